This design comes from an exercise in tuning for small area, a short achievable clock period and few clock cycles per item on the open sky130 flow, not from production work.
At most, simulation tests tie the RTL to the original design; equivalence was not proved.
Runs are listed by start time; runs that overlapped did not see each other's results, and the first one shown may already differ from the original design.
The series may have gaps, and a smaller design here may also do less where the tests do not look.
Function not checked in runs 15 to 18, 26 and 27: the RTL went through the layout flow alone.

### design/flow/constraint.sdc
create_clock -name core_clock -period 20.0 [get_ports {i_clk}]
set_input_delay 4.0000 -clock core_clock [delete_from_list [all_inputs] [get_ports {i_clk}]]
set_output_delay 4.0000 -clock core_clock [all_outputs]
set_load 0.01 [all_outputs]
### design/flow/config.mk
export PLATFORM = sky130hd
export DESIGN_NAME = aes_inv_sub_bytes
export DESIGN_NICKNAME = aes_inv_sub_bytes
export VERILOG_FILES = /design/flow/design.v
export SDC_FILE = /design/flow/constraint.sdc
export NUM_CORES = 4
export LEC_CHECK = 0
export CAP_MARGIN = 20
export CORE_MARGIN = 2
export CORE_UTILIZATION = 40
export SLEW_MARGIN = 20
### design/flow/run.sh
#!/bin/bash
# synth_recipe.tcl (not shown) runs the flow's synth.tcl, then flattens the netlist and writes it again
# the make line also repeats each setting of config.mk as NAME=value (left out here)
make -C /OpenROAD-flow-scripts/flow DESIGN_CONFIG=/design/flow/config.mk WORK_HOME=/design/flow/orfs CLKGATE_MAP_FILE= SYNTH_SCRIPT=/design/flow/synth_recipe.tcl finish
### design/flow/design.v
module aes_inv_sub_bytes #(
  parameter int unsigned LANES = 4
) (
  input  logic         i_clk,
  input  logic         i_rst,
  input  logic         i_valid,
  input  logic [127:0] i_data,
  output logic         o_ready,
  output logic         o_valid,
  input  logic         i_ready,
  output logic [127:0] o_data
);
  localparam int unsigned DW     = 128;
  localparam int unsigned NCHUNK = 16 / LANES;
  localparam int unsigned CW     = (NCHUNK > 1) ? $clog2(NCHUNK) : 1;
  localparam logic [CW-1:0] LAST_CHUNK = CW'(NCHUNK - 1);
  localparam logic [7:0]    AFF_C      = 8'h05;
  typedef enum logic [1:0] {IDLE, BUSY, DONE} state_t;
  state_t        state_q, state_d;
  logic [DW-1:0] data_q, data_d;
  logic [CW-1:0] cnt_q, cnt_d;
  logic          o_valid_q, o_valid_d;
  logic          o_ready_q, o_ready_d;
  logic          take;
  function automatic logic [7:0] gf_mul(input logic [7:0] a, input logic [7:0] b);
    logic [7:0] p, aa;
    p  = 8'h00;
    aa = a;
    for (int i = 0; i < 8; i++) begin
      if (b[i]) p = p ^ aa;
      aa = aa[7] ? ({aa[6:0], 1'b0} ^ 8'h1b) : {aa[6:0], 1'b0};
    end
    gf_mul = p;
  endfunction
  function automatic logic [7:0] gf_inv(input logic [7:0] x);
    logic [7:0] x2, x3, x6, x12, x15, x30, x60, x120, x240, x252;
    x2   = gf_mul(x, x);
    x3   = gf_mul(x2, x);
    x6   = gf_mul(x3, x3);
    x12  = gf_mul(x6, x6);
    x15  = gf_mul(x12, x3);
    x30  = gf_mul(x15, x15);
    x60  = gf_mul(x30, x30);
    x120 = gf_mul(x60, x60);
    x240 = gf_mul(x120, x120);
    x252 = gf_mul(x240, x12);
    gf_inv = gf_mul(x252, x2);
  endfunction
  function automatic logic [7:0] inv_affine(input logic [7:0] b);
    logic [7:0] r;
    for (int i = 0; i < 8; i++) begin
      r[i] = b[(i + 2) % 8] ^ b[(i + 5) % 8] ^ b[(i + 7) % 8] ^ AFF_C[i];
    end
    inv_affine = r;
  endfunction
  assign take = (state_q == IDLE) && o_ready_q && i_valid;
  always_comb begin
    state_d = state_q;
    data_d  = data_q;
    cnt_d   = cnt_q;
    unique case (state_q)
      IDLE: begin
        if (take) begin
          data_d  = i_data;
          cnt_d   = '0;
          state_d = BUSY;
        end
      end
      BUSY: begin
        for (int l = 0; l < int'(LANES); l++) begin
          int k;
          k = int'(cnt_q) * int'(LANES) + l;
          data_d[127 - 8*k -: 8] = gf_inv(inv_affine(data_q[127 - 8*k -: 8]));
        end
        cnt_d = cnt_q + CW'(1);
        if (cnt_q == LAST_CHUNK) begin
          cnt_d   = '0;
          state_d = DONE;
        end
      end
      DONE: begin
        if (o_valid_q && i_ready) state_d = IDLE;
      end
      default: state_d = IDLE;
    endcase
    o_valid_d = (state_q == DONE) && (state_d == DONE);
    o_ready_d = (state_q == IDLE) && (state_d == IDLE);
  end
  always_ff @(posedge i_clk or posedge i_rst) begin
    if (i_rst) begin
      state_q   <= IDLE;
      data_q    <= '0;
      cnt_q     <= '0;
      o_valid_q <= 1'b0;
      o_ready_q <= 1'b1;
    end else begin
      state_q   <= state_d;
      data_q    <= data_d;
      cnt_q     <= cnt_d;
      o_valid_q <= o_valid_d;
      o_ready_q <= o_ready_d;
    end
  end
  assign o_valid = o_valid_q;
  assign o_ready = o_ready_q;
  assign o_data  = data_q;
endmodule
==> impl_metrics.json, run 1 <==
{
  "rows": 134,
  "hold_path_class": "flop to flop",
  "drt-total-wl_um": 173000,
  "path_class": "flop to flop",
  "synthDistinctLibCells": 132,
  "drv_cap": 0,
  "clock_skew_ns": 0.0176,
  "cts_buffer_depth": 2,
  "crit_start": "cnt_q[0]",
  "post-route-period-util_pct": 94.9,
  "hold_violations": 0,
  "syn_area_per_cell_um2": 7.96,
  "placed_cells": 8707,
  "ys_seq_elements": 134,
  "vias_per_cell": 5.72,
  "syn_inst": 6715,
  "antenna_found_initial": 8,
  "whs_ns": 0.468,
  "drt-initial-drc-count": 4573,
  "synth_warnings": 1,
  "synth_top_cell_by_area": "xnor2_1",
  "crit_slowest_cell": "xnor3_4",
  "syn_nets": 6882,
  "r2r_cells": 69,
  "cts.clk_slew.worst_paths_ns": 0.08,
  "clock_sinks": 134,
  "setup_ws_ns": 1.03,
  "synth.top_cell.area_share_pct": 19.9,
  "wire_per_inst_um": 19.7,
  "gp_congestion": 0.929,
  "finish.instance_area_um2": 61800,
  "route.detailed.drc": 0,
  "final.min_clock_period_ns": 18.97,
  "dieWidth_um": 369,
  "tightest_slew_ns": 1.13,
  "relSlewSlack_pct": 24.5,
  "clockRootBuffer": "clkbuf_16",
  "initial_utilization_pct": 40.2,
  "fmax_mhz": 52.7,
  "cts_hold_buf": 0,
  "hpwl_um": 130000,
  "cpMostUsedCell": "xnor2_1",
  "end_kind": "flop",
  "grt-ovfl-total": 0,
  "io_buffers": 261,
  "r2r_end": "data_q[94]",
  "synth-edff-count": 0,
  "ys_seq_area_share_pct": 6.28,
  "dr.pass1.iters": 7,
  "grt_pass1_wl_um": 272000,
  "yosysMostFrequentCell": "xnor2_1",
  "place_ws_ns": -0.731,
  "cts_tree": "done",
  "area_growth_pct": 15.7,
  "synthFlopType": "dfrtp_1",
  "die_h_um": 369,
  "core_um2": 133000,
  "io_pins": 262,
  "synth_area_um2": 53400,
  "arrival_ns": 19.31,
  "clk-insertion-delay-late_ns": 0.49,
  "setup_viol": 0,
  "synthTopCellsByArea": "xnor2_1, xnor3_1, dfrtp_1, xor2_1, nor2_1",
  "grt_use_total_pct": 24.3,
  "rr_startpoint": "cnt_q[0]",
  "outcome": "finished clean",
  "postRouteAntennaNets": 0,
  "crit_end": "data_q[94]",
  "async_reset_ff_share_pct": 100,
  "drv_slew": 0,
  "htreeDepth": 4,
  "placed_cell_area_um2": 59600,
  "die-area_um2": 136000,
  "nets": 7190,
  "synthTopCellsByCount": "xnor2_1, nor2_1, nand2_1",
  "worstSetupStartpointType": "flop",
  "slowest_delay_ns": 0.65,
  "required_ns": 20.33,
  "grt_max_degree": 72,
  "vias": 50400,
  "drive_gt1_share_pct": 14.3,
  "cts_buffers": 17,
  "path_max_fanout": 22,
  "r2r_slack_ns": 1.03,
  "first_global_vias": 47100,
  "layout.cells.non_filler": 8805
}
[layer usage]
layer,part of all wire (%),track usage [%]
met1,46,34.6
met3,6.9,3.53
met4,1.6,4.80
met2,46,39.0
met5,0.019,0
[cell families (layout without fill, tap and decap cells)]
family          after synthesis  in the layout  synth area share (%)
fa+ha+maj                    40             40                 0.913
simple gates               2144           2144                  18.7
compound gates             1432           1432                  18.1
flops                       134            134                  6.28
other cells                   0              1                     0
xor+xnor                   2046           2047                  44.6
mux                         294            294                  6.27
buf+inv                     625            945                  5.17
[flip-flops by register name (all words and copies together), names as in the netlist]
register	flops
data_q	128
o_ready_q	1
cnt_q	2
state_q	2
o_valid_q	1
[area by class of cell]
type | instances | area (um2)
fillers | 12900 | 71100
multi-input cells | 5957 | 48600
repair buffers | 761 | 6440
flip-flops and latches | 134 | 3360
well taps | 1768 | 2210
inverters | 152 | 583
clock buffers | 21 | 470
clock inverters | 11 | 136
diodes | 1 | 2.50
[repair_timing]
item,CTS,global route
pin swaps,3,25
setup buffers,9,54
gates cloned,0,1
hold endpoints to repair,0,0
resized for setup,22,142
setup endpoints to repair,68,128
[critical path, delay by kind of cell, from the launching register on]
kind / cells / cell delay, ns
xor+xnor: 30 / 9.43
buf+inv: 10 / 1.67
compound gates: 7 / 1.76
flops: 1 / 0.44
simple gates: 14 / 2.83
mux: 4 / 1.28
fa+ha+maj: 4 / 1.34
[worst min-delay path by stage]
stage / from / to / slack (ns) / depth (start not counted)
2_1_floorplan: state_q[1] / o_ready_q / 0.42 / 1
3_3_place_gp: state_q[0] / o_ready_q / 0.46 / 1
3_5_place_dp: state_q[0] / o_ready_q / 0.47 / 1
4_1_cts: state_q[0] / o_ready_q / 0.47 / 1
5_1_grt: state_q[0] / o_ready_q / 0.51 / 1
6_report: state_q[0] / o_ready_q / 0.47 / 1
[placed cells by master (no fill, tap or decap), types with 131 or more instances in the layout]
| master | count |
|---|---|
| xnor2_2 | 159 |
| a21oi_1 | 297 |
| nand2_1 | 505 |
| xor2_1 | 352 |
| a22oi_1 | 132 |
| nand3_1 | 165 |
| buf_4 | 492 |
| mux2i_1 | 218 |
| clkdlybuf4s50_1 | 261 |
| o21ai_0 | 268 |
| xnor2_1 | 1120 |
| nor3_1 | 178 |
| nor2_1 | 805 |
| dfrtp_1 | 131 |
| xnor3_1 | 267 |
[stage by stage]
step           utilization [%]  TNS [ns]
2_1_floorplan                -         0
3_3_place_gp              44.8    -13.09
3_5_place_dp              44.8    -23.81
4_1_cts                   45.5         0
5_1_grt                   46.5    -0.402
6_report                  46.5         0
Testbench counts, summed over its fixed seeds: cycles 3,064, items 384.
Power of run 1 is left out: the tool's default activity adds up to more than one toggle a clock period on the data nets, which glitch-free logic cannot reach.
==> inputs of run 2 (changes only) <==
==> design/flow/design.v (replaced) <==
module aes_inv_sub_bytes (
  input  logic         i_clk,
  input  logic         i_rst,
  input  logic         i_valid,
  input  logic [127:0] i_data,
  output logic         o_ready,
  output logic         o_valid,
  input  logic         i_ready,
  output logic [127:0] o_data
);
  function automatic logic [1:0] g4m(input logic [1:0] a, input logic [1:0] b);
    logic k, l0;
    k   = (a[1] ^ a[0]) & (b[1] ^ b[0]);
    l0  = a[0] & b[0];
    g4m = {k ^ l0, (a[1] & b[1]) ^ l0};
  endfunction
  function automatic logic [1:0] g4sq(input logic [1:0] a);
    g4sq = {a[1], a[1] ^ a[0]};
  endfunction
  function automatic logic [1:0] g4n(input logic [1:0] a);
    g4n = {a[1]^a[0], a[1]};
  endfunction
  function automatic logic [3:0] g16m(input logic [3:0] a, input logic [3:0] b);
    logic [1:0] l0;
    l0   = g4m(a[1:0], b[1:0]);
    g16m = {g4m(a[3:2] ^ a[1:0], b[3:2] ^ b[1:0]) ^ l0, g4n(g4m(a[3:2], b[3:2])) ^ l0};
  endfunction
  function automatic logic [3:0] g16sq(input logic [3:0] a);
    g16sq = {g4sq(a[3:2]), g4n(g4sq(a[3:2])) ^ g4sq(a[1:0])};
  endfunction
  function automatic logic [3:0] g16inv(input logic [3:0] a);
    logic [1:0] d, di;
    d      = g4n(g4sq(a[3:2])) ^ g4m(a[3:2], a[1:0]) ^ g4sq(a[1:0]);
    di     = g4sq(d);
    g16inv = {g4m(a[3:2], di), g4m(a[3:2] ^ a[1:0], di)};
  endfunction
  function automatic logic [7:0] inv_sbox(input logic [7:0] a);
    logic [7:0] t, o, y;
    logic [3:0] d, di;
    t[0] = a[3];
    t[1] = a[2]^a[3]^a[5]^a[6];
    t[2] = a[1]^a[2]^a[6];
    t[3] = ~(a[5]^a[7]);
    t[4] = ~(a[1]^a[2]^a[7]);
    t[5] = a[3]^a[4]^a[5]^a[6];
    t[6] = ~(a[0]^a[3]);
    t[7] = a[1]^a[2]^a[6]^a[7];
    d  = g16m(g16sq(t[7:4]), 4'd9) ^ g16m(t[7:4], t[3:0]) ^ g16sq(t[3:0]);
    di = g16inv(d);
    o  = {g16m(t[7:4], di), g16m(t[7:4] ^ t[3:0], di)};
    y[0] = o[0]^o[1]^o[2]^o[4];
    y[1] = o[4]^o[6]^o[7];
    y[2] = o[1]^o[4]^o[5];
    y[3] = o[1]^o[4]^o[6]^o[7];
    y[4] = o[1]^o[3]^o[4];
    y[5] = o[1]^o[2]^o[5]^o[7];
    y[6] = o[2]^o[3]^o[6]^o[7];
    y[7] = o[1]^o[2]^o[5];
    inv_sbox = y;
  endfunction
  logic [127:0] in_q, skid_q, out_q, sub;
  logic         in_v_q, skid_v_q, out_v_q, ready_q;
  logic         take, out_free, in_load, skid_v_d;
  for (genvar k = 0; k < 16; k++) begin : g_sbox
    assign sub[8*k +: 8] = inv_sbox(in_q[8*k +: 8]);
  end
  assign take     = ready_q & i_valid;
  assign out_free = ~out_v_q | i_ready;             
  assign in_load  = out_free | ~in_v_q;             
  assign skid_v_d = skid_v_q ? ~out_free : (take & in_v_q & ~out_free);
  always_ff @(posedge i_clk or posedge i_rst) begin
    if (i_rst) begin
      in_v_q   <= 1'b0;
      skid_v_q <= 1'b0;
      out_v_q  <= 1'b0;
      ready_q  <= 1'b1;
    end else begin
      if (out_free) out_v_q <= in_v_q;
      if (in_load)  in_v_q  <= skid_v_q | take;
      skid_v_q <= skid_v_d;
      ready_q  <= ~skid_v_d;
    end
  end
  always_ff @(posedge i_clk) begin
    if (out_free) out_q  <= sub;
    if (in_load)  in_q   <= skid_v_q ? skid_q : i_data;
    if (!skid_v_q) skid_q <= i_data;
  end
  assign o_ready = ready_q;
  assign o_valid = out_v_q;
  assign o_data  = out_q;
endmodule
==> run 2 against run 1 <==
  * Clock skew rose by 0.015 ns
  * Routed wire length fell by 48%
  * Register-to-register slack improved by 12 ns
  * Hold slack barely moved
  * Synthesized area fell by 24%
  * Global-route usage fell by 7.3 points
  * Non-clock buffer count fell by 486
  * Synthesized cell count fell by 36%
  * Via count fell by 40%
  * Worst setup slack improved by 12 ns
  * Highest routed layer unchanged
==> impl_metrics.json, run 2 <==
{
  "die-area_um2": 104000,
  "synthFlopType": "edfxtp_1",
  "slowest_delay_ns": 0.81,
  "dieWidth_um": 322,
  "synthTopCellsByCount": "xnor2_1, xor2_1, nand2_1",
  "synthDistinctLibCells": 125,
  "cp_top_family": "XOR/XNOR gates",
  "synth_warnings": 1,
  "holdPathStages": 1,
  "core_um2": 100000,
  "clock_sinks": 388,
  "cts_setup_buffers": 0,
  "area_growth_pct": 12.6,
  "drt-total-wl_um": 91000,
  "first_global_vias": 28400,
  "rsz0062_at_grt": "no",
  "dr.pass1.iters": 6,
  "drt-initial-drc-count": 1974,
  "hold_end": "skid_q[58]",
  "setup_viol": 0,
  "clk-insertion-delay-late_ns": 0.63,
  "synth.top_cell.area_share_pct": 19.0,
  "gp_congestion": 0.826,
  "io_pins": 262,
  "async_reset_ff_share_pct": 1.03,
  "clock_skew_ns": 0.0327,
  "hold_violations": 0,
  "r2r_end": "out_q[45]",
  "end_kind": "flop",
  "drv_cap": 0,
  "r2r_cells": 22,
  "cts_buffer_depth": 3,
  "r2r_slack_ns": 12.79,
  "reg.largest.list": "in_q: 128 flops, out_q: 128 flops, skid_q: 128 flops",
  "cts.clk_slew.worst_paths_ns": 0.06,
  "path_max_fanout": 16,
  "vias_per_cell": 5.22,
  "crit_slowest_cell": "xor2_1",
  "crit_chain": "xnor2_4, xor2_1, ha_1, xor2_1, xnor2_1, xnor2_1, xnor2_1, xor2_1, inv_1, ha_1, inv_1, xnor2_1, xnor2_1, xnor2_1, xnor2_2, mux2i_1, o22a_1, xor2_1, nor2_1, xor2_1, xnor3_1, xnor2_1",
  "worstSetupStartpointType": "flop",
  "cts_buffers": 49,
  "yosysMostFrequentCell": "xnor2_1",
  "hold_path_class": "flop to flop",
  "postRouteAntennaNets": 0,
  "outcome": "finished clean",
  "fmax_mhz": 139,
  "tns_ns": 0,
  "path_class": "flop to flop",
  "grt_use_total_pct": 17.1,
  "cpMostUsedCell": "xnor2_1",
  "critical_path_buf_inv_count": 2,
  "io_buffers": 261,
  "synthTopCellsByArea": "edfxtp_1, xnor2_1, xor2_1, dfxtp_1, xnor3_1",
  "relSlewSlack_pct": 34.6,
  "ys_seq_area_share_pct": 25.5,
  "antenna_found_initial": 5,
  "hpwl_um": 67300,
  "route.detailed.drc": 0,
  "vias": 30300,
  "postCtsResizedCells": 0,
  "synth_area_um2": 40500,
  "syn_inst": 4309,
  "initial_utilization_pct": 40.4,
  "holdCritStartpoint": "skid_q[58]",
  "grt_max_degree": 71,
  "synth_top_cell_by_area": "edfxtp_1",
  "arrival_ns": 7.56,
  "cts_tree": "done",
  "rows": 116,
  "required_ns": 20.35,
  "final.min_clock_period_ns": 7.21,
  "cts_hold_buf": 0,
  "syn_area_per_cell_um2": 9.41,
  "htreeDepth": 2,
  "drive_gt1_share_pct": 9.64,
  "final_common_cell": "xnor2_1",
  "rr_startpoint": "in_q[41]",
  "wire_per_inst_um": 15.7,
  "drv_slew": 0,
  "grt_pass1_wl_um": 148000,
  "clockRootBuffer": "clkbuf_16",
  "post-route-period-util_pct": 36.0,
  "tightest_slew_ns": 0.978,
  "nets": 4619,
  "grt-ovfl-total": 0,
  "syn_nets": 4521,
  "layout_common_cells": "xnor2_1, xor2_1, nand2_1, nor2_1, clkdlybuf4s50_1",
  "die_h_um": 322,
  "synth-edff-count": 256,
  "ys_seq_elements": 388
}
run 2: changes by cell type in the layout (fill, tap and decap cells not counted), moves of 174 or more:
| cell | delta |
|---|---|
| nor2_1 | -510 |
| xnor2_1 | -446 |
| edfxtp_1 | +256 |
| xnor3_1 | -174 |
| nand2_1 | -203 |
| buf_4 | -478 |
run 2: kinds of logic (layout without fill, tap and decap cells):
group           after synthesis  count (layout)  share of synthesized area, %
buf+inv                     405             544                          4.23
xor+xnor                   1179            1179                          31.4
simple gates               1052            1052                          12.5
mux                         330             330                          8.76
other cells                   0               1                             0
compound gates              851             851                          14.6
fa+ha+maj                   104             104                          3.06
flops                       388             388                          25.5
run 2: worst max path at each step:
stage,from,to,slack (ns),cells past startpoint
floorplan,i_ready,in_q[0],12.60,2
global placement,in_q[41],out_q[45],12.69,23
detailed placement,in_q[42],out_q[45],12.57,22
CTS,in_q[41],out_q[45],12.49,22
global route,in_q[41],out_q[45],12.19,22
finish,in_q[41],out_q[45],12.79,22
run 2: stage by stage:
step	cells	setup WS, ns	hold WS [ns]	area [um2]	utilization (%)
3_3_place_gp	5713	12.69	0.452	43900	43.8
2_1_floorplan	4309	12.60	0.446	40500	-
3_5_place_dp	5713	12.57	0.458	43900	43.8
6_report	5806	12.79	0.468	45600	45.5
4_1_cts	5805	12.49	0.472	45600	45.5
5_1_grt	5806	12.19	0.482	45600	45.5
run 2: area by class of cell:
class	count	area [um2]
fillers	9584	54600
multi-input cells	3516	28500
flip-flops and latches	388	10400
repair buffers	275	2720
well taps	1357	1700
clock buffers	62	1360
inverters	177	669
clock inverters	30	349
diodes	1	2.50
run 2: metal layers:
metal	share of wire (%)	track usage (%)
met3	3.7	2.44
met1	49	24.0
met2	46	27.6
met4	1.7	4.01
met5	0.029	0
Testbench counts for the RTL of run 2, summed over its fixed seeds: cycles 400, items 384.
Power of run 2 is left out for the same reason.
==> inputs of run 3 (changes only) <==
==> design/flow/flow/run.sh (new file) <==
#!/bin/bash
# Standard ORFS layout (standard.sh), except that Yosys's final ABC technology mapping
# uses an area-oriented script (flow/map.abc) instead of ORFS's speed script. All other
# synthesis steps, and so the registers and their names, are the standard synthesis's.
set -euo pipefail
W=$PWD
{
  cat <<'TCL'
proc abc {args} {
  set i [lsearch -exact $args -script]
  if {$i >= 0} { lset args [expr {$i + 1}] $::env(FLOW_ABC_SCRIPT) }
  yosys abc {*}$args
}
TCL
  cat "$W/synth_recipe.tcl"
} > "$W/flow_synth.tcl"
sed "s#$W/synth_recipe.tcl#$W/flow_synth.tcl#g" "$W/standard.sh" > "$W/flow_standard.sh"
grep -q flow_synth.tcl "$W/flow_standard.sh"
export FLOW_ABC_SCRIPT="$W/flow/map.abc"
bash "$W/flow_standard.sh" finish > "$W/flow_make.log" 2>&1
==> design/flow/flow/map.abc (new file) <==
&get -n
&st
&dch -f
&nf -R 1000
&put
==> design/flow/standard.sh (new file) <==
#!/bin/bash
# synth_recipe.tcl (not shown) runs the flow's synth.tcl, then flattens the netlist and writes it again
# the make line also repeats each setting of config.mk as NAME=value (left out here)
make -C /OpenROAD-flow-scripts/flow DESIGN_CONFIG=/design/flow/config.mk WORK_HOME=/design/flow/orfs CLKGATE_MAP_FILE= SYNTH_SCRIPT=/design/flow/synth_recipe.tcl "${@:-finish}"
removed: design/flow/run.sh
==> run 3 against run 2 <==
  * Core utilization is 2.5 points higher
  * First-iteration DRC count is 78% lower
  * Hold slack lost 0.0096 ns
  * Global-route usage decreased by 1.5 points
  * Cell count decreased by 30%
  * Via count decreased by 39%
  * Register-to-register slack better by 0.93 ns
==> impl_metrics.json, run 3 <==
{
  "dr.pass1.iters": 4,
  "synth_area_um2": 28900,
  "cts_buffer_depth": 3,
  "die-area_um2": 74400,
  "htreeDepth": 2,
  "synthTopCellsByCount": "xnor2_1, xor2_1, nand2_1",
  "grt_max_degree": 82,
  "clock_sinks": 388,
  "synth.top_cell.area_share_pct": 30.9,
  "tightest_slew_ns": 0.787,
  "initial_utilization_pct": 40.4,
  "wire_per_inst_um": 14.2,
  "ys_seq_elements": 388,
  "cts_hold_buf": 0,
  "relSlewSlack_pct": 47.1,
  "io_buffers": 261,
  "rr_startpoint": "in_q[73]",
  "grt-ovfl-total": 0,
  "worstSetupStartpointType": "flop",
  "cts.clk_slew.worst_paths_ns": 0.06,
  "syn_inst": 2789,
  "synth_warnings": 1,
  "fmax_mhz": 159,
  "async_reset_ff_share_pct": 1.03,
  "yosysMostFrequentCell": "xnor2_1",
  "rows": 98,
  "antenna_found_initial": 6,
  "vias_per_cell": 4.54,
  "hold_end": "skid_q[88]",
  "required_ns": 20.31,
  "r2r_cells": 24,
  "clk-insertion-delay-late_ns": 0.59,
  "r2r_end": "out_q[77]",
  "crit_slowest_cell": "xnor2_1",
  "drv_cap": 0,
  "first_global_vias": 19600,
  "reg.largest.list": "in_q: 128 flops, out_q: 128 flops, skid_q: 128 flops",
  "syn_area_per_cell_um2": 10.4,
  "synth_top_cell_by_area": "xnor2_1",
  "syn_nets": 3001,
  "vias": 18500,
  "route.detailed.drc": 0,
  "cts_tree": "done",
  "post-route-period-util_pct": 31.4,
  "tns_ns": 0,
  "core_um2": 71500,
  "synthTopCellsByArea": "xnor2_1, edfxtp_1, xor2_1, dfxtp_1, mux2_1",
  "synthDistinctLibCells": 22,
  "end_kind": "flop",
  "r2r_slack_ns": 13.72,
  "hpwl_um": 46700,
  "holdCritStartpoint": "skid_q[88]",
  "crit_chain": "xor2_1, xnor2_1, xnor2_1, xnor2_1, xnor2_1, nor2_1, xnor2_1, xnor2_1, clkinv_1, ha_1, xnor2_1, xnor2_1, xnor2_1, xnor2_1, nand2_1, xor2_1, xor2_1, clkinv_1, nor2_1, xnor2_1, xnor2_1, xnor2_1, xor2_1, xor2_1",
  "path_class": "flop to flop",
  "slowest_delay_ns": 0.59,
  "arrival_ns": 6.59,
  "postRouteAntennaNets": 0,
  "drt-initial-drc-count": 432,
  "final_common_cell": "xnor2_1",
  "cts_setup_buffers": 0,
  "hold_violations": 0,
  "dieWidth_um": 273,
  "cts_buffers": 45,
  "hold_path_class": "flop to flop",
  "layout_common_cells": "xnor2_1, xor2_1, nand2_1, clkdlybuf4s50_1, edfxtp_1",
  "grt_use_total_pct": 15.6,
  "postCtsResizedCells": 0,
  "nets": 3314,
  "final.min_clock_period_ns": 6.28,
  "outcome": "finished clean",
  "io_pins": 262,
  "clock_skew_ns": 0.0196,
  "cpMostUsedCell": "xnor2_1",
  "rsz0062_at_grt": "no",
  "setup_viol": 0,
  "die_h_um": 273,
  "holdPathStages": 1,
  "antenna_cells": 0,
  "area_growth_pct": 18.7,
  "drt-total-wl_um": 58100,
  "gp_congestion": 0.872,
  "drv_slew": 0,
  "path_max_fanout": 6,
  "drive_gt1_share_pct": 2.52,
  "synth-edff-count": 256,
  "synthFlopType": "edfxtp_1",
  "ys_seq_area_share_pct": 35.8,
  "clockRootBuffer": "clkbuf_16",
  "whs_ns": 0.459,
  "grt_pass1_wl_um": 96000
}
## run 3: cell types whose count changed after synthesis, moves of 129 or more
| cell | delta |
|---|---|
| inv_1 | -158 |
| xor2_1 | +164 |
| a21oi_1 | -161 |
| o21ai_0 | -154 |
| mux2_1 | +129 |
| xnor2_1 | +344 |
| mux2i_1 | -136 |
| mux2_2 | -167 |
## run 3: how the worst max path moves through the flow
stage                   from        end  slack [ns]  cells past startpoint
global placement     i_ready  in_q[103]       13.37                      4
floorplan            i_ready   out_q[0]       12.24                      2
CTS                 in_q[73]  out_q[77]       13.66                     24
global route        in_q[57]  out_q[61]       13.13                     24
finish              in_q[73]  out_q[77]       13.72                     24
detailed placement   i_ready  in_q[100]       13.33                      4
## run 3: cells by family after synthesis
kind of cell               synth area share, %
buffers and inverters                     1.25
muxes                                     5.86
adders and majority gates                 3.46
DFF                                       35.8
AOI/OAI and AO/OA                        0.874
xor gates and xnor gates                  45.4
and+or+nand+nor                           7.34
## run 3: layout make-up
cell class,instances,area [um2]
Timing Repair Buffer,266,2670
Inverter,96,365
Multi-Input combinational cell,2305,18200
Tap cell,950,1190
Fill cell,6530,37200
Clock buffer,61,1280
Clock inverter,23,250
Sequential cell,388,10400
## run 3: worst max-delay path, delay by kind of cell, from the launching register on
| kind | cells | cell delay (ns) |
|---|---|---|
| AND/OR/NAND/NOR | 3 | 0.34 |
| flip-flops | 1 | 0.41 |
| buffers and inverters | 2 | 0.34 |
| adder cells (fa/ha/maj) | 1 | 0.24 |
| XOR/XNOR | 18 | 4.67 |
## run 3: through the flow
| stage | util, % | instance area [um2] | setup WS, ns | cells |
|---|---|---|---|---|
| 2_1_floorplan | - | 28900 | 12.24 | 2789 |
| 4_1_cts | 48.0 | 34300 | 13.66 | 4088 |
| 3_5_place_dp | 45.8 | 32800 | 13.33 | 4004 |
| 3_3_place_gp | 45.8 | 32800 | 13.37 | 4004 |
| 5_1_grt | 48.0 | 34300 | 13.13 | 4089 |
| 6_report | 48.0 | 34300 | 13.72 | 4089 |
## run 3: layer usage
metal / vias to the layer above / share of wire, % / track usage (%)
met3: 77 / 4.1 / 2.84
met1: 8677 / 44 / 18.9
met5: - / 0.031 / 0
li1: 9566 / - / -
met2: 221 / 50 / 28.3
met4: 4 / 2.1 / 4.05
Power of run 3 is left out for the same reason.
==> inputs of run 4 (changes only) <==
==> design/flow/flow/run.sh (replaced) <==
#!/bin/bash
# Standard ORFS layout (standard.sh), except that:
#  - Yosys's final ABC technology mapping uses flow/map.abc instead of ORFS's speed script
#    (all other synthesis steps, and so the registers and their names, are the standard ones);
#  - the make variables listed in flow/make_args (one VAR=value per line) are added.
set -euo pipefail
W=$PWD
{
  cat <<'TCL'
proc abc {args} {
  set i [lsearch -exact $args -script]
  if {$i >= 0} { lset args [expr {$i + 1}] $::env(FLOW_ABC_SCRIPT) }
  yosys abc {*}$args
}
TCL
  cat "$W/synth_recipe.tcl"
} > "$W/flow_synth.tcl"
sed "s#$W/synth_recipe.tcl#$W/flow_synth.tcl#g" "$W/standard.sh" > "$W/flow_standard.sh"
grep -q flow_synth.tcl "$W/flow_standard.sh"
export FLOW_ABC_SCRIPT="$W/flow/map.abc"
args=()
if [[ -f "$W/flow/make_args" ]]; then
  while IFS= read -r line; do
    [[ -n "$line" && "$line" != \#* ]] && args+=("$line")
  done < "$W/flow/make_args"
fi
bash "$W/flow_standard.sh" "${args[@]}" finish > "$W/flow_make.log" 2>&1
==> design/flow/flow/make_args (new file) <==
BUFFER_PORTS_ARGS=-buffer_cell sky130_fd_sc_hd__buf_2
--- a/design/flow/config.mk
+++ b/design/flow/config.mk
@@ -8,4 +8,5 @@
 export CAP_MARGIN = 20
 export CORE_MARGIN = 2
 export CORE_UTILIZATION = 40
+export CTS_BUF_LIST = sky130_fd_sc_hd__clkbuf_4 sky130_fd_sc_hd__clkbuf_8
 export SLEW_MARGIN = 20
==> run 4 against run 3 <==
  * Synthesized cell count unchanged
  * Clock skew rose by 0.012 ns
  * Core utilization decreased by 1.9 points
  * Non-clock buffer count down 1
  * Worst setup slack got worse by 0.025 ns
  * First-iteration DRC count grew 22%
  * Critical path type unchanged
  * Cell count is 1.1% higher
  * Fmax shrank 0.40%
==> impl_metrics.json, run 4 <==
{
  "cpMostUsedCell": "xnor2_1",
  "synthDistinctLibCells": 22,
  "htreeDepth": 3,
  "setup_ws_ns": 13.69,
  "core_um2": 71500,
  "synth-edff-count": 256,
  "initial_utilization_pct": 40.4,
  "crit_start": "in_q[81]",
  "synth_xor_area_share_pct": 45.4,
  "arrival_ns": 6.65,
  "outcome": "finished clean",
  "final.min_clock_period_ns": 6.31,
  "drv_cap": 0,
  "cts_tree": "done",
  "antenna_found_initial": 6,
  "die-area_um2": 74400,
  "final_util_pct": 46.1,
  "required_ns": 20.34,
  "tns_ns": 0,
  "drt-initial-drc-count": 529,
  "synth_compound_area_share_pct": 0.874,
  "cts_hold_buf": 0,
  "drv_slew": 0,
  "slowest_delay_ns": 0.59,
  "cts_setup_buffers": 0,
  "grt_pass1_wl_um": 96200,
  "syn_inst": 2789,
  "area_growth_pct": 14.1,
  "end_kind": "flop",
  "whs_ns": 0.462,
  "nets": 3337,
  "place_ws_ns": 13.74,
  "postRouteAntennaNets": 0,
  "io_pins": 262,
  "synthFlopType": "edfxtp_1",
  "die_h_um": 273,
  "fmax_mhz": 159,
  "synth.top_cell.area_share_pct": 30.9,
  "synth_warnings": 1,
  "dieWidth_um": 273,
  "synth_top_cell_by_area": "xnor2_1",
  "worstSetupStartpointType": "flop",
  "synthTopCellsByArea": "xnor2_1, edfxtp_1, xor2_1, dfxtp_1, mux2_1",
  "clockRootBuffer": "clkbuf_8",
  "synth_comb_area_leader": "XOR/XNOR gates",
  "path_max_fanout": 5,
  "crit_end": "out_q[83]",
  "async_reset_ff_share_pct": 1.03,
  "post-route-period-util_pct": 31.5,
  "final_common_cell": "xnor2_1",
  "ys_seq_elements": 388,
  "drive_gt1_share_pct": 12.3,
  "rsz0062_at_grt": "no",
  "r2r_end": "out_q[83]",
  "crit_slowest_cell": "xnor2_1",
  "rows": 98,
  "rr_startpoint": "in_q[81]",
  "grt-ovfl-total": 0,
  "ys_seq_area_share_pct": 35.8,
  "hold_violations": 0,
  "vias": 18700,
  "path_class": "flop to flop",
  "grt_use_total_pct": 15.7,
  "postCtsResizedCells": 0,
  "r2r_slack_ns": 13.69,
  "yosys.area_share.simple_pct": 7.34,
  "gp_congestion": 0.899,
  "synth_area_um2": 28900,
  "hold_path_class": "flop to flop",
  "dr.pass1.iters": 5,
  "tightest_slew_ns": 1.04,
  "cts.clk_slew.worst_paths_ns": 0.06,
  "layout_common_cells": "xnor2_1, xor2_1, nand2_1, buf_2, edfxtp_1",
  "wire_per_inst_um": 14.1,
  "setup_viol": 0,
  "yosysMostFrequentCell": "xnor2_1",
  "r2r_cells": 21,
  "hpwl_um": 46600,
  "crit_chain": "xor2_1, xnor2_1, xnor2_1, xnor2_1, xnor2_1, nor2_1, xnor2_1, xnor2_1, clkinv_1, mux2_1, xnor2_1, xor2_1, nand2_1, xnor2_1, xnor2_1, nand2b_1, a21oi_1, xnor2_1, xnor2_1, xnor2_1, xor2_1",
  "clk-insertion-delay-late_ns": 0.63,
  "synthMuxAreaShare_pct": 5.86,
  "io_buffers": 261,
  "relSlewSlack_pct": 30.6,
  "grt_max_degree": 75,
  "synthTopCellsByCount": "xnor2_1, xor2_1, nand2_1",
  "vias_per_cell": 4.53,
  "drt-total-wl_um": 58200,
  "syn_area_per_cell_um2": 10.4,
  "route.detailed.drc": 0,
  "cts_buffers": 69,
  "first_global_vias": 19700,
  "synthAdderAreaFrac_pct": 3.46,
  "clock_sinks": 388,
  "cts_buffer_depth": 3,
  "fillCellCount": 6691,
  "reg.largest.list": "in_q: 128 flops, out_q: 128 flops, skid_q: 128 flops",
  "clock_skew_ns": 0.0320,
  "syn_nets": 3001
}
run 4: cell count changes in the layout (fill, tap and decap cells not counted), sizes merged:
cell	before	now
bufinv	3	7
buf	5	265
diode	0	3
clkdlybuf4s50	261	0
clkinv	106	109
clkinvlp	4	6
clkbuf	61	95
inv	6	4
run 4: cells by family (layout without fill, tap and decap cells):
family,after synthesis,count (layout)
xor gates and xnor gates,1497,1497
DFF,388,388
buffers and inverters,96,486
AOI/OAI and AO/OA,45,45
and+or+nand+nor,530,530
muxes,153,153
other,0,3
adders and majority gates,80,80
run 4: routing by layer:
metal | routed length [um] | vias to the layer above | GRT usage, %
met5 | 13 | - | 0
met4 | 1400 | 2 | 5.47
met2 | 28700 | 267 | 27.8
li1 | - | 9629 | -
met1 | 25600 | 8730 | 19.2
met3 | 2410 | 82 | 2.74
run 4: layout make-up:
class,instances,area [um2],area share (%)
Multi-Input combinational cell,2305,18200,55.2
Sequential cell,388,10400,31.4
Timing Repair Buffer,265,1340,4.05
Tap cell,950,1190,3.60
Clock buffer,95,1180,3.57
Inverter,96,365,1.11
Clock inverter,30,354,1.07
Antenna cell,3,7.51,0.0228
run 4: how the worst min path moves through the flow:
stage | end | startpoint | cells past startpoint | slack (ns)
2_1_floorplan | skid_q[0] | skid_q[0] | 1 | 0.44
3_3_place_gp | skid_q[58] | skid_q[58] | 1 | 0.44
3_5_place_dp | skid_q[101] | skid_q[101] | 1 | 0.45
4_1_cts | skid_q[96] | skid_q[96] | 1 | 0.46
5_1_grt | skid_q[119] | skid_q[119] | 1 | 0.47
6_report | skid_q[96] | skid_q[96] | 1 | 0.46
run 4: stage by stage:
stage	instance area [um2]	instances
CTS	33000	4129
global route	33000	4131
floorplan	28900	2789
finish	33000	4132
detailed placement	31400	4004
global placement	31400	4004
run 4: worst max-delay path: cells and delay by family, from the launching register on:
kind | cells | cell delay, ns
XOR/XNOR | 15 | 4.44
AND/OR/NAND/NOR | 3 | 0.41
AO/OA/AOI/OAI | 1 | 0.17
multiplexers | 1 | 0.34
flip-flops | 1 | 0.44
buffers and inverters | 1 | 0.21
Power of run 4 is left out for the same reason.
==> inputs of run 5 (changes only) <==
==> design/flow/flow/make_args (replaced) <==
BUFFER_PORTS_ARGS=-buffer_cell sky130_fd_sc_hd__buf_2
SETUP_SLACK_MARGIN=14.8
==> run 5 against run 4 <==
  * Via count increased by 16%
  * Core utilization increased by 19 points
  * Die area unchanged
  * Non-clock buffer count increased by 539
  * Synthesized area unchanged
  * Cell count increased by 13%
  * Synthesized cell count unchanged
  * Global-route usage increased by 1.2 points
  * Critical path depth increased by 5
  * Clock skew decreased by 0.0080 ns
  * Routed wire length increased by 30%
  * Cell area increased by 41%
  * Critical path type unchanged
  * Largest cell class unchanged
  * Highest routed layer unchanged
==> impl_metrics.json, run 5 <==
{
  "cts.clk_slew.worst_paths_ns": 0.06,
  "synth.top_cell.area_share_pct": 30.9,
  "core_um2": 71500,
  "synth_warnings": 1,
  "final.min_clock_period_ns": 5.37,
  "postRouteAntennaNets": 0,
  "rows": 98,
  "drive_gt1_share_pct": 52.4,
  "cp_top_family": "XOR/XNOR gates",
  "gp_congestion": 0.884,
  "path_max_fanout": 3,
  "layout_common_cells": "buf_4, xnor2_2, xnor2_1, edfxtp_1, buf_2",
  "wire_per_inst_um": 16.2,
  "cts_buffers": 72,
  "synthAdderAreaFrac_pct": 3.46,
  "final_common_cell": "buf_4",
  "synthTopCellsByCount": "xnor2_1, xor2_1, nand2_1",
  "grt_pass1_wl_um": 104000,
  "setup_viol": 0,
  "htreeDepth": 3,
  "drt-initial-drc-count": 775,
  "crit_slowest_cell": "edfxtp_1",
  "drv_cap": 0,
  "synth_area_um2": 28900,
  "syn_inst": 2789,
  "antenna_found_initial": 6,
  "initial_utilization_pct": 40.4,
  "relSlewSlack_pct": 34.4,
  "finish.instance_area_um2": 46600,
  "synthMuxAreaShare_pct": 5.86,
  "synth_compound_area_share_pct": 0.874,
  "ys_seq_elements": 388,
  "syn_area_per_cell_um2": 10.4,
  "tightest_slew_ns": 0.984,
  "fmax_mhz": 186,
  "vias_per_cell": 4.62,
  "hpwl_um": 45000,
  "synth_xor_area_share_pct": 45.4,
  "end_kind": "flop",
  "synthDistinctLibCells": 22,
  "clk-insertion-delay-late_ns": 0.65,
  "synthFlopType": "edfxtp_1",
  "placed_cell_area_um2": 31700,
  "whs_ns": 0.461,
  "yosysMostFrequentCell": "xnor2_1",
  "cpMostUsedCell": "xnor2_2",
  "cts_buffer_depth": 3,
  "post-route-period-util_pct": 26.9,
  "io_pins": 262,
  "synth_comb_area_leader": "XOR/XNOR gates",
  "tns_ns": 0,
  "clockRootBuffer": "clkbuf_8",
  "arrival_ns": 5.75,
  "slowest_delay_ns": 0.48,
  "drt-total-wl_um": 75700,
  "first_global_vias": 21300,
  "placed_cells": 4002,
  "synth_top_cell_by_area": "xnor2_1",
  "path_class": "flop to flop",
  "yosys.area_share.simple_pct": 7.34,
  "ys_seq_area_share_pct": 35.8,
  "drv_slew": 0,
  "io_buffers": 261,
  "vias": 21600,
  "synth-edff-count": 256,
  "area_growth_pct": 61.4,
  "cts_tree": "done",
  "hold_violations": 0,
  "rsz0062_at_grt": "yes",
  "grt_max_degree": 130,
  "fillCellCount": 4995,
  "outcome": "finished clean",
  "hold_path_class": "flop to flop",
  "clock_sinks": 388,
  "dieWidth_um": 273,
  "critical_path_buf_inv_count": 4,
  "die-area_um2": 74400,
  "die_h_um": 273,
  "route.detailed.drc": 0,
  "grt_use_total_pct": 16.9,
  "grt-ovfl-total": 0,
  "async_reset_ff_share_pct": 1.03,
  "worstSetupStartpointType": "flop",
  "nets": 3879,
  "required_ns": 20.38,
  "synthTopCellsByArea": "xnor2_1, edfxtp_1, xor2_1, dfxtp_1, mux2_1",
  "syn_nets": 3001,
  "reg.largest.list": "in_q: 128 flops, out_q: 128 flops, skid_q: 128 flops",
  "clock_skew_ns": 0.0240,
  "dr.pass1.iters": 5,
  "layout.cells.non_filler": 4677
}
## run 5: cell counts after synthesis
Identical to the previous run, type by type.
## run 5: final timing paths
check                           start          to  slack, ns  cells past startpoint
max in group asynchronous       i_rst     ready_q      16.58                      2
min                        skid_q[80]  skid_q[80]       0.46                      1
min reg2reg                skid_q[80]  skid_q[80]       0.46                      1
max                          in_q[33]   out_q[35]      14.63                     26
max reg2reg                  in_q[33]   out_q[35]      14.63                     26
min in group asynchronous       i_rst     out_v_q       3.22                      2
## run 5: per-stage QoR
step           setup slack, ns  utilization (%)
3_5_place_dp             13.82             44.3
5_1_grt                  14.35             65.2
3_3_place_gp             13.90             44.3
6_report                 14.63             65.2
2_1_floorplan            14.81                -
4_1_cts                  14.65             54.0
## run 5: worst reg2reg max path, stage by stage (launching register included)
cell and delay (ns):
edfxtp_1 0.48, xor2_4 0.37, xnor2_4 0.16, buf_12 0.18, xnor2_4 0.24, nand2_2 0.14, xnor2_2 0.23, xnor2_2 0.13
xnor2_2 0.24, inv_2 0.08, ha_4 0.19, xnor2_4 0.13, xnor2_2 0.20, xnor2_1 0.08, buf_4 0.16, xnor2_4 0.20
nand2_2 0.09, xnor2_2 0.15, buf_4 0.17, xnor2_4 0.21, nor2_2 0.06, a211oi_2 0.24, xnor2_2 0.13, xnor2_2 0.16
xnor2_1 0.28, xor2_1 0.27, xnor2_1 0.10
## run 5: layer usage
metal	vias up	track usage [%]	part of all wire, %
met2	374	30.8	55
met5	-	0	0.086
met1	10500	19.8	38
met3	145	3.37	4.0
met4	10	5.84	2.7
li1	10500	-	-
## run 5: repair_timing
action	in CTS	in global routing
endpoints found under the setup margin	307	243
resized for setup	493	824
pin swaps	210	586
hold buffers	0	0
setup buffers	216	325
## run 5: cell families after synthesis
kind of cell,count (synthesis)
DFF,388
AOI/OAI and AO/OA,45
adders and majority gates,80
muxes,153
buffers and inverters,96
xor gates and xnor gates,1497
and+or+nand+nor,530
## run 5: final cells by class
type / instances / area [um2] / share of cell area (%)
inverter: 96 / 378 / 0.810
tap: 950 / 1190 / 2.55
sequential: 388 / 10400 / 22.2
clock buffer: 104 / 1290 / 2.77
multi-input combinational: 2305 / 27300 / 58.5
clock inverter: 29 / 304 / 0.652
timing repair buffer: 804 / 5820 / 12.5
antenna: 1 / 2.50 / 0.00537
Power of run 5 is left out for the same reason.
==> inputs of run 6 (changes only) <==
==> design/flow/flow/make_args (replaced) <==
BUFFER_PORTS_ARGS=-buffer_cell sky130_fd_sc_hd__buf_1
SETUP_SLACK_MARGIN=13.9
--- a/design/flow/config.mk
+++ b/design/flow/config.mk
@@ -7,6 +7,7 @@
 export LEC_CHECK = 0
 export CAP_MARGIN = 20
 export CORE_MARGIN = 2
-export CORE_UTILIZATION = 40
+export CORE_UTILIZATION = 65
 export CTS_BUF_LIST = sky130_fd_sc_hd__clkbuf_4 sky130_fd_sc_hd__clkbuf_8
+export PLACE_DENSITY = 0.75
 export SLEW_MARGIN = 20
==> run 6 against run 5 <==
  * Still clean
  * Synthesized area stayed put
  * First-iteration DRC count is 3.4% lower
  * Global-route usage grew 7.5 points
  * Cell area fell by 28%
  * Via count shrank 12%
  * Critical endpoint is now out_q[19]
==> impl_metrics.json, run 6 <==
{
  "cpMostUsedCell": "xnor2_1",
  "syn_area_per_cell_um2": 10.4,
  "crit_slowest_cell": "edfxtp_1",
  "core_um2": 44000,
  "fmax_mhz": 174,
  "synth_area_um2": 28900,
  "rsz0062_at_grt": "yes",
  "postRouteAntennaNets": 0,
  "io_pins": 262,
  "cts_buffer_depth": 3,
  "worstSetupStartpointType": "flop",
  "slowest_delay_ns": 0.49,
  "syn_nets": 3001,
  "die_h_um": 215,
  "area_growth_pct": 16.1,
  "synthDistinctLibCells": 22,
  "placed_cells": 3644,
  "clock_sinks": 388,
  "drt-total-wl_um": 57300,
  "grt_use_total_pct": 24.4,
  "reg.largest.list": "in_q: 128 flops, out_q: 128 flops, skid_q: 128 flops",
  "tightest_slew_ns": 1.04,
  "ys_seq_area_share_pct": 35.8,
  "tns_ns": 0,
  "hold_path_class": "flop to flop",
  "grt-ovfl-total": 0,
  "rows": 77,
  "arrival_ns": 6.13,
  "setup_viol": 0,
  "synth_top_cell_by_area": "xnor2_1",
  "clockRootBuffer": "clkbuf_8",
  "cts_hold_buf": 0,
  "cts_buffers": 67,
  "placed_cell_area_um2": 30700,
  "cts_tree": "done",
  "drv_slew": 0,
  "yosysMostFrequentCell": "xnor2_1",
  "crit_chain": "xor2_1, xnor2_1, xnor2_2, ha_1, xnor2_1, xnor2_1, xnor2_1, xnor2_1, clkinv_1, ha_1, xnor2_1, xnor2_1, xnor2_1, xnor2_1, nor2_2, xnor2_2, nand2_1, xnor2_1, xnor2_1, xnor2_2, xor2_1, xnor2_1, xor2_1",
  "finish.instance_area_um2": 33600,
  "antenna_found_initial": 8,
  "path_max_fanout": 5,
  "synth_warnings": 1,
  "fillCellCount": 3072,
  "hpwl_um": 42700,
  "drive_gt1_share_pct": 9.21,
  "cts.clk_slew.worst_paths_ns": 0.06,
  "layout.cells.non_filler": 3777,
  "htreeDepth": 3,
  "dieWidth_um": 215,
  "layout_common_cells": "xnor2_1, xor2_1, nand2_1, buf_1, edfxtp_1",
  "grt_max_degree": 130,
  "die-area_um2": 46200,
  "vias_per_cell": 5.03,
  "vias": 19000,
  "route.detailed.drc": 0,
  "wire_per_inst_um": 15.2,
  "initial_utilization_pct": 65.7,
  "drt-initial-drc-count": 749,
  "ys_seq_elements": 388,
  "clk-insertion-delay-late_ns": 0.66,
  "clock_skew_ns": 0.0393,
  "synthFlopType": "edfxtp_1",
  "end_kind": "flop",
  "required_ns": 20.39,
  "syn_inst": 2789,
  "synthTopCellsByArea": "xnor2_1, edfxtp_1, xor2_1, dfxtp_1, mux2_1",
  "path_class": "flop to flop",
  "final_util_pct": 76.2,
  "relSlewSlack_pct": 30.6,
  "outcome": "finished clean",
  "post-route-period-util_pct": 28.7,
  "grt_pass1_wl_um": 93100,
  "final_common_cell": "xnor2_1",
  "hold_violations": 0,
  "synth-edff-count": 256,
  "gp_congestion": 0.908,
  "final.min_clock_period_ns": 5.74,
  "synth.top_cell.area_share_pct": 30.9,
  "synthTopCellsByCount": "xnor2_1, xor2_1, nand2_1",
  "dr.pass1.iters": 5,
  "io_buffers": 261,
  "first_global_vias": 19800,
  "async_reset_ff_share_pct": 1.03,
  "nets": 3339,
  "drv_cap": 0
}
==> run 6: cell types whose count changed in the layout (fill, tap and decap cells not counted), moves of 99 or more <==
cell	delta
xnor2_4	-99
buf_1	+261
xnor2_1	+468
xor2_1	+184
buf_2	-246
buf_4	-475
xnor2_2	-369
==> run 6: area by class of cell <==
cell class                      instances  area, um2  share of cell area, %
Multi-Input combinational cell       2305      19600                   58.3
Tap cell                              592        741                   2.21
Clock inverter                         24        235                  0.701
Antenna cell                            3       7.51                 0.0224
Inverter                               96        365                   1.09
Sequential cell                       388      10400                   30.9
Clock buffer                          100       1240                   3.69
Timing Repair Buffer                  269       1060                   3.17
==> run 6: final timing paths <==
kind,startpoint,to,slack (ns),cells after the start
setup / recovery,in_q[21],out_q[19],14.26,23
hold / removal,skid_q[53],skid_q[53],0.46,1
setup reg to reg,in_q[21],out_q[19],14.26,23
hold reg to reg,skid_q[53],skid_q[53],0.46,1
max in group asynchronous,i_rst,ready_q,16.58,2
min in group asynchronous,i_rst,in_v_q,3.20,2
==> run 6: through the flow <==
stage | hold slack, ns | setup slack, ns
2_1_floorplan | 0.435 | 13.84
3_3_place_gp | 0.441 | 13.81
3_5_place_dp | 0.447 | 13.68
4_1_cts | 0.465 | 13.89
5_1_grt | 0.477 | 13.80
6_report | 0.460 | 14.26
==> run 6: cell families after synthesis <==
logic type,share of synthesized area (%)
AOI/OAI and AO/OA,0.874
xor gates and xnor gates,45.4
adders and majority gates,3.46
buffers and inverters,1.25
DFF,35.8
muxes,5.86
and+or+nand+nor,7.34
==> run 6: worst max-delay path: cells and delay by family, from the launching register on <==
| family | cells | cell delay (ns) |
|---|---|---|
| xor gates and xnor gates | 18 | 4.11 |
| DFF | 1 | 0.49 |
| adders and majority gates | 2 | 0.48 |
| and+or+nand+nor | 2 | 0.26 |
| buffers and inverters | 1 | 0.12 |
==> run 6: timing repair <==
action / 4_1_cts / 5_1_grt
pin swaps: 0 / 7
endpoints found under the setup margin: 25 / 128
setup buffers: 0 / 5
resized for setup: 9 / 165
==> run 6: metal layers <==
| metal | wire length [um] | track usage, % |
|---|---|---|
| met5 | 57 | 0 |
| met4 | 1430 | 8.40 |
| met3 | 2370 | 4.70 |
| met2 | 28500 | 42.7 |
| met1 | 25000 | 30.1 |
Power of run 6 is left out for the same reason.
==> inputs of run 7 (changes only) <==
==> design/flow/flow/make_args (replaced) <==
BUFFER_PORTS_ARGS=-buffer_cell sky130_fd_sc_hd__buf_1
==> run 7 against run 6 <==
  * Non-clock buffer count down 3
  * Clock-buffer cell count down 21
  * Synthesized area unchanged
  * Hold slack better by 0.00078 ns
  * Critical path type unchanged
  * Die area unchanged
  * First-iteration DRC count down 0.67%
  * Cell count down 0.34%
==> impl_metrics.json, run 7 <==
{
  "core_um2": 44000,
  "grt_max_degree": 66,
  "cts_hold_buf": 0,
  "vias": 18800,
  "grt_use_total_pct": 23.9,
  "clockRootBuffer": "clkbuf_8",
  "layout.cells.non_filler": 3764,
  "synth-edff-count": 256,
  "rows": 77,
  "final.min_clock_period_ns": 6.30,
  "holdPathStages": 1,
  "htreeDepth": 2,
  "vias_per_cell": 5.01,
  "synthTopCellsByCount": "xnor2_1, xor2_1, nand2_1",
  "gp_congestion": 0.879,
  "yosysMostFrequentCell": "xnor2_1",
  "synth_top_cell_by_area": "xnor2_1",
  "synth_compound_area_share_pct": 0.874,
  "arrival_ns": 6.70,
  "placed_cells": 3647,
  "final_common_cell": "xnor2_1",
  "synthTopCellsByArea": "xnor2_1, edfxtp_1, xor2_1, dfxtp_1, mux2_1",
  "rr_startpoint": "in_q[33]",
  "clk-insertion-delay-late_ns": 0.65,
  "route.detailed.drc": 0,
  "cts_tree": "done",
  "holdCritStartpoint": "skid_q[50]",
  "synth_area_um2": 28900,
  "ys_seq_elements": 388,
  "antenna_found_initial": 5,
  "syn_inst": 2789,
  "path_class": "flop to flop",
  "drv_cap": 0,
  "postCtsResizedCells": 0,
  "area_growth_pct": 10.7,
  "initial_utilization_pct": 65.7,
  "worstSetupStartpointType": "flop",
  "nets": 3330,
  "die_h_um": 215,
  "cts_setup_buffers": 0,
  "required_ns": 20.40,
  "reg.largest.list": "in_q: 128 flops, out_q: 128 flops, skid_q: 128 flops",
  "cts.clk_slew.worst_paths_ns": 0.06,
  "wire_per_inst_um": 14.4,
  "tns_ns": 0,
  "grt-ovfl-total": 0,
  "hold_path_class": "flop to flop",
  "synthFlopType": "edfxtp_1",
  "hpwl_um": 42900,
  "r2r_cells": 24,
  "drt-initial-drc-count": 744,
  "syn_nets": 3001,
  "fillCellCount": 3275,
  "fmax_mhz": 159,
  "post-route-period-util_pct": 31.5,
  "hold_end": "skid_q[50]",
  "synth.top_cell.area_share_pct": 30.9,
  "hold_violations": 0,
  "syn_area_per_cell_um2": 10.4,
  "first_global_vias": 19600,
  "async_reset_ff_share_pct": 1.03,
  "dieWidth_um": 215,
  "end_kind": "flop",
  "relSlewSlack_pct": 38.9,
  "synth_xor_area_share_pct": 45.4,
  "cts_buffer_depth": 3,
  "grt_pass1_wl_um": 92000,
  "drt-total-wl_um": 54300,
  "cts_buffers": 61,
  "clock_skew_ns": 0.0264,
  "layout_common_cells": "xnor2_1, xor2_1, nand2_1, buf_1, edfxtp_1",
  "drive_gt1_share_pct": 3.72,
  "outcome": "finished clean",
  "path_max_fanout": 5,
  "yosys.area_share.simple_pct": 7.34,
  "drv_slew": 0,
  "r2r_slack_ns": 13.70,
  "synthMuxAreaShare_pct": 5.86,
  "synthDistinctLibCells": 22,
  "tightest_slew_ns": 0.917,
  "die-area_um2": 46200,
  "io_pins": 262,
  "rsz0062_at_grt": "no",
  "synth_comb_area_leader": "XOR/XNOR gates",
  "setup_viol": 0,
  "dr.pass1.iters": 5,
  "synthAdderAreaFrac_pct": 3.46,
  "postRouteAntennaNets": 0,
  "ys_seq_area_share_pct": 35.8,
  "io_buffers": 261,
  "r2r_end": "out_q[35]",
  "synth_warnings": 1,
  "clock_sinks": 388
}
[run 7: cell counts after synthesis]
Identical to the previous run, type by type.
[run 7: layout make-up]
class                      instances  area (um2)  area share (%)
tap                              592         741            2.31
antenna                            2        5.00          0.0156
timing repair buffer             266        1020            3.18
multi-input combinational       2305       18200            56.9
sequential                       388       10400            32.3
clock buffer                      79        1020            3.20
inverter                          96         365            1.14
clock inverter                    36         300           0.938
[run 7: kinds of logic after synthesis]
| kind of cell | count (synthesis) |
|---|---|
| xor gates and xnor gates | 1497 |
| and+or+nand+nor | 530 |
| DFF | 388 |
| muxes | 153 |
| buffers and inverters | 96 |
| adders and majority gates | 80 |
| AOI/OAI and AO/OA | 45 |
[run 7: how the worst max path moves through the flow]
stage | from | endpoint | slack [ns] | cells after the start
3_5_place_dp | i_ready | in_q[112] | 13.62 | 5
4_1_cts | in_q[33] | out_q[35] | 13.68 | 24
6_report | in_q[33] | out_q[35] | 13.70 | 24
5_1_grt | in_q[33] | out_q[35] | 13.04 | 24
3_3_place_gp | i_ready | in_q[112] | 13.70 | 5
2_1_floorplan | i_ready | out_q[0] | 12.24 | 2
[run 7: layer usage]
metal | global-route usage, % | wire [um] | vias up
li1 | - | - | 9638
met1 | 30.8 | 24700 | 8836
met2 | 41.7 | 26500 | 288
met3 | 4.01 | 2090 | 73
met4 | 5.88 | 922 | 6
met5 | 0 | 47 | -
[run 7: worst max-delay path, cell delays in order (launching register included)]
cell	delay, ns
edfxtp_1	0.42
xor2_1	0.22
xnor2_1	0.54
xnor2_1	0.32
xnor2_1	0.24
xnor2_1	0.34
nor2_1	0.11
xnor2_1	0.16
xnor2_1	0.35
clkinv_1	0.15
ha_1	0.23
xnor2_1	0.13
xnor2_1	0.14
xnor2_1	0.30
xnor2_1	0.19
nand2_1	0.10
xnor2_1	0.39
xnor2_1	0.27
nor2_1	0.12
a211oi_1	0.33
xnor2_1	0.14
xnor2_1	0.28
xnor2_1	0.21
xor2_1	0.26
xnor2_1	0.09
[run 7: metrics by stage]
stage	util (%)	instance area, um2	worst slack, ns	hold WS [ns]
after floorplan	-	28900	12.24	0.435
after global placement	69.7	30700	13.70	0.443
after detailed placement	69.7	30700	13.62	0.449
after CTS	72.7	32000	13.68	0.466
after global routing	72.7	32000	13.04	0.476
final	72.7	32000	13.70	0.461
Power of run 7 is left out for the same reason.
==> inputs of run 8 (changes only) <==
==> design/flow/design.v (replaced) <==
module aes_inv_sub_bytes (
  input  logic         i_clk,
  input  logic         i_rst,
  input  logic         i_valid,
  input  logic [127:0] i_data,
  output logic         o_ready,
  output logic         o_valid,
  input  logic         i_ready,
  output logic [127:0] o_data
);
  logic [127:0] mapped, in_q, skid_q, out_q, sub;
  logic         in_v_q, skid_v_q, out_v_q, ready_q;
  logic         take, out_free, in_load, skid_v_d;
  for (genvar k = 0; k < 16; k++) begin : g_byte
    aes_inv_sub_bytes_map u_map (.a(i_data[8*k +: 8]), .y(mapped[8*k +: 8]));
    aes_inv_sub_bytes_inv u_inv (.a(in_q[8*k +: 8]), .y(sub[8*k +: 8]));
  end
  assign take     = ready_q & i_valid;
  assign out_free = ~out_v_q | i_ready;             
  assign in_load  = out_free | ~in_v_q;             
  assign skid_v_d = skid_v_q ? ~out_free : (take & in_v_q & ~out_free);
  always_ff @(posedge i_clk or posedge i_rst) begin
    if (i_rst) begin
      in_v_q   <= 1'b0;
      skid_v_q <= 1'b0;
      out_v_q  <= 1'b0;
      ready_q  <= 1'b1;
    end else begin
      if (out_free) out_v_q <= in_v_q;
      if (in_load)  in_v_q  <= skid_v_q | take;
      skid_v_q <= skid_v_d;
      ready_q  <= ~skid_v_d;
    end
  end
  always_ff @(posedge i_clk) begin
    if (out_free) out_q  <= sub;
    if (in_load)  in_q   <= skid_v_q ? skid_q : mapped;
    if (!skid_v_q) skid_q <= mapped;
  end
  assign o_ready = ready_q;
  assign o_valid = out_v_q;
  assign o_data  = out_q;
endmodule
module aes_inv_sub_bytes_map (
  input  logic [7:0] a,
  output logic [7:0] y
);
  logic n0, n1, n2, n3, n4, n5, n6, n7, n8, n9, n10, n11, n12, n13, n14, n15;
  assign n0 = a[0] ^ a[1];
  assign n1 = n0 ^ a[2];
  assign n2 = n1 ^ a[5];
  assign n3 = ~n2;
  assign n4 = a[2] ^ a[4];
  assign n5 = n4 ^ a[5];
  assign n6 = ~n5;
  assign n7 = a[0] ^ a[5];
  assign n8 = n0 ^ a[5];
  assign n9 = ~n8;
  assign n10 = n2 ^ a[6];
  assign n11 = n0 ^ a[7];
  assign n12 = a[3] ^ a[5];
  assign n13 = n12 ^ a[6];
  assign n14 = a[1] ^ a[4];
  assign n15 = n14 ^ a[6];
  assign y = {n15, n13, n11, n10, n9, n7, n6, n3};
endmodule
module aes_inv_sub_bytes_inv (
  input  logic [7:0] a,
  output logic [7:0] y
);
  logic n0, n1, n2, n3, n4, n5, n6, n7, n8, n9, n10, n11, n12, n13, n14, n15, n16, n17, n18, n19, n20, n21, n22, n23, n24, n25, n26, n27, n28, n29, n30, n31, n32, n33, n34, n35, n36, n37, n38, n39, n40, n41, n42, n43, n44, n45, n46, n47, n48, n49, n50, n51, n52, n53, n54, n55, n56, n57, n58, n59, n60, n61, n62, n63, n64, n65, n66, n67, n68, n69, n70, n71, n72, n73, n74, n75, n76, n77, n78, n79, n80, n81, n82, n83, n84, n85, n86, n87, n88, n89, n90, n91, n92, n93, n94, n95, n96, n97, n98, n99, n100, n101, n102, n103, n104, n105, n106, n107, n108, n109, n110, n111, n112, n113, n114, n115, n116, n117, n118, n119, n120, n121, n122, n123, n124, n125, n126, n127, n128, n129, n130, n131, n132, n133, n134, n135, n136, n137, n138, n139, n140, n141, n142, n143, n144, n145, n146, n147;
  assign n0 = a[4] ^ a[0];
  assign n1 = a[5] ^ a[1];
  assign n2 = a[6] ^ a[2];
  assign n3 = a[7] ^ a[3];
  assign n4 = n2 ^ n0;
  assign n5 = n3 ^ n1;
  assign n6 = n5 ^ n4;
  assign n7 = n6 ^ n4;
  assign n8 = n7 ^ n6;
  assign n9 = n1 ^ n0;
  assign n10 = n9 ^ n0;
  assign n11 = n9 ^ n8;
  assign n12 = n10 ^ n6;
  assign n13 = n3 ^ n2;
  assign n14 = n13 ^ n2;
  assign n15 = n13 ^ n8;
  assign n16 = n14 ^ n6;
  assign n17 = n15 ^ n11;
  assign n18 = n16 ^ n12;
  assign n19 = n18 ^ n17;
  assign n20 = n19 ^ n18;
  assign n21 = n12 ^ n11;
  assign n22 = n21 ^ n11;
  assign n23 = n11 ^ n20;
  assign n24 = n22 ^ n18;
  assign n25 = n16 ^ n15;
  assign n26 = n25 ^ n20;
  assign n27 = n15 ^ n18;
  assign n28 = a[6] ^ a[4];
  assign n29 = a[7] ^ a[5];
  assign n30 = a[2] ^ a[0];
  assign n31 = a[3] ^ a[1];
  assign n32 = n29 ^ n28;
  assign n33 = n31 ^ n30;
  assign n34 = n32 & n33;
  assign n35 = n28 & n30;
  assign n36 = n29 & n31;
  assign n37 = n36 ^ n35;
  assign n38 = n34 ^ n35;
  assign n39 = n38 ^ n37;
  assign n40 = a[5] ^ a[4];
  assign n41 = a[1] ^ a[0];
  assign n42 = n40 & n41;
  assign n43 = a[4] & a[0];
  assign n44 = a[5] & a[1];
  assign n45 = n44 ^ n43;
  assign n46 = n42 ^ n43;
  assign n47 = n45 ^ n39;
  assign n48 = n46 ^ n37;
  assign n49 = a[7] ^ a[6];
  assign n50 = a[3] ^ a[2];
  assign n51 = n49 & n50;
  assign n52 = a[6] & a[2];
  assign n53 = a[7] & a[3];
  assign n54 = n53 ^ n52;
  assign n55 = n51 ^ n52;
  assign n56 = n54 ^ n39;
  assign n57 = n55 ^ n37;
  assign n58 = n23 ^ n47;
  assign n59 = n24 ^ n48;
  assign n60 = n26 ^ n56;
  assign n61 = n27 ^ n57;
  assign n62 = n60 ^ n58;
  assign n63 = n61 ^ n59;
  assign n64 = n63 ^ n62;
  assign n65 = n64 ^ n62;
  assign n66 = n65 ^ n64;
  assign n67 = n61 ^ n60;
  assign n68 = n59 ^ n58;
  assign n69 = n67 & n68;
  assign n70 = n60 & n58;
  assign n71 = n61 & n59;
  assign n72 = n71 ^ n70;
  assign n73 = n69 ^ n70;
  assign n74 = n66 ^ n72;
  assign n75 = n64 ^ n73;
  assign n76 = n75 ^ n74;
  assign n77 = n75 ^ n76;
  assign n78 = n77 & n67;
  assign n79 = n76 & n60;
  assign n80 = n75 & n61;
  assign n81 = n80 ^ n79;
  assign n82 = n78 ^ n79;
  assign n83 = n77 & n68;
  assign n84 = n76 & n58;
  assign n85 = n75 & n59;
  assign n86 = n85 ^ n84;
  assign n87 = n83 ^ n84;
  assign n88 = n86 ^ n81;
  assign n89 = n87 ^ n82;
  assign n90 = n89 ^ n88;
  assign n91 = n90 & n32;
  assign n92 = n88 & n28;
  assign n93 = n89 & n29;
  assign n94 = n93 ^ n92;
  assign n95 = n91 ^ n92;
  assign n96 = n95 ^ n94;
  assign n97 = n82 ^ n81;
  assign n98 = n97 & n40;
  assign n99 = n81 & a[4];
  assign n100 = n82 & a[5];
  assign n101 = n100 ^ n99;
  assign n102 = n98 ^ n99;
  assign n103 = n101 ^ n96;
  assign n104 = n102 ^ n94;
  assign n105 = n87 ^ n86;
  assign n106 = n105 & n49;
  assign n107 = n86 & a[6];
  assign n108 = n87 & a[7];
  assign n109 = n108 ^ n107;
  assign n110 = n106 ^ n107;
  assign n111 = n109 ^ n96;
  assign n112 = n110 ^ n94;
  assign n113 = n90 & n33;
  assign n114 = n88 & n30;
  assign n115 = n89 & n31;
  assign n116 = n115 ^ n114;
  assign n117 = n113 ^ n114;
  assign n118 = n117 ^ n116;
  assign n119 = n97 & n41;
  assign n120 = n81 & a[0];
  assign n121 = n82 & a[1];
  assign n122 = n121 ^ n120;
  assign n123 = n119 ^ n120;
  assign n124 = n122 ^ n118;
  assign n125 = n123 ^ n116;
  assign n126 = n105 & n50;
  assign n127 = n86 & a[2];
  assign n128 = n87 & a[3];
  assign n129 = n128 ^ n127;
  assign n130 = n126 ^ n127;
  assign n131 = n129 ^ n118;
  assign n132 = n130 ^ n116;
  assign n133 = n103 ^ n125;
  assign n134 = n111 ^ n131;
  assign n135 = n103 ^ n104;
  assign n136 = n135 ^ n111;
  assign n137 = n136 ^ n112;
  assign n138 = n137 ^ n125;
  assign n139 = n103 ^ n111;
  assign n140 = n139 ^ n112;
  assign n141 = n104 ^ n112;
  assign n142 = n141 ^ n124;
  assign n143 = n142 ^ n131;
  assign n144 = n143 ^ n132;
  assign n145 = n141 ^ n125;
  assign n146 = n135 ^ n131;
  assign n147 = n146 ^ n132;
  assign y = {n132, n147, n145, n144, n140, n138, n134, n133};
endmodule
==> design/flow/flow/make_args (replaced) <==
BUFFER_PORTS_ARGS=-buffer_cell sky130_fd_sc_hd__buf_1
SETUP_SLACK_MARGIN=13.9
==> run 8 against run 7 <==
  * Register-to-register slack gained 0.62 ns
  * Sequential share of layout area grew 1.2 points
  * Hold slack better by 0.0011 ns
  * Cell count is 2.9% lower
  * Critical endpoint is now out_q[82]
  * Largest cell class unchanged
  * Still clean on timing, DRC and antenna
  * Via count is 1.6% lower
  * Die area decreased by 4.2%
  * Core utilization grew 0.98 points
  * Cell area down 3.4%
  * Synthesized area is 4.2% lower
  * Flip-flop and latch count unchanged
  * First-iteration DRC count up 17%
  * Fmax is 11% higher
==> impl_metrics.json, run 8 <==
{
  "outcome": "finished clean",
  "path_max_fanout": 5,
  "first_global_vias": 18700,
  "cts_buffer_depth": 3,
  "post-route-period-util_pct": 28.4,
  "final.min_clock_period_ns": 5.68,
  "tightest_slew_ns": 1.03,
  "ys_seq_area_share_pct": 37.4,
  "layout_common_cells": "xnor2_1, xor2_1, nand2_1, buf_1, edfxtp_1",
  "arrival_ns": 6.06,
  "synth.top_cell.area_share_pct": 31.8,
  "drv_slew": 0,
  "initial_utilization_pct": 66.0,
  "core_um2": 41900,
  "tns_ns": 0,
  "vias": 18500,
  "grt_use_total_pct": 24.2,
  "synth_warnings": 1,
  "antenna_cells": 0,
  "drive_gt1_share_pct": 4.21,
  "clock_sinks": 388,
  "hold_violations": 0,
  "relSlewSlack_pct": 31.5,
  "synth_top_cell_by_area": "xnor2_1",
  "synthDistinctLibCells": 27,
  "ys_seq_elements": 388,
  "die-area_um2": 44200,
  "cts_hold_buf": 0,
  "drt-initial-drc-count": 869,
  "clock_skew_ns": 0.0300,
  "syn_inst": 2727,
  "cts_buffers": 68,
  "grt_pass1_wl_um": 87500,
  "synthTopCellsByCount": "xnor2_1, xor2_1, nand2_1",
  "io_pins": 262,
  "gp_congestion": 0.908,
  "cts.clk_slew.worst_paths_ns": 0.06,
  "synthTopCellsByArea": "xnor2_1, edfxtp_1, xor2_1, dfxtp_1, ha_1",
  "synth-edff-count": 256,
  "drt-total-wl_um": 52900,
  "htreeDepth": 3,
  "path_class": "flop to flop",
  "clk-insertion-delay-late_ns": 0.66,
  "grt_max_degree": 130,
  "antenna_found_initial": 0,
  "die_h_um": 210,
  "end_kind": "flop",
  "vias_per_cell": 5.07,
  "async_reset_ff_share_pct": 1.03,
  "syn_nets": 2955,
  "r2r_cells": 21,
  "synthFlopType": "edfxtp_1",
  "final_common_cell": "xnor2_1",
  "rows": 75,
  "nets": 3289,
  "hpwl_um": 40600,
  "route.detailed.drc": 0,
  "cts_tree": "done",
  "setup_viol": 0,
  "clockRootBuffer": "clkbuf_8",
  "hold_path_class": "flop to flop",
  "holdPathStages": 1,
  "fmax_mhz": 176,
  "syn_area_per_cell_um2": 10.1,
  "required_ns": 20.38,
  "postRouteAntennaNets": 0,
  "yosysMostFrequentCell": "xnor2_1",
  "synth_area_um2": 27700,
  "rsz0062_at_grt": "no",
  "reg.largest.list": "in_q: 128 flops, out_q: 128 flops, skid_q: 128 flops",
  "area_growth_pct": 11.7,
  "wire_per_inst_um": 14.5,
  "dieWidth_um": 210,
  "io_buffers": 261,
  "worstSetupStartpointType": "flop",
  "drv_cap": 0,
  "grt-ovfl-total": 0,
  "dr.pass1.iters": 5
}
==> run 8: cell types whose count changed after synthesis, sizes merged, moves of 16 or more <==
| cell | before | now |
|---|---|---|
| nor2 | 211 | 228 |
| ha | 80 | 96 |
| mux2i | 23 | 0 |
| clkinv | 96 | 44 |
| nor2b | 19 | 38 |
| xor2 | 477 | 408 |
| o21ai | 14 | 122 |
| mux2 | 130 | 16 |
| nand2 | 266 | 311 |
==> run 8: final timing paths <==
path	start	slack, ns	end
min in group asynchronous	i_rst	3.20	out_v_q
max in group asynchronous	i_rst	16.59	ready_q
worst min register to register	skid_q[99]	0.46	skid_q[99]
worst min-delay path	skid_q[99]	0.46	skid_q[99]
worst max-delay path	in_q[86]	14.32	out_q[82]
worst max register to register	in_q[86]	14.32	out_q[82]
==> run 8: kinds of logic after synthesis <==
family / after synthesis / synth area share, %
xor gates and xnor gates: 1418 / 45.2
and+or+nand+nor: 625 / 9.24
DFF: 388 / 37.4
AOI/OAI and AO/OA: 140 / 2.61
adders and majority gates: 96 / 4.34
buffers and inverters: 44 / 0.597
muxes: 16 / 0.651
==> run 8: routing by layer <==
layer | wire (um) | global-route usage [%] | part of all wire (%) | vias up
li1 | - | - | - | 9473
met1 | 24400 | 32.1 | 46 | 8613
met2 | 25100 | 40.9 | 48 | 368
met3 | 2290 | 4.11 | 4.3 | 77
met4 | 1060 | 6.97 | 2.0 | 0
met5 | 0 | 0 | 0 | -
==> run 8: cell type report <==
cell class	count	area, um2
clock buffer	102	1290
clock inverter	22	200
fill	3131	11000
inverter	44	170
multi-input combinational	2295	17200
sequential	388	10400
tap	539	674
timing repair buffer	264	1000
==> run 8: worst max-delay path, stage by stage (launching register included) <==
cell and delay [ns]:
edfxtp_1 0.47, xnor2_1 0.39, nor2_1 0.12, xnor2_1 0.34, xnor2_1 0.14, xnor2_1 0.32, clkinv_1 0.13, ha_1 0.33
xnor2_1 0.18, xnor2_1 0.11, xnor2_1 0.28, xor2_1 0.25, nand2_1 0.16, xnor2_1 0.35, xnor2_1 0.25, nor2_1 0.10
xnor2_1 0.35, xor2_1 0.32, xnor2_1 0.21, xnor2_1 0.34, xnor2_1 0.15, xnor2_1 0.15
==> run 8: repair_timing <==
action                                  CTS  global route
endpoints found under the setup margin    0             3
setup buffers                             0             0
resized for setup                         0             5
==> run 8: through the flow <==
stage          std cells  instance area (um2)  hold slack [ns]  util [%]  setup WS (ns)
2_1_floorplan       2727                27700            0.427         -          13.84
3_3_place_gp        3530                29400            0.442      70.0          14.05
3_5_place_dp        3530                29400            0.449      70.0          13.99
4_1_cts             3654                30900            0.464      73.6          14.30
5_1_grt             3654                30900            0.481      73.7          13.87
6_report            3654                30900            0.462      73.7          14.32
Testbench counts for the RTL of run 8, summed over its fixed seeds: cycles 400, items 384.
Power of run 8 is left out for the same reason.
==> inputs of run 9 (changes only) <==
==> design/flow/flow/make_args (replaced) <==
BUFFER_PORTS_ARGS=-buffer_cell sky130_fd_sc_hd__buf_1
SETUP_SLACK_MARGIN=14.2
==> run 9 against run 8 <==
  * Core utilization is 1.1 points higher
  * Synthesized area unchanged
  * Largest cell class unchanged
  * Worst setup slack improved by 0.18 ns
  * Clock-buffer cell count did not move
  * Routed wire length is 0.87% higher
  * Register-to-register slack improved by 0.18 ns
  * Still clean
  * Fmax grew 3.2%
  * Hold slack is essentially flat
  * Cell area rose by 1.5%
  * Flip-flop and latch count is the same
  * Die area did not move
==> impl_metrics.json, run 9 <==
{
  "outcome": "finished clean",
  "io_buffers": 261,
  "synthDistinctLibCells": 27,
  "grt_max_degree": 130,
  "drv_slew": 0,
  "path_class": "flop to flop",
  "antenna_cells": 0,
  "drive_gt1_share_pct": 6.32,
  "async_reset_ff_share_pct": 1.03,
  "fmax_mhz": 182,
  "syn_area_per_cell_um2": 10.1,
  "holdCritStartpoint": "skid_q[99]",
  "cts_buffer_depth": 3,
  "hold_violations": 0,
  "synth.top_cell.area_share_pct": 31.8,
  "arrival_ns": 5.89,
  "gp_congestion": 0.908,
  "ff_latch_area_um2": 10400,
  "postRouteAntennaNets": 0,
  "synthFlopType": "edfxtp_1",
  "dr.pass1.iters": 5,
  "layout_common_cells": "xnor2_1, xor2_1, nand2_1, buf_1, edfxtp_1",
  "rr_startpoint": "in_q[87]",
  "synthMuxAreaShare_pct": 0.651,
  "synth_comb_area_leader": "XOR/XNOR gates",
  "placed_cell_area_um2": 29400,
  "synthTopCellsByArea": "xnor2_1, edfxtp_1, xor2_1, dfxtp_1, ha_1",
  "route.detailed.drc": 0,
  "reg.largest.list": "in_q: 128 flops, out_q: 128 flops, skid_q: 128 flops",
  "dieWidth_um": 210,
  "hpwl_um": 40600,
  "post-route-period-util_pct": 27.5,
  "cts_tree": "done",
  "final.min_clock_period_ns": 5.51,
  "antenna_found_initial": 0,
  "whs_ns": 0.461,
  "area_growth_pct": 13.4,
  "die_h_um": 210,
  "yosys.area_share.simple_pct": 9.24,
  "syn_nets": 2955,
  "rows": 75,
  "vias_per_cell": 5.09,
  "grt-ovfl-total": 0,
  "initial_utilization_pct": 66.0,
  "ys_seq_area_share_pct": 37.4,
  "synthTopCellsByCount": "xnor2_1, xor2_1, nand2_1",
  "required_ns": 20.38,
  "cts.clk_slew.worst_paths_ns": 0.06,
  "final_util_pct": 74.8,
  "worstSetupStartpointType": "flop",
  "wire_per_inst_um": 14.6,
  "drt-total-wl_um": 53400,
  "clock_skew_ns": 0.0301,
  "setup_viol": 0,
  "synth_top_cell_by_area": "xnor2_1",
  "synth_compound_area_share_pct": 2.61,
  "vias": 18600,
  "htreeDepth": 3,
  "fillCellCount": 3049,
  "synth-edff-count": 256,
  "path_max_fanout": 5,
  "multiInputGateArea_um2": 17700,
  "synth_warnings": 1,
  "ys_seq_elements": 388,
  "drv_cap": 0,
  "hold_path_class": "flop to flop",
  "end_kind": "flop",
  "first_global_vias": 18700,
  "yosysMostFrequentCell": "xnor2_1",
  "finish.instance_area_um2": 31400,
  "tightest_slew_ns": 1.03,
  "synth_area_um2": 27700,
  "grt_pass1_wl_um": 87500,
  "r2r_slack_ns": 14.49,
  "core_um2": 41900,
  "clockRootBuffer": "clkbuf_8",
  "io_pins": 262,
  "synth_xor_area_share_pct": 45.2,
  "die-area_um2": 44200,
  "grt_use_total_pct": 24.2,
  "clock_sinks": 388,
  "relSlewSlack_pct": 31.3,
  "rsz0062_at_grt": "yes",
  "nets": 3291,
  "clk-insertion-delay-late_ns": 0.66,
  "synthAdderAreaFrac_pct": 4.34,
  "final_common_cell": "xnor2_1",
  "syn_inst": 2727,
  "cts_buffers": 68,
  "crit_start": "in_q[87]",
  "drt-initial-drc-count": 897,
  "tns_ns": 0
}
-- run 9: cell counts after synthesis --
No cell type changed its count.
-- run 9: through the flow --
step,worst slack [ns],cells
after floorplan,13.84,2727
after global placement,14.05,3530
after detailed placement,13.99,3530
after CTS,14.30,3654
after global routing,14.09,3656
final,14.49,3656
-- run 9: per-layer routing --
| layer | wire length (um) | GRT usage, % |
|---|---|---|
| met1 | 24200 | 32.1 |
| met2 | 25600 | 40.9 |
| met4 | 1060 | 6.97 |
| met5 | 0 | 0 |
| met3 | 2490 | 4.11 |
-- run 9: worst paths after layout --
| check | to | cells after the start |
|---|---|---|
| hold reg to reg | skid_q[99] | 1 |
| setup / recovery | out_q[82] | 21 |
| max in group asynchronous | ready_q | 2 |
| min in group asynchronous | out_v_q | 2 |
| setup reg to reg | out_q[82] | 21 |
| hold / removal | skid_q[99] | 1 |
-- run 9: repair_timing --
| item | CTS | global route |
|---|---|---|
| setup endpoints to repair | 0 | 30 |
| hold buffers | 0 | 0 |
| setup buffers | 0 | 2 |
| gates resized for setup | 0 | 69 |
-- run 9: area by class of cell --
class	count	share of cell area [%]
timing repair buffer	266	3.24
clock buffer	102	4.11
sequential	388	33.0
clock inverter	22	0.638
tap	539	2.15
multi-input combinational	2295	56.3
inverter	44	0.542
-- run 9: cells by family (layout without fill, tap and decap cells) --
family,Yosys count,in the layout
AO/OA/AOI/OAI,140,140
XOR/XNOR,1418,1418
adder cells (fa/ha/maj),96,96
buffers and inverters,44,434
flip-flops,388,388
multiplexers,16,16
AND/OR/NAND/NOR,625,625
-- run 9: critical path, cell delays in order (launching register included) --
cell	delay, ns
edfxtp_1	0.49
xor2_2	0.31
nand2_1	0.11
xnor2_1	0.32
xnor2_1	0.14
xnor2_1	0.30
clkinv_1	0.13
ha_1	0.32
xnor2_1	0.18
xnor2_1	0.11
xnor2_1	0.28
xor2_1	0.24
and2_0	0.22
xor2_1	0.31
xnor2_1	0.27
nor2_1	0.13
xnor2_2	0.27
xor2_1	0.35
xnor2_1	0.29
xnor2_2	0.15
xnor2_1	0.17
xnor2_1	0.15
Power of run 9 is left out for the same reason.
==> inputs of run 10 (changes only) <==
==> design/flow/flow/make_args (replaced) <==
BUFFER_PORTS_ARGS=-buffer_cell sky130_fd_sc_hd__buf_1
SETUP_SLACK_MARGIN=14.5
==> run 10 against run 9 <==
  * Still clean on timing, DRC and antenna
  * Clock skew increased by 0.0024 ns
  * Flip-flop and latch count unchanged
  * Non-clock buffer count increased by 16
  * Synthesized cell count unchanged
==> impl_metrics.json, run 10 <==
{
  "outcome": "finished clean",
  "hold_violations": 0,
  "setup_viol": 0,
  "postRouteAntennaNets": 0,
  "core_um2": 41900,
  "cts_buffer_depth": 3,
  "yosysMostFrequentCell": "xnor2_1",
  "wire_per_inst_um": 14.9,
  "final.min_clock_period_ns": 5.32,
  "die_h_um": 210,
  "htreeDepth": 3,
  "drt-initial-drc-count": 900,
  "io_buffers": 261,
  "initial_utilization_pct": 66.0,
  "clk-insertion-delay-late_ns": 0.65,
  "drv_cap": 0,
  "arrival_ns": 5.58,
  "drt-total-wl_um": 54800,
  "required_ns": 20.26,
  "clock_sinks": 388,
  "place_ws_ns": 13.99,
  "grt-ovfl-total": 0,
  "synthTopCellsByCount": "xnor2_1, xor2_1, nand2_1",
  "cts_tree": "done",
  "worstSetupStartpointType": "input port",
  "antenna_found_initial": 1,
  "ys_seq_elements": 388,
  "relSlewSlack_pct": 32.0,
  "first_global_vias": 18700,
  "drive_gt1_share_pct": 11.3,
  "syn_inst": 2727,
  "clock_skew_ns": 0.0325,
  "syn_nets": 2955,
  "synthFlopType": "edfxtp_1",
  "cts_hold_buf": 0,
  "rsz0062_at_grt": "yes",
  "vias": 18700,
  "clockRootBuffer": "clkbuf_8",
  "cts.clk_slew.worst_paths_ns": 0.06,
  "area_growth_pct": 17.6,
  "synth_top_cell_by_area": "xnor2_1",
  "grt_pass1_wl_um": 87700,
  "path_class": "input port to flop",
  "rr_startpoint": "in_q[86]",
  "synthTopCellsByArea": "xnor2_1, edfxtp_1, xor2_1, dfxtp_1, ha_1",
  "syn_area_per_cell_um2": 10.1,
  "synth_warnings": 1,
  "placed_cell_area_um2": 29400,
  "hold_path_class": "flop to flop",
  "drv_slew": 0,
  "whs_ns": 0.461,
  "synthDistinctLibCells": 27,
  "cts_buffers": 68,
  "synth-edff-count": 256,
  "reg.largest.list": "in_q: 128 flops, out_q: 128 flops, skid_q: 128 flops",
  "gp_congestion": 0.908,
  "async_reset_ff_share_pct": 1.03,
  "path_max_fanout": 69,
  "vias_per_cell": 5.10,
  "ys_seq_area_share_pct": 37.4,
  "tightest_slew_ns": 1.02,
  "dr.pass1.iters": 5,
  "fmax_mhz": 188,
  "hpwl_um": 40600,
  "holdCritStartpoint": "skid_q[99]",
  "grt_max_degree": 130,
  "setup_ws_ns": 14.68,
  "end_kind": "flop",
  "route.detailed.drc": 0,
  "synth_area_um2": 27700,
  "crit_start": "i_ready",
  "rows": 75,
  "grt_use_total_pct": 24.3,
  "dieWidth_um": 210,
  "nets": 3307,
  "die-area_um2": 44200,
  "post-route-period-util_pct": 26.6,
  "synth.top_cell.area_share_pct": 31.8,
  "final_common_cell": "xnor2_1",
  "tns_ns": 0,
  "finish.instance_area_um2": 32600,
  "layout_common_cells": "xnor2_1, xor2_1, nand2_1, buf_1, edfxtp_1",
  "io_pins": 262
}
==> run 10: cell counts after synthesis <==
No cell type changed its count.
==> run 10: metal layers <==
| metal | track usage [%] | vias to the layer above | share of wire [%] |
|---|---|---|---|
| li1 | - | 9473 | - |
| met1 | 32.2 | 8787 | 45 |
| met2 | 41.0 | 396 | 49 |
| met3 | 4.11 | 85 | 4.2 |
| met4 | 7.14 | 0 | 2.0 |
| met5 | 0 | - | 0 |
==> run 10: what timing repair did <==
item,CTS,global route
hold endpoints to repair,0,0
setup endpoints to repair,9,64
cloned,0,0
gates resized for setup,14,205
setup buffers,0,18
pin swaps,0,31
==> run 10: kinds of logic after synthesis <==
kind of cell,synth area share (%)
flip-flops,37.4
XOR/XNOR,45.2
multiplexers,0.651
buffers and inverters,0.597
AND/OR/NAND/NOR,9.24
AO/OA/AOI/OAI,2.61
adder cells (fa/ha/maj),4.34
==> run 10: final cells by class <==
type / count / area, um2
clock buffers: 102 / 1290
diodes: 1 / 2.50
clock inverters: 22 / 200
fillers: 2872 / 9390
well taps: 539 / 674
multi-input cells: 2295 / 18700
flip-flops and latches: 388 / 10400
repair buffers: 282 / 1140
inverters: 44 / 170
==> run 10: critical path: stages <==
cell	delay (ns)
buf_1	0.07
nor2b_1	0.14
inv_6	0.51
buf_4	0.82
==> run 10: through the flow <==
stage,instances,utilization (%)
2_1_floorplan,2727,-
3_3_place_gp,3530,70.0
3_5_place_dp,3530,70.0
4_1_cts,3654,73.8
5_1_grt,3673,77.6
6_report,3673,77.6
==> run 10: final timing paths <==
check | endpoint | slack [ns] | depth (start not counted)
min in group asynchronous | out_v_q | 3.20 | 2
max | out_q[40] | 14.68 | 4
max in group asynchronous | ready_q | 16.59 | 2
min | skid_q[99] | 0.46 | 1
max reg2reg | out_q[82] | 14.74 | 21
min reg2reg | skid_q[99] | 0.46 | 1
Power of run 10 is left out for the same reason.
==> inputs of run 11 (changes only) <==
==> design/flow/flow/make_args (replaced) <==
BUFFER_PORTS_ARGS=-buffer_cell sky130_fd_sc_hd__buf_1
SETUP_SLACK_MARGIN=14.8
==> run 11 against run 10 <==
  * Still clean on timing, DRC and antenna
  * Routed wire length increased by 17%
  * Non-clock buffer count grew 168
  * Fmax grew 0.38%
  * Die area stayed put
  * Hold slack better by 0.0035 ns
  * Core utilization grew 7.9 points
  * Flip-flop and latch count unchanged
  * Via count up 7.1%
  * Highest routed layer unchanged
==> impl_metrics.json, run 11 <==
{
  "fmax_mhz": 189,
  "path_class": "flop to flop",
  "rsz0062_at_grt": "yes",
  "grt_pass1_wl_um": 89500,
  "drt-met1-wl_um": 25700,
  "dr.pass1.iters": 7,
  "syn_inst": 2727,
  "crit_chain": "xnor2_2, nor2_4, xor2_2, buf_4, xnor2_4, xnor2_2, clkinv_1, ha_4, xnor2_2, xnor2_1, xnor2_1, xor2_1, and2_4, xnor2_2, xnor2_2, xor2_1, nor2_1, xnor2_1, xnor2_1, xor2_1, xnor2_2, xnor2_1",
  "cpMostUsedCell": "xnor2_2",
  "holdCritStartpoint": "skid_q[32]",
  "fillCellCount": 2223,
  "area_growth_pct": 29.7,
  "arrival_ns": 5.69,
  "tns_ns": 0,
  "nets": 3474,
  "htreeDepth": 3,
  "hpwl_um": 40400,
  "clock_sinks": 388,
  "clockRootBuffer": "clkbuf_8",
  "antenna_found_initial": 0,
  "rr_startpoint": "in_q[13]",
  "dieWidth_um": 210,
  "post-route-period-util_pct": 26.5,
  "syn_area_per_cell_um2": 10.1,
  "synthDistinctLibCells": 27,
  "core_um2": 41900,
  "r2r_end": "out_q[14]",
  "die_h_um": 210,
  "layout_common_cells": "xnor2_1, xor2_1, nand2_1, edfxtp_1, xnor2_2",
  "antenna_cells": 0,
  "clock_skew_ns": 0.0331,
  "drive_gt1_share_pct": 24.6,
  "crit_slowest_cell": "edfxtp_1",
  "required_ns": 20.39,
  "drt-total-wl_um": 64300,
  "synth_top_cell_by_area": "xnor2_1",
  "postRouteAntennaNets": 0,
  "yosysMostFrequentCell": "xnor2_1",
  "vias_per_cell": 5.23,
  "vias": 20100,
  "grt_max_degree": 130,
  "grt-ovfl-total": 0,
  "cts_buffers": 67,
  "r2r_slack_ns": 14.70,
  "io_buffers": 261,
  "async_reset_ff_share_pct": 1.03,
  "reg.largest.list": "in_q: 128 flops, out_q: 128 flops, skid_q: 128 flops",
  "setup_viol": 0,
  "synth_area_um2": 27700,
  "wire_per_inst_um": 16.8,
  "wl_met2_um": 33500,
  "final_util_pct": 85.6,
  "drv_slew": 0,
  "ys_seq_area_share_pct": 37.4,
  "gp_congestion": 0.880,
  "synthFlopType": "edfxtp_1",
  "final.min_clock_period_ns": 5.30,
  "hold_path_class": "flop to flop",
  "die-area_um2": 44200,
  "initial_utilization_pct": 66.0,
  "ys_seq_elements": 388,
  "synth-edff-count": 256,
  "first_global_vias": 19300,
  "syn_nets": 2955,
  "relSlewSlack_pct": 23.9,
  "clk-insertion-delay-late_ns": 0.66,
  "hold_violations": 0,
  "cts_buffer_depth": 3,
  "outcome": "finished clean",
  "io_pins": 262,
  "cts_tree": "done",
  "cts.clk_slew.worst_paths_ns": 0.06,
  "end_kind": "flop",
  "grt_use_total_pct": 24.8,
  "tightest_slew_ns": 1.14,
  "drv_cap": 0,
  "slowest_delay_ns": 0.50,
  "routed-wl-met3_um": 2990,
  "rows": 75,
  "cts_hold_buf": 0,
  "worstSetupStartpointType": "flop",
  "r2r_cells": 22,
  "hold_end": "skid_q[32]",
  "highest_layer": "met4",
  "holdPathStages": 1,
  "synth_warnings": 1,
  "final_common_cell": "xnor2_1",
  "route.detailed.drc": 0,
  "synthTopCellsByCount": "xnor2_1, xor2_1, nand2_1",
  "synthTopCellsByArea": "xnor2_1, edfxtp_1, xor2_1, dfxtp_1, ha_1",
  "path_max_fanout": 3,
  "drt-initial-drc-count": 1114,
  "synth.top_cell.area_share_pct": 31.8
}
-- run 11: worst max-delay path by stage --
stage	startpoint	end	slack [ns]	cells past startpoint
detailed placement	in_q[75]	out_q[74]	14.33	21
finish	in_q[13]	out_q[14]	14.70	22
floorplan	i_data[113]	in_q[116]	14.79	5
global route	in_q[61]	out_q[58]	14.48	22
global placement	i_ready	in_q[66]	14.41	3
CTS	ready_q	o_ready	14.64	1
-- run 11: final cells by class --
cell class / instances / area [um2] / share of cell area [%]
tap: 539 / 674 / 1.88
sequential: 388 / 10400 / 28.9
multi-input combinational: 2295 / 20700 / 57.7
clock inverter: 27 / 269 / 0.750
timing repair buffer: 450 / 2550 / 7.10
inverter: 44 / 178 / 0.495
clock buffer: 94 / 1170 / 3.27
-- run 11: cell families (layout without fill, tap and decap cells) --
group	count (synthesis)	in the layout	share of synthesized area [%]
DFF	388	388	37.4
buffers and inverters	44	615	0.597
muxes	16	16	0.651
and+or+nand+nor	625	625	9.24
AOI/OAI and AO/OA	140	140	2.61
xor gates and xnor gates	1418	1418	45.2
adders and majority gates	96	96	4.34
-- run 11: critical path: cells and delay by family, from the launching register on --
family        cells  cell delay [ns]
xor+xnor         16             3.57
simple gates      3             0.40
flops             1             0.50
buf+inv           2             0.33
fa+ha+maj         1             0.24
-- run 11: per-layer routing --
layer / vias up / global-route usage (%)
met5: - / 0
met4: 0 / 8.93
met3: 143 / 4.35
met2: 554 / 43.7
met1: 9603 / 30.7
li1: 9766 / -
-- run 11: what timing repair did --
action	in CTS	in global routing
resized for setup	148	408
setup buffers	26	161
pin swaps	35	172
endpoints found under the setup margin	134	167
cloned	0	0
-- run 11: per-stage QoR --
stage / hold WS (ns) / std cells / setup slack (ns) / cell area (um2)
finish: 0.465 / 3837 / 14.70 / 35900
global route: 0.484 / 3837 / 14.48 / 35900
CTS: 0.468 / 3676 / 14.64 / 32200
detailed placement: 0.449 / 3529 / 14.33 / 29700
global placement: 0.441 / 3529 / 14.41 / 29700
floorplan: 0.427 / 2727 / 14.79 / 28000
Power of run 11 is left out for the same reason.
==> inputs of run 12 (changes only) <==
==> design/flow/design.v (replaced) <==
module aes_inv_sub_bytes (
  input  logic         i_clk,
  input  logic         i_rst,
  input  logic         i_valid,
  input  logic [127:0] i_data,
  output logic         o_ready,
  output logic         o_valid,
  input  logic         i_ready,
  output logic [127:0] o_data
);
  logic [127:0] mapped, in_q, skid_q, out_q, sub;
  logic         in_v_q, skid_v_q, out_v_q, ready_q;
  logic         take, out_free, in_load, skid_v_d;
  for (genvar k = 0; k < 16; k++) begin : g_byte
    aes_inv_sub_bytes_map u_map (.a(i_data[8*k +: 8]), .y(mapped[8*k +: 8]));
    aes_inv_sub_bytes_inv u_inv (.a(in_q[8*k +: 8]), .y(sub[8*k +: 8]));
  end
  assign take     = ready_q & i_valid;
  assign out_free = ~out_v_q | i_ready;             
  assign in_load  = out_free | ~in_v_q;             
  assign skid_v_d = skid_v_q ? ~out_free : (take & in_v_q & ~out_free);
  always_ff @(posedge i_clk or posedge i_rst) begin
    if (i_rst) begin
      in_v_q   <= 1'b0;
      skid_v_q <= 1'b0;
      out_v_q  <= 1'b0;
      ready_q  <= 1'b1;
    end else begin
      if (out_free) out_v_q <= in_v_q;
      if (in_load)  in_v_q  <= skid_v_q | take;
      skid_v_q <= skid_v_d;
      ready_q  <= ~skid_v_d;
    end
  end
  always_ff @(posedge i_clk) begin
    if (out_free) out_q  <= sub;
    if (in_load)  in_q   <= skid_v_q ? skid_q : mapped;
    if (!skid_v_q) skid_q <= mapped;
  end
  assign o_ready = ready_q;
  assign o_valid = out_v_q;
  assign o_data  = out_q;
endmodule
module aes_inv_sub_bytes_map (
  input  logic [7:0] a,
  output logic [7:0] y
);
  logic n0, n1, n2, n3, n4, n5, n6, n7, n8, n9, n10, n11, n12, n13, n14, n15;
  assign n0 = a[0] ^ a[5];
  assign n1 = a[0] ^ a[1];
  assign n2 = n1 ^ a[5];
  assign n3 = ~n2;
  assign n4 = a[1] ^ a[2];
  assign n5 = ~n4;
  assign n6 = n1 ^ a[2];
  assign n7 = n6 ^ a[4];
  assign n8 = a[3] ^ a[5];
  assign n9 = n8 ^ a[6];
  assign n10 = a[1] ^ a[4];
  assign n11 = n10 ^ a[6];
  assign n12 = n6 ^ a[3];
  assign n13 = a[0] ^ a[4];
  assign n14 = n13 ^ a[6];
  assign n15 = n14 ^ a[7];
  assign y = {n15, n12, n11, n9, n7, n5, n3, n0};
endmodule
module aes_inv_sub_bytes_inv (
  input  logic [7:0] a,
  output logic [7:0] y
);
  logic n0, n1, n2, n3, n4, n5, n6, n7, n8, n9, n10, n11, n12, n13, n14, n15, n16, n17, n18, n19, n20, n21, n22, n23, n24, n25, n26, n27, n28, n29, n30, n31, n32, n33, n34, n35, n36, n37, n38, n39, n40, n41, n42, n43, n44, n45, n46, n47, n48, n49, n50, n51, n52, n53, n54, n55, n56, n57, n58, n59, n60, n61, n62, n63, n64, n65, n66, n67, n68, n69, n70, n71, n72, n73, n74, n75, n76, n77, n78, n79, n80, n81, n82, n83, n84, n85, n86, n87, n88, n89, n90, n91, n92, n93, n94, n95, n96, n97, n98, n99, n100, n101, n102, n103, n104, n105, n106, n107, n108, n109, n110, n111, n112, n113, n114, n115, n116, n117, n118, n119, n120, n121, n122, n123, n124, n125, n126, n127, n128, n129, n130, n131, n132, n133, n134, n135, n136, n137, n138, n139, n140, n141, n142, n143, n144, n145, n146, n147, n148, n149, n150, n151, n152, n153, n154, n155, n156, n157, n158, n159, n160, n161, n162, n163, n164, n165, n166, n167, n168, n169, n170, n171, n172, n173, n174, n175, n176, n177, n178, n179, n180, n181;
  assign n0 = a[4] ^ a[0];
  assign n1 = a[5] ^ a[1];
  assign n2 = a[6] ^ a[2];
  assign n3 = a[7] ^ a[3];
  assign n4 = n1 ^ n0;
  assign n5 = n4 ^ n0;
  assign n6 = n2 ^ n0;
  assign n7 = n3 ^ n1;
  assign n8 = n7 ^ n6;
  assign n9 = n8 ^ n6;
  assign n10 = n3 ^ n2;
  assign n11 = n10 ^ n2;
  assign n12 = n11 ^ n10;
  assign n13 = n12 ^ n4;
  assign n14 = n10 ^ n5;
  assign n15 = n8 ^ n4;
  assign n16 = n9 ^ n5;
  assign n17 = n14 ^ n13;
  assign n18 = n15 ^ n13;
  assign n19 = n16 ^ n14;
  assign n20 = n19 ^ n18;
  assign n21 = n20 ^ n18;
  assign n22 = n16 ^ n15;
  assign n23 = n22 ^ n16;
  assign n24 = n23 ^ n17;
  assign n25 = n16 ^ n13;
  assign n26 = n18 ^ n17;
  assign n27 = n21 ^ n13;
  assign n28 = a[5] ^ a[4];
  assign n29 = a[1] ^ a[0];
  assign n30 = n28 & n29;
  assign n31 = a[4] & a[0];
  assign n32 = a[5] & a[1];
  assign n33 = n32 ^ n31;
  assign n34 = n30 ^ n31;
  assign n35 = a[6] ^ a[4];
  assign n36 = a[7] ^ a[5];
  assign n37 = a[2] ^ a[0];
  assign n38 = a[3] ^ a[1];
  assign n39 = n36 ^ n35;
  assign n40 = n38 ^ n37;
  assign n41 = n39 & n40;
  assign n42 = n35 & n37;
  assign n43 = n36 & n38;
  assign n44 = n43 ^ n42;
  assign n45 = n41 ^ n42;
  assign n46 = a[7] ^ a[6];
  assign n47 = a[3] ^ a[2];
  assign n48 = n46 & n47;
  assign n49 = a[6] & a[2];
  assign n50 = a[7] & a[3];
  assign n51 = n50 ^ n49;
  assign n52 = n48 ^ n49;
  assign n53 = n52 ^ n51;
  assign n54 = n53 ^ n33;
  assign n55 = n51 ^ n34;
  assign n56 = n44 ^ n33;
  assign n57 = n45 ^ n34;
  assign n58 = n24 ^ n54;
  assign n59 = n25 ^ n55;
  assign n60 = n26 ^ n56;
  assign n61 = n27 ^ n57;
  assign n62 = ~n58;
  assign n63 = ~n59;
  assign n64 = ~n60;
  assign n65 = ~n61;
  assign n66 = n58 & n63;
  assign n67 = n66 & n64;
  assign n68 = n67 & n65;
  assign n69 = n62 & n59;
  assign n70 = n69 & n64;
  assign n71 = n70 & n65;
  assign n72 = n68 | n71;
  assign n73 = n58 & n59;
  assign n74 = n73 & n60;
  assign n75 = n74 & n65;
  assign n76 = n72 | n75;
  assign n77 = n62 & n63;
  assign n78 = n77 & n64;
  assign n79 = n78 & n61;
  assign n80 = n76 | n79;
  assign n81 = n67 & n61;
  assign n82 = n80 | n81;
  assign n83 = n73 & n64;
  assign n84 = n83 & n61;
  assign n85 = n82 | n84;
  assign n86 = n77 & n60;
  assign n87 = n86 & n61;
  assign n88 = n85 | n87;
  assign n89 = n66 & n60;
  assign n90 = n89 & n61;
  assign n91 = n88 | n90;
  assign n92 = n83 & n65;
  assign n93 = n71 | n92;
  assign n94 = n86 & n65;
  assign n95 = n93 | n94;
  assign n96 = n69 & n60;
  assign n97 = n96 & n65;
  assign n98 = n95 | n97;
  assign n99 = n98 | n81;
  assign n100 = n99 | n87;
  assign n101 = n100 | n90;
  assign n102 = n96 & n61;
  assign n103 = n101 | n102;
  assign n104 = n97 | n75;
  assign n105 = n104 | n79;
  assign n106 = n70 & n61;
  assign n107 = n105 | n106;
  assign n108 = n107 | n87;
  assign n109 = n108 | n90;
  assign n110 = n109 | n102;
  assign n111 = n74 & n61;
  assign n112 = n110 | n111;
  assign n113 = n89 & n65;
  assign n114 = n94 | n113;
  assign n115 = n114 | n97;
  assign n116 = n115 | n75;
  assign n117 = n116 | n81;
  assign n118 = n117 | n84;
  assign n119 = n118 | n87;
  assign n120 = n119 | n111;
  assign n121 = n103 ^ n91;
  assign n122 = n121 & n28;
  assign n123 = n91 & a[4];
  assign n124 = n103 & a[5];
  assign n125 = n124 ^ n123;
  assign n126 = n122 ^ n123;
  assign n127 = n112 ^ n91;
  assign n128 = n120 ^ n103;
  assign n129 = n128 ^ n127;
  assign n130 = n129 & n39;
  assign n131 = n127 & n35;
  assign n132 = n128 & n36;
  assign n133 = n132 ^ n131;
  assign n134 = n130 ^ n131;
  assign n135 = n120 ^ n112;
  assign n136 = n135 & n46;
  assign n137 = n112 & a[6];
  assign n138 = n120 & a[7];
  assign n139 = n138 ^ n137;
  assign n140 = n136 ^ n137;
  assign n141 = n140 ^ n139;
  assign n142 = n141 ^ n125;
  assign n143 = n139 ^ n126;
  assign n144 = n133 ^ n125;
  assign n145 = n134 ^ n126;
  assign n146 = n121 & n29;
  assign n147 = n91 & a[0];
  assign n148 = n103 & a[1];
  assign n149 = n148 ^ n147;
  assign n150 = n146 ^ n147;
  assign n151 = n129 & n40;
  assign n152 = n127 & n37;
  assign n153 = n128 & n38;
  assign n154 = n153 ^ n152;
  assign n155 = n151 ^ n152;
  assign n156 = n135 & n47;
  assign n157 = n112 & a[2];
  assign n158 = n120 & a[3];
  assign n159 = n158 ^ n157;
  assign n160 = n156 ^ n157;
  assign n161 = n160 ^ n159;
  assign n162 = n161 ^ n149;
  assign n163 = n159 ^ n150;
  assign n164 = n154 ^ n149;
  assign n165 = n155 ^ n150;
  assign n166 = n142 ^ n144;
  assign n167 = n166 ^ n163;
  assign n168 = n167 ^ n165;
  assign n169 = n142 ^ n162;
  assign n170 = n144 ^ n145;
  assign n171 = n170 ^ n163;
  assign n172 = n171 ^ n165;
  assign n173 = n143 ^ n144;
  assign n174 = n145 ^ n163;
  assign n175 = n174 ^ n164;
  assign n176 = n174 ^ n165;
  assign n177 = n142 ^ n143;
  assign n178 = n177 ^ n144;
  assign n179 = n178 ^ n145;
  assign n180 = n179 ^ n162;
  assign n181 = n180 ^ n163;
  assign y = {n163, n181, n176, n175, n173, n172, n169, n168};
endmodule
==> design/flow/flow/make_args (replaced) <==
BUFFER_PORTS_ARGS=-buffer_cell sky130_fd_sc_hd__buf_1
SETUP_SLACK_MARGIN=14.5
==> run 12 against run 11 <==
  * Highest routed layer unchanged
  * Hold slack improved by 0.0019 ns
  * Routed wire length decreased by 21%
  * Critical path depth decreased by 21
==> impl_metrics.json, run 12 <==
{
  "arrival_ns": 1.36,
  "syn_nets": 2780,
  "setup_ws_ns": 14.64,
  "layout_common_cells": "xnor2_1, xor2_1, nand2_1, buf_1, edfxtp_1",
  "vias_per_cell": 5.11,
  "yosysMostFrequentCell": "xnor2_1",
  "rsz0062_at_grt": "no",
  "synthDistinctLibCells": 23,
  "cts.clk_slew.worst_paths_ns": 0.06,
  "die_h_um": 205,
  "async_reset_ff_share_pct": 1.03,
  "crit_chain": "buf_2",
  "first_global_vias": 18000,
  "slowest_delay_ns": 0.54,
  "tns_ns": 0,
  "tightest_slew_ns": 1.04,
  "ys_seq_elements": 388,
  "cts_buffer_depth": 3,
  "area_growth_pct": 11.9,
  "synth.top_cell.area_share_pct": 29.8,
  "vias": 17900,
  "drive_gt1_share_pct": 4.12,
  "htreeDepth": 2,
  "drt-total-wl_um": 51100,
  "relSlewSlack_pct": 30.5,
  "io_pins": 262,
  "antenna_found_initial": 1,
  "critical_path_buf_inv_count": 1,
  "drv_slew": 0,
  "rows": 73,
  "synth_area_um2": 26100,
  "clockRootBuffer": "clkbuf_8",
  "ys_seq_area_share_pct": 39.6,
  "postRouteAntennaNets": 0,
  "post-route-period-util_pct": 26.8,
  "grt-ovfl-total": 0,
  "initial_utilization_pct": 65.8,
  "synthTopCellsByArea": "xnor2_1, edfxtp_1, xor2_1, dfxtp_1, nand2_1",
  "wire_per_inst_um": 14.6,
  "path_class": "flop to primary output",
  "synth_warnings": 1,
  "final.min_clock_period_ns": 5.36,
  "whs_ns": 0.467,
  "drt-initial-drc-count": 728,
  "setup_viol": 0,
  "cts_tree": "done",
  "crit_start": "ready_q",
  "cts_setup_buffers": 0,
  "required_ns": 16.00,
  "clock_sinks": 388,
  "reg.largest.list": "in_q: 128 flops, out_q: 128 flops, skid_q: 128 flops",
  "drv_cap": 0,
  "syn_area_per_cell_um2": 10.1,
  "hold_path_class": "flop to flop",
  "synth-edff-count": 256,
  "grt_pass1_wl_um": 85000,
  "crit_slowest_cell": "dfstp_2",
  "final_common_cell": "xnor2_1",
  "dr.pass1.iters": 5,
  "io_buffers": 261,
  "fmax_mhz": 187,
  "cts_buffers": 61,
  "synthTopCellsByCount": "xnor2_1, xor2_1, nand2_1",
  "outcome": "finished clean",
  "end_kind": "primary output",
  "synth_top_cell_by_area": "xnor2_1",
  "hpwl_um": 39400,
  "synthFlopType": "edfxtp_1",
  "worstSetupStartpointType": "flop",
  "place_ws_ns": 14.03,
  "cts_hold_buf": 0,
  "dieWidth_um": 205,
  "nets": 3107,
  "grt_use_total_pct": 24.8,
  "clk-insertion-delay-late_ns": 0.66,
  "core_um2": 39700,
  "gp_congestion": 0.921,
  "grt_max_degree": 130,
  "cp_top_family": "flip-flops",
  "holdCritStartpoint": "skid_q[55]",
  "hold_violations": 0,
  "clock_skew_ns": 0.0119,
  "syn_inst": 2584,
  "path_max_fanout": 3,
  "route.detailed.drc": 0,
  "die-area_um2": 41800,
  "rr_startpoint": "in_q[117]"
}
## run 12: kinds of logic after synthesis
group | synth area share, %
AO/OA/AOI/OAI | 4.82
flip-flops | 39.6
adder cells (fa/ha/maj) | 3.06
XOR/XNOR | 42.3
AND/OR/NAND/NOR | 9.76
buffers and inverters | 0.474
## run 12: worst register-to-register path: cells and delay by family (launching register included)
family                    cells  cell delay, ns
xor gates and xnor gates     10            2.63
buffers and inverters         1            0.19
AOI/OAI and AO/OA             2            0.74
and+or+nand+nor               2            0.19
DFF                           1            0.48
## run 12: worst paths after layout
path	endpoint	slack [ns]	cells past startpoint
setup reg to reg	out_q[114]	15.54	15
hold / removal	skid_q[55]	0.47	2
min in group asynchronous	out_v_q	3.24	2
hold reg to reg	skid_q[55]	0.47	2
max in group asynchronous	ready_q	16.55	2
setup / recovery	o_ready	14.64	1
## run 12: routing by layer
layer	up-vias	global-route usage [%]	share of wire, %
met5	-	0	0
met2	345	42.4	48
li1	9101	-	-
met1	8312	31.9	45
met4	0	9.27	2.7
met3	92	3.39	4.1
## run 12: area by class of cell
type | instances | area [um2]
Clock buffer | 90 | 1140
Multi-Input combinational cell | 2163 | 15700
Antenna cell | 2 | 5.00
Clock inverter | 26 | 272
Timing Repair Buffer | 264 | 1000
Sequential cell | 388 | 10400
Tap cell | 525 | 657
Inverter | 33 | 129
Fill cell | 2925 | 10500
## run 12: metrics by stage
| step | cell area, um2 | cells | util (%) |
|---|---|---|---|
| floorplan | 26200 | 2584 | - |
| global placement | 27800 | 3373 | 70.0 |
| detailed placement | 27800 | 3373 | 70.0 |
| CTS | 29200 | 3489 | 73.6 |
| global route | 29200 | 3490 | 73.6 |
| finish | 29200 | 3491 | 73.6 |
## run 12: repair_timing
action,in CTS,in global routing
setup endpoints to repair,1,0
resized for setup,1,0
hold endpoints to repair,0,0
Testbench counts for the RTL of run 12, summed over its fixed seeds: cycles 400, items 384.
Power of run 12 is left out for the same reason.
==> inputs of run 13 (changes only) <==
--- a/design/flow/config.mk
+++ b/design/flow/config.mk
@@ -8,6 +8,8 @@
 export CAP_MARGIN = 20
 export CORE_MARGIN = 2
 export CORE_UTILIZATION = 65
-export CTS_BUF_LIST = sky130_fd_sc_hd__clkbuf_4 sky130_fd_sc_hd__clkbuf_8
+export CTS_BUF_LIST = sky130_fd_sc_hd__clkbuf_16
+export CTS_CLUSTER_DIAMETER = 50
+export CTS_CLUSTER_SIZE = 20
 export PLACE_DENSITY = 0.75
 export SLEW_MARGIN = 20
==> run 13 against run 12 <==
  * Critical path type unchanged
  * Largest cell class unchanged
  * Still clean on timing, DRC and antenna
  * Non-clock buffer count unchanged
  * Flip-flop and latch count is the same
  * Die area is the same
  * Global-route usage is 0.13 points lower
  * Synthesized area did not move
  * Critical path depth did not move
==> impl_metrics.json, run 13 <==
{
  "drt-initial-drc-count": 761,
  "cts_setup_buffers": 0,
  "route.detailed.drc": 0,
  "grt_most_used_layer": "met2",
  "tightest_slew_ns": 1.04,
  "clock_skew_ns": 0.0210,
  "clk-insertion-delay-late_ns": 0.56,
  "synthTopCellsByCount": "xnor2_1, xor2_1, nand2_1",
  "syn_area_per_cell_um2": 10.1,
  "die-area_um2": 41800,
  "antenna_found_initial": 1,
  "first_global_vias": 17800,
  "crit_slowest_cell": "dfstp_2",
  "drive_gt1_share_pct": 2.57,
  "cts.clk_slew.worst_paths_ns": 0.07,
  "vias_per_cell": 5.14,
  "io_buffers": 261,
  "synth_xor_area_share_pct": 42.3,
  "clockRootBuffer": "clkbuf_16",
  "yosysMostFrequentCell": "xnor2_1",
  "cts_hold_buf": 0,
  "path_max_fanout": 3,
  "grt_use_total_pct": 24.6,
  "synthDistinctLibCells": 23,
  "nets": 3084,
  "gp_congestion": 0.921,
  "cts_tree": "done",
  "post-route-period-util_pct": 26.8,
  "synth_compound_area_share_pct": 4.82,
  "setup_viol": 0,
  "grt.met3_usage_pct": 2.96,
  "path_class": "flop to primary output",
  "synthTopCellsByArea": "xnor2_1, edfxtp_1, xor2_1, dfxtp_1, nand2_1",
  "drt-total-wl_um": 50900,
  "synthMuxAreaShare_pct": 0,
  "initial_utilization_pct": 65.8,
  "worstSetupStartpointType": "flop",
  "end_kind": "primary output",
  "hpwl_um": 39400,
  "cp_top_family": "flip-flops",
  "hold_path_class": "flop to flop",
  "dr.pass1.iters": 5,
  "io_pins": 262,
  "ys_seq_area_share_pct": 39.6,
  "cts_buffers": 38,
  "postCtsResizedCells": 0,
  "ys_seq_elements": 388,
  "grt-ovfl-total": 0,
  "outcome": "finished clean",
  "drv_slew": 0,
  "synth_area_um2": 26100,
  "crit_chain": "buf_1",
  "relSlewSlack_pct": 30.6,
  "arrival_ns": 1.35,
  "use_met1_pct": 31.9,
  "fmax_mhz": 187,
  "final.min_clock_period_ns": 5.35,
  "dieWidth_um": 205,
  "yosys.area_share.simple_pct": 9.76,
  "grt.met2_usage_pct": 42.8,
  "clock_sinks": 388,
  "syn_inst": 2584,
  "required_ns": 16.00,
  "rows": 73,
  "final_common_cell": "xnor2_1",
  "drv_cap": 0,
  "async_reset_ff_share_pct": 1.03,
  "tns_ns": 0,
  "layout_common_cells": "xnor2_1, xor2_1, nand2_1, buf_1, edfxtp_1",
  "hold_violations": 0,
  "vias": 17700,
  "rsz0062_at_grt": "no",
  "cts_buffer_depth": 3,
  "wire_per_inst_um": 14.8,
  "synth_top_cell_by_area": "xnor2_1",
  "slowest_delay_ns": 0.54,
  "grt_pass1_wl_um": 84400,
  "synth.top_cell.area_share_pct": 29.8,
  "synthFlopType": "edfxtp_1",
  "postRouteAntennaNets": 0,
  "synth-edff-count": 256,
  "syn_nets": 2780,
  "synthAdderAreaFrac_pct": 3.06,
  "die_h_um": 205,
  "area_growth_pct": 11.7,
  "htreeDepth": 2,
  "synth_warnings": 1,
  "reg.largest.list": "in_q: 128 flops, out_q: 128 flops, skid_q: 128 flops",
  "synth_comb_area_leader": "XOR/XNOR gates",
  "grt_max_degree": 130,
  "core_um2": 39700,
  "critical_path_buf_inv_count": 1
}
## run 13: worst paths after layout
path / startpoint / end / slack (ns) / cells past startpoint
max: ready_q / o_ready / 14.65 / 1
min: skid_q[109] / skid_q[109] / 0.47 / 2
max reg2reg: in_q[117] / out_q[114] / 15.51 / 15
min reg2reg: skid_q[109] / skid_q[109] / 0.47 / 2
max in group asynchronous: i_rst / ready_q / 16.47 / 2
min in group asynchronous: i_rst / out_v_q / 3.32 / 2
## run 13: routing by layer
layer  vias to the layer above  wire, um
li1                       9049         -
met1                      8259     22800
met2                       332     24800
met3                        74      2000
met4                         0      1210
met5                         -         0
## run 13: through the flow
step / hold WS [ns] / cell area (um2) / util, % / setup slack (ns) / instances
after floorplan: 0.427 / 26200 / - / 13.84 / 2584
after global placement: 0.444 / 27800 / 70.0 / 14.04 / 3373
after detailed placement: 0.456 / 27800 / 70.0 / 14.03 / 3373
after CTS: 0.472 / 29200 / 73.5 / 14.62 / 3442
after global routing: 0.496 / 29200 / 73.5 / 14.60 / 3443
final: 0.471 / 29200 / 73.5 / 14.65 / 3444
## run 13: final cells by class
class | instances | area [um2]
Sequential cell | 388 | 10400
Tap cell | 525 | 657
Clock inverter | 29 | 355
Timing Repair Buffer | 264 | 1010
Multi-Input combinational cell | 2163 | 15700
Clock buffer | 40 | 1000
Fill cell | 2897 | 10500
Inverter | 33 | 129
Antenna cell | 2 | 5.00
## run 13: cell families (layout without fill, tap and decap cells)
family / count (synthesis) / in the layout
XOR/XNOR: 1261 / 1261
AND/OR/NAND/NOR: 598 / 598
flip-flops: 388 / 388
AO/OA/AOI/OAI: 240 / 240
adder cells (fa/ha/maj): 64 / 64
buffers and inverters: 33 / 366
other: 0 / 2
Power of run 13 is left out for the same reason.
==> inputs of run 14 (changes only) <==
--- a/design/flow/config.mk
+++ b/design/flow/config.mk
@@ -8,8 +8,8 @@
 export CAP_MARGIN = 20
 export CORE_MARGIN = 2
 export CORE_UTILIZATION = 65
-export CTS_BUF_LIST = sky130_fd_sc_hd__clkbuf_16
+export CTS_BUF_LIST = sky130_fd_sc_hd__clkbuf_8
 export CTS_CLUSTER_DIAMETER = 50
-export CTS_CLUSTER_SIZE = 20
+export CTS_CLUSTER_SIZE = 14
 export PLACE_DENSITY = 0.75
 export SLEW_MARGIN = 20
==> run 14 against run 13 <==
  * Flip-flop and latch count unchanged
  * Fmax decreased by 1.3%
  * Synthesized cell count unchanged
  * Critical endpoint unchanged
  * Highest routed layer unchanged
==> impl_metrics.json, run 14 <==
{
  "cts_buffer_depth": 3,
  "post-route-period-util_pct": 27.1,
  "core_um2": 39700,
  "end_kind": "primary output",
  "synth.top_cell.area_share_pct": 29.8,
  "rsz0062_at_grt": "no",
  "synthTopCellsByArea": "xnor2_1, edfxtp_1, xor2_1, dfxtp_1, nand2_1",
  "clock_sinks": 388,
  "grt_use_total_pct": 24.3,
  "cts_hold_buf": 0,
  "drt-total-wl_um": 50200,
  "syn_inst": 2584,
  "syn_nets": 2780,
  "drive_gt1_share_pct": 2.36,
  "synthTopCellsByCount": "xnor2_1, xor2_1, nand2_1",
  "grt_max_degree": 130,
  "clock_skew_ns": 0.0298,
  "reg.largest.list": "in_q: 128 flops, out_q: 128 flops, skid_q: 128 flops",
  "hold_violations": 0,
  "arrival_ns": 1.42,
  "synth_top_cell_by_area": "xnor2_1",
  "clockRootBuffer": "clkbuf_8",
  "fmax_mhz": 184,
  "cts.clk_slew.worst_paths_ns": 0.09,
  "synth_warnings": 1,
  "hold_path_class": "flop to flop",
  "synthFlopType": "edfxtp_1",
  "outcome": "finished clean",
  "yosysMostFrequentCell": "xnor2_1",
  "cts_setup_buffers": 0,
  "synth-edff-count": 256,
  "synth_area_um2": 26100,
  "crit_chain": "buf_1",
  "postRouteAntennaNets": 0,
  "grt_pass1_wl_um": 83400,
  "dr.pass1.iters": 5,
  "layout_common_cells": "xnor2_1, xor2_1, nand2_1, buf_1, edfxtp_1",
  "die_h_um": 205,
  "grt-ovfl-total": 0,
  "gp_congestion": 0.921,
  "cp_top_family": "flip-flops",
  "worstSetupStartpointType": "flop",
  "area_growth_pct": 9.73,
  "drv_slew": 0,
  "async_reset_ff_share_pct": 1.03,
  "tightest_slew_ns": 1.03,
  "first_global_vias": 17700,
  "slowest_delay_ns": 0.55,
  "nets": 3086,
  "io_buffers": 261,
  "tns_ns": 0,
  "io_pins": 262,
  "syn_area_per_cell_um2": 10.1,
  "drt-initial-drc-count": 752,
  "drv_cap": 0,
  "cts_tree": "done",
  "die-area_um2": 41800,
  "hpwl_um": 39400,
  "critical_path_buf_inv_count": 1,
  "rows": 73,
  "dieWidth_um": 205,
  "relSlewSlack_pct": 31.3,
  "synthDistinctLibCells": 23,
  "cts_buffers": 40,
  "vias": 17700,
  "final.min_clock_period_ns": 5.42,
  "vias_per_cell": 5.12,
  "setup_viol": 0,
  "postCtsResizedCells": 0,
  "crit_slowest_cell": "dfstp_2",
  "ys_seq_elements": 388,
  "ys_seq_area_share_pct": 39.6,
  "final_common_cell": "xnor2_1",
  "clk-insertion-delay-late_ns": 0.63,
  "wire_per_inst_um": 14.5,
  "path_max_fanout": 3,
  "htreeDepth": 2,
  "initial_utilization_pct": 65.8,
  "path_class": "flop to primary output",
  "route.detailed.drc": 0,
  "antenna_found_initial": 1,
  "required_ns": 16.00
}
[run 14: cell count changes in the layout (fill, tap and decap cells not counted)]
cell	delta
clkinv_4	-2
inv_8	-4
clkinvlp_4	+4
clkinv_8	-3
bufinv_16	+1
inv_1	+11
clkbuf_8	+43
inv_12	-5
buf_4	+1
buf_6	-1
clkbuf_16	-40
[run 14: layout make-up]
| type | count | area (um2) |
|---|---|---|
| clock buffer | 43 | 592 |
| sequential | 388 | 10400 |
| clock inverter | 31 | 264 |
| inverter | 33 | 129 |
| antenna | 2 | 5.00 |
| fill | 2998 | 11000 |
| multi-input combinational | 2163 | 15700 |
| timing repair buffer | 264 | 1000 |
| tap | 525 | 657 |
[run 14: routing by layer]
metal  global-route usage (%)  vias up  wire length [um]
met2                     42.1      335             24500
met5                        0        -                 0
met3                     2.86       73              2120
met1                     31.5     8202             22400
li1                         -     9041                 -
met4                     8.18        0              1130
[run 14: worst paths after layout]
path / startpoint / end / slack, ns / cells past startpoint
setup reg to reg: in_q[117] / out_q[114] / 15.51 / 15
hold reg to reg: skid_q[63] / skid_q[63] / 0.47 / 2
hold / removal: skid_q[63] / skid_q[63] / 0.47 / 2
setup / recovery: ready_q / o_ready / 14.58 / 1
min in group asynchronous: i_rst / out_v_q / 3.25 / 2
max in group asynchronous: i_rst / ready_q / 16.54 / 2
[run 14: cell families (layout without fill, tap and decap cells)]
family                     after synthesis  in the layout  synth area share [%]
xor gates and xnor gates              1261           1261                  42.3
and+or+nand+nor                        598            598                  9.76
buffers and inverters                   33            371                 0.474
AOI/OAI and AO/OA                      240            240                  4.82
other                                    0              2                     0
adders and majority gates               64             64                  3.06
DFF                                    388            388                  39.6
[run 14: tightest hold or removal path, cell delays in order, from the launching register on]
cell and delay, ns:
dfxtp_1 0.31, nand2_1 0.04, o21ai_0 0.08
[run 14: stage by stage]
stage                     hold WS, ns  worst slack, ns  std cells  instance area (um2)  util [%]
final                           0.467            14.58       3449                28700      72.2
after global routing            0.501            14.52       3448                28700      72.2
after CTS                       0.475            14.52       3447                28700      72.2
after detailed placement        0.456            14.03       3373                27800      70.0
after global placement          0.444            14.04       3373                27800      70.0
after floorplan                 0.427            13.84       2584                26200         -
Power of run 14 is left out for the same reason.
==> inputs of run 15 (changes only) <==
==> design/flow/design.v (replaced) <==
module aes_inv_sub_bytes (
  input  logic         i_clk,
  input  logic         i_rst,
  input  logic         i_valid,
  input  logic [127:0] i_data,
  output logic         o_ready,
  output logic         o_valid,
  input  logic         i_ready,
  output logic [127:0] o_data
);
  logic [127:0] mapped, in_q, skid_q, out_q, sub;
  logic         in_v_q, skid_v_q, out_v_q, ready_q;
  logic         take, out_free, in_load, skid_v_d;
  for (genvar k = 0; k < 16; k++) begin : g_byte
    aes_inv_sub_bytes_map u_map (.a(i_data[8*k +: 8]), .y(mapped[8*k +: 8]));
    aes_inv_sub_bytes_inv u_inv (.a(in_q[8*k +: 8]), .y(sub[8*k +: 8]));
  end
  assign take     = ready_q & i_valid;
  assign out_free = ~out_v_q | i_ready;             
  assign in_load  = out_free | ~in_v_q;             
  assign skid_v_d = skid_v_q ? ~out_free : (take & in_v_q & ~out_free);
  always_ff @(posedge i_clk or posedge i_rst) begin
    if (i_rst) begin
      in_v_q   <= 1'b0;
      skid_v_q <= 1'b0;
      out_v_q  <= 1'b0;
      ready_q  <= 1'b1;
    end else begin
      if (out_free) out_v_q <= in_v_q;
      if (in_load)  in_v_q  <= skid_v_q | take;
      skid_v_q <= skid_v_d;
      ready_q  <= ~skid_v_d;
    end
  end
  always_ff @(posedge i_clk) begin
    if (out_free) out_q  <= sub;
    if (in_load)  in_q   <= skid_v_q ? skid_q : mapped;
    if (!skid_v_q) skid_q <= mapped;
  end
  assign o_ready = ready_q;
  assign o_valid = out_v_q;
  assign o_data  = out_q;
endmodule
module aes_inv_sub_bytes_map (
  input  logic [7:0] a,
  output logic [7:0] y
);
  logic n0, n1, n2, n3, n4, n5, n6, n7, n8, n9, n10, n11, n12, n13, n14, n15, n16;
  assign n0 = a[1] ^ a[3];
  assign n1 = n0 ^ a[4];
  assign n2 = n1 ^ a[5];
  assign n3 = a[1] ^ a[4];
  assign n4 = n3 ^ a[6];
  assign n5 = a[2] ^ a[5];
  assign n6 = n5 ^ a[6];
  assign n7 = n6 ^ a[7];
  assign n8 = a[0] ^ a[1];
  assign n9 = n8 ^ a[7];
  assign n10 = ~a[1];
  assign n11 = n8 ^ a[5];
  assign n12 = ~n11;
  assign n13 = n8 ^ a[4];
  assign n14 = a[2] ^ a[4];
  assign n15 = n14 ^ a[5];
  assign n16 = ~n15;
  assign y = {n16, n13, n12, n10, n9, n7, n4, n2};
endmodule
module aes_inv_sub_bytes_inv (
  input  logic [7:0] a,
  output logic [7:0] y
);
  logic n0, n1, n2, n3, n4, n5, n6, n7, n8, n9, n10, n11, n12, n13, n14, n15, n16, n17, n18, n19, n20, n21, n22, n23, n24, n25, n26, n27, n28, n29, n30, n31, n32, n33, n34, n35, n36, n37, n38, n39, n40, n41, n42, n43, n44, n45, n46, n47, n48, n49, n50, n51, n52, n53, n54, n55, n56, n57, n58, n59, n60, n61, n62, n63, n64, n65, n66, n67, n68, n69, n70, n71, n72, n73, n74, n75, n76, n77, n78, n79, n80, n81, n82, n83, n84, n85, n86, n87, n88, n89, n90, n91, n92, n93, n94, n95, n96, n97, n98, n99, n100, n101, n102, n103, n104, n105, n106, n107, n108, n109, n110, n111, n112, n113, n114, n115, n116, n117, n118, n119, n120, n121, n122, n123, n124, n125, n126, n127, n128, n129, n130, n131, n132, n133, n134, n135, n136, n137, n138, n139, n140, n141, n142, n143, n144, n145, n146, n147, n148, n149, n150, n151, n152, n153, n154, n155, n156, n157, n158, n159, n160, n161, n162, n163, n164, n165, n166, n167, n168, n169, n170, n171, n172, n173, n174, n175, n176, n177, n178, n179, n180, n181;
  assign n0 = a[4] ^ a[0];
  assign n1 = a[5] ^ a[1];
  assign n2 = a[6] ^ a[2];
  assign n3 = a[7] ^ a[3];
  assign n4 = n2 ^ n0;
  assign n5 = n3 ^ n1;
  assign n6 = n5 ^ n4;
  assign n7 = n6 ^ n4;
  assign n8 = n7 ^ n6;
  assign n9 = n1 ^ n0;
  assign n10 = n9 ^ n0;
  assign n11 = n9 ^ n7;
  assign n12 = n10 ^ n8;
  assign n13 = n3 ^ n2;
  assign n14 = n13 ^ n2;
  assign n15 = n13 ^ n7;
  assign n16 = n14 ^ n8;
  assign n17 = n15 ^ n11;
  assign n18 = n16 ^ n12;
  assign n19 = n18 ^ n17;
  assign n20 = n17 ^ n19;
  assign n21 = n12 ^ n11;
  assign n22 = n12 ^ n17;
  assign n23 = n21 ^ n20;
  assign n24 = n16 ^ n15;
  assign n25 = n24 ^ n15;
  assign n26 = n15 ^ n17;
  assign n27 = n25 ^ n20;
  assign n28 = a[6] ^ a[4];
  assign n29 = a[7] ^ a[5];
  assign n30 = a[2] ^ a[0];
  assign n31 = a[3] ^ a[1];
  assign n32 = n29 ^ n28;
  assign n33 = n31 ^ n30;
  assign n34 = n32 & n33;
  assign n35 = n28 & n30;
  assign n36 = n29 & n31;
  assign n37 = n36 ^ n35;
  assign n38 = n34 ^ n35;
  assign n39 = n38 ^ n37;
  assign n40 = a[5] ^ a[4];
  assign n41 = a[1] ^ a[0];
  assign n42 = n40 & n41;
  assign n43 = a[4] & a[0];
  assign n44 = a[5] & a[1];
  assign n45 = n44 ^ n43;
  assign n46 = n42 ^ n43;
  assign n47 = n45 ^ n38;
  assign n48 = n46 ^ n39;
  assign n49 = a[7] ^ a[6];
  assign n50 = a[3] ^ a[2];
  assign n51 = n49 & n50;
  assign n52 = a[6] & a[2];
  assign n53 = a[7] & a[3];
  assign n54 = n53 ^ n52;
  assign n55 = n51 ^ n52;
  assign n56 = n54 ^ n38;
  assign n57 = n55 ^ n39;
  assign n58 = n22 ^ n47;
  assign n59 = n23 ^ n48;
  assign n60 = n26 ^ n56;
  assign n61 = n27 ^ n57;
  assign n62 = ~n58;
  assign n63 = ~n59;
  assign n64 = ~n60;
  assign n65 = ~n61;
  assign n66 = n62 & n63;
  assign n67 = n66 & n60;
  assign n68 = n67 & n65;
  assign n69 = n58 & n63;
  assign n70 = n69 & n60;
  assign n71 = n70 & n65;
  assign n72 = n68 | n71;
  assign n73 = n62 & n59;
  assign n74 = n73 & n60;
  assign n75 = n74 & n65;
  assign n76 = n72 | n75;
  assign n77 = n58 & n59;
  assign n78 = n77 & n60;
  assign n79 = n78 & n65;
  assign n80 = n76 | n79;
  assign n81 = n73 & n64;
  assign n82 = n81 & n61;
  assign n83 = n80 | n82;
  assign n84 = n77 & n64;
  assign n85 = n84 & n61;
  assign n86 = n83 | n85;
  assign n87 = n67 & n61;
  assign n88 = n86 | n87;
  assign n89 = n74 & n61;
  assign n90 = n88 | n89;
  assign n91 = n68 | n79;
  assign n92 = n66 & n64;
  assign n93 = n92 & n61;
  assign n94 = n91 | n93;
  assign n95 = n69 & n64;
  assign n96 = n95 & n61;
  assign n97 = n94 | n96;
  assign n98 = n97 | n82;
  assign n99 = n98 | n85;
  assign n100 = n70 & n61;
  assign n101 = n99 | n100;
  assign n102 = n78 & n61;
  assign n103 = n101 | n102;
  assign n104 = n95 & n65;
  assign n105 = n84 & n65;
  assign n106 = n104 | n105;
  assign n107 = n106 | n71;
  assign n108 = n107 | n96;
  assign n109 = n108 | n82;
  assign n110 = n109 | n85;
  assign n111 = n110 | n100;
  assign n112 = n111 | n89;
  assign n113 = n81 & n65;
  assign n114 = n104 | n113;
  assign n115 = n114 | n75;
  assign n116 = n115 | n79;
  assign n117 = n116 | n82;
  assign n118 = n117 | n100;
  assign n119 = n118 | n89;
  assign n120 = n119 | n102;
  assign n121 = n112 ^ n90;
  assign n122 = n120 ^ n103;
  assign n123 = n122 ^ n121;
  assign n124 = n123 & n32;
  assign n125 = n121 & n28;
  assign n126 = n122 & n29;
  assign n127 = n126 ^ n125;
  assign n128 = n124 ^ n125;
  assign n129 = n128 ^ n127;
  assign n130 = n103 ^ n90;
  assign n131 = n130 & n40;
  assign n132 = n90 & a[4];
  assign n133 = n103 & a[5];
  assign n134 = n133 ^ n132;
  assign n135 = n131 ^ n132;
  assign n136 = n134 ^ n128;
  assign n137 = n135 ^ n129;
  assign n138 = n120 ^ n112;
  assign n139 = n138 & n49;
  assign n140 = n112 & a[6];
  assign n141 = n120 & a[7];
  assign n142 = n141 ^ n140;
  assign n143 = n139 ^ n140;
  assign n144 = n142 ^ n128;
  assign n145 = n143 ^ n129;
  assign n146 = n123 & n33;
  assign n147 = n121 & n30;
  assign n148 = n122 & n31;
  assign n149 = n148 ^ n147;
  assign n150 = n146 ^ n147;
  assign n151 = n150 ^ n149;
  assign n152 = n130 & n41;
  assign n153 = n90 & a[0];
  assign n154 = n103 & a[1];
  assign n155 = n154 ^ n153;
  assign n156 = n152 ^ n153;
  assign n157 = n155 ^ n150;
  assign n158 = n156 ^ n151;
  assign n159 = n138 & n50;
  assign n160 = n112 & a[2];
  assign n161 = n120 & a[3];
  assign n162 = n161 ^ n160;
  assign n163 = n159 ^ n160;
  assign n164 = n162 ^ n150;
  assign n165 = n163 ^ n151;
  assign n166 = n145 ^ n164;
  assign n167 = n166 ^ n165;
  assign n168 = n136 ^ n137;
  assign n169 = n168 ^ n157;
  assign n170 = n169 ^ n158;
  assign n171 = n145 ^ n157;
  assign n172 = n171 ^ n164;
  assign n173 = n157 ^ n164;
  assign n174 = n173 ^ n165;
  assign n175 = n136 ^ n144;
  assign n176 = n175 ^ n145;
  assign n177 = n176 ^ n158;
  assign n178 = n177 ^ n165;
  assign n179 = n145 ^ n158;
  assign n180 = n179 ^ n165;
  assign n181 = n136 ^ n164;
  assign y = {n137, n181, n180, n178, n174, n172, n170, n167};
endmodule
==> run 15 against run 14 <==
  * Synthesized area shrank 2.5%
  * Highest routed layer is now met5
  * Non-clock buffer count grew 1
  * Still clean
  * Worst setup slack gained 0.075 ns
  * Largest cell class unchanged
  * Core utilization grew 0.55 points
  * First-iteration DRC count grew 0.53%
  * Via count shrank 2.1%
  * Critical endpoint is now out_q[89]
  * Register-to-register slack lost 0.30 ns
  * Clock skew shrank 0.0071 ns
  * Cell area shrank 2.0%
==> impl_metrics.json, run 15 <==
{
  "outcome": "finished clean",
  "drt-initial-drc-count": 756,
  "setup_viol": 0,
  "clockRootBuffer": "clkbuf_8",
  "die-area_um2": 40800,
  "post-route-period-util_pct": 26.7,
  "drv_slew": 0,
  "cts_tree": "done",
  "grt_max_degree": 130,
  "postRouteAntennaNets": 0,
  "antenna_found_initial": 4,
  "syn_inst": 2499,
  "clock_skew_ns": 0.0227,
  "grt_pass1_wl_um": 81000,
  "gp_congestion": 0.886,
  "relSlewSlack_pct": 24.5,
  "cts_hold_buf": 0,
  "tightest_slew_ns": 1.12,
  "cts.clk_slew.worst_paths_ns": 0.08,
  "syn_nets": 2695,
  "clk-insertion-delay-late_ns": 0.63,
  "ys_seq_area_share_pct": 40.6,
  "final.min_clock_period_ns": 5.35,
  "rr_startpoint": "in_q[106]",
  "first_global_vias": 17100,
  "reg.largest.list": "in_q: 128 flops, out_q: 128 flops, skid_q: 128 flops",
  "route.detailed.drc": 0,
  "cts_setup_buffers": 0,
  "fmax_mhz": 187,
  "cp_top_family": "buffers and inverters",
  "io_buffers": 261,
  "cts_buffer_depth": 3,
  "async_reset_ff_share_pct": 1.03,
  "rows": 72,
  "core_um2": 38600,
  "crit_start": "i_ready",
  "dr.pass1.iters": 8,
  "hold_path_class": "flop to flop",
  "end_kind": "flop",
  "path_max_fanout": 68,
  "synthTopCellsByArea": "edfxtp_1, xnor2_1, xor2_1, dfxtp_1, nand2_1",
  "synth-edff-count": 256,
  "clock_sinks": 388,
  "synth_area_um2": 25500,
  "grt_use_total_pct": 24.1,
  "nets": 3005,
  "critical_path_buf_inv_count": 3,
  "dieWidth_um": 202,
  "required_ns": 20.25,
  "holdCritStartpoint": "skid_q[80]",
  "die_h_um": 202,
  "drv_cap": 0,
  "synth.top_cell.area_share_pct": 30.2,
  "hpwl_um": 37900,
  "grt-ovfl-total": 0,
  "layout_common_cells": "xnor2_1, xor2_1, nand2_1, buf_1, edfxtp_1",
  "arrival_ns": 5.60,
  "postCtsResizedCells": 0,
  "area_growth_pct": 10.3,
  "path_class": "input port to flop",
  "syn_area_per_cell_um2": 10.2,
  "final_common_cell": "xnor2_1",
  "vias_per_cell": 5.13,
  "synthTopCellsByCount": "xnor2_1, xor2_1, nand2_1",
  "slowest_delay_ns": 0.75,
  "ys_seq_elements": 388,
  "drive_gt1_share_pct": 2.74,
  "htreeDepth": 2,
  "worstSetupStartpointType": "input port",
  "synthFlopType": "edfxtp_1",
  "vias": 17300,
  "yosysMostFrequentCell": "xnor2_1",
  "synth_top_cell_by_area": "edfxtp_1",
  "rsz0062_at_grt": "no",
  "hold_violations": 0,
  "tns_ns": 0,
  "io_pins": 262,
  "wire_per_inst_um": 14.6,
  "synth_warnings": 1,
  "initial_utilization_pct": 66.0,
  "crit_slowest_cell": "buf_4",
  "final_util_pct": 72.8,
  "crit_chain": "buf_1, nor2b_1, inv_6, buf_4",
  "cts_buffers": 43,
  "synthDistinctLibCells": 21,
  "drt-total-wl_um": 49100
}
run 15: changes by cell type after synthesis, sizes merged, moves of 23 or more:
cell and change:
xnor2 -37, nor2 +33, o21ai -36, mux2i +23, nand2 +44, nand2b -78
run 15: path summary, 6_finish.rpt:
kind,endpoint,slack (ns),depth (start not counted)
worst max-delay path,out_q[89],14.65,4
worst min-delay path,skid_q[80],0.47,2
min in group asynchronous,in_v_q,3.18,2
worst min register to register,skid_q[80],0.47,2
max in group asynchronous,ready_q,16.62,2
worst max register to register,out_q[108],15.21,14
run 15: final cells by class:
class	instances	area [um2]
clock buffer	48	661
antenna	2	5.00
multi-input combinational	2090	15100
fill	2940	10500
clock inverter	32	279
inverter	21	83.8
sequential	388	10400
timing repair buffer	265	1010
tap	518	648
run 15: stage by stage:
step	cells	setup WS [ns]	instance area, um2	hold slack (ns)
6_report	3364	14.65	28100	0.471
5_1_grt	3362	14.59	28100	0.495
4_1_cts	3362	14.63	28100	0.474
3_5_place_dp	3282	14.03	27200	0.455
3_3_place_gp	3282	14.09	27200	0.442
2_1_floorplan	2499	13.84	25500	0.427
run 15: layer usage:
metal / part of all wire (%) / up-vias / track usage (%)
li1: - / 8793 / -
met3: 5.3 / 84 / 4.45
met1: 45 / 7989 / 31.4
met4: 2.1 / 4 / 6.28
met2: 48 / 404 / 41.2
met5: 0.055 / - / 0
run 15: kinds of logic after synthesis:
kind of cell,count (synthesis),share of synthesized area (%)
flops,388,40.6
xor+xnor,1212,41.7
compound gates,190,4.02
fa+ha+maj,64,3.14
simple gates,601,9.27
buf+inv,21,0.309
mux,23,0.903
run 15: worst min-delay path, delay by kind of cell, from the launching register on:
kind	cells	cell delay (ns)
AO/OA/AOI/OAI	1	0.08
flip-flops	1	0.32
AND/OR/NAND/NOR	1	0.04
Power of run 15 is left out for the same reason.
==> inputs of run 16 (changes only) <==
==> design/flow/design.v (replaced) <==
module aes_inv_sub_bytes (
  input  logic         i_clk,
  input  logic         i_rst,
  input  logic         i_valid,
  input  logic [127:0] i_data,
  output logic         o_ready,
  output logic         o_valid,
  input  logic         i_ready,
  output logic [127:0] o_data
);
  logic [127:0] mapped, in_q, skid_q, out_q, sub;
  logic         in_v_q, skid_v_q, out_v_q, ready_q;
  logic         take, out_free, in_load, skid_v_d;
  for (genvar k = 0; k < 16; k++) begin : g_byte
    aes_inv_sub_bytes_map u_map (.a(i_data[8*k +: 8]), .y(mapped[8*k +: 8]));
    aes_inv_sub_bytes_inv u_inv (.a(in_q[8*k +: 8]), .y(sub[8*k +: 8]));
  end
  assign take     = ready_q & i_valid;
  assign out_free = ~out_v_q | i_ready;             
  assign in_load  = out_free | ~in_v_q;             
  assign skid_v_d = skid_v_q ? ~out_free : (take & in_v_q & ~out_free);
  always_ff @(posedge i_clk or posedge i_rst) begin
    if (i_rst) begin
      in_v_q   <= 1'b0;
      skid_v_q <= 1'b0;
      out_v_q  <= 1'b0;
    end else begin
      if (out_free) out_v_q <= in_v_q;
      if (in_load)  in_v_q  <= skid_v_q | take;
      skid_v_q <= skid_v_d;
    end
  end
  always_ff @(posedge i_clk) ready_q <= ~skid_v_d;
  always_ff @(posedge i_clk) begin
    if (out_free) out_q  <= sub;
    if (in_load)  in_q   <= skid_v_q ? skid_q : mapped;
    if (!skid_v_q) skid_q <= mapped;
  end
  assign o_ready = ready_q;
  assign o_valid = out_v_q;
  assign o_data  = out_q;
endmodule
module aes_inv_sub_bytes_map (
  input  logic [7:0] a,
  output logic [7:0] y
);
  logic n0, n1, n2, n3, n4, n5, n6, n7, n8, n9, n10, n11, n12, n13, n14, n15;
  assign n0 = a[0] ^ a[5];
  assign n1 = a[0] ^ a[1];
  assign n2 = n1 ^ a[5];
  assign n3 = ~n2;
  assign n4 = a[1] ^ a[2];
  assign n5 = ~n4;
  assign n6 = n1 ^ a[2];
  assign n7 = n6 ^ a[4];
  assign n8 = a[3] ^ a[5];
  assign n9 = n8 ^ a[6];
  assign n10 = a[1] ^ a[4];
  assign n11 = n10 ^ a[6];
  assign n12 = n6 ^ a[3];
  assign n13 = a[0] ^ a[4];
  assign n14 = n13 ^ a[6];
  assign n15 = n14 ^ a[7];
  assign y = {n15, n12, n11, n9, n7, n5, n3, n0};
endmodule
module aes_inv_sub_bytes_inv (
  input  logic [7:0] a,
  output logic [7:0] y
);
  logic n0, n1, n2, n3, n4, n5, n6, n7, n8, n9, n10, n11, n12, n13, n14, n15, n16, n17, n18, n19, n20, n21, n22, n23, n24, n25, n26, n27, n28, n29, n30, n31, n32, n33, n34, n35, n36, n37, n38, n39, n40, n41, n42, n43, n44, n45, n46, n47, n48, n49, n50, n51, n52, n53, n54, n55, n56, n57, n58, n59, n60, n61, n62, n63, n64, n65, n66, n67, n68, n69, n70, n71, n72, n73, n74, n75, n76, n77, n78, n79, n80, n81, n82, n83, n84, n85, n86, n87, n88, n89, n90, n91, n92, n93, n94, n95, n96, n97, n98, n99, n100, n101, n102, n103, n104, n105, n106, n107, n108, n109, n110, n111, n112, n113, n114, n115, n116, n117, n118, n119, n120, n121, n122, n123, n124, n125, n126, n127, n128, n129, n130, n131, n132, n133, n134, n135, n136, n137, n138, n139, n140, n141, n142, n143, n144, n145, n146, n147, n148, n149, n150, n151, n152, n153, n154, n155, n156, n157, n158, n159, n160, n161, n162, n163, n164, n165, n166, n167, n168, n169, n170, n171, n172, n173, n174, n175, n176, n177, n178, n179, n180, n181;
  assign n0 = a[4] ^ a[0];
  assign n1 = a[5] ^ a[1];
  assign n2 = a[6] ^ a[2];
  assign n3 = a[7] ^ a[3];
  assign n4 = n1 ^ n0;
  assign n5 = n4 ^ n0;
  assign n6 = n2 ^ n0;
  assign n7 = n3 ^ n1;
  assign n8 = n7 ^ n6;
  assign n9 = n8 ^ n6;
  assign n10 = n3 ^ n2;
  assign n11 = n10 ^ n2;
  assign n12 = n11 ^ n10;
  assign n13 = n12 ^ n4;
  assign n14 = n10 ^ n5;
  assign n15 = n8 ^ n4;
  assign n16 = n9 ^ n5;
  assign n17 = n14 ^ n13;
  assign n18 = n15 ^ n13;
  assign n19 = n16 ^ n14;
  assign n20 = n19 ^ n18;
  assign n21 = n20 ^ n18;
  assign n22 = n16 ^ n15;
  assign n23 = n22 ^ n16;
  assign n24 = n23 ^ n17;
  assign n25 = n16 ^ n13;
  assign n26 = n18 ^ n17;
  assign n27 = n21 ^ n13;
  assign n28 = a[5] ^ a[4];
  assign n29 = a[1] ^ a[0];
  assign n30 = n28 & n29;
  assign n31 = a[4] & a[0];
  assign n32 = a[5] & a[1];
  assign n33 = n32 ^ n31;
  assign n34 = n30 ^ n31;
  assign n35 = a[6] ^ a[4];
  assign n36 = a[7] ^ a[5];
  assign n37 = a[2] ^ a[0];
  assign n38 = a[3] ^ a[1];
  assign n39 = n36 ^ n35;
  assign n40 = n38 ^ n37;
  assign n41 = n39 & n40;
  assign n42 = n35 & n37;
  assign n43 = n36 & n38;
  assign n44 = n43 ^ n42;
  assign n45 = n41 ^ n42;
  assign n46 = a[7] ^ a[6];
  assign n47 = a[3] ^ a[2];
  assign n48 = n46 & n47;
  assign n49 = a[6] & a[2];
  assign n50 = a[7] & a[3];
  assign n51 = n50 ^ n49;
  assign n52 = n48 ^ n49;
  assign n53 = n52 ^ n51;
  assign n54 = n53 ^ n33;
  assign n55 = n51 ^ n34;
  assign n56 = n44 ^ n33;
  assign n57 = n45 ^ n34;
  assign n58 = n24 ^ n54;
  assign n59 = n25 ^ n55;
  assign n60 = n26 ^ n56;
  assign n61 = n27 ^ n57;
  assign n62 = ~n58;
  assign n63 = ~n59;
  assign n64 = ~n60;
  assign n65 = ~n61;
  assign n66 = n58 & n63;
  assign n67 = n66 & n64;
  assign n68 = n67 & n65;
  assign n69 = n62 & n59;
  assign n70 = n69 & n64;
  assign n71 = n70 & n65;
  assign n72 = n68 | n71;
  assign n73 = n58 & n59;
  assign n74 = n73 & n60;
  assign n75 = n74 & n65;
  assign n76 = n72 | n75;
  assign n77 = n62 & n63;
  assign n78 = n77 & n64;
  assign n79 = n78 & n61;
  assign n80 = n76 | n79;
  assign n81 = n67 & n61;
  assign n82 = n80 | n81;
  assign n83 = n73 & n64;
  assign n84 = n83 & n61;
  assign n85 = n82 | n84;
  assign n86 = n77 & n60;
  assign n87 = n86 & n61;
  assign n88 = n85 | n87;
  assign n89 = n66 & n60;
  assign n90 = n89 & n61;
  assign n91 = n88 | n90;
  assign n92 = n83 & n65;
  assign n93 = n71 | n92;
  assign n94 = n86 & n65;
  assign n95 = n93 | n94;
  assign n96 = n69 & n60;
  assign n97 = n96 & n65;
  assign n98 = n95 | n97;
  assign n99 = n98 | n81;
  assign n100 = n99 | n87;
  assign n101 = n100 | n90;
  assign n102 = n96 & n61;
  assign n103 = n101 | n102;
  assign n104 = n97 | n75;
  assign n105 = n104 | n79;
  assign n106 = n70 & n61;
  assign n107 = n105 | n106;
  assign n108 = n107 | n87;
  assign n109 = n108 | n90;
  assign n110 = n109 | n102;
  assign n111 = n74 & n61;
  assign n112 = n110 | n111;
  assign n113 = n89 & n65;
  assign n114 = n94 | n113;
  assign n115 = n114 | n97;
  assign n116 = n115 | n75;
  assign n117 = n116 | n81;
  assign n118 = n117 | n84;
  assign n119 = n118 | n87;
  assign n120 = n119 | n111;
  assign n121 = n103 ^ n91;
  assign n122 = n121 & n28;
  assign n123 = n91 & a[4];
  assign n124 = n103 & a[5];
  assign n125 = n124 ^ n123;
  assign n126 = n122 ^ n123;
  assign n127 = n112 ^ n91;
  assign n128 = n120 ^ n103;
  assign n129 = n128 ^ n127;
  assign n130 = n129 & n39;
  assign n131 = n127 & n35;
  assign n132 = n128 & n36;
  assign n133 = n132 ^ n131;
  assign n134 = n130 ^ n131;
  assign n135 = n120 ^ n112;
  assign n136 = n135 & n46;
  assign n137 = n112 & a[6];
  assign n138 = n120 & a[7];
  assign n139 = n138 ^ n137;
  assign n140 = n136 ^ n137;
  assign n141 = n140 ^ n139;
  assign n142 = n141 ^ n125;
  assign n143 = n139 ^ n126;
  assign n144 = n133 ^ n125;
  assign n145 = n134 ^ n126;
  assign n146 = n121 & n29;
  assign n147 = n91 & a[0];
  assign n148 = n103 & a[1];
  assign n149 = n148 ^ n147;
  assign n150 = n146 ^ n147;
  assign n151 = n129 & n40;
  assign n152 = n127 & n37;
  assign n153 = n128 & n38;
  assign n154 = n153 ^ n152;
  assign n155 = n151 ^ n152;
  assign n156 = n135 & n47;
  assign n157 = n112 & a[2];
  assign n158 = n120 & a[3];
  assign n159 = n158 ^ n157;
  assign n160 = n156 ^ n157;
  assign n161 = n160 ^ n159;
  assign n162 = n161 ^ n149;
  assign n163 = n159 ^ n150;
  assign n164 = n154 ^ n149;
  assign n165 = n155 ^ n150;
  assign n166 = n142 ^ n144;
  assign n167 = n166 ^ n163;
  assign n168 = n167 ^ n165;
  assign n169 = n142 ^ n162;
  assign n170 = n144 ^ n145;
  assign n171 = n170 ^ n163;
  assign n172 = n171 ^ n165;
  assign n173 = n143 ^ n144;
  assign n174 = n145 ^ n163;
  assign n175 = n174 ^ n164;
  assign n176 = n174 ^ n165;
  assign n177 = n142 ^ n143;
  assign n178 = n177 ^ n144;
  assign n179 = n178 ^ n145;
  assign n180 = n179 ^ n162;
  assign n181 = n180 ^ n163;
  assign y = {n163, n181, n176, n175, n173, n172, n169, n168};
endmodule
==> design/flow/flow/make_args (replaced) <==
BUFFER_PORTS_ARGS=-buffer_cell sky130_fd_sc_hd__buf_1
SETUP_SLACK_MARGIN=14.8
==> run 16 against run 15 <==
  * Clock-buffer cell count fell by 1
  * Via count rose by 2.3%
  * Global-route usage rose by 0.060 points
  * Still clean
==> impl_metrics.json, run 16 <==
{
  "final_common_cell": "xnor2_1",
  "cts_tree": "done",
  "io_pins": 262,
  "postRouteAntennaNets": 0,
  "whs_ns": 0.470,
  "hold_end": "skid_q[107]",
  "syn_area_per_cell_um2": 10.1,
  "syn_nets": 2780,
  "grt.met3_usage_pct": 3.23,
  "outcome": "finished clean",
  "area_growth_pct": 10.5,
  "use_met1_pct": 31.5,
  "grt_max_degree": 130,
  "vias_per_cell": 5.12,
  "ys_seq_area_share_pct": 39.6,
  "rows": 73,
  "path_class": "flop to primary output",
  "clk-insertion-delay-late_ns": 0.62,
  "cts_buffers": 41,
  "dieWidth_um": 205,
  "async_reset_ff_share_pct": 0.773,
  "synthMuxAreaShare_pct": 0,
  "gp_congestion": 0.927,
  "required_ns": 16.00,
  "synthDistinctLibCells": 22,
  "path_max_fanout": 1,
  "synth-edff-count": 256,
  "drt-initial-drc-count": 949,
  "yosysMostFrequentCell": "xnor2_1",
  "dr.pass1.iters": 5,
  "clock_skew_ns": 0.0200,
  "ys_seq_elements": 388,
  "r2r_cells": 16,
  "synthTopCellsByArea": "xnor2_1, edfxtp_1, xor2_1, dfxtp_1, nand2_1",
  "antenna_cells": 0,
  "synth_area_um2": 26100,
  "post-route-period-util_pct": 26.2,
  "cts.clk_slew.worst_paths_ns": 0.09,
  "first_global_vias": 17700,
  "die_h_um": 205,
  "synth_comb_area_leader": "XOR/XNOR gates",
  "hpwl_um": 39000,
  "crit_chain": "clkbuf_2",
  "grt_pass1_wl_um": 82900,
  "yosys.area_share.simple_pct": 9.76,
  "cts_hold_buf": 0,
  "clockRootBuffer": "clkbuf_8",
  "grt.met2_usage_pct": 42.0,
  "final.min_clock_period_ns": 5.23,
  "grt_use_total_pct": 24.1,
  "io_buffers": 261,
  "antenna_found_initial": 0,
  "synth_warnings": 1,
  "synth_xor_area_share_pct": 42.3,
  "hold_violations": 0,
  "synthFlopType": "edfxtp_1",
  "drv_cap": 0,
  "drv_slew": 0,
  "arrival_ns": 1.23,
  "synth.top_cell.area_share_pct": 29.8,
  "critical_path_buf_inv_count": 1,
  "synthTopCellsByCount": "xnor2_1, xor2_1, nand2_1",
  "syn_inst": 2584,
  "nets": 3086,
  "synthAdderAreaFrac_pct": 3.06,
  "relSlewSlack_pct": 29.2,
  "cts_setup_buffers": 0,
  "wire_per_inst_um": 14.5,
  "tightest_slew_ns": 1.06,
  "fmax_mhz": 191,
  "drive_gt1_share_pct": 3.76,
  "fillCellCount": 3008,
  "setup_viol": 0,
  "rsz0062_at_grt": "yes",
  "end_kind": "primary output",
  "synth_top_cell_by_area": "xnor2_1",
  "rr_startpoint": "in_q[69]",
  "tns_ns": 0,
  "grt-ovfl-total": 0,
  "htreeDepth": 2,
  "clock_sinks": 388,
  "cp_top_family": "flip-flops",
  "slowest_delay_ns": 0.45,
  "holdPathStages": 2,
  "cts_buffer_depth": 3,
  "drt-total-wl_um": 50200,
  "layout_common_cells": "xnor2_1, xor2_1, nand2_1, edfxtp_1, buf_1",
  "die-area_um2": 41800,
  "route.detailed.drc": 0,
  "hold_path_class": "flop to flop",
  "grt_most_used_layer": "met2",
  "initial_utilization_pct": 65.8,
  "reg.largest.list": "in_q: 128 flops, out_q: 128 flops, skid_q: 128 flops",
  "r2r_slack_ns": 15.50,
  "holdCritStartpoint": "skid_q[107]",
  "vias": 17700,
  "synth_compound_area_share_pct": 4.82,
  "worstSetupStartpointType": "flop",
  "crit_slowest_cell": "edfxtp_1",
  "core_um2": 39700,
  "r2r_end": "out_q[66]"
}
## run 16: changes by cell type after synthesis, sizes merged, moves of 12 or more
| cell | previous run | this run |
|---|---|---|
| mux2i | 23 | 0 |
| clkinv | 21 | 33 |
| xor2 | 358 | 371 |
| o21ai | 146 | 182 |
| nand2 | 332 | 288 |
| nor2 | 225 | 192 |
| nand2b | 7 | 85 |
| xnor2 | 852 | 889 |
| o41ai | 15 | 0 |
## run 16: layout make-up
type / count / area (um2) / area share, %
Clock buffer: 47 / 647 / 2.24
Clock inverter: 29 / 358 / 1.24
Inverter: 33 / 136 / 0.472
Multi-Input combinational cell: 2163 / 15700 / 54.3
Sequential cell: 388 / 10300 / 35.8
Tap cell: 525 / 657 / 2.27
Timing Repair Buffer: 263 / 1050 / 3.64
## run 16: through the flow
stage | instances | cell area [um2] | worst slack, ns | utilization, %
2_1_floorplan | 2584 | 26200 | 14.87 | -
3_5_place_dp | 3372 | 27800 | 14.39 | 70.0
3_3_place_gp | 3372 | 27800 | 14.45 | 70.0
6_report | 3448 | 28900 | 14.77 | 72.7
5_1_grt | 3448 | 28900 | 14.72 | 72.7
4_1_cts | 3448 | 28800 | 14.72 | 72.6
## run 16: repair_timing
item,CTS,global route
resized for setup,10,30
pin swaps,0,0
setup endpoints to repair,38,36
## run 16: how the worst max path moves through the flow
stage              start    endpoint  slack, ns  cells after the start
6_report       out_q[52]  o_data[52]      14.77                      1
5_1_grt        out_q[52]  o_data[52]      14.72                      1
4_1_cts        out_q[52]  o_data[52]      14.72                      1
3_5_place_dp     i_ready   in_q[107]      14.39                      3
3_3_place_gp     i_ready   in_q[107]      14.45                      3
2_1_floorplan    i_ready     in_q[0]      14.87                      2
## run 16: cells by family (layout without fill, tap and decap cells)
| kind of cell | count (synthesis) | after routing |
|---|---|---|
| fa+ha+maj | 64 | 64 |
| buf+inv | 33 | 372 |
| flops | 388 | 388 |
| compound gates | 240 | 240 |
| xor+xnor | 1261 | 1261 |
| simple gates | 598 | 598 |
## run 16: metal layers
metal,up-vias,share of wire (%)
met5,-,0
met4,0,1.9
met3,68,4.0
met1,8242,46
li1,9030,-
met2,325,48
Power of run 16 is left out for the same reason.
==> inputs of run 17 (changes only) <==
==> design/flow/flow/make_args (replaced) <==
BUFFER_PORTS_ARGS=-buffer_cell sky130_fd_sc_hd__buf_1
SETUP_SLACK_MARGIN=14.5
==> run 17 against run 16 <==
  * Still clean on timing, DRC and antenna
  * Sequential share of layout area rose by 0.23 points
  * Synthesized area did not move
  * Hold slack barely moved
  * Die area did not move
  * Worst setup slack got worse by 0.090 ns
  * First-iteration DRC count fell by 5.4%
  * Cell count did not move
  * Flip-flop and latch count did not move
  * Non-clock buffer count rose by 1
  * Cell area fell by 0.65%
  * Fmax fell by 1.7%
  * Largest cell class unchanged
==> impl_metrics.json, run 17 <==
{
  "outcome": "finished clean",
  "r2r_slack_ns": 15.60,
  "first_global_vias": 17700,
  "drv_slew": 0,
  "relSlewSlack_pct": 31.2,
  "clockRootBuffer": "clkbuf_8",
  "hold_path_class": "flop to flop",
  "clock_sinks": 388,
  "required_ns": 20.22,
  "vias": 17700,
  "clk-insertion-delay-late_ns": 0.63,
  "finish.instance_area_um2": 28700,
  "ys_seq_elements": 388,
  "initial_utilization_pct": 65.8,
  "path_class": "input port to flop",
  "final.min_clock_period_ns": 5.32,
  "wire_per_inst_um": 14.4,
  "fmax_mhz": 188,
  "holdPathStages": 2,
  "grt_pass1_wl_um": 82000,
  "cts_buffer_depth": 3,
  "dieWidth_um": 205,
  "antenna_found_initial": 0,
  "arrival_ns": 5.54,
  "hold_violations": 0,
  "drv_cap": 0,
  "drt-total-wl_um": 49500,
  "path_max_fanout": 83,
  "io_pins": 262,
  "synth_warnings": 1,
  "synthFlopType": "edfxtp_1",
  "whs_ns": 0.471,
  "synth_top_cell_by_area": "xnor2_1",
  "synthDistinctLibCells": 22,
  "end_kind": "flop",
  "placed_cell_area_um2": 27800,
  "synth-edff-count": 256,
  "synth.top_cell.area_share_pct": 29.8,
  "die_h_um": 205,
  "ys_seq_area_share_pct": 39.6,
  "hpwl_um": 38900,
  "cts_hold_buf": 0,
  "drive_gt1_share_pct": 2.29,
  "syn_inst": 2584,
  "fillCellCount": 2970,
  "clock_skew_ns": 0.0453,
  "io_buffers": 261,
  "synthTopCellsByArea": "xnor2_1, edfxtp_1, xor2_1, dfxtp_1, nand2_1",
  "multiInputGateArea_um2": 15700,
  "syn_area_per_cell_um2": 10.1,
  "grt-ovfl-total": 0,
  "cts_tree": "done",
  "area_growth_pct": 9.82,
  "grt_max_degree": 130,
  "tightest_slew_ns": 1.03,
  "postCtsResizedCells": 0,
  "rsz0062_at_grt": "no",
  "core_um2": 39700,
  "rows": 73,
  "grt_use_total_pct": 23.8,
  "worstSetupStartpointType": "input port",
  "die-area_um2": 41800,
  "layout_common_cells": "xnor2_1, xor2_1, nand2_1, buf_1, edfxtp_1",
  "gp_congestion": 0.913,
  "final_common_cell": "xnor2_1",
  "syn_nets": 2780,
  "route.detailed.drc": 0,
  "reg.largest.list": "in_q: 128 flops, out_q: 128 flops, skid_q: 128 flops",
  "r2r_cells": 15,
  "ff_latch_area_um2": 10300,
  "cts_buffers": 41,
  "antenna_cells": 0,
  "cts_setup_buffers": 0,
  "setup_viol": 0,
  "dr.pass1.iters": 5,
  "drt-initial-drc-count": 898,
  "postRouteAntennaNets": 0,
  "cts.clk_slew.worst_paths_ns": 0.08,
  "yosysMostFrequentCell": "xnor2_1",
  "async_reset_ff_share_pct": 0.773,
  "synth_area_um2": 26100,
  "tns_ns": 0,
  "vias_per_cell": 5.13,
  "nets": 3087,
  "post-route-period-util_pct": 26.6,
  "htreeDepth": 2,
  "synthTopCellsByCount": "xnor2_1, xor2_1, nand2_1"
}
-- run 17: critical path, cell delays in order --
cell and delay (ns):
buf_1 0.07, nor2b_1 0.13, inv_6 0.41, buf_4 0.87
-- run 17: cell families (layout without fill, tap and decap cells) --
logic type	Yosys count	count (layout)	share of synthesized area [%]
XOR/XNOR	1261	1261	42.3
AND/OR/NAND/NOR	598	598	9.76
flip-flops	388	388	39.6
AO/OA/AOI/OAI	240	240	4.82
adder cells (fa/ha/maj)	64	64	3.06
buffers and inverters	33	372	0.474
-- run 17: metrics by stage --
stage | worst slack (ns) | std cells | util (%)
6_report | 14.68 | 3448 | 72.3
5_1_grt | 14.55 | 3448 | 72.3
4_1_cts | 14.70 | 3448 | 72.3
3_5_place_dp | 14.03 | 3373 | 70.0
3_3_place_gp | 14.06 | 3373 | 70.0
2_1_floorplan | 13.84 | 2584 | -
-- run 17: path summary, 6_finish.rpt --
path                       startpoint         end
setup / recovery              i_ready  out_q[105]
hold / removal             skid_q[99]  skid_q[99]
setup reg to reg             in_q[45]   out_q[42]
hold reg to reg            skid_q[99]  skid_q[99]
max in group asynchronous       i_rst    skid_v_q
min in group asynchronous       i_rst      in_v_q
-- run 17: routing by layer --
metal | vias up | global-route usage, % | wire length, um
met1 | 8227 | 31.2 | 22600
met2 | 346 | 40.7 | 23700
met3 | 84 | 3.47 | 1930
met4 | 0 | 7.04 | 1240
met5 | - | 0 | 0
li1 | 9038 | - | -
-- run 17: area by class of cell --
type / count / share of cell area (%)
repair buffers: 264 / 3.49
inverters: 33 / 0.449
flip-flops and latches: 388 / 36.0
clock inverters: 31 / 0.968
multi-input cells: 2163 / 54.6
clock buffers: 44 / 2.11
well taps: 525 / 2.29
Power of run 17 is left out for the same reason.
==> inputs of run 18 (changes only) <==
==> design/flow/design.v (replaced) <==
module aes_inv_sub_bytes (
  input  logic         i_clk,
  input  logic         i_rst,
  input  logic         i_valid,
  input  logic [127:0] i_data,
  output logic         o_ready,
  output logic         o_valid,
  input  logic         i_ready,
  output logic [127:0] o_data
);
  logic [127:0] mapped, in_q, skid_q, out_q, sub;
  logic         in_v_q, skid_v_q, out_v_q, ready_q;
  logic         take, out_free, in_load, skid_v_d;
  for (genvar k = 0; k < 16; k++) begin : g_byte
    aes_inv_sub_bytes_map u_map (.a(i_data[8*k +: 8]), .y(mapped[8*k +: 8]));
    aes_inv_sub_bytes_inv u_inv (.a(in_q[8*k +: 8]), .y(sub[8*k +: 8]));
  end
  assign take     = ready_q & i_valid;
  assign out_free = ~out_v_q | i_ready;             
  assign in_load  = out_free | ~in_v_q;             
  assign skid_v_d = skid_v_q ? ~out_free : (take & in_v_q & ~out_free);
  always_ff @(posedge i_clk or posedge i_rst) begin
    if (i_rst) begin
      in_v_q   <= 1'b0;
      skid_v_q <= 1'b0;
      out_v_q  <= 1'b0;
    end else begin
      if (out_free) out_v_q <= in_v_q;
      if (in_load)  in_v_q  <= skid_v_q | take;
      skid_v_q <= skid_v_d;
    end
  end
  always_ff @(posedge i_clk) ready_q <= ~skid_v_d;
  always_ff @(posedge i_clk) begin
    if (out_free) out_q  <= sub;
    if (in_load)  in_q   <= skid_v_q ? skid_q : mapped;
    if (!skid_v_q) skid_q <= mapped;
  end
  assign o_ready = ready_q;
  assign o_valid = out_v_q;
  assign o_data  = out_q;
endmodule
module aes_inv_sub_bytes_map (
  input  logic [7:0] a,
  output logic [7:0] y
);
  logic n0, n1, n2, n3, n4, n5, n6, n7, n8, n9, n10, n11, n12, n13, n14, n15, n16;
  assign n0 = a[0] ^ a[1];
  assign n1 = n0 ^ a[4];
  assign n2 = a[2] ^ a[4];
  assign n3 = n2 ^ a[5];
  assign n4 = ~n3;
  assign n5 = ~a[1];
  assign n6 = n0 ^ a[5];
  assign n7 = ~n6;
  assign n8 = a[2] ^ a[5];
  assign n9 = n8 ^ a[6];
  assign n10 = n9 ^ a[7];
  assign n11 = n0 ^ a[7];
  assign n12 = a[1] ^ a[3];
  assign n13 = n12 ^ a[4];
  assign n14 = n13 ^ a[5];
  assign n15 = a[1] ^ a[4];
  assign n16 = n15 ^ a[6];
  assign y = {n16, n14, n11, n10, n7, n5, n4, n1};
endmodule
module aes_inv_sub_bytes_inv (
  input  logic [7:0] a,
  output logic [7:0] y
);
  logic n0, n1, n2, n3, n4, n5, n6, n7, n8, n9, n10, n11, n12, n13, n14, n15, n16, n17, n18, n19, n20, n21, n22, n23, n24, n25, n26, n27, n28, n29, n30, n31, n32, n33, n34, n35, n36, n37, n38, n39, n40, n41, n42, n43, n44, n45, n46, n47, n48, n49, n50, n51, n52, n53, n54, n55, n56, n57, n58, n59, n60, n61, n62, n63, n64, n65, n66, n67, n68, n69, n70, n71, n72, n73, n74, n75, n76, n77, n78, n79, n80, n81, n82, n83, n84, n85, n86, n87, n88, n89, n90, n91, n92, n93, n94, n95, n96, n97, n98, n99, n100, n101, n102, n103, n104, n105, n106, n107, n108, n109, n110, n111, n112, n113, n114, n115, n116, n117, n118, n119, n120, n121, n122, n123, n124, n125, n126, n127, n128, n129, n130, n131, n132, n133, n134, n135, n136, n137, n138, n139, n140, n141, n142, n143, n144, n145, n146, n147, n148, n149, n150, n151, n152, n153, n154, n155, n156, n157, n158, n159, n160, n161, n162, n163, n164, n165, n166, n167, n168, n169, n170, n171, n172, n173, n174, n175, n176, n177, n178, n179;
  assign n0 = a[4] ^ a[0];
  assign n1 = a[5] ^ a[1];
  assign n2 = a[6] ^ a[2];
  assign n3 = a[7] ^ a[3];
  assign n4 = n2 ^ n0;
  assign n5 = n3 ^ n1;
  assign n6 = n5 ^ n4;
  assign n7 = n6 ^ n4;
  assign n8 = n7 ^ n6;
  assign n9 = n1 ^ n0;
  assign n10 = n9 ^ n0;
  assign n11 = n9 ^ n7;
  assign n12 = n10 ^ n8;
  assign n13 = n3 ^ n2;
  assign n14 = n13 ^ n2;
  assign n15 = n13 ^ n7;
  assign n16 = n14 ^ n8;
  assign n17 = n15 ^ n11;
  assign n18 = n16 ^ n12;
  assign n19 = n18 ^ n17;
  assign n20 = n17 ^ n19;
  assign n21 = n12 ^ n11;
  assign n22 = n21 ^ n11;
  assign n23 = n11 ^ n17;
  assign n24 = n22 ^ n20;
  assign n25 = n16 ^ n15;
  assign n26 = n16 ^ n17;
  assign n27 = n25 ^ n20;
  assign n28 = a[6] ^ a[4];
  assign n29 = a[7] ^ a[5];
  assign n30 = a[2] ^ a[0];
  assign n31 = a[3] ^ a[1];
  assign n32 = n29 ^ n28;
  assign n33 = n31 ^ n30;
  assign n34 = n32 & n33;
  assign n35 = n28 & n30;
  assign n36 = n29 & n31;
  assign n37 = n36 ^ n35;
  assign n38 = n34 ^ n35;
  assign n39 = n38 ^ n37;
  assign n40 = a[5] ^ a[4];
  assign n41 = a[1] ^ a[0];
  assign n42 = n40 & n41;
  assign n43 = a[4] & a[0];
  assign n44 = a[5] & a[1];
  assign n45 = n44 ^ n43;
  assign n46 = n42 ^ n43;
  assign n47 = n45 ^ n38;
  assign n48 = n46 ^ n39;
  assign n49 = a[7] ^ a[6];
  assign n50 = a[3] ^ a[2];
  assign n51 = n49 & n50;
  assign n52 = a[6] & a[2];
  assign n53 = a[7] & a[3];
  assign n54 = n53 ^ n52;
  assign n55 = n51 ^ n52;
  assign n56 = n54 ^ n38;
  assign n57 = n55 ^ n39;
  assign n58 = n23 ^ n47;
  assign n59 = n24 ^ n48;
  assign n60 = n26 ^ n56;
  assign n61 = n27 ^ n57;
  assign n62 = ~n58;
  assign n63 = ~n59;
  assign n64 = ~n60;
  assign n65 = ~n61;
  assign n66 = n62 & n63;
  assign n67 = n66 & n60;
  assign n68 = n67 & n65;
  assign n69 = n58 & n63;
  assign n70 = n69 & n60;
  assign n71 = n70 & n65;
  assign n72 = n68 | n71;
  assign n73 = n62 & n59;
  assign n74 = n73 & n60;
  assign n75 = n74 & n65;
  assign n76 = n72 | n75;
  assign n77 = n58 & n59;
  assign n78 = n77 & n60;
  assign n79 = n78 & n65;
  assign n80 = n76 | n79;
  assign n81 = n73 & n64;
  assign n82 = n81 & n61;
  assign n83 = n80 | n82;
  assign n84 = n77 & n64;
  assign n85 = n84 & n61;
  assign n86 = n83 | n85;
  assign n87 = n67 & n61;
  assign n88 = n86 | n87;
  assign n89 = n74 & n61;
  assign n90 = n88 | n89;
  assign n91 = n68 | n79;
  assign n92 = n66 & n64;
  assign n93 = n92 & n61;
  assign n94 = n91 | n93;
  assign n95 = n69 & n64;
  assign n96 = n95 & n61;
  assign n97 = n94 | n96;
  assign n98 = n97 | n82;
  assign n99 = n98 | n85;
  assign n100 = n70 & n61;
  assign n101 = n99 | n100;
  assign n102 = n78 & n61;
  assign n103 = n101 | n102;
  assign n104 = n95 & n65;
  assign n105 = n84 & n65;
  assign n106 = n104 | n105;
  assign n107 = n106 | n71;
  assign n108 = n107 | n96;
  assign n109 = n108 | n82;
  assign n110 = n109 | n85;
  assign n111 = n110 | n100;
  assign n112 = n111 | n89;
  assign n113 = n81 & n65;
  assign n114 = n104 | n113;
  assign n115 = n114 | n75;
  assign n116 = n115 | n79;
  assign n117 = n116 | n82;
  assign n118 = n117 | n100;
  assign n119 = n118 | n89;
  assign n120 = n119 | n102;
  assign n121 = n112 ^ n90;
  assign n122 = n120 ^ n103;
  assign n123 = n122 ^ n121;
  assign n124 = n123 & n32;
  assign n125 = n121 & n28;
  assign n126 = n122 & n29;
  assign n127 = n126 ^ n125;
  assign n128 = n124 ^ n125;
  assign n129 = n128 ^ n127;
  assign n130 = n103 ^ n90;
  assign n131 = n130 & n40;
  assign n132 = n90 & a[4];
  assign n133 = n103 & a[5];
  assign n134 = n133 ^ n132;
  assign n135 = n131 ^ n132;
  assign n136 = n134 ^ n128;
  assign n137 = n135 ^ n129;
  assign n138 = n120 ^ n112;
  assign n139 = n138 & n49;
  assign n140 = n112 & a[6];
  assign n141 = n120 & a[7];
  assign n142 = n141 ^ n140;
  assign n143 = n139 ^ n140;
  assign n144 = n142 ^ n128;
  assign n145 = n143 ^ n129;
  assign n146 = n123 & n33;
  assign n147 = n121 & n30;
  assign n148 = n122 & n31;
  assign n149 = n148 ^ n147;
  assign n150 = n146 ^ n147;
  assign n151 = n150 ^ n149;
  assign n152 = n130 & n41;
  assign n153 = n90 & a[0];
  assign n154 = n103 & a[1];
  assign n155 = n154 ^ n153;
  assign n156 = n152 ^ n153;
  assign n157 = n155 ^ n150;
  assign n158 = n156 ^ n151;
  assign n159 = n138 & n50;
  assign n160 = n112 & a[2];
  assign n161 = n120 & a[3];
  assign n162 = n161 ^ n160;
  assign n163 = n159 ^ n160;
  assign n164 = n162 ^ n150;
  assign n165 = n163 ^ n151;
  assign n166 = n136 ^ n137;
  assign n167 = n166 ^ n158;
  assign n168 = n144 ^ n145;
  assign n169 = n168 ^ n164;
  assign n170 = n169 ^ n165;
  assign n171 = n136 ^ n144;
  assign n172 = n171 ^ n158;
  assign n173 = n166 ^ n144;
  assign n174 = n137 ^ n145;
  assign n175 = n174 ^ n157;
  assign n176 = n175 ^ n158;
  assign n177 = n176 ^ n164;
  assign n178 = n174 ^ n158;
  assign n179 = n136 ^ n164;
  assign y = {n165, n179, n178, n177, n173, n172, n170, n167};
endmodule
==> design/flow/flow/make_args (replaced) <==
BUFFER_PORTS_ARGS=-buffer_cell sky130_fd_sc_hd__buf_1
SETUP_SLACK_MARGIN=14.8
==> run 18 against run 17 <==
  * Flip-flop and latch count stayed put
  * Cell area fell by 0.67%
  * Routed wire length down 2.2%
  * Still clean on timing, DRC and antenna
  * Highest routed layer is now met5
==> impl_metrics.json, run 18 <==
{
  "synthTopCellsByCount": "xnor2_1, xor2_1, nand2_1",
  "layout_common_cells": "xnor2_1, xor2_1, nand2_1, edfxtp_1, nor2_1",
  "io_pins": 262,
  "antenna_cells": 0,
  "fillCellCount": 2904,
  "post-route-period-util_pct": 26.1,
  "cts_tree": "done",
  "placed_cells": 3303,
  "slowest_delay_ns": 0.45,
  "end_kind": "primary output",
  "reg.largest.list": "in_q: 128 flops, out_q: 128 flops, skid_q: 128 flops",
  "cp_top_family": "flip-flops",
  "wire_per_inst_um": 14.3,
  "relSlewSlack_pct": 30.8,
  "route.detailed.drc": 0,
  "core_um2": 38800,
  "crit_chain": "buf_1",
  "antenna_found_initial": 2,
  "initial_utilization_pct": 66.2,
  "synth-edff-count": 256,
  "yosysMostFrequentCell": "xnor2_1",
  "final_common_cell": "xnor2_1",
  "worstSetupStartpointType": "flop",
  "grt_max_degree": 130,
  "ys_seq_elements": 388,
  "ys_seq_area_share_pct": 40.3,
  "holdPathStages": 2,
  "io_buffers": 261,
  "synth_area_um2": 25700,
  "grt_pass1_wl_um": 80700,
  "syn_inst": 2522,
  "outcome": "finished clean",
  "hold_violations": 0,
  "synth_compound_area_share_pct": 3.53,
  "drt-total-wl_um": 48400,
  "clockRootBuffer": "clkbuf_8",
  "syn_nets": 2718,
  "synthMuxAreaShare_pct": 0.901,
  "synth_warnings": 1,
  "die_h_um": 203,
  "synth_top_cell_by_area": "xnor2_1",
  "path_max_fanout": 1,
  "dr.pass1.iters": 5,
  "layout.cells.non_filler": 3380,
  "drive_gt1_share_pct": 4.75,
  "final.min_clock_period_ns": 5.22,
  "rows": 72,
  "drv_slew": 0,
  "gp_congestion": 0.896,
  "drt-initial-drc-count": 707,
  "setup_viol": 0,
  "cts.clk_slew.worst_paths_ns": 0.08,
  "crit_slowest_cell": "edfxtp_1",
  "postRouteAntennaNets": 0,
  "synthTopCellsByArea": "xnor2_1, edfxtp_1, xor2_1, dfxtp_1, nand2_1",
  "clk-insertion-delay-late_ns": 0.62,
  "syn_area_per_cell_um2": 10.2,
  "synthDistinctLibCells": 23,
  "r2r_cells": 17,
  "synth_comb_area_leader": "XOR/XNOR gates",
  "nets": 3026,
  "cts_buffer_depth": 3,
  "vias": 17200,
  "final_util_pct": 73.4,
  "htreeDepth": 2,
  "async_reset_ff_share_pct": 0.773,
  "synthFlopType": "edfxtp_1",
  "arrival_ns": 1.22,
  "vias_per_cell": 5.08,
  "worst-path-stages": 1,
  "tns_ns": 0,
  "grt-ovfl-total": 0,
  "yosys.area_share.simple_pct": 9.19,
  "synthAdderAreaFrac_pct": 3.12,
  "hold_path_class": "flop to flop",
  "cts_hold_buf": 0,
  "drv_cap": 0,
  "place_ws_ns": 14.41,
  "synth.top_cell.area_share_pct": 31.0,
  "area_growth_pct": 11.0,
  "first_global_vias": 17500,
  "path_class": "flop to primary output",
  "rsz0062_at_grt": "yes",
  "required_ns": 16.00,
  "clock_sinks": 388,
  "synth_xor_area_share_pct": 42.7,
  "setup_ws_ns": 14.78,
  "cts_buffers": 42,
  "hpwl_um": 37300,
  "tightest_slew_ns": 1.04,
  "fmax_mhz": 192,
  "critical_path_buf_inv_count": 1,
  "grt_use_total_pct": 23.7,
  "clock_skew_ns": 0.0204,
  "dieWidth_um": 203,
  "die-area_um2": 41100
}
[run 18: cell count changes in the layout (fill, tap and decap cells not counted), moves of 28 or more]
cell | previous run | this run
clkbuf_2 | 0 | 48
nor2_1 | 192 | 245
o21ai_0 | 182 | 151
nand2b_1 | 85 | 11
xor2_1 | 371 | 343
buf_1 | 261 | 209
[run 18: layout make-up]
cell class | count | area, um2 | share of cell area, %
Tap cell | 518 | 648 | 2.27
Timing Repair Buffer | 264 | 1070 | 3.76
Inverter | 21 | 91.3 | 0.320
Multi-Input combinational cell | 2113 | 15400 | 54.0
Sequential cell | 388 | 10400 | 36.3
Clock buffer | 50 | 688 | 2.41
Clock inverter | 26 | 278 | 0.974
[run 18: metrics by stage]
step	hold WS (ns)	cell area [um2]
after global placement	0.442	27400
final	0.464	28500
after floorplan	0.427	25700
after global routing	0.500	28500
after CTS	0.470	28400
after detailed placement	0.451	27400
[run 18: metal layers]
layer	share of wire, %	up-vias	GRT usage, %
met2	50	321	42.1
met1	44	7988	30.1
li1	-	8809	-
met5	0.056	-	0
met3	4.2	64	4.04
met4	1.6	4	5.79
[run 18: cells by family after synthesis]
family                     after synthesis
DFF                                    388
xor gates and xnor gates              1253
adders and majority gates               64
buffers and inverters                   21
AOI/OAI and AO/OA                      175
muxes                                   22
and+or+nand+nor                        599
[run 18: final timing paths]
| path | from | to | slack [ns] |
|---|---|---|---|
| max in group asynchronous | i_rst | skid_v_q | 16.60 |
| min | skid_q[95] | skid_q[95] | 0.46 |
| min in group asynchronous | i_rst | out_v_q | 3.27 |
| min reg2reg | skid_q[95] | skid_q[95] | 0.46 |
| max | out_q[37] | o_data[37] | 14.78 |
| max reg2reg | in_q[79] | out_q[73] | 15.29 |
[run 18: worst register-to-register path, cell delays in order (launching register included)]
cell,delay [ns]
edfxtp_1,0.48
xnor2_1,0.39
xnor2_1,0.15
nor2_1,0.21
xnor2_2,0.14
xnor2_1,0.39
xnor2_2,0.19
and2_0,0.22
nor2_1,0.12
xor2_1,0.49
o41ai_4,0.15
xnor2_1,0.30
xnor2_1,0.19
nor2_1,0.10
xnor2_1,0.37
xnor2_1,0.23
xnor2_1,0.13
xnor2_1,0.27
[run 18: what timing repair did]
item,in CTS,in global routing
gates resized for setup,4,62
setup endpoints to repair,40,83
setup buffers,1,0
pin swaps,0,0
Power of run 18 is left out for the same reason.
==> inputs of run 19 (changes only) <==
--- a/design/flow/design.v
+++ b/design/flow/design.v
@@ -45,30 +45,30 @@
   output logic [7:0] y
 );
   logic n0, n1, n2, n3, n4, n5, n6, n7, n8, n9, n10, n11, n12, n13, n14, n15, n16;
-  assign n0 = a[0] ^ a[1];
+  assign n0 = a[1] ^ a[3];
   assign n1 = n0 ^ a[4];
-  assign n2 = a[2] ^ a[4];
-  assign n3 = n2 ^ a[5];
-  assign n4 = ~n3;
-  assign n5 = ~a[1];
-  assign n6 = n0 ^ a[5];
-  assign n7 = ~n6;
-  assign n8 = a[2] ^ a[5];
-  assign n9 = n8 ^ a[6];
-  assign n10 = n9 ^ a[7];
-  assign n11 = n0 ^ a[7];
-  assign n12 = a[1] ^ a[3];
-  assign n13 = n12 ^ a[4];
-  assign n14 = n13 ^ a[5];
-  assign n15 = a[1] ^ a[4];
-  assign n16 = n15 ^ a[6];
-  assign y = {n16, n14, n11, n10, n7, n5, n4, n1};
+  assign n2 = n1 ^ a[5];
+  assign n3 = a[1] ^ a[4];
+  assign n4 = n3 ^ a[6];
+  assign n5 = a[2] ^ a[5];
+  assign n6 = n5 ^ a[6];
+  assign n7 = n6 ^ a[7];
+  assign n8 = a[0] ^ a[1];
+  assign n9 = n8 ^ a[7];
+  assign n10 = ~a[1];
+  assign n11 = n8 ^ a[5];
+  assign n12 = ~n11;
+  assign n13 = n8 ^ a[4];
+  assign n14 = a[2] ^ a[4];
+  assign n15 = n14 ^ a[5];
+  assign n16 = ~n15;
+  assign y = {n16, n13, n12, n10, n9, n7, n4, n2};
 endmodule
 module aes_inv_sub_bytes_inv (
   input  logic [7:0] a,
   output logic [7:0] y
 );
-  logic n0, n1, n2, n3, n4, n5, n6, n7, n8, n9, n10, n11, n12, n13, n14, n15, n16, n17, n18, n19, n20, n21, n22, n23, n24, n25, n26, n27, n28, n29, n30, n31, n32, n33, n34, n35, n36, n37, n38, n39, n40, n41, n42, n43, n44, n45, n46, n47, n48, n49, n50, n51, n52, n53, n54, n55, n56, n57, n58, n59, n60, n61, n62, n63, n64, n65, n66, n67, n68, n69, n70, n71, n72, n73, n74, n75, n76, n77, n78, n79, n80, n81, n82, n83, n84, n85, n86, n87, n88, n89, n90, n91, n92, n93, n94, n95, n96, n97, n98, n99, n100, n101, n102, n103, n104, n105, n106, n107, n108, n109, n110, n111, n112, n113, n114, n115, n116, n117, n118, n119, n120, n121, n122, n123, n124, n125, n126, n127, n128, n129, n130, n131, n132, n133, n134, n135, n136, n137, n138, n139, n140, n141, n142, n143, n144, n145, n146, n147, n148, n149, n150, n151, n152, n153, n154, n155, n156, n157, n158, n159, n160, n161, n162, n163, n164, n165, n166, n167, n168, n169, n170, n171, n172, n173, n174, n175, n176, n177, n178, n179;
+  logic n0, n1, n2, n3, n4, n5, n6, n7, n8, n9, n10, n11, n12, n13, n14, n15, n16, n17, n18, n19, n20, n21, n22, n23, n24, n25, n26, n27, n28, n29, n30, n31, n32, n33, n34, n35, n36, n37, n38, n39, n40, n41, n42, n43, n44, n45, n46, n47, n48, n49, n50, n51, n52, n53, n54, n55, n56, n57, n58, n59, n60, n61, n62, n63, n64, n65, n66, n67, n68, n69, n70, n71, n72, n73, n74, n75, n76, n77, n78, n79, n80, n81, n82, n83, n84, n85, n86, n87, n88, n89, n90, n91, n92, n93, n94, n95, n96, n97, n98, n99, n100, n101, n102, n103, n104, n105, n106, n107, n108, n109, n110, n111, n112, n113, n114, n115, n116, n117, n118, n119, n120, n121, n122, n123, n124, n125, n126, n127, n128, n129, n130, n131, n132, n133, n134, n135, n136, n137, n138, n139, n140, n141, n142, n143, n144, n145, n146, n147, n148, n149, n150, n151, n152, n153, n154, n155, n156, n157, n158, n159, n160, n161, n162, n163, n164, n165, n166, n167, n168, n169, n170, n171, n172, n173, n174, n175, n176, n177, n178, n179, n180, n181;
   assign n0 = a[4] ^ a[0];
   assign n1 = a[5] ^ a[1];
   assign n2 = a[6] ^ a[2];
@@ -91,11 +91,11 @@
   assign n19 = n18 ^ n17;
   assign n20 = n17 ^ n19;
   assign n21 = n12 ^ n11;
-  assign n22 = n21 ^ n11;
-  assign n23 = n11 ^ n17;
-  assign n24 = n22 ^ n20;
-  assign n25 = n16 ^ n15;
-  assign n26 = n16 ^ n17;
+  assign n22 = n12 ^ n17;
+  assign n23 = n21 ^ n20;
+  assign n24 = n16 ^ n15;
+  assign n25 = n24 ^ n15;
+  assign n26 = n15 ^ n17;
   assign n27 = n25 ^ n20;
   assign n28 = a[6] ^ a[4];
   assign n29 = a[7] ^ a[5];
@@ -127,8 +127,8 @@
   assign n55 = n51 ^ n52;
   assign n56 = n54 ^ n38;
   assign n57 = n55 ^ n39;
-  assign n58 = n23 ^ n47;
-  assign n59 = n24 ^ n48;
+  assign n58 = n22 ^ n47;
+  assign n59 = n23 ^ n48;
   assign n60 = n26 ^ n56;
   assign n61 = n27 ^ n57;
   assign n62 = ~n58;
@@ -235,19 +235,21 @@
   assign n163 = n159 ^ n160;
   assign n164 = n162 ^ n150;
   assign n165 = n163 ^ n151;
-  assign n166 = n136 ^ n137;
-  assign n167 = n166 ^ n158;
-  assign n168 = n144 ^ n145;
-  assign n169 = n168 ^ n164;
-  assign n170 = n169 ^ n165;
-  assign n171 = n136 ^ n144;
-  assign n172 = n171 ^ n158;
-  assign n173 = n166 ^ n144;
-  assign n174 = n137 ^ n145;
-  assign n175 = n174 ^ n157;
-  assign n176 = n175 ^ n158;
-  assign n177 = n176 ^ n164;
-  assign n178 = n174 ^ n158;
-  assign n179 = n136 ^ n164;
-  assign y = {n165, n179, n178, n177, n173, n172, n170, n167};
+  assign n166 = n145 ^ n164;
+  assign n167 = n166 ^ n165;
+  assign n168 = n136 ^ n137;
+  assign n169 = n168 ^ n157;
+  assign n170 = n169 ^ n158;
+  assign n171 = n145 ^ n157;
+  assign n172 = n171 ^ n164;
+  assign n173 = n157 ^ n164;
+  assign n174 = n173 ^ n165;
+  assign n175 = n136 ^ n144;
+  assign n176 = n175 ^ n145;
+  assign n177 = n176 ^ n158;
+  assign n178 = n177 ^ n165;
+  assign n179 = n145 ^ n158;
+  assign n180 = n179 ^ n165;
+  assign n181 = n136 ^ n164;
+  assign y = {n137, n181, n180, n178, n174, n172, n170, n167};
 endmodule
==> run 19 against run 18 <==
  * Still clean on timing, DRC and antenna
  * Clock-buffer cell count down 6
  * Register-to-register slack got worse by 0.14 ns
  * Worst setup slack worse by 0.034 ns
  * First-iteration DRC count is 18% higher
  * Fmax shrank 0.65%
  * Non-clock buffer count stayed put
  * Cell area decreased by 1.2%
  * Flip-flop and latch count stayed put
  * Global-route usage up 0.095 points
  * Core utilization fell by 0.56 points
  * Sequential share of layout area increased by 0.44 points
  * Synthesized cell count decreased by 0.91%
  * Largest cell class unchanged
  * Highest routed layer unchanged
==> impl_metrics.json, run 19 <==
{
  "final_common_cell": "xnor2_1",
  "cts_tree": "done",
  "syn_area_per_cell_um2": 10.2,
  "grt-ovfl-total": 0,
  "fmax_mhz": 190,
  "io_buffers": 261,
  "die_h_um": 202,
  "syn_nets": 2695,
  "async_reset_ff_share_pct": 0.773,
  "synthTopCellsByArea": "edfxtp_1, xnor2_1, xor2_1, dfxtp_1, nand2_1",
  "io_pins": 262,
  "nets": 3002,
  "outcome": "finished clean",
  "cts_buffer_depth": 3,
  "crit_chain": "buf_1",
  "required_ns": 16.00,
  "initial_utilization_pct": 65.9,
  "core_um2": 38600,
  "tightest_slew_ns": 1.11,
  "relSlewSlack_pct": 25.1,
  "synth_top_cell_by_area": "edfxtp_1",
  "grt_pass1_wl_um": 80400,
  "cts_setup_buffers": 0,
  "drv_slew": 0,
  "post-route-period-util_pct": 26.3,
  "synthDistinctLibCells": 20,
  "clockRootBuffer": "clkbuf_8",
  "ys_seq_area_share_pct": 40.6,
  "synth.top_cell.area_share_pct": 30.2,
  "layout_common_cells": "xnor2_1, xor2_1, nand2_1, edfxtp_1, nor2_1",
  "dr.pass1.iters": 5,
  "cts_buffers": 41,
  "reg.largest.list": "in_q: 128 flops, out_q: 128 flops, skid_q: 128 flops",
  "tns_ns": 0,
  "synthTopCellsByCount": "xnor2_1, xor2_1, nand2_1",
  "whs_ns": 0.468,
  "end_kind": "primary output",
  "vias": 17200,
  "htreeDepth": 2,
  "hold_path_class": "flop to flop",
  "clock_skew_ns": 0.0221,
  "drt-initial-drc-count": 831,
  "grt_max_degree": 130,
  "clock_sinks": 388,
  "dieWidth_um": 202,
  "drive_gt1_share_pct": 3.80,
  "drt-total-wl_um": 48500,
  "first_global_vias": 17000,
  "worstSetupStartpointType": "flop",
  "path_class": "flop to primary output",
  "slowest_delay_ns": 0.47,
  "postRouteAntennaNets": 0,
  "syn_inst": 2499,
  "route.detailed.drc": 0,
  "area_growth_pct": 10.5,
  "die-area_um2": 40800,
  "critical_path_buf_inv_count": 1,
  "setup_viol": 0,
  "ys_seq_elements": 388,
  "synth-edff-count": 256,
  "synth_area_um2": 25500,
  "crit_slowest_cell": "edfxtp_1",
  "clk-insertion-delay-late_ns": 0.63,
  "yosysMostFrequentCell": "xnor2_1",
  "hold_violations": 0,
  "final.min_clock_period_ns": 5.25,
  "rsz0062_at_grt": "yes",
  "cts.clk_slew.worst_paths_ns": 0.08,
  "wire_per_inst_um": 14.4,
  "arrival_ns": 1.25,
  "rows": 72,
  "vias_per_cell": 5.11,
  "cp_top_family": "flip-flops",
  "gp_congestion": 0.900,
  "hpwl_um": 37000,
  "path_max_fanout": 1,
  "fillCellCount": 2890,
  "synth_warnings": 1,
  "grt_use_total_pct": 23.8,
  "synthFlopType": "edfxtp_1",
  "drv_cap": 0,
  "antenna_found_initial": 3
}
run 19: cell types whose count changed after synthesis, sizes merged, moves of 4 or more:
cell,delta
xnor2,-58
nand2,+23
nor2,-20
xor2,+15
and2,+13
or2,-13
o22ai,+11
o41ai,+11
mux2i,+10
mux2,-9
a21oi,+5
a31oi,-5
o21ai,-5
nand2b,-4
run 19: metal layers:
metal	GRT usage, %	vias up	part of all wire (%)
met5	0	-	0.029
met4	6.70	2	1.8
met3	4.01	57	5.0
met2	39.4	330	47
met1	32.3	8001	46
li1	-	8772	-
run 19: what timing repair did:
item,4_1_cts,5_1_grt
hold buffers,0,0
resized for setup,9,33
endpoints found under the setup margin,42,42
gates cloned,0,0
run 19: layout make-up:
cell class                      count  area [um2]  area share, %
Multi-Input combinational cell   2090       15100           53.6
Sequential cell                   388       10300           36.7
Timing Repair Buffer              264        1060           3.77
Tap cell                          518         648           2.30
Clock buffer                       44         606           2.15
Clock inverter                     32         305           1.08
Inverter                           21        91.3          0.324
Antenna cell                        2        5.00         0.0178
run 19: cells by family (layout without fill, tap and decap cells):
kind of cell / Yosys count / after routing / synth area share (%)
xor+xnor: 1212 / 1212 / 41.8
simple gates: 601 / 601 / 9.27
flops: 388 / 388 / 40.6
compound gates: 190 / 190 / 4.03
fa+ha+maj: 64 / 64 / 3.14
mux: 23 / 23 / 0.903
buf+inv: 21 / 361 / 0.309
other cells: 0 / 2 / 0
run 19: tightest hold or removal path: stages (launching register included):
cell,delay (ns)
dfxtp_1,0.31
nand2_1,0.05
o21ai_0,0.08
run 19: worst paths after layout:
check | startpoint | end | slack [ns] | cells past startpoint
max in group asynchronous | i_rst | skid_v_q | 16.70 | 2
worst min-delay path | skid_q[97] | skid_q[97] | 0.47 | 2
worst min register to register | skid_q[97] | skid_q[97] | 0.47 | 2
min in group asynchronous | i_rst | in_v_q | 3.18 | 2
worst max-delay path | out_q[122] | o_data[122] | 14.75 | 1
worst max register to register | in_q[108] | out_q[108] | 15.15 | 14
run 19: through the flow:
stage	area, um2	std cells	utilization [%]	setup WS (ns)
2_1_floorplan	25500	2499	-	14.87
3_3_place_gp	27200	3281	70.3	14.48
3_5_place_dp	27200	3281	70.3	14.43
4_1_cts	28100	3357	72.7	14.71
5_1_grt	28200	3357	72.9	14.70
6_report	28200	3359	72.9	14.75
Testbench counts for the RTL of run 19, summed over its fixed seeds: cycles 400, items 384.
Power of run 19 is left out for the same reason.
==> inputs of run 20 (changes only) <==
--- a/design/flow/config.mk
+++ b/design/flow/config.mk
@@ -7,9 +7,9 @@
 export LEC_CHECK = 0
 export CAP_MARGIN = 20
 export CORE_MARGIN = 2
-export CORE_UTILIZATION = 65
+export CORE_UTILIZATION = 75
 export CTS_BUF_LIST = sky130_fd_sc_hd__clkbuf_8
 export CTS_CLUSTER_DIAMETER = 50
 export CTS_CLUSTER_SIZE = 14
-export PLACE_DENSITY = 0.75
+export PLACE_DENSITY = 0.85
 export SLEW_MARGIN = 20
==> run 20 against run 19 <==
  * Still clean on timing, DRC and antenna
  * First-iteration DRC count up 27%
  * Clock skew is 0.010 ns higher
  * Global-route usage rose by 4.8 points
==> impl_metrics.json, run 20 <==
{
  "path_max_fanout": 1,
  "wl_met2_um": 25300,
  "slowest_delay_ns": 0.46,
  "htreeDepth": 2,
  "drt-met1-wl_um": 21400,
  "synth_area_um2": 25500,
  "hold_path_class": "flop to flop",
  "final.min_clock_period_ns": 5.23,
  "cts_buffer_depth": 3,
  "nets": 3000,
  "end_kind": "primary output",
  "routed-wl-met3_um": 2860,
  "rows": 67,
  "io_pins": 262,
  "setup_viol": 0,
  "synth.top_cell.area_share_pct": 30.2,
  "synthTopCellsByArea": "edfxtp_1, xnor2_1, xor2_1, dfxtp_1, nand2_1",
  "relSlewSlack_pct": 30.2,
  "vias": 17700,
  "dr.pass1.iters": 5,
  "yosysMostFrequentCell": "xnor2_1",
  "clock_skew_ns": 0.0324,
  "highest_layer": "met5",
  "holdPathStages": 2,
  "postRouteAntennaNets": 0,
  "area_growth_pct": 9.64,
  "post-route-period-util_pct": 26.1,
  "synthTopCellsByCount": "xnor2_1, xor2_1, nand2_1",
  "drv_cap": 0,
  "die_h_um": 188,
  "async_reset_ff_share_pct": 0.773,
  "syn_nets": 2695,
  "outcome": "finished clean",
  "r2r_slack_ns": 15.20,
  "grt-ovfl-total": 0,
  "r2r_end": "out_q[76]",
  "grt_use_total_pct": 28.6,
  "initial_utilization_pct": 76.0,
  "crit_chain": "clkbuf_2",
  "dieWidth_um": 188,
  "synth-edff-count": 256,
  "synthDistinctLibCells": 20,
  "holdCritStartpoint": "skid_q[95]",
  "core_um2": 33500,
  "arrival_ns": 1.23,
  "ys_seq_elements": 388,
  "hpwl_um": 38700,
  "crit_slowest_cell": "edfxtp_1",
  "cp_top_family": "flip-flops",
  "synthFlopType": "edfxtp_1",
  "worstSetupStartpointType": "flop",
  "syn_inst": 2499,
  "critical_path_buf_inv_count": 1,
  "fmax_mhz": 191,
  "clk-insertion-delay-late_ns": 0.63,
  "io_buffers": 261,
  "cts_setup_buffers": 0,
  "grt_max_degree": 130,
  "tns_ns": 0,
  "drive_gt1_share_pct": 2.96,
  "syn_area_per_cell_um2": 10.2,
  "drt-total-wl_um": 50900,
  "vias_per_cell": 5.38,
  "antenna_found_initial": 3,
  "tightest_slew_ns": 1.03,
  "r2r_cells": 14,
  "synth_top_cell_by_area": "edfxtp_1",
  "synth_warnings": 1,
  "die-area_um2": 35500,
  "hold_end": "skid_q[95]",
  "cts_tree": "done",
  "hold_violations": 0,
  "required_ns": 16.00,
  "route.detailed.drc": 0,
  "fillCellCount": 2078,
  "cts_buffers": 40,
  "clock_sinks": 388,
  "layout_common_cells": "xnor2_1, xor2_1, nand2_1, edfxtp_1, buf_1",
  "path_class": "flop to primary output",
  "final_common_cell": "xnor2_1",
  "clockRootBuffer": "clkbuf_8",
  "drt-initial-drc-count": 1058,
  "cts.clk_slew.worst_paths_ns": 0.08,
  "worst-path-stages": 1,
  "rsz0062_at_grt": "yes",
  "first_global_vias": 18000,
  "ys_seq_area_share_pct": 40.6,
  "drv_slew": 0,
  "wire_per_inst_um": 15.5,
  "gp_congestion": 0.898,
  "reg.largest.list": "in_q: 128 flops, out_q: 128 flops, skid_q: 128 flops",
  "rr_startpoint": "in_q[75]",
  "grt_pass1_wl_um": 83600
}
[run 20: kinds of logic after synthesis]
family	share of synthesized area, %
xor+xnor	41.8
simple gates	9.27
flops	40.6
compound gates	4.03
fa+ha+maj	3.14
mux	0.903
buf+inv	0.309
[run 20: final cells by class]
| class | count | area, um2 | area share [%] |
|---|---|---|---|
| inverter | 21 | 91.3 | 0.327 |
| sequential | 388 | 10300 | 37.0 |
| clock buffer | 44 | 606 | 2.17 |
| tap | 448 | 561 | 2.01 |
| timing repair buffer | 263 | 1020 | 3.64 |
| multi-input combinational | 2090 | 15100 | 54.1 |
| antenna | 1 | 2.50 | 0.00895 |
| clock inverter | 29 | 210 | 0.752 |
[run 20: stage by stage]
| step | util [%] | area (um2) | std cells | hold WS, ns | worst slack [ns] |
|---|---|---|---|---|---|
| 2_1_floorplan | - | 25500 | 2499 | 0.427 | 14.87 |
| 3_3_place_gp | 80.8 | 27100 | 3210 | 0.442 | 14.50 |
| 3_5_place_dp | 80.8 | 27100 | 3210 | 0.455 | 14.45 |
| 4_1_cts | 83.2 | 27900 | 3283 | 0.474 | 14.75 |
| 5_1_grt | 83.3 | 27900 | 3283 | 0.501 | 14.76 |
| 6_report | 83.3 | 27900 | 3284 | 0.467 | 14.77 |
[run 20: worst max path at each step]
stage,start,endpoint,slack [ns]
floorplan,i_ready,in_q[0],14.87
finish,out_q[121],o_data[121],14.77
global placement,i_ready,in_q[112],14.50
global route,out_q[26],o_data[26],14.76
CTS,out_q[121],o_data[121],14.75
detailed placement,i_ready,in_q[112],14.45
[run 20: what timing repair did]
item / in CTS / in global routing
hold buffers: 0 / 0
gates cloned: 0 / 0
endpoints found under the setup margin: 22 / 20
pin swaps: 0 / 0
resized for setup: 1 / 17
[run 20: routing by layer]
metal / vias up / global-route usage, %
li1: 8786 / -
met1: 8299 / 35.8
met2: 467 / 51.6
met3: 99 / 3.76
met4: 4 / 8.68
met5: - / 0.412
Power of run 20 is left out for the same reason.
==> inputs of run 21 (changes only) <==
==> design/flow/flow/make_args (replaced) <==
BUFFER_PORTS_ARGS=-buffer_cell sky130_fd_sc_hd__buf_1
SETUP_SLACK_MARGIN=15.0
==> run 21 against run 20 <==
  * Via count grew 0.45%
  * Cell count increased by 0.27%
  * Flip-flop and latch count unchanged
  * Largest cell class unchanged
  * Non-clock buffer count is 3 higher
  * Synthesized cell count did not move
  * Global-route usage decreased by 0.15 points
==> impl_metrics.json, run 21 <==
{
  "multiInputGateArea_um2": 15200,
  "reg.largest.list": "in_q: 128 flops, out_q: 128 flops, skid_q: 128 flops",
  "layout.cells.non_filler": 3293,
  "slowest_delay_ns": 0.45,
  "path_class": "flop to primary output",
  "final.min_clock_period_ns": 5.21,
  "initial_utilization_pct": 76.0,
  "syn_area_per_cell_um2": 10.2,
  "grt_pass1_wl_um": 83400,
  "dr.pass1.iters": 5,
  "yosysMostFrequentCell": "xnor2_1",
  "vias_per_cell": 5.39,
  "vias": 17700,
  "die-area_um2": 35500,
  "drive_gt1_share_pct": 6.72,
  "clockRootBuffer": "clkbuf_8",
  "syn_nets": 2695,
  "drv_cap": 0,
  "path_max_fanout": 1,
  "setup_viol": 0,
  "wire_per_inst_um": 15.5,
  "synth_top_cell_by_area": "edfxtp_1",
  "fillCellCount": 2031,
  "drv_slew": 0,
  "cts.clk_slew.worst_paths_ns": 0.08,
  "rows": 67,
  "gp_congestion": 0.923,
  "hpwl_um": 37800,
  "rsz0062_at_grt": "yes",
  "synth_area_um2": 25500,
  "cts_hold_buf": 0,
  "die_h_um": 188,
  "io_pins": 262,
  "synth_warnings": 1,
  "outcome": "finished clean",
  "clock_sinks": 388,
  "synth-edff-count": 256,
  "grt_use_total_pct": 28.4,
  "ys_seq_elements": 388,
  "dieWidth_um": 188,
  "drt-initial-drc-count": 1075,
  "syn_inst": 2499,
  "core_um2": 33500,
  "hold_path_class": "flop to flop",
  "area_growth_pct": 10.7,
  "placed_cell_area_um2": 27100,
  "final_util_pct": 84.1,
  "ys_seq_area_share_pct": 40.6,
  "crit_chain": "buf_6",
  "worstSetupStartpointType": "flop",
  "cts_buffers": 43,
  "placed_cells": 3210,
  "cp_top_family": "flip-flops",
  "cts_buffer_depth": 3,
  "postRouteAntennaNets": 0,
  "synthTopCellsByCount": "xnor2_1, xor2_1, nand2_1",
  "cts_tree": "done",
  "ff_latch_area_um2": 10300,
  "final_common_cell": "xnor2_1",
  "relSlewSlack_pct": 27.9,
  "synth.top_cell.area_share_pct": 30.2,
  "io_buffers": 261,
  "grt_max_degree": 130,
  "synthDistinctLibCells": 20,
  "nets": 3007,
  "end_kind": "primary output",
  "fmax_mhz": 192,
  "finish.instance_area_um2": 28200,
  "async_reset_ff_share_pct": 0.773,
  "layout_common_cells": "xnor2_1, xor2_1, nand2_1, edfxtp_1, nor2_1",
  "drt-total-wl_um": 51100,
  "synthTopCellsByArea": "edfxtp_1, xnor2_1, xor2_1, dfxtp_1, nand2_1",
  "arrival_ns": 1.21,
  "antenna_found_initial": 4,
  "tightest_slew_ns": 1.07,
  "hold_violations": 0,
  "synthFlopType": "edfxtp_1",
  "clk-insertion-delay-late_ns": 0.62,
  "clock_skew_ns": 0.0256,
  "route.detailed.drc": 0,
  "tns_ns": 0,
  "first_global_vias": 18000,
  "post-route-period-util_pct": 26.0,
  "required_ns": 16.00,
  "htreeDepth": 2,
  "grt-ovfl-total": 0,
  "crit_slowest_cell": "edfxtp_1",
  "critical_path_buf_inv_count": 1
}
## run 21: cell counts after synthesis
Identical to the previous run, type by type.
## run 21: cell type report
cell class	instances	share of cell area, %
diodes	1	0.00887
well taps	448	1.99
multi-input cells	2091	53.7
inverters	21	0.324
repair buffers	266	4.17
flip-flops and latches	388	36.7
clock buffers	45	2.19
clock inverters	33	0.918
## run 21: path summary, 6_finish.rpt
kind,startpoint,end,slack [ns],cells past startpoint
worst max register to register,in_q[59],out_q[60],15.22,13
worst min-delay path,skid_q[64],skid_q[64],0.47,2
max in group asynchronous,i_rst,skid_v_q,16.62,2
worst min register to register,skid_q[64],skid_q[64],0.47,2
worst max-delay path,out_q[8],o_data[8],14.79,1
min in group asynchronous,i_rst,skid_v_q,3.25,2
## run 21: per-layer routing
metal / wire [um] / vias up / part of all wire (%) / global-route usage, %
li1: - / 8800 / - / -
met1: 21300 / 8333 / 42 / 34.8
met2: 25600 / 486 / 50 / 51.4
met3: 2730 / 109 / 5.3 / 4.75
met4: 1400 / 6 / 2.7 / 8.92
met5: 43 / - / 0.084 / 0
## run 21: logic make-up (layout without fill, tap and decap cells)
kind of cell               count (synthesis)  count (layout)  share of synthesized area, %
AOI/OAI and AO/OA                        190             190                          4.03
xor gates and xnor gates                1212            1212                          41.8
adders and majority gates                 64              64                          3.14
buffers and inverters                     21             365                         0.309
DFF                                      388             388                          40.6
muxes                                     23              23                         0.903
other                                      0               1                             0
and+or+nand+nor                          601             602                          9.27
## run 21: repair_timing
item,4_1_cts,5_1_grt
setup buffers,2,1
setup endpoints to repair,130,162
pin swaps,0,1
gates cloned,0,1
endpoints found under the hold margin,0,0
resized for setup,20,101
## run 21: stage by stage
step           worst slack, ns  hold WS, ns
2_1_floorplan            14.87        0.427
6_report                 14.79        0.471
3_5_place_dp             14.43        0.455
3_3_place_gp             14.48        0.442
5_1_grt                  14.76        0.501
4_1_cts                  14.76        0.476
Power of run 21 is left out for the same reason.
==> inputs of run 22 (changes only) <==
==> design/flow/flow/make_args (replaced) <==
BUFFER_PORTS_ARGS=-buffer_cell sky130_fd_sc_hd__buf_1
SETUP_SLACK_MARGIN=14.8
ADDER_MAP_FILE=
==> run 22 against run 21 <==
  * Hold slack lost 0.0029 ns
  * Sequential share of layout area up 0.59 points
  * Fmax about the same
  * Flip-flop and latch count stayed put
  * Clock skew rose by 0.0019 ns
  * Routed wire length is 3.7% lower
  * First-iteration DRC count decreased by 16%
  * Die area decreased by 0.76%
  * Largest cell class unchanged
==> impl_metrics.json, run 22 <==
{
  "postRouteAntennaNets": 0,
  "worst-path-stages": 1,
  "clock_sinks": 388,
  "die-area_um2": 35200,
  "clockRootBuffer": "clkbuf_8",
  "crit_chain": "clkbuf_2",
  "drt-total-wl_um": 49200,
  "required_ns": 16.00,
  "path_max_fanout": 1,
  "drv_slew": 0,
  "antenna_found_initial": 3,
  "nets": 2984,
  "dr.pass1.iters": 5,
  "syn_nets": 2680,
  "fmax_mhz": 192,
  "die_h_um": 188,
  "async_reset_ff_share_pct": 0.773,
  "drt-initial-drc-count": 905,
  "cts_hold_buf": 0,
  "htreeDepth": 2,
  "final_common_cell": "xnor2_1",
  "wire_per_inst_um": 14.8,
  "yosysMostFrequentCell": "xnor2_1",
  "ys_seq_elements": 388,
  "grt_use_total_pct": 27.8,
  "clk-insertion-delay-late_ns": 0.62,
  "grt_most_used_layer": "met2",
  "hold_violations": 0,
  "cts_buffers": 39,
  "relSlewSlack_pct": 31.3,
  "drive_gt1_share_pct": 3.05,
  "setup_viol": 0,
  "tns_ns": 0,
  "area_growth_pct": 9.82,
  "ys_seq_area_share_pct": 40.9,
  "syn_area_per_cell_um2": 9.93,
  "initial_utilization_pct": 75.8,
  "route.detailed.drc": 0,
  "hpwl_um": 37500,
  "end_kind": "primary output",
  "grt.met2_usage_pct": 51.1,
  "synth_area_um2": 25300,
  "reg.largest.list": "in_q: 128 flops, out_q: 128 flops, skid_q: 128 flops",
  "synthTopCellsByCount": "xnor2_1, xor2_1, nand2_1",
  "post-route-period-util_pct": 26.0,
  "synthTopCellsByArea": "edfxtp_1, xnor2_1, xor2_1, dfxtp_1, nand2_1",
  "grt_max_degree": 130,
  "first_global_vias": 17900,
  "layout.cells.non_filler": 3333,
  "layout_common_cells": "xnor2_1, xor2_1, nand2_1, edfxtp_1, nor2_1",
  "use_met1_pct": 32.5,
  "gp_congestion": 0.919,
  "synth.top_cell.area_share_pct": 30.4,
  "hold_path_class": "flop to flop",
  "holdPathStages": 2,
  "clock_skew_ns": 0.0274,
  "cts_buffer_depth": 3,
  "io_pins": 262,
  "vias_per_cell": 5.29,
  "arrival_ns": 1.21,
  "rsz0062_at_grt": "yes",
  "placed_cell_area_um2": 26900,
  "synthDistinctLibCells": 22,
  "vias": 17600,
  "grt-ovfl-total": 0,
  "synth_warnings": 1,
  "cts.clk_slew.worst_paths_ns": 0.09,
  "synth-edff-count": 256,
  "cts_setup_buffers": 0,
  "core_um2": 33400,
  "r2r_cells": 15,
  "critical_path_buf_inv_count": 1,
  "finish.instance_area_um2": 27800,
  "synth_top_cell_by_area": "edfxtp_1",
  "cp_top_family": "flip-flops",
  "worstSetupStartpointType": "flop",
  "cts_tree": "done",
  "tightest_slew_ns": 1.02,
  "drv_cap": 0,
  "io_buffers": 261,
  "grt.met3_usage_pct": 3.84,
  "final.min_clock_period_ns": 5.21,
  "crit_slowest_cell": "edfxtp_1",
  "grt_pass1_wl_um": 81000,
  "synthFlopType": "edfxtp_1",
  "slowest_delay_ns": 0.43,
  "syn_inst": 2548,
  "placed_cells": 3259,
  "dieWidth_um": 188,
  "outcome": "finished clean",
  "path_class": "flop to primary output",
  "rows": 67
}
run 22: cell count changes after synthesis, sizes merged, moves of 4 or more:
cell    previous run  this run
a21oi             14        48
a31o               0         6
and2              18         4
ha                64         0
mux2i             23         7
nand2            332       372
nand2b             7        11
nor2             225       240
nor2b             16        11
o21ai            146       141
o22ai             15        11
o41ai             15        11
xnor2            852       868
xor2             358       399
run 22: worst paths after layout:
| check | start | end | slack, ns |
|---|---|---|---|
| max reg2reg | in_q[91] | out_q[92] | 15.18 |
| max in group asynchronous | i_rst | skid_v_q | 16.60 |
| min reg2reg | skid_q[24] | skid_q[24] | 0.47 |
| max | out_q[120] | o_data[120] | 14.79 |
| min in group asynchronous | i_rst | skid_v_q | 3.28 |
| min | skid_q[24] | skid_q[24] | 0.47 |
run 22: timing repair:
action                     CTS  global route
resized for setup            5            23
setup endpoints to repair   24            25
cloned                       0             0
run 22: routing by layer:
metal / wire length [um] / part of all wire, %
met1: 20300 / 41
met2: 25300 / 51
met3: 2000 / 4.1
met4: 1610 / 3.3
met5: 16 / 0.033
run 22: through the flow:
stage | setup slack [ns] | hold WS (ns) | util, %
after floorplan | 14.87 | 0.427 | -
after global placement | 14.50 | 0.438 | 80.6
after detailed placement | 14.46 | 0.454 | 80.6
after CTS | 14.75 | 0.474 | 83.1
after global routing | 14.74 | 0.488 | 83.2
final | 14.79 | 0.468 | 83.2
run 22: cell type report:
class	count	area, um2
flip-flops and latches	388	10300
repair buffers	263	1030
multi-input cells	2140	14900
well taps	448	561
inverters	20	87.6
clock buffers	42	578
fillers	2084	5590
clock inverters	30	254
diodes	2	5.00
run 22: cells by family (layout without fill, tap and decap cells):
| logic type | Yosys count | in the layout | share of synthesized area (%) |
|---|---|---|---|
| flip-flops | 388 | 388 | 40.9 |
| buffers and inverters | 20 | 355 | 0.297 |
| other | 0 | 2 | 0 |
| AO/OA/AOI/OAI | 218 | 218 | 4.63 |
| AND/OR/NAND/NOR | 645 | 645 | 9.88 |
| XOR/XNOR | 1267 | 1267 | 43.9 |
| multiplexers | 10 | 10 | 0.411 |
Power of run 22 is left out for the same reason.
==> inputs of run 23 (changes only) <==
--- a/design/flow/config.mk
+++ b/design/flow/config.mk
@@ -8,7 +8,7 @@
 export CAP_MARGIN = 20
 export CORE_MARGIN = 2
 export CORE_UTILIZATION = 75
-export CTS_BUF_LIST = sky130_fd_sc_hd__clkbuf_8
+export CTS_BUF_LIST = sky130_fd_sc_hd__clkbuf_8 sky130_fd_sc_hd__clkbuf_16
 export CTS_CLUSTER_DIAMETER = 50
 export CTS_CLUSTER_SIZE = 14
 export PLACE_DENSITY = 0.85
==> run 23 against run 22 <==
  * Cell area up 1.5%
  * Critical path type unchanged
  * Still clean
  * Die area unchanged
  * Hold slack worse by 0.0020 ns
  * Cell count stayed put
  * Global-route usage is 0.94 points higher
  * Clock-buffer cell count rose by 2
  * Worst setup slack improved by 0.036 ns
  * Synthesized cell count is the same
  * Flip-flop and latch count unchanged
==> impl_metrics.json, run 23 <==
{
  "clock_sinks": 388,
  "core_um2": 33400,
  "synth_top_cell_by_area": "edfxtp_1",
  "route.detailed.drc": 0,
  "ys_seq_elements": 388,
  "grt_max_degree": 130,
  "outcome": "finished clean",
  "rsz0062_at_grt": "no",
  "holdPathStages": 2,
  "drv_slew": 0,
  "required_ns": 16.00,
  "syn_inst": 2548,
  "dr.pass1.iters": 5,
  "clockRootBuffer": "clkbuf_16",
  "synth.top_cell.area_share_pct": 30.4,
  "cts_tree": "done",
  "worstSetupStartpointType": "flop",
  "synth_area_um2": 25300,
  "clk-insertion-delay-late_ns": 0.56,
  "final.min_clock_period_ns": 5.17,
  "slowest_delay_ns": 0.34,
  "drive_gt1_share_pct": 2.25,
  "post-route-period-util_pct": 25.8,
  "nets": 2984,
  "syn_nets": 2680,
  "holdCritStartpoint": "skid_q[62]",
  "grt_use_total_pct": 28.7,
  "crit_slowest_cell": "edfxtp_1",
  "path_max_fanout": 1,
  "ys_seq_area_share_pct": 40.9,
  "hold_path_class": "flop to flop",
  "antenna_found_initial": 3,
  "critical_path_buf_inv_count": 1,
  "syn_area_per_cell_um2": 9.93,
  "synthFlopType": "edfxtp_1",
  "synthTopCellsByCount": "xnor2_1, xor2_1, nand2_1",
  "rr_startpoint": "in_q[91]",
  "first_global_vias": 18100,
  "vias": 17800,
  "drv_cap": 0,
  "clock_skew_ns": 0.0257,
  "cts.clk_slew.worst_paths_ns": 0.05,
  "cts_buffer_depth": 3,
  "die-area_um2": 35200,
  "dieWidth_um": 188,
  "fmax_mhz": 193,
  "io_pins": 262,
  "tightest_slew_ns": 1.02,
  "cts_hold_buf": 0,
  "relSlewSlack_pct": 31.1,
  "reg.largest.list": "in_q: 128 flops, out_q: 128 flops, skid_q: 128 flops",
  "grt-ovfl-total": 0,
  "drt-initial-drc-count": 939,
  "r2r_end": "out_q[92]",
  "area_growth_pct": 11.5,
  "path_class": "flop to primary output",
  "io_buffers": 261,
  "drt-total-wl_um": 51000,
  "arrival_ns": 1.17,
  "die_h_um": 188,
  "yosysMostFrequentCell": "xnor2_1",
  "end_kind": "primary output",
  "hold_violations": 0,
  "layout_common_cells": "xnor2_1, xor2_1, nand2_1, buf_1, edfxtp_1",
  "wire_per_inst_um": 15.3,
  "synth_warnings": 1,
  "vias_per_cell": 5.35,
  "crit_chain": "buf_1",
  "fillCellCount": 1982,
  "synthTopCellsByArea": "edfxtp_1, xnor2_1, xor2_1, dfxtp_1, nand2_1",
  "hpwl_um": 37500,
  "initial_utilization_pct": 75.8,
  "hold_end": "skid_q[62]",
  "cts_buffers": 39,
  "rows": 67,
  "tns_ns": 0,
  "synth-edff-count": 256,
  "r2r_slack_ns": 15.13,
  "cp_top_family": "flip-flops",
  "r2r_cells": 15,
  "setup_viol": 0,
  "grt_pass1_wl_um": 83500,
  "synthDistinctLibCells": 22,
  "final_util_pct": 84.5,
  "htreeDepth": 2,
  "final_common_cell": "xnor2_1",
  "gp_congestion": 0.919,
  "async_reset_ff_share_pct": 0.773,
  "postRouteAntennaNets": 0
}
## run 23: per-layer routing
metal,share of wire (%),GRT usage [%],vias up
li1,-,-,8887
met1,40,33.3,8353
met3,4.3,3.59,121
met5,0.029,0,-
met4,3.2,11.1,2
met2,52,53.7,476
## run 23: final cells by class
| type | count | area (um2) | area share [%] |
|---|---|---|---|
| inverter | 20 | 87.6 | 0.311 |
| clock inverter | 28 | 203 | 0.719 |
| clock buffer | 44 | 1080 | 3.83 |
| antenna | 2 | 5.00 | 0.0178 |
| timing repair buffer | 263 | 995 | 3.53 |
| sequential | 388 | 10300 | 36.7 |
| tap | 448 | 561 | 1.99 |
| multi-input combinational | 2140 | 14900 | 52.9 |
## run 23: worst reg2reg max path, cell delays in order, from the launching register on
cell and delay (ns):
edfxtp_1 0.52, xnor2_1 0.32, xor2_1 0.24, nor2_1 0.11, xnor2_1 0.31, xnor2_1 0.14
xnor2_1 0.20, o41ai_1 0.85, xnor2_1 0.28, xor2_1 0.25, nor2_1 0.10, xnor2_1 0.34
xnor2_1 0.20, xnor2_1 0.32, xor2_1 0.29, xnor2_1 0.12
## run 23: worst max path at each step
stage | start | to | depth (start not counted)
5_1_grt | ready_q | o_ready | 1
6_report | out_q[122] | o_data[122] | 1
4_1_cts | out_q[127] | o_data[127] | 1
3_3_place_gp | i_ready | in_q[114] | 3
3_5_place_dp | i_ready | in_q[114] | 3
2_1_floorplan | i_ready | in_q[0] | 2
## run 23: timing repair
item,4_1_cts,5_1_grt
resized for setup,0,2
setup buffers,0,0
endpoints found under the setup margin,0,4
## run 23: per-stage QoR
stage	cells	hold slack [ns]	setup slack [ns]	cell area (um2)
floorplan	2548	0.427	14.87	25300
CTS	3331	0.472	14.82	28200
global route	3332	0.482	14.81	28200
global placement	3259	0.438	14.50	26900
finish	3333	0.466	14.83	28200
detailed placement	3259	0.454	14.46	26900
## run 23: cells by family after synthesis
logic type | synth area share, %
buffers and inverters | 0.297
AND/OR/NAND/NOR | 9.88
multiplexers | 0.411
flip-flops | 40.9
XOR/XNOR | 43.9
AO/OA/AOI/OAI | 4.63
Power of run 23 is left out for the same reason.
==> inputs of run 24 (changes only) <==
--- a/design/flow/config.mk
+++ b/design/flow/config.mk
@@ -8,7 +8,7 @@
 export CAP_MARGIN = 20
 export CORE_MARGIN = 2
 export CORE_UTILIZATION = 75
-export CTS_BUF_LIST = sky130_fd_sc_hd__clkbuf_8 sky130_fd_sc_hd__clkbuf_16
+export CTS_BUF_LIST = sky130_fd_sc_hd__clkbuf_16
 export CTS_CLUSTER_DIAMETER = 50
 export CTS_CLUSTER_SIZE = 14
 export PLACE_DENSITY = 0.85
==> run 24 against run 23 <==
  * Sequential share of layout area about the same
  * Cell area about the same
  * Cell count unchanged
  * Synthesized cell count unchanged
  * Clock-buffer cell count is 2 lower
  * Routed wire length fell by 0.37%
  * Register-to-register slack about the same
  * Synthesized area is the same
  * Critical path type unchanged
==> impl_metrics.json, run 24 <==
{
  "path_class": "flop to primary output",
  "clockRootBuffer": "clkbuf_16",
  "drv_slew": 0,
  "crit_slowest_cell": "edfxtp_1",
  "synth.top_cell.area_share_pct": 30.4,
  "synthDistinctLibCells": 22,
  "worstSetupStartpointType": "flop",
  "synth_warnings": 1,
  "die-area_um2": 35200,
  "drive_gt1_share_pct": 2.19,
  "whs_ns": 0.465,
  "grt-ovfl-total": 0,
  "route.detailed.drc": 0,
  "synthTopCellsByCount": "xnor2_1, xor2_1, nand2_1",
  "tightest_slew_ns": 1.02,
  "dr.pass1.iters": 5,
  "wire_per_inst_um": 15.2,
  "cts.clk_slew.worst_paths_ns": 0.05,
  "io_buffers": 261,
  "fillCellCount": 1973,
  "drt-initial-drc-count": 889,
  "drt-total-wl_um": 50800,
  "ff_latch_area_um2": 10300,
  "final_common_cell": "xnor2_1",
  "hold_path_class": "flop to flop",
  "ys_seq_area_share_pct": 40.9,
  "ys_seq_elements": 388,
  "htreeDepth": 2,
  "nets": 2984,
  "grt_max_degree": 130,
  "cts_setup_buffers": 0,
  "hpwl_um": 37500,
  "vias": 17800,
  "core_um2": 33400,
  "area_growth_pct": 11.4,
  "relSlewSlack_pct": 31.2,
  "layout.cells.non_filler": 3333,
  "syn_area_per_cell_um2": 9.93,
  "setup_viol": 0,
  "multiInputGateArea_um2": 14900,
  "synth-edff-count": 256,
  "crit_chain": "buf_1",
  "yosysMostFrequentCell": "xnor2_1",
  "syn_inst": 2548,
  "fmax_mhz": 194,
  "final.min_clock_period_ns": 5.15,
  "synthFlopType": "edfxtp_1",
  "io_pins": 262,
  "required_ns": 16.00,
  "hold_violations": 0,
  "antenna_found_initial": 3,
  "drv_cap": 0,
  "postRouteAntennaNets": 0,
  "gp_congestion": 0.919,
  "clk-insertion-delay-late_ns": 0.56,
  "initial_utilization_pct": 75.8,
  "critical_path_buf_inv_count": 1,
  "placed_cells": 3259,
  "post-route-period-util_pct": 25.8,
  "cts_buffers": 39,
  "vias_per_cell": 5.34,
  "clock_sinks": 388,
  "rows": 67,
  "dieWidth_um": 188,
  "rsz0062_at_grt": "no",
  "outcome": "finished clean",
  "clock_skew_ns": 0.0260,
  "reg.largest.list": "in_q: 128 flops, out_q: 128 flops, skid_q: 128 flops",
  "cts_buffer_depth": 3,
  "grt_pass1_wl_um": 83200,
  "synthTopCellsByArea": "edfxtp_1, xnor2_1, xor2_1, dfxtp_1, nand2_1",
  "arrival_ns": 1.16,
  "async_reset_ff_share_pct": 0.773,
  "end_kind": "primary output",
  "cp_top_family": "flip-flops",
  "first_global_vias": 18000,
  "synth_top_cell_by_area": "edfxtp_1",
  "syn_nets": 2680,
  "cts_tree": "done",
  "tns_ns": 0,
  "slowest_delay_ns": 0.34,
  "layout_common_cells": "xnor2_1, xor2_1, nand2_1, buf_1, edfxtp_1",
  "path_max_fanout": 1,
  "grt_use_total_pct": 28.6,
  "synth_area_um2": 25300,
  "die_h_um": 188
}
run 24: cell count changes in the layout (fill, tap and decap cells not counted), sizes merged:
cell / before / now
clkbuf: 44 / 42
clkinv: 27 / 29
run 24: layout make-up:
| type | instances | share of cell area [%] |
|---|---|---|
| multi-input combinational | 2140 | 52.9 |
| sequential | 388 | 36.7 |
| clock buffer | 42 | 3.73 |
| timing repair buffer | 263 | 3.53 |
| tap | 448 | 1.99 |
| clock inverter | 30 | 0.746 |
| inverter | 20 | 0.311 |
| antenna | 2 | 0.0178 |
run 24: path summary, 6_finish.rpt:
path                               end  startpoint  slack [ns]  depth (start not counted)
setup / recovery           o_data[122]  out_q[122]       14.85                          1
hold / removal              skid_q[62]  skid_q[62]        0.47                          2
setup reg to reg             out_q[92]    in_q[91]       15.13                         15
hold reg to reg             skid_q[62]  skid_q[62]        0.47                          2
max in group asynchronous     skid_v_q       i_rst       16.55                          2
min in group asynchronous     skid_v_q       i_rst        3.32                          2
run 24: metal layers:
metal  GRT usage, %  vias to the layer above  share of wire (%)
li1               -                     8886                  -
met1           33.3                     8351                 41
met2           53.4                      443                 52
met3           3.59                      129                3.8
met4           10.9                        2                3.3
met5              0                        -              0.030
run 24: timing repair:
item | in CTS | in global routing
hold endpoints to repair | 0 | 0
resized for setup | 0 | 2
endpoints found under the setup margin | 0 | 4
hold buffers | 0 | 0
run 24: worst reg2reg max path: stages (launching register included):
cell and delay [ns]:
edfxtp_1 0.52, xnor2_1 0.32, xor2_1 0.24, nor2_1 0.11, xnor2_1 0.31, xnor2_1 0.14, xnor2_1 0.21, o41ai_1 0.85
xnor2_1 0.28, xor2_1 0.25, nor2_1 0.10, xnor2_1 0.34, xnor2_1 0.20, xnor2_1 0.32, xor2_1 0.29, xnor2_1 0.11
run 24: through the flow:
step           instance area, um2  utilization (%)  worst slack (ns)
3_3_place_gp                26900             80.6             14.50
2_1_floorplan               25300                -             14.87
3_5_place_dp                26900             80.6             14.46
6_report                    28200             84.4             14.85
5_1_grt                     28200             84.4             14.81
4_1_cts                     28100             84.4             14.82
run 24: cell families after synthesis:
family,share of synthesized area [%]
xor+xnor,43.9
flops,40.9
mux,0.411
compound gates,4.63
simple gates,9.88
buf+inv,0.297
Power of run 24 is left out for the same reason.
==> inputs of run 25 (changes only) <==
==> design/flow/config.mk (replaced) <==
export PLATFORM = sky130hd
export DESIGN_NAME = aes_inv_sub_bytes
export DESIGN_NICKNAME = aes_inv_sub_bytes
export VERILOG_FILES = /design/flow/design.v
export SDC_FILE = /design/flow/constraint.sdc
export NUM_CORES = 4
export LEC_CHECK = 0
export CAP_MARGIN = 5
export CORE_MARGIN = 2
export CORE_UTILIZATION = 75
export CTS_BUF_LIST = sky130_fd_sc_hd__clkbuf_8
export CTS_CLUSTER_DIAMETER = 50
export CTS_CLUSTER_SIZE = 14
export PLACE_DENSITY = 0.85
export SLEW_MARGIN = 5
==> run 25 against run 24 <==
  * Still clean on timing, DRC and antenna
  * Flip-flop and latch count stayed put
  * Routed wire length is 3.2% lower
  * Hold slack better by 0.0030 ns
  * Synthesized cell count stayed put
  * Clock skew is 0.0015 ns higher
  * Core utilization is 1.2 points lower
  * Clock-buffer cell count stayed put
  * Cell area is 1.4% lower
  * Worst setup slack worse by 0.051 ns
  * Non-clock buffer count stayed put
  * Critical path type unchanged
==> impl_metrics.json, run 25 <==
{
  "outcome": "finished clean",
  "fmax_mhz": 192,
  "crit_chain": "clkbuf_2",
  "die-area_um2": 35200,
  "drv_cap": 0,
  "io_buffers": 261,
  "cp_top_family": "flip-flops",
  "cts.clk_slew.worst_paths_ns": 0.09,
  "ys_seq_elements": 388,
  "critical_path_buf_inv_count": 1,
  "arrival_ns": 1.21,
  "final.min_clock_period_ns": 5.21,
  "fillCellCount": 2084,
  "synthTopCellsByCount": "xnor2_1, xor2_1, nand2_1",
  "end_kind": "primary output",
  "clk-insertion-delay-late_ns": 0.62,
  "area_growth_pct": 9.82,
  "drt-total-wl_um": 49200,
  "final_util_pct": 83.2,
  "grt_pass1_wl_um": 81000,
  "cts_hold_buf": 0,
  "yosysMostFrequentCell": "xnor2_1",
  "place_ws_ns": 14.46,
  "vias_per_cell": 5.29,
  "hpwl_um": 37500,
  "layout_common_cells": "xnor2_1, xor2_1, nand2_1, edfxtp_1, nor2_1",
  "drv_slew": 0,
  "vias": 17600,
  "reg.largest.list": "in_q: 128 flops, out_q: 128 flops, skid_q: 128 flops",
  "clock_skew_ns": 0.0274,
  "async_reset_ff_share_pct": 0.773,
  "initial_utilization_pct": 75.8,
  "synth_area_um2": 25300,
  "multiInputGateArea_um2": 14900,
  "worstSetupStartpointType": "flop",
  "die_h_um": 188,
  "tightest_slew_ns": 1.02,
  "setup_viol": 0,
  "setup_ws_ns": 14.79,
  "ys_seq_area_share_pct": 40.9,
  "rsz0062_at_grt": "yes",
  "dr.pass1.iters": 5,
  "synth-edff-count": 256,
  "final_common_cell": "xnor2_1",
  "required_ns": 16.00,
  "syn_nets": 2680,
  "cts_tree": "done",
  "synth_warnings": 1,
  "syn_inst": 2548,
  "syn_area_per_cell_um2": 9.93,
  "synthTopCellsByArea": "edfxtp_1, xnor2_1, xor2_1, dfxtp_1, nand2_1",
  "synthFlopType": "edfxtp_1",
  "ff_latch_area_um2": 10300,
  "antenna_found_initial": 3,
  "gp_congestion": 0.919,
  "grt-ovfl-total": 0,
  "cts_buffer_depth": 3,
  "tns_ns": 0,
  "core_um2": 33400,
  "synthDistinctLibCells": 22,
  "clock_sinks": 388,
  "crit_slowest_cell": "edfxtp_1",
  "path_class": "flop to primary output",
  "hold_path_class": "flop to flop",
  "nets": 2984,
  "drt-initial-drc-count": 905,
  "hold_violations": 0,
  "grt_max_degree": 130,
  "htreeDepth": 2,
  "path_max_fanout": 1,
  "clockRootBuffer": "clkbuf_8",
  "grt_use_total_pct": 27.8,
  "route.detailed.drc": 0,
  "synth_top_cell_by_area": "edfxtp_1",
  "cts_buffers": 39,
  "postRouteAntennaNets": 0,
  "dieWidth_um": 188,
  "relSlewSlack_pct": 31.3,
  "rows": 67,
  "io_pins": 262,
  "slowest_delay_ns": 0.43,
  "first_global_vias": 17900,
  "drive_gt1_share_pct": 3.05,
  "wire_per_inst_um": 14.8,
  "synth.top_cell.area_share_pct": 30.4,
  "post-route-period-util_pct": 26.0
}
-- run 25: cell types whose count changed in the layout (fill, tap and decap cells not counted), moves of 2 or more --
| cell | change |
|---|---|
| clkinv_1 | -2 |
| buf_1 | -22 |
| clkbuf_2 | +17 |
| clkbuf_16 | -42 |
| bufinv_16 | +2 |
| buf_2 | +4 |
| clkbuf_8 | +42 |
-- run 25: layer usage --
| layer | global-route usage [%] | wire [um] |
|---|---|---|
| met1 | 32.5 | 20300 |
| met3 | 3.84 | 2000 |
| met4 | 11.4 | 1610 |
| met5 | 0 | 16 |
| met2 | 51.1 | 25300 |
-- run 25: final cells by class --
class	instances	area share, %
Multi-Input combinational cell	2140	53.7
Sequential cell	388	37.3
Timing Repair Buffer	263	3.70
Clock buffer	42	2.08
Tap cell	448	2.02
Clock inverter	30	0.915
Inverter	20	0.315
Antenna cell	2	0.0180
-- run 25: kinds of logic after synthesis --
group,synth area share (%)
and+or+nand+nor,9.88
DFF,40.9
AOI/OAI and AO/OA,4.63
buffers and inverters,0.297
xor gates and xnor gates,43.9
muxes,0.411
-- run 25: worst paths after layout --
| check | cells after the start | slack, ns | start | end |
|---|---|---|---|---|
| setup / recovery | 1 | 14.79 | out_q[120] | o_data[120] |
| hold / removal | 2 | 0.47 | skid_q[24] | skid_q[24] |
| setup reg to reg | 15 | 15.18 | in_q[91] | out_q[92] |
| hold reg to reg | 2 | 0.47 | skid_q[24] | skid_q[24] |
| max in group asynchronous | 2 | 16.60 | i_rst | skid_v_q |
| min in group asynchronous | 2 | 3.28 | i_rst | skid_v_q |
-- run 25: stage by stage --
stage | instance area (um2) | hold slack [ns] | std cells
finish | 27800 | 0.468 | 3333
global route | 27800 | 0.488 | 3332
CTS | 27700 | 0.474 | 3331
detailed placement | 26900 | 0.454 | 3259
global placement | 26900 | 0.438 | 3259
floorplan | 25300 | 0.427 | 2548
-- run 25: what timing repair did --
item | CTS | global route
setup buffers | 0 | 0
pin swaps | 0 | 0
resized for setup | 5 | 23
endpoints found under the setup margin | 24 | 25
Power of run 25 is left out for the same reason.
==> inputs of run 26 (changes only) <==
==> design/flow/design.v (replaced) <==
module aes_inv_sub_bytes (
  input  logic         i_clk,
  input  logic         i_rst,
  input  logic         i_valid,
  input  logic [127:0] i_data,
  output logic         o_ready,
  output logic         o_valid,
  input  logic         i_ready,
  output logic [127:0] o_data
);
  logic [127:0] mapped, in_q, skid_q, out_q, sub;
  logic         in_v_q, skid_v_q, out_v_q, ready_q;
  logic         take, out_free, in_load, skid_v_d;
  for (genvar k = 0; k < 16; k++) begin : g_byte
    aes_inv_sub_bytes_map u_map (.a(i_data[8*k +: 8]), .y(mapped[8*k +: 8]));
    aes_inv_sub_bytes_inv u_inv (.a(in_q[8*k +: 8]), .y(sub[8*k +: 8]));
  end
  assign take     = ready_q & i_valid;
  assign out_free = ~out_v_q | i_ready;             
  assign in_load  = out_free | ~in_v_q;             
  assign skid_v_d = skid_v_q ? ~out_free : (take & in_v_q & ~out_free);
  always_ff @(posedge i_clk or posedge i_rst) begin
    if (i_rst) begin
      in_v_q   <= 1'b0;
      skid_v_q <= 1'b0;
      out_v_q  <= 1'b0;
    end else begin
      if (out_free) out_v_q <= in_v_q;
      if (in_load)  in_v_q  <= skid_v_q | take;
      skid_v_q <= skid_v_d;
    end
  end
  always_ff @(posedge i_clk) ready_q <= ~skid_v_d;
  always_ff @(posedge i_clk) begin
    if (out_free) out_q  <= sub;
    if (in_load)  in_q   <= skid_v_q ? skid_q : mapped;
    if (!skid_v_q) skid_q <= mapped;
  end
  assign o_ready = ready_q;
  assign o_valid = out_v_q;
  assign o_data  = out_q;
endmodule
module aes_inv_sub_bytes_map (
  input  logic [7:0] a,
  output logic [7:0] y
);
  logic n0, n1, n2, n3, n4, n5, n6, n7, n8, n9, n10, n11, n12, n13, n14, n15;
  assign n0 = a[0] ^ a[1];
  assign n1 = n0 ^ a[2];
  assign n2 = n1 ^ a[5];
  assign n3 = n2 ^ a[6];
  assign n4 = n0 ^ a[7];
  assign n5 = a[3] ^ a[5];
  assign n6 = n5 ^ a[6];
  assign n7 = a[1] ^ a[4];
  assign n8 = n7 ^ a[6];
  assign n9 = ~n2;
  assign n10 = a[2] ^ a[4];
  assign n11 = n10 ^ a[5];
  assign n12 = ~n11;
  assign n13 = a[0] ^ a[5];
  assign n14 = n0 ^ a[5];
  assign n15 = ~n14;
  assign y = {n15, n13, n12, n9, n8, n6, n4, n3};
endmodule
module aes_inv_sub_bytes_inv (
  input  logic [7:0] a,
  output logic [7:0] y
);
  logic n0, n1, n2, n3, n4, n5, n6, n7, n8, n9, n10, n11, n12, n13, n14, n15, n16, n17, n18, n19, n20, n21, n22, n23, n24, n25, n26, n27, n28, n29, n30, n31, n32, n33, n34, n35, n36, n37, n38, n39, n40, n41, n42, n43, n44, n45, n46, n47, n48, n49, n50, n51, n52, n53, n54, n55, n56, n57, n58, n59, n60, n61, n62, n63, n64, n65, n66, n67, n68, n69, n70, n71, n72, n73, n74, n75, n76, n77, n78, n79, n80, n81, n82, n83, n84, n85, n86, n87, n88, n89, n90, n91, n92, n93, n94, n95, n96, n97, n98, n99, n100, n101, n102, n103, n104, n105, n106, n107, n108, n109, n110, n111, n112, n113, n114, n115, n116, n117, n118, n119, n120, n121, n122, n123, n124, n125, n126, n127, n128, n129, n130, n131, n132, n133, n134, n135, n136, n137, n138, n139, n140, n141, n142, n143, n144, n145, n146, n147, n148, n149, n150, n151, n152, n153, n154, n155, n156, n157, n158, n159, n160, n161, n162, n163, n164, n165, n166, n167, n168, n169, n170, n171, n172, n173, n174, n175, n176, n177, n178, n179, n180, n181;
  assign n0 = a[4] ^ a[0];
  assign n1 = a[5] ^ a[1];
  assign n2 = a[6] ^ a[2];
  assign n3 = a[7] ^ a[3];
  assign n4 = n2 ^ n0;
  assign n5 = n3 ^ n1;
  assign n6 = n5 ^ n4;
  assign n7 = n6 ^ n4;
  assign n8 = n7 ^ n6;
  assign n9 = n1 ^ n0;
  assign n10 = n9 ^ n0;
  assign n11 = n9 ^ n8;
  assign n12 = n10 ^ n6;
  assign n13 = n3 ^ n2;
  assign n14 = n13 ^ n2;
  assign n15 = n13 ^ n8;
  assign n16 = n14 ^ n6;
  assign n17 = n15 ^ n11;
  assign n18 = n16 ^ n12;
  assign n19 = n18 ^ n17;
  assign n20 = n19 ^ n18;
  assign n21 = n12 ^ n11;
  assign n22 = n21 ^ n11;
  assign n23 = n11 ^ n20;
  assign n24 = n22 ^ n18;
  assign n25 = n16 ^ n15;
  assign n26 = n25 ^ n20;
  assign n27 = n15 ^ n18;
  assign n28 = a[6] ^ a[4];
  assign n29 = a[7] ^ a[5];
  assign n30 = a[2] ^ a[0];
  assign n31 = a[3] ^ a[1];
  assign n32 = n29 ^ n28;
  assign n33 = n31 ^ n30;
  assign n34 = n32 & n33;
  assign n35 = n28 & n30;
  assign n36 = n29 & n31;
  assign n37 = n36 ^ n35;
  assign n38 = n34 ^ n35;
  assign n39 = n38 ^ n37;
  assign n40 = a[5] ^ a[4];
  assign n41 = a[1] ^ a[0];
  assign n42 = n40 & n41;
  assign n43 = a[4] & a[0];
  assign n44 = a[5] & a[1];
  assign n45 = n44 ^ n43;
  assign n46 = n42 ^ n43;
  assign n47 = n45 ^ n39;
  assign n48 = n46 ^ n37;
  assign n49 = a[7] ^ a[6];
  assign n50 = a[3] ^ a[2];
  assign n51 = n49 & n50;
  assign n52 = a[6] & a[2];
  assign n53 = a[7] & a[3];
  assign n54 = n53 ^ n52;
  assign n55 = n51 ^ n52;
  assign n56 = n54 ^ n39;
  assign n57 = n55 ^ n37;
  assign n58 = n23 ^ n47;
  assign n59 = n24 ^ n48;
  assign n60 = n26 ^ n56;
  assign n61 = n27 ^ n57;
  assign n62 = ~n58;
  assign n63 = ~n59;
  assign n64 = ~n60;
  assign n65 = ~n61;
  assign n66 = n58 & n63;
  assign n67 = n66 & n60;
  assign n68 = n67 & n65;
  assign n69 = n58 & n59;
  assign n70 = n69 & n60;
  assign n71 = n70 & n65;
  assign n72 = n68 | n71;
  assign n73 = n62 & n63;
  assign n74 = n73 & n64;
  assign n75 = n74 & n61;
  assign n76 = n72 | n75;
  assign n77 = n66 & n64;
  assign n78 = n77 & n61;
  assign n79 = n76 | n78;
  assign n80 = n62 & n59;
  assign n81 = n80 & n64;
  assign n82 = n81 & n61;
  assign n83 = n79 | n82;
  assign n84 = n69 & n64;
  assign n85 = n84 & n61;
  assign n86 = n83 | n85;
  assign n87 = n73 & n60;
  assign n88 = n87 & n61;
  assign n89 = n86 | n88;
  assign n90 = n67 & n61;
  assign n91 = n89 | n90;
  assign n92 = n87 & n65;
  assign n93 = n80 & n60;
  assign n94 = n93 & n65;
  assign n95 = n92 | n94;
  assign n96 = n95 | n78;
  assign n97 = n96 | n82;
  assign n98 = n97 | n88;
  assign n99 = n98 | n90;
  assign n100 = n93 & n61;
  assign n101 = n99 | n100;
  assign n102 = n70 & n61;
  assign n103 = n101 | n102;
  assign n104 = n81 & n65;
  assign n105 = n84 & n65;
  assign n106 = n104 | n105;
  assign n107 = n106 | n68;
  assign n108 = n107 | n94;
  assign n109 = n108 | n71;
  assign n110 = n109 | n82;
  assign n111 = n110 | n90;
  assign n112 = n111 | n100;
  assign n113 = n77 & n65;
  assign n114 = n113 | n105;
  assign n115 = n114 | n94;
  assign n116 = n115 | n71;
  assign n117 = n116 | n78;
  assign n118 = n117 | n82;
  assign n119 = n118 | n85;
  assign n120 = n119 | n102;
  assign n121 = n112 ^ n91;
  assign n122 = n120 ^ n103;
  assign n123 = n122 ^ n121;
  assign n124 = n123 & n32;
  assign n125 = n121 & n28;
  assign n126 = n122 & n29;
  assign n127 = n126 ^ n125;
  assign n128 = n124 ^ n125;
  assign n129 = n128 ^ n127;
  assign n130 = n103 ^ n91;
  assign n131 = n130 & n40;
  assign n132 = n91 & a[4];
  assign n133 = n103 & a[5];
  assign n134 = n133 ^ n132;
  assign n135 = n131 ^ n132;
  assign n136 = n134 ^ n129;
  assign n137 = n135 ^ n127;
  assign n138 = n120 ^ n112;
  assign n139 = n138 & n49;
  assign n140 = n112 & a[6];
  assign n141 = n120 & a[7];
  assign n142 = n141 ^ n140;
  assign n143 = n139 ^ n140;
  assign n144 = n142 ^ n129;
  assign n145 = n143 ^ n127;
  assign n146 = n123 & n33;
  assign n147 = n121 & n30;
  assign n148 = n122 & n31;
  assign n149 = n148 ^ n147;
  assign n150 = n146 ^ n147;
  assign n151 = n150 ^ n149;
  assign n152 = n130 & n41;
  assign n153 = n91 & a[0];
  assign n154 = n103 & a[1];
  assign n155 = n154 ^ n153;
  assign n156 = n152 ^ n153;
  assign n157 = n155 ^ n151;
  assign n158 = n156 ^ n149;
  assign n159 = n138 & n50;
  assign n160 = n112 & a[2];
  assign n161 = n120 & a[3];
  assign n162 = n161 ^ n160;
  assign n163 = n159 ^ n160;
  assign n164 = n162 ^ n151;
  assign n165 = n163 ^ n149;
  assign n166 = n137 ^ n157;
  assign n167 = n144 ^ n164;
  assign n168 = n166 ^ n158;
  assign n169 = n168 ^ n164;
  assign n170 = n169 ^ n165;
  assign n171 = n157 ^ n164;
  assign n172 = n171 ^ n165;
  assign n173 = n136 ^ n144;
  assign n174 = n173 ^ n145;
  assign n175 = n174 ^ n158;
  assign n176 = n175 ^ n165;
  assign n177 = n137 ^ n158;
  assign n178 = n177 ^ n165;
  assign n179 = n144 ^ n145;
  assign n180 = n179 ^ n157;
  assign n181 = n180 ^ n158;
  assign y = {n145, n181, n178, n176, n172, n170, n167, n166};
endmodule
--- a/design/flow/config.mk
+++ b/design/flow/config.mk
@@ -5,11 +5,11 @@
 export SDC_FILE = /design/flow/constraint.sdc
 export NUM_CORES = 4
 export LEC_CHECK = 0
-export CAP_MARGIN = 5
+export CAP_MARGIN = 20
 export CORE_MARGIN = 2
 export CORE_UTILIZATION = 75
 export CTS_BUF_LIST = sky130_fd_sc_hd__clkbuf_8
 export CTS_CLUSTER_DIAMETER = 50
 export CTS_CLUSTER_SIZE = 14
 export PLACE_DENSITY = 0.85
-export SLEW_MARGIN = 5
+export SLEW_MARGIN = 20
==> run 26 against run 25 <==
  * Still clean on timing, DRC and antenna
  * Core utilization grew 0.43 points
  * Sequential share of layout area shrank 0.57 points
  * Synthesized cell count grew 3.2%
  * Synthesized area grew 1.8%
  * Hold slack gained 0.00084 ns
  * Register-to-register slack lost 0.04 ns
  * Fmax is essentially flat
  * Clock-buffer cell count grew 1
  * Via count grew 4.8%
==> impl_metrics.json, run 26 <==
{
  "drt-total-wl_um": 53000,
  "hpwl_um": 39800,
  "vias_per_cell": 5.41,
  "rows": 67,
  "dr.pass1.iters": 5,
  "antenna_found_initial": 0,
  "io_buffers": 261,
  "grt_pass1_wl_um": 86800,
  "synthFlopType": "edfxtp_1",
  "path_max_fanout": 1,
  "reg.largest.list": "in_q: 128 flops, out_q: 128 flops, skid_q: 128 flops",
  "layout_common_cells": "xnor2_1, nand2_1, xor2_1, edfxtp_1, buf_1",
  "setup_ws_ns": 14.79,
  "clk-insertion-delay-late_ns": 0.60,
  "drv_cap": 0,
  "route.detailed.drc": 0,
  "cts_buffers": 41,
  "cts.clk_slew.worst_paths_ns": 0.08,
  "drive_gt1_share_pct": 2.80,
  "antenna_cells": 0,
  "cts_setup_buffers": 0,
  "rsz0062_at_grt": "yes",
  "tns_ns": 0,
  "async_reset_ff_share_pct": 0.773,
  "relSlewSlack_pct": 28.0,
  "critical_path_buf_inv_count": 1,
  "ys_seq_elements": 388,
  "first_global_vias": 18600,
  "worstSetupStartpointType": "flop",
  "postCtsResizedCells": 0,
  "arrival_ns": 1.21,
  "r2r_cells": 16,
  "synth_warnings": 1,
  "synth.top_cell.area_share_pct": 29.9,
  "syn_nets": 2762,
  "final_common_cell": "xnor2_1",
  "fmax_mhz": 192,
  "synth_area_um2": 25700,
  "syn_area_per_cell_um2": 9.79,
  "clockRootBuffer": "clkbuf_8",
  "nets": 3068,
  "postRouteAntennaNets": 0,
  "ff_latch_area_um2": 10300,
  "holdPathStages": 2,
  "cts_buffer_depth": 3,
  "path_class": "flop to primary output",
  "final.min_clock_period_ns": 5.21,
  "clock_skew_ns": 0.0335,
  "required_ns": 16.00,
  "cts_hold_buf": 0,
  "synth-edff-count": 256,
  "ys_seq_area_share_pct": 40.2,
  "initial_utilization_pct": 76.4,
  "cp_top_family": "flip-flops",
  "hold_path_class": "flop to flop",
  "grt_most_used_layer": "met2",
  "outcome": "finished clean",
  "io_pins": 262,
  "clock_sinks": 388,
  "holdCritStartpoint": "skid_q[47]",
  "syn_inst": 2630,
  "end_kind": "primary output",
  "hold_end": "skid_q[47]",
  "place_ws_ns": 14.41,
  "synth_top_cell_by_area": "edfxtp_1",
  "dieWidth_um": 189,
  "r2r_slack_ns": 15.14,
  "synthTopCellsByArea": "edfxtp_1, xnor2_1, xor2_1, dfxtp_1, nand2_1",
  "setup_viol": 0,
  "grt.met2_usage_pct": 54.7,
  "grt_max_degree": 130,
  "r2r_end": "out_q[82]",
  "gp_congestion": 0.906,
  "tightest_slew_ns": 1.08,
  "grt.met3_usage_pct": 3.58,
  "post-route-period-util_pct": 26.0,
  "crit_chain": "clkbuf_2",
  "hold_violations": 0,
  "yosysMostFrequentCell": "xnor2_1",
  "synthTopCellsByCount": "xnor2_1, nand2_1, xor2_1",
  "crit_slowest_cell": "edfxtp_1",
  "vias": 18500,
  "area_growth_pct": 9.53,
  "wire_per_inst_um": 15.5,
  "rr_startpoint": "in_q[81]",
  "grt-ovfl-total": 0,
  "htreeDepth": 2,
  "use_met1_pct": 35.5,
  "crit_start": "out_q[62]",
  "die_h_um": 189,
  "synthDistinctLibCells": 32,
  "core_um2": 33700,
  "drv_slew": 0,
  "die-area_um2": 35800,
  "drt-initial-drc-count": 1122,
  "multiInputGateArea_um2": 15400,
  "cts_tree": "done",
  "slowest_delay_ns": 0.46,
  "grt_use_total_pct": 29.5,
  "fillCellCount": 2003
}
[run 26: worst max path at each step]
stage          cells after the start  slack (ns)    endpoint
3_5_place_dp                       3       14.41    in_q[98]
6_report                           1       14.79  o_data[62]
4_1_cts                            1       14.77  o_data[57]
3_3_place_gp                       3       14.46    in_q[90]
5_1_grt                            1       14.75  o_data[56]
2_1_floorplan                      6       14.80    in_q[96]
[run 26: per-stage QoR]
step / hold WS (ns) / util (%) / cell area (um2) / std cells
after global routing: 0.492 / 83.7 / 28200 / 3414
after CTS: 0.467 / 83.6 / 28200 / 3414
after floorplan: 0.426 / - / 25800 / 2630
after global placement: 0.434 / 81.2 / 27400 / 3341
final: 0.469 / 83.7 / 28200 / 3414
after detailed placement: 0.454 / 81.2 / 27400 / 3341
[run 26: final cells by class]
| class | count | area share (%) |
|---|---|---|
| Clock buffer | 43 | 2.10 |
| Clock inverter | 30 | 0.759 |
| Inverter | 17 | 0.271 |
| Multi-Input combinational cell | 2225 | 54.6 |
| Sequential cell | 388 | 36.7 |
| Tap cell | 448 | 1.99 |
| Timing Repair Buffer | 263 | 3.58 |
[run 26: logic make-up (layout without fill, tap and decap cells)]
group | after synthesis | count (layout) | synth area share, %
xor gates and xnor gates | 1254 | 1254 | 43.1
and+or+nand+nor | 763 | 763 | 11.9
DFF | 388 | 388 | 40.2
AOI/OAI and AO/OA | 206 | 206 | 4.39
buffers and inverters | 17 | 353 | 0.248
muxes | 2 | 2 | 0.0875
[run 26: tightest hold or removal path, delay by kind of cell (launching register included)]
| kind | cells | cell delay [ns] |
|---|---|---|
| AOI/OAI and AO/OA | 1 | 0.08 |
| and+or+nand+nor | 1 | 0.04 |
| DFF | 1 | 0.31 |
[run 26: routing by layer]
| metal | up-vias | share of wire (%) |
|---|---|---|
| met4 | 0 | 2.7 |
| met3 | 107 | 5.1 |
| li1 | 9116 | - |
| met1 | 8696 | 41 |
| met2 | 566 | 51 |
| met5 | - | 0 |
Power of run 26 is left out for the same reason.
==> inputs of run 27 (changes only) <==
==> design/flow/design.v: back to that of run 18 <==
==> run 27 against run 26 <==
  * Synthesized area rose by 0.53%
  * Global-route usage is 0.76 points lower
  * Die area rose by 0.52%
  * Critical path type unchanged
==> impl_metrics.json, run 27 <==
{
  "final.min_clock_period_ns": 5.23,
  "critical_path_buf_inv_count": 1,
  "relSlewSlack_pct": 28.9,
  "required_ns": 16.00,
  "rows": 68,
  "crit_chain": "clkbuf_2",
  "vias": 18300,
  "arrival_ns": 1.23,
  "postCtsResizedCells": 0,
  "clock_sinks": 388,
  "fmax_mhz": 191,
  "synth_top_cell_by_area": "xnor2_1",
  "drive_gt1_share_pct": 2.76,
  "clk-insertion-delay-late_ns": 0.61,
  "synth_area_um2": 25900,
  "synth-edff-count": 256,
  "postRouteAntennaNets": 0,
  "nets": 3072,
  "io_pins": 262,
  "cts.clk_slew.worst_paths_ns": 0.08,
  "antenna_cells": 0,
  "syn_area_per_cell_um2": 9.82,
  "async_reset_ff_share_pct": 0.773,
  "synthTopCellsByCount": "xnor2_1, xor2_1, nand2_1",
  "reg.largest.list": "in_q: 128 flops, out_q: 128 flops, skid_q: 128 flops",
  "drt-total-wl_um": 51500,
  "first_global_vias": 18400,
  "tns_ns": 0,
  "syn_inst": 2635,
  "grt-ovfl-total": 0,
  "synthTopCellsByArea": "xnor2_1, edfxtp_1, xor2_1, dfxtp_1, nand2_1",
  "wire_per_inst_um": 15.0,
  "die_h_um": 190,
  "io_buffers": 261,
  "slowest_delay_ns": 0.47,
  "cts_tree": "done",
  "worstSetupStartpointType": "flop",
  "antenna_found_initial": 0,
  "ys_seq_elements": 388,
  "dieWidth_um": 190,
  "area_growth_pct": 9.51,
  "post-route-period-util_pct": 26.2,
  "path_class": "flop to primary output",
  "cts_buffer_depth": 3,
  "drv_slew": 0,
  "drv_cap": 0,
  "end_kind": "primary output",
  "yosysMostFrequentCell": "xnor2_1",
  "cp_top_family": "flip-flops",
  "drt-initial-drc-count": 949,
  "dr.pass1.iters": 5,
  "hpwl_um": 38700,
  "route.detailed.drc": 0,
  "die-area_um2": 36000,
  "gp_congestion": 0.927,
  "cts_setup_buffers": 0,
  "clock_skew_ns": 0.0215,
  "multiInputGateArea_um2": 15400,
  "place_ws_ns": 14.43,
  "fillCellCount": 2095,
  "grt_use_total_pct": 28.8,
  "synth_warnings": 1,
  "syn_nets": 2767,
  "cts_hold_buf": 0,
  "layout_common_cells": "xnor2_1, xor2_1, nand2_1, nor2_1, edfxtp_1",
  "initial_utilization_pct": 75.5,
  "grt_max_degree": 130,
  "hold_path_class": "flop to flop",
  "final_common_cell": "xnor2_1",
  "setup_ws_ns": 14.77,
  "synthDistinctLibCells": 27,
  "clockRootBuffer": "clkbuf_8",
  "synthFlopType": "edfxtp_1",
  "tightest_slew_ns": 1.07,
  "grt_pass1_wl_um": 84900,
  "core_um2": 34300,
  "htreeDepth": 2,
  "ff_latch_area_um2": 10300,
  "synth.top_cell.area_share_pct": 30.5,
  "vias_per_cell": 5.33,
  "hold_violations": 0,
  "setup_viol": 0,
  "cts_buffers": 40,
  "outcome": "finished clean",
  "crit_slowest_cell": "edfxtp_1",
  "path_max_fanout": 1,
  "ys_seq_area_share_pct": 40.0,
  "rsz0062_at_grt": "yes"
}
## run 27: final cells by class
cell class | count | area share (%)
sequential | 388 | 36.5
multi-input combinational | 2213 | 54.5
tap | 455 | 2.01
clock inverter | 29 | 0.812
inverter | 34 | 0.494
clock buffer | 43 | 2.09
timing repair buffer | 263 | 3.58
## run 27: worst paths after layout
path                            start         end  slack [ns]  cells after the start
setup / recovery            out_q[45]  o_data[45]       14.77                      1
min in group asynchronous       i_rst    skid_v_q        3.24                      2
max in group asynchronous       i_rst    skid_v_q       16.64                      2
hold reg to reg            skid_q[94]  skid_q[94]        0.47                      2
setup reg to reg             in_q[92]   out_q[92]       15.23                     14
hold / removal             skid_q[94]  skid_q[94]        0.47                      2
## run 27: through the flow
step,hold slack [ns],area (um2),util [%],instances
after floorplan,0.427,25900,-,2635
after global placement,0.442,27500,80.2,3353
after detailed placement,0.455,27500,80.2,3353
after CTS,0.475,28300,82.6,3425
after global routing,0.501,28300,82.7,3425
final,0.471,28300,82.7,3425
## run 27: tightest hold or removal path: stages, from the launching register on
cell     delay [ns]
dfxtp_1        0.32
nand2_1        0.04
o21ai_0        0.08
## run 27: cell families after synthesis
| group | synth area share [%] |
|---|---|
| xor+xnor | 44.0 |
| simple gates | 10.5 |
| flops | 40.0 |
| compound gates | 4.07 |
| buf+inv | 0.493 |
| mux | 0.957 |
## run 27: per-layer routing
layer  routed length, um  GRT usage, %  vias up
li1                    -             -     9104
met1               21700          36.0     8547
met2               25900          51.8      514
met3                2570          3.34       97
met4                1320          9.60        0
met5                   0             0        -
Power of run 27 is left out for the same reason.
==> inputs of run 28 (changes only) <==
==> design/flow/design.v: back to that of run 19 <==
--- a/design/flow/config.mk
+++ b/design/flow/config.mk
@@ -9,7 +9,7 @@
 export CORE_MARGIN = 2
 export CORE_UTILIZATION = 75
 export CTS_BUF_LIST = sky130_fd_sc_hd__clkbuf_8
-export CTS_CLUSTER_DIAMETER = 50
-export CTS_CLUSTER_SIZE = 14
+export CTS_CLUSTER_DIAMETER = 45
+export CTS_CLUSTER_SIZE = 18
 export PLACE_DENSITY = 0.85
 export SLEW_MARGIN = 20
==> run 28 against run 27 <==
  * Critical endpoint is now o_valid
  * Highest routed layer is now met5
  * Flip-flop and latch count unchanged
  * Sequential share of layout area is 0.72 points higher
  * Clock skew grew 0.0042 ns
==> impl_metrics.json, run 28 <==
{
  "critical_path_buf_inv_count": 1,
  "synth_area_um2": 25300,
  "final_common_cell": "xnor2_1",
  "reg.largest.list": "in_q: 128 flops, out_q: 128 flops, skid_q: 128 flops",
  "synthDistinctLibCells": 22,
  "io_buffers": 261,
  "fmax_mhz": 192,
  "arrival_ns": 1.21,
  "cts.clk_slew.worst_paths_ns": 0.08,
  "drive_gt1_share_pct": 3.78,
  "hold_path_class": "flop to flop",
  "yosysMostFrequentCell": "xnor2_1",
  "synthTopCellsByCount": "xnor2_1, xor2_1, nand2_1",
  "clock_skew_ns": 0.0257,
  "clk-insertion-delay-late_ns": 0.61,
  "vias_per_cell": 5.29,
  "hpwl_um": 37500,
  "syn_nets": 2680,
  "rsz0062_at_grt": "yes",
  "path_max_fanout": 2,
  "clock_sinks": 388,
  "async_reset_ff_share_pct": 0.773,
  "final.min_clock_period_ns": 5.21,
  "ff_latch_area_um2": 10300,
  "route.detailed.drc": 0,
  "area_growth_pct": 9.91,
  "die-area_um2": 35200,
  "finish.instance_area_um2": 27800,
  "syn_area_per_cell_um2": 9.93,
  "cts_buffers": 40,
  "nets": 2985,
  "synth_warnings": 1,
  "rows": 67,
  "initial_utilization_pct": 75.8,
  "drv_slew": 0,
  "cts_buffer_depth": 3,
  "post-route-period-util_pct": 26.0,
  "outcome": "finished clean",
  "gp_congestion": 0.919,
  "end_kind": "primary output",
  "synthFlopType": "edfxtp_1",
  "postRouteAntennaNets": 0,
  "grt_max_degree": 130,
  "ys_seq_area_share_pct": 40.9,
  "vias": 17700,
  "worstSetupStartpointType": "flop",
  "layout_common_cells": "xnor2_1, xor2_1, nand2_1, edfxtp_1, nor2_1",
  "drt-total-wl_um": 49300,
  "io_pins": 262,
  "cp_top_family": "flip-flops",
  "grt_pass1_wl_um": 81100,
  "antenna_found_initial": 3,
  "required_ns": 16.00,
  "relSlewSlack_pct": 31.0,
  "placed_cell_area_um2": 26900,
  "wire_per_inst_um": 14.8,
  "synth.top_cell.area_share_pct": 30.4,
  "dr.pass1.iters": 5,
  "core_um2": 33400,
  "tightest_slew_ns": 1.02,
  "synth_top_cell_by_area": "edfxtp_1",
  "hold_violations": 0,
  "crit_slowest_cell": "dfrtp_1",
  "synthTopCellsByArea": "edfxtp_1, xnor2_1, xor2_1, dfxtp_1, nand2_1",
  "path_class": "flop to primary output",
  "htreeDepth": 2,
  "tns_ns": 0,
  "clockRootBuffer": "clkbuf_8",
  "drt-initial-drc-count": 910,
  "dieWidth_um": 188,
  "syn_inst": 2548,
  "crit_chain": "buf_2",
  "first_global_vias": 17900,
  "drv_cap": 0,
  "fillCellCount": 2070,
  "slowest_delay_ns": 0.44,
  "grt-ovfl-total": 0,
  "grt_use_total_pct": 27.9,
  "multiInputGateArea_um2": 14900,
  "die_h_um": 188,
  "cts_tree": "done",
  "synth-edff-count": 256,
  "setup_viol": 0,
  "ys_seq_elements": 388
}
## run 28: cell types whose count changed in the layout (fill, tap and decap cells not counted), moves of 11 or more
cell,delta
o21ai_0,-32
nand2b_1,-18
buf_1,-16
mux2i_1,-11
a21oi_1,+28
xnor2_1,-30
clkinv_1,-12
nor2_1,-23
## run 28: worst paths after layout
| path | from | to | slack (ns) | cells after the start |
|---|---|---|---|---|
| max | out_v_q | o_valid | 14.79 | 1 |
| min | skid_q[24] | skid_q[24] | 0.47 | 2 |
| max reg2reg | in_q[33] | out_q[36] | 15.18 | 15 |
| min reg2reg | skid_q[24] | skid_q[24] | 0.47 | 2 |
| max in group asynchronous | i_rst | skid_v_q | 16.62 | 2 |
| min in group asynchronous | i_rst | in_v_q | 3.26 | 2 |
## run 28: timing repair
action | in CTS | in global routing
endpoints found under the setup margin | 28 | 36
resized for setup | 9 | 30
hold buffers | 0 | 0
setup buffers | 0 | 0
## run 28: kinds of logic (layout without fill, tap and decap cells)
family | after synthesis | after routing | synth area share (%)
other | 0 | 2 | 0
buffers and inverters | 20 | 357 | 0.297
AO/OA/AOI/OAI | 218 | 218 | 4.63
XOR/XNOR | 1267 | 1267 | 43.9
AND/OR/NAND/NOR | 645 | 645 | 9.88
multiplexers | 10 | 10 | 0.411
flip-flops | 388 | 388 | 40.9
## run 28: metrics by stage
step / cells / hold slack [ns] / setup WS, ns / util [%]
6_report: 3335 / 0.470 / 14.79 / 83.3
5_1_grt: 3334 / 0.488 / 14.74 / 83.3
4_1_cts: 3333 / 0.474 / 14.74 / 83.1
3_5_place_dp: 3259 / 0.454 / 14.46 / 80.6
3_3_place_gp: 3259 / 0.438 / 14.50 / 80.6
2_1_floorplan: 2548 / 0.427 / 14.87 / -
## run 28: final cells by class
class | count | area share [%]
Clock buffer | 42 | 2.08
Tap cell | 448 | 2.02
Clock inverter | 32 | 0.936
Inverter | 20 | 0.315
Sequential cell | 388 | 37.2
Timing Repair Buffer | 263 | 3.77
Multi-Input combinational cell | 2140 | 53.6
Antenna cell | 2 | 0.0180
## run 28: worst register-to-register path, cell delays in order (launching register included)
cell,delay (ns)
edfxtp_1,0.50
xnor2_1,0.38
xor2_1,0.23
nor2_1,0.11
xnor2_1,0.27
xor2_1,0.20
xnor2_1,0.15
o41ai_1,0.85
xnor2_1,0.30
xor2_1,0.24
nor2_1,0.22
xor2_1,0.29
xnor2_1,0.17
xnor2_1,0.28
xor2_1,0.26
xnor2_1,0.11
## run 28: layer usage
| layer | vias up | track usage, % | share of wire [%] |
|---|---|---|---|
| met1 | 8226 | 32.5 | 41 |
| met2 | 425 | 51.4 | 52 |
| li1 | 8887 | - | - |
| met5 | - | 0 | 0.032 |
| met4 | 2 | 11.4 | 3.2 |
| met3 | 115 | 3.99 | 4.1 |
Testbench counts for the RTL of run 28, summed over its fixed seeds: cycles 400, items 384.
Power of run 28 is left out for the same reason.
==> inputs of run 29 (changes only) <==
==> design/flow/flow/map.abc (replaced) <==
&get -n
&st
&dch -f
&nf -R 1000
&st
&dch -f
&nf -R 1000
&put
--- a/design/flow/config.mk
+++ b/design/flow/config.mk
@@ -9,7 +9,7 @@
 export CORE_MARGIN = 2
 export CORE_UTILIZATION = 75
 export CTS_BUF_LIST = sky130_fd_sc_hd__clkbuf_8
-export CTS_CLUSTER_DIAMETER = 45
-export CTS_CLUSTER_SIZE = 18
+export CTS_CLUSTER_DIAMETER = 50
+export CTS_CLUSTER_SIZE = 14
 export PLACE_DENSITY = 0.85
 export SLEW_MARGIN = 20
==> run 29 against run 28 <==
  * Critical path depth unchanged
  * Synthesized cell count rose by 3.8%
  * Cell area grew 3.1%
  * First-iteration DRC count is 33% higher
  * Clock skew is 0.0063 ns higher
  * Critical endpoint is now o_data[33]
==> impl_metrics.json, run 29 <==
{
  "synthFlopType": "edfxtp_1",
  "arrival_ns": 1.24,
  "ys_seq_area_share_pct": 39.8,
  "vias": 19000,
  "synth-edff-count": 256,
  "reg.largest.list": "in_q: 128 flops, out_q: 128 flops, skid_q: 128 flops",
  "grt_use_total_pct": 29.1,
  "dieWidth_um": 190,
  "fmax_mhz": 191,
  "grt_max_degree": 116,
  "syn_inst": 2645,
  "post-route-period-util_pct": 26.2,
  "io_pins": 262,
  "synthTopCellsByArea": "edfxtp_1, xnor2_1, xor2_1, dfxtp_1, nand2_1",
  "io_buffers": 261,
  "synthTopCellsByCount": "xnor2_1, xor2_1, nand2_1",
  "drt-total-wl_um": 53400,
  "wire_per_inst_um": 15.5,
  "path_class": "flop to primary output",
  "drv_slew": 0,
  "hold_path_class": "flop to flop",
  "area_growth_pct": 10.3,
  "place_ws_ns": 13.86,
  "clockRootBuffer": "clkbuf_8",
  "clock_skew_ns": 0.0320,
  "slowest_delay_ns": 0.46,
  "rows": 68,
  "tightest_slew_ns": 1.03,
  "synth_area_um2": 26000,
  "synthDistinctLibCells": 40,
  "cp_top_family": "flip-flops",
  "die-area_um2": 36200,
  "drt-initial-drc-count": 1210,
  "ys_seq_elements": 388,
  "end_kind": "primary output",
  "setup_viol": 0,
  "yosysMostFrequentCell": "xnor2_1",
  "cts_buffers": 43,
  "route.detailed.drc": 0,
  "cts.clk_slew.worst_paths_ns": 0.08,
  "grt-ovfl-total": 0,
  "grt_pass1_wl_um": 86400,
  "initial_utilization_pct": 75.7,
  "die_h_um": 190,
  "final.min_clock_period_ns": 5.24,
  "core_um2": 34400,
  "path_max_fanout": 1,
  "crit_slowest_cell": "edfxtp_1",
  "crit_chain": "clkbuf_2",
  "antenna_found_initial": 3,
  "drv_cap": 0,
  "required_ns": 16.00,
  "synth.top_cell.area_share_pct": 29.6,
  "synth_warnings": 1,
  "tns_ns": 0,
  "layout_common_cells": "xnor2_1, xor2_1, nand2_1, edfxtp_1, buf_1",
  "gp_congestion": 0.910,
  "syn_area_per_cell_um2": 9.83,
  "cts_tree": "done",
  "vias_per_cell": 5.51,
  "clock_sinks": 388,
  "final_common_cell": "xnor2_1",
  "htreeDepth": 2,
  "outcome": "finished clean",
  "first_global_vias": 18600,
  "hpwl_um": 39500,
  "setup_ws_ns": 14.76,
  "synth_top_cell_by_area": "edfxtp_1",
  "fillCellCount": 2118,
  "clk-insertion-delay-late_ns": 0.62,
  "syn_nets": 2777,
  "worstSetupStartpointType": "flop",
  "nets": 3090,
  "postRouteAntennaNets": 0,
  "rsz0062_at_grt": "yes",
  "async_reset_ff_share_pct": 0.773,
  "drive_gt1_share_pct": 3.65,
  "cts_buffer_depth": 3,
  "relSlewSlack_pct": 31.1,
  "dr.pass1.iters": 6,
  "critical_path_buf_inv_count": 1,
  "hold_violations": 0
}
run 29: cell count changes after synthesis, moves of 16 or more:
cell and change:
xnor2_1 -113, nor2_1 -67, o21ai_0 +45, mux2_1 +32, nand2b_1 +31, nor2b_1 +21
clkinv_1 +18, o31ai_1 +18, mux2i_1 +16
run 29: cell type report:
class	instances	area, um2	share of cell area (%)
clock buffer	49	674	2.35
inverter	38	143	0.498
timing repair buffer	268	1100	3.84
multi-input combinational	2219	15600	54.4
antenna	3	7.51	0.0262
clock inverter	28	236	0.825
tap	455	569	1.99
sequential	388	10300	36.1
run 29: cell families (layout without fill, tap and decap cells):
kind of cell / count (synthesis) / count (layout) / share of synthesized area (%)
xor gates and xnor gates: 1150 / 1150 / 38.8
other: 0 / 3 / 0
DFF: 388 / 388 / 39.8
muxes: 58 / 58 / 2.40
buffers and inverters: 38 / 383 / 0.549
and+or+nand+nor: 674 / 674 / 11.0
AOI/OAI and AO/OA: 337 / 337 / 7.48
run 29: final timing paths:
kind	end	slack (ns)	startpoint	cells after the start
setup / recovery	o_data[33]	14.76	out_q[33]	1
hold / removal	skid_q[42]	0.47	skid_q[42]	1
setup reg to reg	out_q[124]	15.22	in_q[124]	13
hold reg to reg	skid_q[42]	0.47	skid_q[42]	1
max in group asynchronous	skid_v_q	16.66	i_rst	2
min in group asynchronous	in_v_q	3.20	i_rst	2
run 29: metrics by stage:
stage,instance area (um2),cells,util [%],hold slack [ns]
finish,28700,3448,83.4,0.468
floorplan,26000,2645,-,0.429
CTS,28500,3444,83.0,0.470
global placement,27600,3366,80.3,0.442
detailed placement,27600,3366,80.3,0.451
global route,28700,3445,83.4,0.487
run 29: routing by layer:
layer | wire [um] | global-route usage [%] | part of all wire, % | vias up
met5 | 15 | 0 | 0.028 | -
met3 | 3160 | 4.33 | 5.9 | 98
met4 | 1290 | 8.86 | 2.4 | 2
met1 | 22200 | 36.5 | 42 | 8923
li1 | - | - | - | 9427
met2 | 26700 | 51.8 | 50 | 543
run 29: what timing repair did:
| action | 4_1_cts | 5_1_grt |
|---|---|---|
| setup buffers | 1 | 0 |
| endpoints found under the setup margin | 179 | 183 |
| pin swaps | 0 | 0 |
| hold buffers | 0 | 0 |
| gates resized for setup | 5 | 37 |
Power of run 29 is left out for the same reason.
==> inputs of run 30 (changes only) <==
==> design/flow/flow/map.abc (replaced) <==
&get -n
&st
&b
&dch -f
&nf -R 1000
&put
==> run 30 against run 29 <==
  * Routed wire length fell by 7.8%
  * Critical path depth rose by 2
  * Cell area fell by 2.9%
  * Hold slack got worse by 0.012 ns
  * Die area fell by 2.6%
  * Non-clock buffer count fell by 2
==> impl_metrics.json, run 30 <==
{
  "outcome": "finished clean",
  "hpwl_um": 38100,
  "clockRootBuffer": "clkbuf_8",
  "die-area_um2": 35200,
  "dieWidth_um": 188,
  "rr_startpoint": "in_q[48]",
  "ys_seq_elements": 388,
  "fillCellCount": 2064,
  "tns_ns": 0,
  "final.min_clock_period_ns": 5.24,
  "rows": 67,
  "antenna_found_initial": 1,
  "synth-edff-count": 256,
  "dr.pass1.iters": 6,
  "htreeDepth": 2,
  "synth_area_um2": 25300,
  "grt_use_total_pct": 27.8,
  "cts_setup_buffers": 0,
  "grt_max_degree": 105,
  "slowest_delay_ns": 0.73,
  "post-route-period-util_pct": 26.2,
  "holdCritStartpoint": "skid_q[72]",
  "path_class": "input port to flop",
  "cts_tree": "done",
  "path_max_fanout": 67,
  "synth_warnings": 1,
  "synth_top_cell_by_area": "xnor2_1",
  "arrival_ns": 5.44,
  "crit_start": "i_ready",
  "cts.clk_slew.worst_paths_ns": 0.07,
  "crit_slowest_cell": "nand2b_4",
  "cts_buffers": 40,
  "synthFlopType": "edfxtp_1",
  "nets": 2950,
  "hold_violations": 0,
  "vias_per_cell": 5.31,
  "area_growth_pct": 9.92,
  "synth.top_cell.area_share_pct": 30.5,
  "first_global_vias": 17700,
  "synthTopCellsByCount": "xnor2_1, xor2_1, nand2_1",
  "async_reset_ff_share_pct": 0.773,
  "final_common_cell": "xnor2_1",
  "grt-ovfl-total": 0,
  "drv_cap": 0,
  "finish.instance_area_um2": 27800,
  "clock_sinks": 388,
  "core_um2": 33400,
  "syn_nets": 2642,
  "hold_path_class": "flop to flop",
  "drt-initial-drc-count": 796,
  "placed_cell_area_um2": 26900,
  "initial_utilization_pct": 75.9,
  "reg.largest.list": "in_q: 128 flops, out_q: 128 flops, skid_q: 128 flops",
  "tightest_slew_ns": 0.999,
  "ys_seq_area_share_pct": 40.9,
  "syn_area_per_cell_um2": 10.1,
  "required_ns": 20.20,
  "end_kind": "flop",
  "clk-insertion-delay-late_ns": 0.59,
  "die_h_um": 188,
  "syn_inst": 2510,
  "postRouteAntennaNets": 0,
  "gp_congestion": 0.942,
  "drv_slew": 0,
  "synthTopCellsByArea": "xnor2_1, edfxtp_1, xor2_1, dfxtp_1, nand2_1",
  "route.detailed.drc": 0,
  "final_util_pct": 83.4,
  "worstSetupStartpointType": "input port",
  "yosysMostFrequentCell": "xnor2_1",
  "wire_per_inst_um": 14.9,
  "io_pins": 262,
  "drive_gt1_share_pct": 2.98,
  "io_buffers": 261,
  "fmax_mhz": 191,
  "crit_chain": "buf_1, nand2b_4, buf_6",
  "synthDistinctLibCells": 28,
  "layout_common_cells": "xnor2_1, xor2_1, nand2_1, edfxtp_1, buf_1",
  "vias": 17500,
  "clock_skew_ns": 0.0362,
  "relSlewSlack_pct": 33.4,
  "drt-total-wl_um": 49200,
  "setup_viol": 0,
  "rsz0062_at_grt": "yes",
  "cts_buffer_depth": 3,
  "grt_pass1_wl_um": 81800
}
[run 30: through the flow]
step	worst slack [ns]	std cells	hold WS, ns
after global routing	14.58	3297	0.483
after detailed placement	13.86	3224	0.445
after CTS	14.76	3297	0.457
after floorplan	11.69	2510	0.429
final	14.76	3298	0.455
after global placement	13.89	3224	0.439
[run 30: final timing paths]
check	slack (ns)	depth (start not counted)	to
setup reg to reg	14.92	18	out_q[52]
min in group asynchronous	3.25	2	in_v_q
setup / recovery	14.76	3	out_q[66]
max in group asynchronous	16.62	2	skid_v_q
hold reg to reg	0.46	2	skid_q[72]
hold / removal	0.46	2	skid_q[72]
[run 30: cell type report]
cell class	instances	area, um2	area share [%]
Antenna cell	1	2.50	0.00899
Clock buffer	43	592	2.13
Clock inverter	30	215	0.773
Inverter	23	86.3	0.310
Multi-Input combinational cell	2099	15000	53.8
Sequential cell	388	10300	37.2
Tap cell	448	561	2.01
Timing Repair Buffer	266	1040	3.74
[run 30: per-layer routing]
metal	up-vias	global-route usage, %	wire length [um]
met5	-	0	0
met4	0	10.6	1730
met3	115	3.43	2240
met2	481	50.7	25000
met1	8162	33.7	20300
li1	8769	-	-
[run 30: repair_timing]
| item | CTS | global route |
|---|---|---|
| setup endpoints to repair | 142 | 163 |
| gates resized for setup | 4 | 19 |
| hold buffers | 0 | 0 |
| cloned | 0 | 0 |
[run 30: cell families (layout without fill, tap and decap cells)]
group	count (synthesis)	in the layout	share of synthesized area, %
other cells	0	1	0
mux	44	44	1.83
compound gates	171	171	3.77
xor+xnor	1255	1255	43.4
buf+inv	23	362	0.341
flops	388	388	40.9
simple gates	629	629	9.79
[run 30: critical path: cells and delay by family]
kind                   cells  cell delay, ns
buffers and inverters      2            0.65
AND/OR/NAND/NOR            1            0.73
Power of run 30 is left out for the same reason.
==> inputs of run 31 (changes only) <==
--- a/design/flow/flow/run.sh
+++ b/design/flow/flow/run.sh
@@ -2,7 +2,9 @@
 # Standard ORFS layout (standard.sh), except that:
 #  - Yosys's final ABC technology mapping uses flow/map.abc instead of ORFS's speed script
 #    (all other synthesis steps, and so the registers and their names, are the standard ones);
-#  - the make variables listed in flow/make_args (one VAR=value per line) are added.
+#  - the make variables listed in flow/make_args (one VAR=value per line) are added: port
+#    buffers of the smallest buffer cell, a larger setup-slack target for ORFS's repair_timing
+#    (the clock period and constraints are unchanged), and no half-adder extraction before ABC.
 set -euo pipefail
 W=$PWD
 {
==> design/flow/flow/map.abc (replaced) <==
&get -n
&st
&dch -f
&nf -R 1000
&put
==> run 31 against run 30 <==
  * Largest cell class unchanged
  * Sequential share of layout area rose by 0.081 points
  * First-iteration DRC count grew 14%
  * Die area shrank 0.11%
  * Via count rose by 0.64%
  * Core utilization is 0.17 points lower
  * Clock skew fell by 0.0087 ns
  * Still clean on timing, DRC and antenna
  * Critical path depth shrank 2
  * Highest routed layer is now met5
  * Synthesized cell count up 1.5%
==> impl_metrics.json, run 31 <==
{
  "outcome": "finished clean",
  "synth.top_cell.area_share_pct": 30.4,
  "drt-total-wl_um": 49200,
  "cts_hold_buf": 0,
  "clock_skew_ns": 0.0274,
  "use_met1_pct": 32.5,
  "rows": 67,
  "ys_seq_elements": 388,
  "crit_chain": "clkbuf_2",
  "clk-insertion-delay-late_ns": 0.62,
  "syn_nets": 2680,
  "synthDistinctLibCells": 22,
  "grt_pass1_wl_um": 81000,
  "htreeDepth": 2,
  "critical_path_buf_inv_count": 1,
  "post-route-period-util_pct": 26.0,
  "ys_seq_area_share_pct": 40.9,
  "synthTopCellsByArea": "edfxtp_1, xnor2_1, xor2_1, dfxtp_1, nand2_1",
  "crit_slowest_cell": "edfxtp_1",
  "postRouteAntennaNets": 0,
  "nets": 2984,
  "drt-initial-drc-count": 905,
  "hold_path_class": "flop to flop",
  "drv_slew": 0,
  "vias_per_cell": 5.29,
  "grt_most_used_layer": "met2",
  "route.detailed.drc": 0,
  "io_pins": 262,
  "drv_cap": 0,
  "wire_per_inst_um": 14.8,
  "io_buffers": 261,
  "grt.met3_usage_pct": 3.84,
  "reg.largest.list": "in_q: 128 flops, out_q: 128 flops, skid_q: 128 flops",
  "tightest_slew_ns": 1.02,
  "area_growth_pct": 9.82,
  "grt_max_degree": 130,
  "final_common_cell": "xnor2_1",
  "async_reset_ff_share_pct": 0.773,
  "drive_gt1_share_pct": 3.05,
  "grt-ovfl-total": 0,
  "syn_inst": 2548,
  "setup_viol": 0,
  "synth_warnings": 1,
  "slowest_delay_ns": 0.43,
  "grt.met2_usage_pct": 51.1,
  "final.min_clock_period_ns": 5.21,
  "worstSetupStartpointType": "flop",
  "clockRootBuffer": "clkbuf_8",
  "dr.pass1.iters": 5,
  "initial_utilization_pct": 75.8,
  "dieWidth_um": 188,
  "core_um2": 33400,
  "hold_violations": 0,
  "grt_use_total_pct": 27.8,
  "synthTopCellsByCount": "xnor2_1, xor2_1, nand2_1",
  "synth_area_um2": 25300,
  "cts_tree": "done",
  "syn_area_per_cell_um2": 9.93,
  "die-area_um2": 35200,
  "cts.clk_slew.worst_paths_ns": 0.09,
  "synth_top_cell_by_area": "edfxtp_1",
  "cts_buffers": 39,
  "clock_sinks": 388,
  "r2r_slack_ns": 15.18,
  "tns_ns": 0,
  "arrival_ns": 1.21,
  "layout_common_cells": "xnor2_1, xor2_1, nand2_1, edfxtp_1, nor2_1",
  "synth-edff-count": 256,
  "path_class": "flop to primary output",
  "final_util_pct": 83.2,
  "synthFlopType": "edfxtp_1",
  "gp_congestion": 0.919,
  "cts_buffer_depth": 3,
  "end_kind": "primary output",
  "rsz0062_at_grt": "yes",
  "die_h_um": 188,
  "relSlewSlack_pct": 31.3,
  "hpwl_um": 37500,
  "yosysMostFrequentCell": "xnor2_1",
  "cp_top_family": "flip-flops",
  "required_ns": 16.00,
  "fmax_mhz": 192,
  "first_global_vias": 17900,
  "antenna_found_initial": 3,
  "path_max_fanout": 1,
  "vias": 17600
}
-- run 31: timing repair --
item                                    CTS  global route
endpoints found under the setup margin   24            25
setup buffers                             0             0
gates resized for setup                   5            23
cloned                                    0             0
pin swaps                                 0             0
-- run 31: cell families after synthesis --
group / share of synthesized area (%)
buf+inv: 0.297
compound gates: 4.63
simple gates: 9.88
xor+xnor: 43.9
mux: 0.411
flops: 40.9
-- run 31: final cells by class --
cell class	instances	area, um2
Multi-Input combinational cell	2140	14900
Sequential cell	388	10300
Fill cell	2084	5590
Timing Repair Buffer	263	1030
Clock buffer	42	578
Tap cell	448	561
Clock inverter	30	254
Inverter	20	87.6
Antenna cell	2	5.00
-- run 31: stage by stage --
step	worst slack (ns)	cell area, um2	hold WS (ns)	cells
final	14.79	27800	0.468	3333
after global routing	14.74	27800	0.488	3332
after CTS	14.75	27700	0.474	3331
after detailed placement	14.46	26900	0.454	3259
after global placement	14.50	26900	0.438	3259
after floorplan	14.87	25300	0.427	2548
-- run 31: per-layer routing --
| metal | up-vias | wire, um | part of all wire [%] |
|---|---|---|---|
| met5 | - | 16 | 0.033 |
| met4 | 2 | 1610 | 3.3 |
| met3 | 116 | 2000 | 4.1 |
| met2 | 432 | 25300 | 51 |
| met1 | 8210 | 20300 | 41 |
| li1 | 8879 | - | - |
-- run 31: final timing paths --
check	start	endpoint	cells after the start
hold / removal	skid_q[24]	skid_q[24]	2
min in group asynchronous	i_rst	skid_v_q	2
hold reg to reg	skid_q[24]	skid_q[24]	2
setup / recovery	out_q[120]	o_data[120]	1
setup reg to reg	in_q[91]	out_q[92]	15
max in group asynchronous	i_rst	skid_v_q	2
Power of run 31 is left out for the same reason.

port drivers added, routing unchanged:
How much do the figures lean on ideal ports? The routed layouts below were timed once more, with nothing changed but the port constraints.
Step 1: set_driving_cell puts a clkbuf_16 on i_clk and a buf_2 on each other input, an assumption about the parent block.
Step 2, shift: input delay + t, output delay - t, t = (earliest + latest rising clock arrival at the registers) / 2. This alone moves slack from input paths to output paths.
Slacks: ideal ports / drivers / drivers and shift; pairs: ideal ports / drivers.
run | t, ns | slack for setup (ns) | worst hold slack (ns) | slew at the worst register clock pin (ns)
run 1 | 0.534 | 1.026 / 1.026 / 1.026 | 0.468 / 0.468 / 0.468 | 0.08 / 0.08
run 2 | 0.688 | 12.794 / 12.794 / 12.794 | 0.468 / 0.468 / 0.468 | 0.07 / 0.07
run 3 | 0.640 | 13.720 / 13.720 / 13.608 | 0.459 / 0.459 / 0.459 | 0.07 / 0.07
run 4 | 0.681 | 13.694 / 13.694 / 13.694 | 0.462 / 0.462 / 0.462 | 0.07 / 0.07
run 5 | 0.694 | 14.626 / 14.626 / 14.249 | 0.461 / 0.461 / 0.461 | 0.07 / 0.07
run 6 | 0.692 | 14.256 / 14.256 / 14.182 | 0.460 / 0.460 / 0.460 | 0.07 / 0.07
run 7 | 0.693 | 13.698 / 13.698 / 13.661 | 0.461 / 0.461 / 0.461 | 0.07 / 0.07
run 8 | 0.693 | 14.318 / 14.318 / 14.020 | 0.462 / 0.462 / 0.462 | 0.07 / 0.07
run 9 | 0.693 | 14.494 / 14.494 / 14.017 | 0.461 / 0.461 / 0.461 | 0.07 / 0.07
run 10 | 0.690 | 14.677 / 14.639 / 14.013 | 0.461 / 0.461 / 0.461 | 0.07 / 0.07
run 11 | 0.699 | 14.696 / 14.644 / 14.296 | 0.465 / 0.465 / 0.465 | 0.07 / 0.07
run 12 | 0.703 | 14.641 / 14.589 / 13.999 | 0.467 / 0.467 / 0.467 | 0.07 / 0.07
run 13 | 0.611 | 14.647 / 14.590 / 14.101 | 0.471 / 0.471 / 0.471 | 0.08 / 0.08
run 14 | 0.671 | 14.577 / 14.524 / 14.017 | 0.467 / 0.467 / 0.467 | 0.09 / 0.09
run 15 | 0.671 | 14.652 / 14.617 / 14.010 | 0.471 / 0.471 / 0.471 | 0.09 / 0.09
run 16 | 0.670 | 14.767 / 14.711 / 14.391 | 0.470 / 0.470 / 0.470 | 0.09 / 0.09
run 17 | 0.663 | 14.676 / 14.706 / 14.043 | 0.471 / 0.471 / 0.471 | 0.09 / 0.09
run 18 | 0.671 | 14.783 / 14.729 / 14.409 | 0.464 / 0.464 / 0.464 | 0.09 / 0.09
run 19 | 0.672 | 14.749 / 14.695 / 14.427 | 0.468 / 0.468 / 0.468 | 0.09 / 0.09
run 20 | 0.661 | 14.774 / 14.722 / 14.434 | 0.467 / 0.467 / 0.467 | 0.09 / 0.09
run 21 | 0.662 | 14.793 / 14.741 / 14.417 | 0.471 / 0.471 / 0.471 | 0.09 / 0.09
run 22 | 0.651 | 14.794 / 14.743 / 14.414 | 0.468 / 0.468 / 0.468 | 0.09 / 0.09
run 23 | 0.604 | 14.830 / 14.776 / 14.417 | 0.466 / 0.466 / 0.466 | 0.07 / 0.07
run 24 | 0.606 | 14.845 / 14.791 / 14.413 | 0.465 / 0.465 / 0.465 | 0.07 / 0.07
run 25 | 0.651 | 14.794 / 14.743 / 14.414 | 0.468 / 0.468 / 0.468 | 0.09 / 0.09
run 26 | 0.638 | 14.793 / 14.742 / 14.375 | 0.469 / 0.469 / 0.469 | 0.09 / 0.09
run 27 | 0.653 | 14.768 / 14.715 / 14.385 | 0.471 / 0.471 / 0.471 | 0.09 / 0.09
run 28 | 0.655 | 14.793 / 14.739 / 14.421 | 0.470 / 0.470 / 0.470 | 0.10 / 0.10
run 29 | 0.663 | 14.758 / 14.704 / 14.291 | 0.468 / 0.468 / 0.468 | 0.10 / 0.10
run 30 | 0.619 | 14.758 / 14.747 / 14.157 | 0.455 / 0.455 / 0.455 | 0.09 / 0.09
run 31 | 0.651 | 14.794 / 14.743 / 14.414 | 0.468 / 0.468 / 0.468 | 0.09 / 0.09
After both steps every run listed still meets setup and hold. The setup slack of run 10, which loses most, moves by -0.038 ns with the drivers and by -0.664 ns with both steps.
